What follows belongs to an exercise in optimizing a design on an open flow for small area, a short achievable clock period and few clock cycles per item; a production flow would make more cautious choices.
At most, simulation tests tie the RTL to the original design; equivalence was not proved.
The runs stand in the order in which they began. Some may have run side by side, so a run need not build on the results above it, and the first need not be the original design.
Some runs may be left out. An edit can pass the tests and still lose a function that they never use.
No functional check of the RTL was part of runs 2, 3, 7, 12, 13 and 21.
Power figures rest on the tool's default switching activity, not on a simulated workload.

==> design.v <==
module mul_div_unit #(
    parameter int WIDTH = 64
) (
    input  logic             Clk,
    input  logic             Reset,
    input  logic             Start,
    input  logic [2:0]       Op,
    input  logic [WIDTH-1:0] BusA,
    input  logic [WIDTH-1:0] BusB,
    input  logic [4:0]       DestReg,
    output logic             Busy,
    output logic             Done,
    output logic [WIDTH-1:0] Result,
    output logic [4:0]       RW,
    output logic             RegWr
);
    localparam int CW = (WIDTH > 1) ? $clog2(WIDTH) : 1;
    localparam logic [CW-1:0] CNT_LAST = CW'(WIDTH - 1);
    localparam logic [2:0] OP_MUL   = 3'b000;
    localparam logic [2:0] OP_UMULH = 3'b001;
    localparam logic [2:0] OP_SMULH = 3'b010;
    localparam logic [2:0] OP_UDIV  = 3'b011;
    localparam logic [2:0] OP_SDIV  = 3'b100;
    typedef enum logic [1:0] {
        ST_IDLE  = 2'd0,
        ST_CALC  = 2'd1,
        ST_FIXUP = 2'd2,
        ST_DONE  = 2'd3
    } state_t;
    state_t               r_state;
    state_t               w_state_next;
    logic [2:0]           r_op;
    logic [4:0]           r_rw;
    logic [CW-1:0]        r_cnt;
    logic [2*WIDTH-1:0]   r_acc;
    logic [WIDTH-1:0]     r_b;
    logic                 r_neg;
    logic [WIDTH-1:0]     r_result;
    logic                 w_signed;
    logic                 w_a_neg;
    logic                 w_b_neg;
    logic [WIDTH-1:0]     w_a_mag;
    logic [WIDTH-1:0]     w_b_mag;
    logic                 w_is_div;
    logic                 w_early;
    logic [WIDTH:0]       w_sum;
    logic [2*WIDTH-1:0]   w_mul_next;
    logic [WIDTH:0]       w_rem_sh;
    logic [WIDTH:0]       w_diff;
    logic                 w_ge;
    logic [2*WIDTH-1:0]   w_div_next;
    logic [2*WIDTH-1:0]   w_prod_fix;
    logic [WIDTH-1:0]     w_quot_fix;
    logic [WIDTH-1:0]     w_result_fix;
    assign w_signed = (Op == OP_SMULH) || (Op == OP_SDIV);
    assign w_a_neg  = w_signed && BusA[WIDTH-1];
    assign w_b_neg  = w_signed && BusB[WIDTH-1];
    assign w_a_mag  = w_a_neg ? (~BusA + 1'b1) : BusA;
    assign w_b_mag  = w_b_neg ? (~BusB + 1'b1) : BusB;
    assign w_is_div = (r_op == OP_UDIV) || (r_op == OP_SDIV);
    assign w_early = 1'b0;
    assign w_sum      = {1'b0, r_acc[2*WIDTH-1:WIDTH]} + {1'b0, (r_acc[0] ? r_b : {WIDTH{1'b0}})};
    assign w_mul_next = {w_sum, r_acc[WIDTH-1:1]};
    assign w_rem_sh   = r_acc[2*WIDTH-1:WIDTH-1];
    assign w_diff     = w_rem_sh - {1'b0, r_b};
    assign w_ge       = ~w_diff[WIDTH];
    assign w_div_next = {(w_ge ? w_diff[WIDTH-1:0] : w_rem_sh[WIDTH-1:0]), r_acc[WIDTH-2:0], w_ge};
    assign w_prod_fix = r_neg ? (~r_acc + 1'b1) : r_acc;
    assign w_quot_fix = r_neg ? (~r_acc[WIDTH-1:0] + 1'b1) : r_acc[WIDTH-1:0];
    always_comb begin
        w_result_fix = '0;
        case (r_op)
            OP_MUL:            w_result_fix = r_acc[WIDTH-1:0];
            OP_UMULH:          w_result_fix = r_acc[2*WIDTH-1:WIDTH];
            OP_SMULH:          w_result_fix = w_prod_fix[2*WIDTH-1:WIDTH];
            OP_UDIV, OP_SDIV:  w_result_fix = (r_b == '0) ? '0 : w_quot_fix;
            default:           w_result_fix = '0;
        endcase
    end
    always_ff @(posedge Clk or posedge Reset) begin
        if (Reset) begin
            r_state <= ST_IDLE;
        end else begin
            r_state <= w_state_next;
        end
    end
    always_comb begin
        w_state_next = r_state;
        case (r_state)
            ST_IDLE:  if (Start) w_state_next = w_early ? ST_DONE : ST_CALC;
            ST_CALC:  if (r_cnt == CNT_LAST) w_state_next = ST_FIXUP;
            ST_FIXUP: w_state_next = ST_DONE;
            ST_DONE:  w_state_next = ST_IDLE;
            default:  w_state_next = ST_IDLE;
        endcase
    end
    always_comb begin
        Busy  = (r_state != ST_IDLE);
        Done  = (r_state == ST_DONE);
        RegWr = (r_state == ST_DONE) && (r_rw != 5'd31);
    end
    always_ff @(posedge Clk or posedge Reset) begin
        if (Reset) begin
            r_op     <= '0;
            r_rw     <= '0;
            r_cnt    <= '0;
            r_acc    <= '0;
            r_b      <= '0;
            r_neg    <= 1'b0;
            r_result <= '0;
        end else begin
            case (r_state)
                ST_IDLE: begin
                    if (Start) begin
                        r_op  <= Op;
                        r_rw  <= DestReg;
                        r_cnt <= '0;
                        r_acc <= {{WIDTH{1'b0}}, w_a_mag};
                        r_b   <= w_b_mag;
                        r_neg <= w_a_neg ^ w_b_neg;
                        if (w_early) r_result <= '0;
                    end
                end
                ST_CALC: begin
                    r_acc <= w_is_div ? w_div_next : w_mul_next;
                    r_cnt <= r_cnt + 1'b1;
                end
                ST_FIXUP: r_result <= w_result_fix;
                default: ;
            endcase
        end
    end
    assign Result = r_result;
    assign RW     = r_rw;
endmodule
==> run.sh <==
#!/bin/bash
# synth_recipe.tcl (not shown) runs the flow's synth.tcl, then flattens the netlist and writes it again
# the make line also repeats each setting of config.mk as NAME=value (left out here)
make -C /OpenROAD-flow-scripts/flow DESIGN_CONFIG=/design/flow/config.mk WORK_HOME=/design/flow/orfs CLKGATE_MAP_FILE= SYNTH_SCRIPT=/design/flow/synth_recipe.tcl finish
==> config.mk <==
export PLATFORM = sky130hd
export DESIGN_NAME = mul_div_unit
export DESIGN_NICKNAME = mul_div_unit
export VERILOG_FILES = /design/flow/design.v
export SDC_FILE = /design/flow/constraint.sdc
export NUM_CORES = 4
export LEC_CHECK = 0
export CAP_MARGIN = 20
export CORE_MARGIN = 2
export CORE_UTILIZATION = 40
export SLEW_MARGIN = 20
==> constraint.sdc <==
create_clock -name core_clock -period 5.0 [get_ports {Clk}]
set_input_delay 1.0000 -clock core_clock [delete_from_list [all_inputs] [get_ports {Clk}]]
set_output_delay 1.0000 -clock core_clock [all_outputs]
set_load 0.01 [all_outputs]
==> results of run 1 <==
-- flip-flops by register name (all words and copies together) (netlist names) --
signal    count
r_acc       128
r_b          64
r_result     64
r_cnt         6
r_rw          5
r_op          3
r_state       2
r_neg         1
-- final timing paths --
check                                to          from  depth (start not counted)
min in group asynchronous  r_result[24]         Reset                          2
setup / recovery             r_acc[110]        r_b[0]                         15
hold reg to reg            r_result[25]  r_result[25]                          1
max in group asynchronous     r_acc[12]         Reset                          3
hold / removal             r_result[25]  r_result[25]                          1
setup reg to reg             r_acc[110]        r_b[0]                         15
-- synth_stat cells, drive strengths merged (25+ instances only) --
master and count:
dfrtp 273, a21o 81, o2bb2ai 36, a31oi 29, o221ai 25, nand2 463, xnor2 153, nor3 129
or4 30, a211oi 32, ha 136, clkbuf 241, nand3 118, xor2 112, nand2b 31, nor2 340
nand4 59, or3 47, a22oi 34, o211ai 34, buf 25, a21oi 338, o21ai 449, nor4 59
o31ai 60, a221oi 38, inv 133
-- per-layer routing --
| metal | part of all wire [%] | track usage (%) |
|---|---|---|
| met1 | 43 | 42.89 |
| met2 | 43 | 48.53 |
| met3 | 8.8 | 5.812 |
| met4 | 4.9 | 13.97 |
| met5 | 0.0061 | 0 |
-- area by class of cell --
class / count / area, sq um / area share [%]
Antenna cell: 1 / 2.502 / 0.007722
Clock buffer: 46 / 1012 / 3.124
Clock inverter: 16 / 211.5 / 0.6525
Inverter: 133 / 503.0 / 1.552
Multi-Input combinational cell: 3155 / 19380 / 59.81
Sequential cell: 273 / 6835 / 21.09
Tap cell: 882 / 1104 / 3.406
Timing Repair Buffer: 367 / 3356 / 10.36
-- power breakdown --
part / internal [mW] / switching (mW) / leakage, nW / total [mW]
combinational: 6.27 / 11.3 / 9.41 / 17.5
clock: 1.65 / 1.11 / 0.594 / 2.76
sequential: 3.18 / 1.54 / 3.51 / 4.72
-- logic make-up (layout without fill, tap and decap cells) --
group                    Yosys count  in the layout  synth area share (%)
adder cells (fa/ha/maj)          138            138                 6.300
multiplexers                      25             25                0.9594
flip-flops                       273            273                 24.71
XOR/XNOR                         265            265                 8.395
AO/OA/AOI/OAI                   1346           1346                 30.61
AND/OR/NAND/NOR                 1381           1381                 23.57
other                              0              1                     0
buffers and inverters            399            562                 5.458
-- metrics by stage --
stage	cell area (sq um)	power [mW]	instances
finish	32400	25.00	4873
detailed placement	31180	21.65	4810
floorplan	27650	15.54	3827
global placement	31180	21.64	4810
CTS	32400	24.49	4872
global route	32400	26.70	4872
==> results.cfg, run 1 <==
[timing]
max_clock_freq_ghz = 0.2246
min_period_ps = 4453
timing_hold_violations_final = 0
clock_skew_ps = 29.95
timing_worst_slew_pin_value_ps = 938.5
report.final.setup_viol = 0
fin_ws_ps = 547.2
max_slew_margin_pct = 36.77
setup_total_negative_slack_ps = 0
period_utilization_post_route_pct = 89.06
final_max_slew_viol_count = 0
whs_ps = 474.2
rsz0062_at_grt = false

[synth]
synth_area_leader_cell = sky130_fd_sc_hd__dfrtp_1
async_flop_share_pct = 100.0
synth.ff_latch_count = 273
synthesis.yosys.warnings = 1
synth.area.top_cells = sky130_fd_sc_hd__dfrtp_1 (25%), sky130_fd_sc_hd__o21ai_0 (8.1%), sky130_fd_sc_hd__nand2_1 (6.3%)
synthesis.area_sq_um = 27650
fraction_of_post_synthesis_cell_area_in_the_top_cell_type_by_area_pct = 24.71
syn_nets = 4104
synth_enable_flop_cells = 0
ys_types = 96
ys_seq_area_share_pct = 24.71
most_used_flip_flop_cell_after_synthesis = sky130_fd_sc_hd__dfrtp_1
netlist_instances = 3827
syn-mean-instance-area_sq_um = 7.224

[setup_path]
critPathLaunchType = register
critical_path.n_buffers_inverters = 3
reg2reg_slack_ps = 550
critPathMaxStageDelay_ps = 500
critical_path_arrival_ps = 4870
critical-path-top-delay-family = compound AO/OA/AOI/OAI gates
cp_data_required_time_ps = 5420
critical_path_peak_fanout = 12
series_of_cell_instances_along_the_critical_path = ha_1, fa_1, nor2b_1, o31a_1, o2111ai_1, buf_4, nor3_1, o2111a_1, or4b_2, and3_1, buf_4, nor2_1, buf_4, a222oi_1, o21ai_0
setup.worst_path.class = reg -> reg
critical_path.endpoint_type = register
cp_slowest_cell = sky130_fd_sc_hd__dfrtp_1
path_common_cell = sky130_fd_sc_hd__buf_4

[placed_design]
io_buffers = 210
place_hpwl_mm = 88.90
pre_cts_ws_ps = 569.0
finalWeightedCongestion = 1.036

[cells_and_area]
layout_cell_share_with_drive_strength_beyond_1_pct = 7.168
final_core_utilization_pct = 47.33
fin_nets = 4245
layout.cells.most_common = sky130_fd_sc_hd__nand2_1
layout.cells.most_common_list = sky130_fd_sc_hd__nand2_1 (460), sky130_fd_sc_hd__o21ai_0 (446), sky130_fd_sc_hd__nor2_1 (338)
area_growth_syn_to_layout_pct = 17.21
fillerInstances = 6955

[cts]
cts.repair_timing.setup_buffer_count = 0
clkSinkCount = 273
clock_tree.htree_level_count = 2
cts_tree = built
clock_tree_root_driver_cell = sky130_fd_sc_hd__clkbuf_16
clk-insertion-delay-late_ps = 570
worst_setup_hold_path_clk_slew_ps = 60
ctsResizeCount = 0
maximum_clock_path_buffer_count = 3
cts_hold_buffers = 0
cts_inserted_buffers = 38

[global_routing]
grt_start_max_net_pins = 112
wire_length_of_the_first_global_routing_pass_mm = 173.6
groute.usage.overall_pct = 31.51
vias_in_the_first_global_route = 28410
grt_overflow = 0
grt_antenna_before_repair = 2

[pwr]
irDropWorstVdd_uv = 533.3
p_leak_nw = 13.51
power_density_nw_per_um2 = 771.5

[drt]
drt-wirelength-per-cell_um = 23.48
drc = 0
initialDrtViolationCount = 3474
dr.pass1.iters = 8
via_per_inst = 6.231
wl_mm = 114.4
post_route_ant_nets = 0
dr_total_vias = 30360

[die]
die_area_sq_um = 71240
io-pin-count = 211
core_sq_um = 68470
row_count = 96
horiz_die_dim_um = 266.9
fp.dieH_um = 266.9
initial_core_util_pct = 40.38

[run_status]
status = timing/DRC/antenna clean

[hold_path]
hold_class = reg -> reg

[job]
timing.max_cap.violations = 0
Testbench counts, summed over its fixed seeds: cycles 268,000, items 4,000.
==> run 2: changes to the inputs <==
==> design.v (replaced) <==
module mul_div_unit #(
    parameter int WIDTH = 64
) (
    input  logic             Clk,
    input  logic             Reset,
    input  logic             Start,
    input  logic [2:0]       Op,
    input  logic [WIDTH-1:0] BusA,
    input  logic [WIDTH-1:0] BusB,
    input  logic [4:0]       DestReg,
    output logic             Busy,
    output logic             Done,
    output logic [WIDTH-1:0] Result,
    output logic [4:0]       RW,
    output logic             RegWr
);
    localparam int LW = $clog2(WIDTH) + 1;    
    localparam int CW = $clog2(WIDTH);        
    localparam logic [2:0] OP_MUL   = 3'b000;
    localparam logic [2:0] OP_UMULH = 3'b001;
    localparam logic [2:0] OP_SMULH = 3'b010;
    localparam logic [2:0] OP_UDIV  = 3'b011;
    localparam logic [2:0] OP_SDIV  = 3'b100;
    function automatic logic [LW-1:0] bitlen(input logic [WIDTH-1:0] v);
        logic [LW-1:0] n;
        n = '0;
        for (int i = 0; i < WIDTH; i++) if (v[i]) n = i + 1;
        bitlen = n;
    endfunction
    function automatic logic ones_run(input logic [WIDTH-1:0] v);
        logic r;
        r = 1'b1;
        for (int i = 0; i < WIDTH - 1; i++) if (v[i+1] && !v[i]) r = 1'b0;
        ones_run = r;
    endfunction
    logic             r_busy;      
    logic             r_done;      
    logic             r_fix;       
    logic             r_div;       
    logic             r_negq;      
    logic             r_selhi;     
    logic             r_ysg;       
    logic             r_bit;       
    logic             r_sub;       
    logic [CW-1:0]    r_cnt;       
    logic [4:0]       r_rw;
    logic [WIDTH-1:0] r_x;         
    logic [WIDTH-1:0] r_y;         
    logic [WIDTH-1:0] r_lo;        
    logic [WIDTH-1:0] r_hi;        
    logic             w_is_mul, w_is_div, w_is_rsv, w_msgn, w_dsgn;
    logic             w_sa, w_sb;
    logic [WIDTH-1:0] w_va, w_vb;
    logic [LW-1:0]    w_la, w_lb;
    logic [LW-1:0]    w_ma, w_mb;           
    logic [LW-1:0]    w_da, w_db;           
    logic             w_swap;
    logic [LW-1:0]    w_steps;
    logic             w_zero;
    logic [WIDTH-1:0] w_maga, w_magb;
    logic [WIDTH-1:0] w_x0, w_y0;
    assign w_is_mul = (Op == OP_MUL) || (Op == OP_UMULH) || (Op == OP_SMULH);
    assign w_is_div = (Op == OP_UDIV) || (Op == OP_SDIV);
    assign w_is_rsv = !w_is_mul && !w_is_div;
    assign w_msgn   = (Op == OP_MUL) || (Op == OP_SMULH);
    assign w_dsgn   = (Op == OP_SDIV);
    assign w_sa = (w_msgn || w_dsgn) && BusA[WIDTH-1];
    assign w_sb = (w_msgn || w_dsgn) && BusB[WIDTH-1];
    assign w_va = BusA ^ {WIDTH{w_sa}};
    assign w_vb = BusB ^ {WIDTH{w_sb}};
    assign w_la = bitlen(w_va);
    assign w_lb = bitlen(w_vb);
    assign w_ma = w_la + {{(LW-1){1'b0}}, w_sa};
    assign w_mb = w_lb + {{(LW-1){1'b0}}, w_sb};
    assign w_da = w_la + {{(LW-1){1'b0}}, w_sa && ones_run(w_va)};
    assign w_db = w_lb + {{(LW-1){1'b0}}, w_sb && ones_run(w_vb)};
    assign w_swap  = w_is_mul && (w_mb < w_ma);
    assign w_steps = w_is_div ? w_da : (w_swap ? w_mb : w_ma);
    assign w_zero  = w_is_rsv || (w_steps == '0) || (w_is_div && (w_db == '0 || w_da < w_db));
    assign w_maga = w_sa ? (~BusA + 1'b1) : BusA;
    assign w_magb = w_sb ? (~BusB + 1'b1) : BusB;
    assign w_x0   = w_is_div ? w_maga : (w_swap ? BusB : BusA);
    assign w_y0   = w_is_div ? w_magb : (w_swap ? BusA : BusB);
    logic [WIDTH-1:0] w_add_a, w_add_b;
    logic             w_cin;
    logic [WIDTH:0]   w_sum;
    logic             w_c, w_ge, w_e;
    logic [WIDTH-1:0] w_h, w_hpm, w_hi_mul, w_lo_div;
    logic             w_last;
    assign w_add_a = r_fix ? '0 : {r_lo[WIDTH-2:0], r_div & r_bit};
    assign w_add_b = r_fix ? ~r_hi
                   : r_div ? ~r_y
                   : (r_bit ? (r_y ^ {WIDTH{r_sub}}) : '0);
    assign w_cin   = r_fix || r_div || (r_bit && r_sub);
    assign w_sum   = {1'b0, w_add_a} + {1'b0, w_add_b} + {{WIDTH{1'b0}}, w_cin};
    assign w_c     = w_sum[WIDTH];
    assign w_ge     = r_lo[WIDTH-1] || w_c;
    assign w_lo_div = w_ge ? w_sum[WIDTH-1:0] : w_add_a;
    assign w_e      = r_bit && (r_ysg ^ r_sub);
    assign w_h      = {r_hi[WIDTH-2:0], r_lo[WIDTH-1]};
    assign w_hpm    = ((w_h ^ {WIDTH{w_e}}) + 1'b1) ^ {WIDTH{w_e}};
    assign w_hi_mul = (w_c ^ w_e) ? w_hpm : w_h;
    assign w_last = (r_cnt == '0);
    always_ff @(posedge Clk or posedge Reset) begin
        if (Reset) begin
            r_busy <= 1'b0;
            r_done <= 1'b0;
        end else if (!r_busy) begin
            r_done <= Start && w_zero;
            r_busy <= Start && !w_zero;
        end else if (r_fix || (w_last && !r_negq)) begin
            r_busy <= 1'b0;
            r_done <= 1'b1;
        end
    end
    always_ff @(posedge Clk) begin
        if (!r_busy) begin
            if (Start) begin
                r_rw    <= DestReg;
                r_fix   <= 1'b0;
                r_div   <= w_is_div;
                r_negq  <= w_dsgn && (w_sa ^ w_sb);
                r_selhi <= !(w_is_mul && !w_zero && Op == OP_MUL);
                r_ysg   <= w_msgn && (w_swap ? BusA[WIDTH-1] : BusB[WIDTH-1]);
                r_bit   <= 1'b1;
                r_sub   <= w_is_mul && (w_swap ? w_sb : w_sa);
                r_cnt   <= w_steps[CW-1:0] - 1'b1;
                r_x     <= w_x0;
                r_y     <= w_y0;
                r_lo    <= '0;
                r_hi    <= '0;
            end
        end else if (r_fix) begin
            r_lo    <= w_sum[WIDTH-1:0];
            r_selhi <= 1'b0;
        end else begin
            r_sub <= 1'b0;
            r_bit <= (r_cnt == '0) ? 1'b0 : r_x[r_cnt - 1'b1];
            r_cnt <= r_cnt - 1'b1;
            if (r_div) begin
                r_lo <= w_lo_div;
                r_hi <= {r_hi[WIDTH-2:0], w_ge};
            end else begin
                r_lo <= w_sum[WIDTH-1:0];
                r_hi <= w_hi_mul;
            end
            if (w_last) r_fix <= r_negq;
        end
    end
    assign Busy   = r_busy;
    assign Done   = r_done;
    assign Result = r_selhi ? r_hi : r_lo;
    assign RW     = r_rw;
    assign RegWr  = r_done && (r_rw != 5'd31);
endmodule
==> run 2 against run 1 <==
  * Now fails the layout checks on setup timing
  * Global-route usage rose by 1.7 points
  * Sequential cell count rose by 3
  * Sequential power fell by 0.8%
  * Die area rose by 4.8%
  * Setup slack got worse by 1300 ps
  * Final cell count rose by 14%
  * Power fell by 12%
  * Largest cell class unchanged
  * Highest routed layer unchanged
==> results.cfg, run 2 <==
[cells_and_area]
stdcell_count = 5576
layout.cells.most_common = sky130_fd_sc_hd__buf_4
layout.cells.most_common_list = sky130_fd_sc_hd__buf_4 (836), sky130_fd_sc_hd__nand2_1 (369), sky130_fd_sc_hd__nor2_1 (315)
area_growth_syn_to_layout_pct = 49.86
layout_cell_share_with_drive_strength_beyond_1_pct = 34.68
fillerInstances = 6319
fin_nets = 4827
layout.cell_area.non_filler_sq_um = 43440

[cts]
clock_tree_root_driver_cell = sky130_fd_sc_hd__clkbuf_16
cts_hold_buffers = 0
clk-insertion-delay-late_ps = 560
cts_tree = built
worst_setup_hold_path_clk_slew_ps = 60
clkSinkCount = 276
clock_tree.htree_level_count = 2
cts_inserted_buffers = 34
maximum_clock_path_buffer_count = 3

[setup_path]
critical_path_arrival_ps = 6030
cp_data_required_time_ps = 5320
reg2reg_slack_ps = 50
critical_path_peak_fanout = 6
critPathLaunchType = input pin
critical_path.endpoint_type = register
worst_r2r_startpoint = r_sub
crit_start = Op[2]
capture_point_of_the_worst_reg_to_reg_path = r_hi[56]
timing.reg2reg.worst_path_depth = 24
setup.worst_path.class = in -> reg

[timing]
clock_skew_ps = 15.46
fin_ws_ps = -709.0
timing_worst_slew_pin_value_ps = 1022
rsz0062_at_grt = true
min_period_ps = 5709
timing_hold_violations_final = 0
max_clock_freq_ghz = 0.1752
report.final.setup_viol = 139
period_utilization_post_route_pct = 114.2
max_slew_margin_pct = 31.86
final_max_slew_viol_count = 0
whs_ps = 605.1
setup_total_negative_slack_ps = -79050

[global_routing]
grt_antenna_before_repair = 7
groute.usage.overall_pct = 33.17
grt_overflow = 0
vias_in_the_first_global_route = 31650
grt_start_max_net_pins = 82
wire_length_of_the_first_global_routing_pass_mm = 191.0

[drt]
initialDrtViolationCount = 3572
via_per_inst = 6.119
wl_mm = 131.7
post_route_ant_nets = 0
dr.pass1.iters = 6
drt-wirelength-per-cell_um = 23.62
drc = 0
dr_total_vias = 34120

[die]
horiz_die_dim_um = 273.2
core_sq_um = 71610
die_area_sq_um = 74640
io-pin-count = 211
initial_core_util_pct = 40.48
row_count = 98
fp.dieH_um = 273.2

[synth]
syn-mean-instance-area_sq_um = 7.742
fraction_of_post_synthesis_cell_area_in_the_top_cell_type_by_area_pct = 28.39
synth.ff_latch_count = 276
synth_area_leader_cell = sky130_fd_sc_hd__edfxtp_1
synthesis.area_sq_um = 28990
ys_types = 87
synthesis.yosys.warnings = 1
netlist_instances = 3744
synth.area.top_cells = sky130_fd_sc_hd__edfxtp_1 (28%), sky130_fd_sc_hd__a21oi_1 (6.1%), sky130_fd_sc_hd__nor2_1 (5.1%)
netlist_top_cells_count = sky130_fd_sc_hd__nor2_1 (397), sky130_fd_sc_hd__nand2_1 (382), sky130_fd_sc_hd__a21oi_1 (353)
ys_seq_area_share_pct = 28.56
async_flop_share_pct = 0.7246
synth_enable_flop_cells = 274
synth.most_common_cell = sky130_fd_sc_hd__nor2_1
most_used_flip_flop_cell_after_synthesis = sky130_fd_sc_hd__edfxtp_1
syn_nets = 3971

[pwr]
sequentialPowerShare_pct = 21.3
clock_power_share_pct = 11.7
switching_share_pct = 44.40
p_leak_nw = 16.98
cell_internal_pwr_mw = 12.19
pwr-share-comb_pct = 67.0
totalPowerFinal_mw = 21.93
irDropWorstVdd_uv = 380.5
netSwitchingPower_mw = 9.736
power_density_nw_per_um2 = 504.8

[placed_design]
placedInstanceArea_sq_um = 38510
placed_cells = 5414
finalWeightedCongestion = 1.008
io_buffers = 210
place_hpwl_mm = 97.21

[job]
timing.max_cap.violations = 0

[run_status]
status = failed layout checks
failed_checks = setup timing

[hold_path]
hold_class = in -> async
## run 2: cell types whose count changed in the layout (fill, tap and decap cells not counted), sizes merged, moves of 75 or more
cell	previous run	this run
dfrtp	273	2
o22ai	6	102
xnor2	153	78
edfxtp	0	274
nand2	463	382
clkdlybuf4s50	210	135
buf	157	950
o21ai	449	215
## run 2: power groups by stage
stage / combinational (mW) / sequential [mW] / clock (mW)
global placement: 12.9 / 4.63 / 0
detailed placement: 13.1 / 4.65 / 0
global route: 15.8 / 4.77 / 2.66
finish: 14.7 / 4.68 / 2.56
floorplan: 8.32 / 4.25 / 0
CTS: 13.5 / 4.61 / 2.59
## run 2: what timing repair did
item,4_1_cts,5_1_grt
gates resized for setup,358,343
endpoints found under the hold margin,0,0
pin swaps,89,200
gates cloned,13,16
endpoints found under the setup margin,263,266
setup buffers,44,46
## run 2: through the flow
step	setup WS (ps)	util, %
final	-709.0	60.66
after global routing	-922.6	60.66
after CTS	-515.6	57.68
after detailed placement	-2026	53.78
after global placement	-2021	53.78
after floorplan	-765.6	-
## run 2: cell type report
cell class                 instances  area [sq um]  share of cell area, %
antenna                            1         2.502               0.005761
clock buffer                      41         898.4                  2.068
clock inverter                    20         200.2                 0.4609
inverter                          86         336.6                 0.7748
multi-input combinational       3033         22070                  50.81
sequential                       276          8278                  19.06
tap                              950          1189                  2.736
timing repair buffer            1169         10460                  24.09
## run 2: metal layers
| layer | GRT usage [%] | wire (um) | vias to the layer above | part of all wire [%] |
|---|---|---|---|---|
| li1 | - | - | 15770 | - |
| met1 | 44.50 | 53210 | 16230 | 40 |
| met2 | 51.97 | 59340 | 1755 | 45 |
| met3 | 4.193 | 11190 | 351 | 8.5 |
| met4 | 17.89 | 7890 | 10 | 6.0 |
| met5 | 0 | 46 | - | 0.035 |
## run 2: worst max path at each step
stage	depth (start not counted)	slack (ps)	endpoint
floorplan	25	-770	r_busy
global placement	24	-2020	r_cnt[5]
detailed placement	24	-2030	r_cnt[5]
CTS	25	-520	r_busy
global route	23	-920	r_cnt[5]
finish	26	-710	r_x[40]
## run 2: logic make-up after synthesis
family	count (synthesis)	share of synthesized area [%]
flip-flops	276	28.56
adder cells (fa/ha/maj)	88	3.850
AO/OA/AOI/OAI	1188	27.02
multiplexers	113	5.106
AND/OR/NAND/NOR	1448	23.88
XOR/XNOR	194	5.862
buffers and inverters	437	5.724
## run 2: critical path: stages
cell and delay, ps:
sky130_fd_sc_hd__buf_6 100, sky130_fd_sc_hd__buf_6 110, sky130_fd_sc_hd__a21o_4 210, sky130_fd_sc_hd__buf_12 150, sky130_fd_sc_hd__buf_6 120, sky130_fd_sc_hd__nor4_4 150
sky130_fd_sc_hd__a31oi_2 80, sky130_fd_sc_hd__a311oi_4 290, sky130_fd_sc_hd__nor4_2 90, sky130_fd_sc_hd__o31a_1 370, sky130_fd_sc_hd__or4b_4 560, sky130_fd_sc_hd__a211oi_4 320
sky130_fd_sc_hd__xor2_2 200, sky130_fd_sc_hd__inv_1 100, sky130_fd_sc_hd__ha_4 250, sky130_fd_sc_hd__nand3_2 80, sky130_fd_sc_hd__nor2_2 50, sky130_fd_sc_hd__nor4_2 330
sky130_fd_sc_hd__o211ai_1 200, sky130_fd_sc_hd__o21a_4 270, sky130_fd_sc_hd__buf_4 140, sky130_fd_sc_hd__buf_8 140, sky130_fd_sc_hd__buf_12 130, sky130_fd_sc_hd__clkbuf_16 170
sky130_fd_sc_hd__clkbuf_16 170, sky130_fd_sc_hd__o221a_4 240
==> run 3: changes to the inputs <==
==> design.v (replaced) <==
module mul_div_unit #(
    parameter int WIDTH = 64
) (
    input  logic             Clk,
    input  logic             Reset,
    input  logic             Start,
    input  logic [2:0]       Op,
    input  logic [WIDTH-1:0] BusA,
    input  logic [WIDTH-1:0] BusB,
    input  logic [4:0]       DestReg,
    output logic             Busy,
    output logic             Done,
    output logic [WIDTH-1:0] Result,
    output logic [4:0]       RW,
    output logic             RegWr
);
    localparam int CW = $clog2(WIDTH);        
    localparam int LW = CW + 1;               
    localparam logic [2:0] OP_MUL   = 3'b000;
    localparam logic [2:0] OP_UMULH = 3'b001;
    localparam logic [2:0] OP_SMULH = 3'b010;
    localparam logic [2:0] OP_UDIV  = 3'b011;
    localparam logic [2:0] OP_SDIV  = 3'b100;
    function automatic logic [CW-1:0] topbit(input logic [WIDTH-1:0] v);
        logic [CW-1:0] n;
        n = '0;
        for (int i = 0; i < WIDTH; i++) if (v[i]) n = i;
        topbit = n;
    endfunction
    function automatic logic ones_run(input logic [WIDTH-1:0] v);
        logic r;
        r = 1'b1;
        for (int i = 0; i < WIDTH - 1; i++) if (v[i+1] && !v[i]) r = 1'b0;
        ones_run = r;
    endfunction
    logic             r_busy;      
    logic             r_done;      
    logic             r_fix;       
    logic             r_div;       
    logic             r_negq;      
    logic             r_selhi;     
    logic             r_swap;      
    logic             r_msg;       
    logic             r_inv;       
    logic             r_ax;        
    logic             r_ay;        
    logic             r_e;         
    logic [CW-1:0]    r_cnt;       
    logic [4:0]       r_rw;
    logic [WIDTH-1:0] r_x;         
    logic [WIDTH-1:0] r_y;         
    logic [WIDTH-1:0] r_lo;        
    logic [WIDTH-1:0] r_hi;        
    logic             w_is_mul, w_is_div, w_is_rsv, w_msgn, w_dsgn;
    logic             w_sa, w_sb, w_nza, w_nzb;
    logic [WIDTH-1:0] w_va, w_vb;
    logic [CW-1:0]    w_ta, w_tb;
    logic [LW-1:0]    w_ma, w_mb;           
    logic [LW-1:0]    w_da, w_db;           
    logic             w_swap;
    logic [LW-1:0]    w_steps;
    logic             w_zero;
    logic             w_first_neg;          
    logic [WIDTH-1:0] w_x0;
    assign w_is_mul = (Op == OP_MUL) || (Op == OP_UMULH) || (Op == OP_SMULH);
    assign w_is_div = (Op == OP_UDIV) || (Op == OP_SDIV);
    assign w_is_rsv = !w_is_mul && !w_is_div;
    assign w_msgn   = (Op == OP_MUL) || (Op == OP_SMULH);
    assign w_dsgn   = (Op == OP_SDIV);
    assign w_sa  = (w_msgn || w_dsgn) && BusA[WIDTH-1];
    assign w_sb  = (w_msgn || w_dsgn) && BusB[WIDTH-1];
    assign w_va  = BusA ^ {WIDTH{w_sa}};
    assign w_vb  = BusB ^ {WIDTH{w_sb}};
    assign w_nza = |w_va;
    assign w_nzb = |w_vb;
    assign w_ta  = topbit(w_va);
    assign w_tb  = topbit(w_vb);
    assign w_ma = w_nza ? ({1'b0, w_ta} + 1'b1 + w_sa) : {{CW{1'b0}}, w_sa};
    assign w_mb = w_nzb ? ({1'b0, w_tb} + 1'b1 + w_sb) : {{CW{1'b0}}, w_sb};
    assign w_da = w_nza ? ({1'b0, w_ta} + 1'b1 + (w_sa && ones_run(w_va))) : {{CW{1'b0}}, w_sa};
    assign w_db = w_nzb ? ({1'b0, w_tb} + 1'b1 + (w_sb && ones_run(w_vb))) : {{CW{1'b0}}, w_sb};
    assign w_swap      = w_is_mul && (w_mb < w_ma);
    assign w_steps     = w_is_div ? w_da : (w_swap ? w_mb : w_ma);
    assign w_zero      = w_is_rsv || (w_steps == '0) || (w_is_div && (w_db == '0 || w_da < w_db));
    assign w_first_neg = w_swap ? w_sb : w_sa;
    assign w_x0        = (w_dsgn && BusA[WIDTH-1]) ? (~BusA + 1'b1) : BusA;
    logic             w_bit;
    logic [WIDTH-1:0] w_add_a, w_add_b;
    logic             w_cin;
    logic [WIDTH:0]   w_sum;
    logic             w_c, w_ge;
    logic [WIDTH-1:0] w_h, w_hi_mul, w_lo_div;
    logic             w_last;
    logic             w_nbit;
    assign w_add_a = r_fix ? '0 : {r_lo[WIDTH-2:0], r_div & r_bit_unused_guard};
    assign w_add_b = r_fix ? ~r_hi
                   : (((r_x & {WIDTH{r_ax}}) | (r_y & {WIDTH{r_ay}})) ^ {WIDTH{r_inv}});
    assign w_cin   = r_fix || r_inv;
    logic [WIDTH-1:0] w_g [CW+1];
    logic [WIDTH-1:0] w_p [CW+1];
    logic [WIDTH-1:0] w_p0;
    always_comb begin
        w_p0    = w_add_a ^ w_add_b;
        w_g[0]  = w_add_a & w_add_b;
        w_p[0]  = w_p0;
        w_g[0][0] = w_g[0][0] | (w_p0[0] & w_cin);
        for (int l = 0; l < CW; l++) begin
            w_g[l+1] = w_g[l];
            w_p[l+1] = w_p[l];
            for (int i = 0; i < WIDTH; i++) begin
                if ((i >> l) & 1) begin
                    w_g[l+1][i] = w_g[l][i] | (w_p[l][i] & w_g[l][((i >> l) << l) - 1]);
                    w_p[l+1][i] = w_p[l][i] & w_p[l][((i >> l) << l) - 1];
                end
            end
        end
    end
    assign w_sum = {w_g[CW][WIDTH-1], w_p0 ^ {w_g[CW][WIDTH-2:0], w_cin}};
    assign w_c     = w_sum[WIDTH];
    assign w_ge     = r_lo[WIDTH-1] || w_c;
    assign w_lo_div = w_ge ? w_sum[WIDTH-1:0] : w_add_a;
    assign w_h      = {r_hi[WIDTH-2:0], r_lo[WIDTH-1]};
    logic [WIDTH-1:0] w_ht, w_hm;
    always_comb begin
        w_ht = w_h ^ {WIDTH{r_e}};
        w_hm[0] = 1'b1;
        for (int i = 1; i < WIDTH; i++) w_hm[i] = w_hm[i-1] & w_ht[i-1];
    end
    assign w_hi_mul = w_h ^ (w_hm & {WIDTH{w_c ^ r_e}});
    assign w_last = (r_cnt == '0);
    assign w_nbit = !w_last && (r_swap ? r_y[r_cnt - 1'b1] : r_x[r_cnt - 1'b1]);
    always_ff @(posedge Clk or posedge Reset) begin
        if (Reset) begin
            r_busy <= 1'b0;
            r_done <= 1'b0;
        end else if (!r_busy) begin
            r_done <= Start && w_zero;
            r_busy <= Start && !w_zero;
        end else if (r_fix || (w_last && !r_negq)) begin
            r_busy <= 1'b0;
            r_done <= 1'b1;
        end
    end
    always_ff @(posedge Clk) begin
        if (!r_busy) begin
            if (Start) begin
                r_rw    <= DestReg;
                r_fix   <= 1'b0;
                r_div   <= w_is_div;
                r_negq  <= w_dsgn && (w_sa ^ w_sb);
                r_selhi <= !(w_is_mul && Op == OP_MUL);
                r_swap  <= w_swap;
                r_msg   <= w_msgn;
                r_cnt   <= w_steps[CW-1:0] - 1'b1;
                r_x     <= w_x0;
                r_y     <= BusB;
                r_ax    <= w_is_mul && w_swap;
                r_ay    <= w_is_div || !w_swap;
                r_inv   <= w_is_div ? !w_sb : w_first_neg;
                r_e     <= w_is_mul && (w_msgn && (w_swap ? BusA[WIDTH-1] : BusB[WIDTH-1])) ^ w_first_neg;
            end
        end else if (r_fix) begin
            r_selhi <= 1'b0;
        end else begin
            r_cnt <= r_cnt - 1'b1;
            if (!r_div) begin
                r_ax  <= r_swap && w_nbit;
                r_ay  <= !r_swap && w_nbit;
                r_inv <= 1'b0;
                r_e   <= w_nbit && r_msg && (r_swap ? r_x[WIDTH-1] : r_y[WIDTH-1]);
            end
            if (w_last) r_fix <= r_negq;
        end
    end
    logic r_dbit;
    always_ff @(posedge Clk) begin
        if (!r_busy) r_dbit <= 1'b1;
        else         r_dbit <= w_nbit;
    end
    wire r_bit_unused_guard = r_dbit;
    always_ff @(posedge Clk) begin
        if (!r_busy) begin
            r_lo <= '0;
            r_hi <= '0;
        end else if (r_fix) begin
            r_lo <= w_sum[WIDTH-1:0];
        end else if (r_div) begin
            r_lo <= w_lo_div;
            r_hi <= {r_hi[WIDTH-2:0], w_ge};
        end else begin
            r_lo <= w_sum[WIDTH-1:0];
            r_hi <= w_hi_mul;
        end
    end
    assign Busy   = r_busy;
    assign Done   = r_done;
    assign Result = r_selhi ? r_hi : r_lo;
    assign RW     = r_rw;
    assign RegWr  = r_done && (r_rw != 5'd31);
endmodule
==> run 3 against run 2 <==
  * Still fails the layout checks on setup timing
  * Power is 10% lower
  * Critical path depth is 5 higher
  * Clock skew is 3.9 ps higher
  * Combinational power is 9% lower
  * Setup slack worse by 310 ps
  * Register-to-register slack worse by 30 ps
  * Sequential cell count is 4 higher
  * Clock power is 7% lower
  * Largest power group unchanged
==> results.cfg, run 3 <==
[run_status]
status = failed layout checks
failed_checks = setup timing

[timing]
period_utilization_post_route_pct = 120.3
min_period_ps = 6016
whs_ps = 461.9
max_slew_margin_pct = 35.06
clock_skew_ps = 19.31
final_max_slew_viol_count = 0
max_clock_freq_ghz = 0.1662
rsz0062_at_grt = true
timing_hold_violations_final = 0
report.final.setup_viol = 12
timing_worst_slew_pin_value_ps = 974.2
fin_ws_ps = -1016
setup_total_negative_slack_ps = -9036

[global_routing]
groute.layer.met3.usage_pct = 2.875
met2_usage_pct = 54.34
global_route_hottest_layer = met2
global_route.usage.met1_pct = 45.14
grt_start_max_net_pins = 81
wire_length_of_the_first_global_routing_pass_mm = 170.4
groute.usage.overall_pct = 32.58
grt_antenna_before_repair = 1
vias_in_the_first_global_route = 27810
grt_overflow = 0

[synth]
syn_nets = 3408
synthesis.yosys.warnings = 3
netlist_instances = 3178
async_flop_share_pct = 0.7143
fraction_of_post_synthesis_cell_area_in_the_top_cell_type_by_area_pct = 17.09
most_used_flip_flop_cell_after_synthesis = sky130_fd_sc_hd__edfxtp_1
synth_area_leader_cell = sky130_fd_sc_hd__edfxtp_1
synth.ff_latch_count = 280
ys_types = 117
syn-mean-instance-area_sq_um = 8.240
ys_seq_area_share_pct = 27.14
synthesis.area_sq_um = 26190
synth.most_common_cell = sky130_fd_sc_hd__nand2_1
synth.area.top_cells = sky130_fd_sc_hd__edfxtp_1 (17%), sky130_fd_sc_hd__dfxtp_1 (9.9%), sky130_fd_sc_hd__xor2_1 (4.9%)
synth_enable_flop_cells = 149
netlist_top_cells_count = sky130_fd_sc_hd__nand2_1 (308), sky130_fd_sc_hd__clkbuf_1 (213), sky130_fd_sc_hd__nor2_1 (208)

[cts]
clk-insertion-delay-late_ps = 590
cts_hold_buffers = 0
cts_inserted_buffers = 30
clkSinkCount = 280
maximum_clock_path_buffer_count = 3
clock_tree.htree_level_count = 1
cts_tree = built
worst_setup_hold_path_clk_slew_ps = 70
clock_tree_root_driver_cell = sky130_fd_sc_hd__clkbuf_16

[die]
core_sq_um = 64580
row_count = 93
initial_core_util_pct = 40.55
horiz_die_dim_um = 259.9
fp.dieH_um = 259.9
io-pin-count = 211
die_area_sq_um = 67530

[setup_path]
critical_path.endpoint_type = register
critical_path_arrival_ps = 6360
critPathLaunchType = input pin
critical_path_peak_fanout = 15
reg2reg_slack_ps = 20
setup.worst_path.class = in -> reg
path_common_cell = sky130_fd_sc_hd__inv_2
cp_data_required_time_ps = 5340
critPathMaxStageDelay_ps = 500
cp_slowest_cell = sky130_fd_sc_hd__or4_4

[cells_and_area]
fin_nets = 4195
layout_cell_share_with_drive_strength_beyond_1_pct = 32.59
area_growth_syn_to_layout_pct = 43.59
layout.cells.most_common_list = sky130_fd_sc_hd__buf_4 (718), sky130_fd_sc_hd__nand2_1 (298), sky130_fd_sc_hd__nor2_1 (189)
layout.cells.most_common = sky130_fd_sc_hd__buf_4

[drt]
post_route_ant_nets = 0
dr.pass1.iters = 8
drt-wirelength-per-cell_um = 24.06
via_per_inst = 5.964
wl_mm = 116.6
drc = 0
dr_total_vias = 28900
initialDrtViolationCount = 3042

[job]
timing.max_cap.violations = 0

[hold_path]
hold_class = reg -> reg

[pwr]
power_density_nw_per_um2 = 523.3
irDropWorstVdd_uv = 388.2
p_leak_nw = 15.39

[placed_design]
io_buffers = 210
place_hpwl_mm = 89.97
finalWeightedCongestion = 1.009
[run 3: kinds of logic (layout without fill, tap and decap cells)]
| logic type | after synthesis | after routing | synth area share [%] |
|---|---|---|---|
| AOI/OAI and AO/OA | 872 | 872 | 22.83 |
| xor gates and xnor gates | 270 | 270 | 9.059 |
| adders and majority gates | 91 | 91 | 4.548 |
| buffers and inverters | 344 | 1155 | 5.251 |
| DFF | 280 | 280 | 27.14 |
| muxes | 151 | 151 | 8.036 |
| other | 0 | 1 | 0 |
| and+or+nand+nor | 1170 | 1170 | 23.14 |
[run 3: path summary, 6_finish.rpt]
| path | start | endpoint | cells after the start |
|---|---|---|---|
| worst max-delay path | BusB[63] | r_cnt[5] | 31 |
| worst min-delay path | r_lo[36] | r_lo[37] | 2 |
| worst min register to register | r_lo[36] | r_lo[37] | 2 |
| max in group asynchronous | Reset | r_busy | 2 |
| min in group asynchronous | Reset | r_done | 2 |
| worst max register to register | r_ay | r_hi[63] | 22 |
[run 3: per-layer routing]
layer	up-vias	routed length [um]
li1	13400	-
met1	14070	50970
met2	1238	54170
met3	186	7466
met4	2	3956
met5	-	16
[run 3: worst max-delay path, delay by kind of cell]
| kind | cells | cell delay [ps] |
|---|---|---|
| compound gates | 10 | 2030 |
| fa+ha+maj | 2 | 370 |
| simple gates | 8 | 1510 |
| xor+xnor | 1 | 190 |
| buf+inv | 10 | 1220 |
[run 3: metrics by stage]
stage	setup slack (ps)	total power [mW]	area, sq um	utilization [%]	instances
after floorplan	-1492	11.23	26250	-	3178
after global placement	-2252	15.50	34150	52.88	4707
after detailed placement	-2249	15.79	34150	52.88	4707
after CTS	-911.1	18.58	36290	56.19	4800
after global routing	-1252	20.85	37600	58.22	4844
final	-1016	19.68	37600	58.23	4845
[run 3: what timing repair did]
item / CTS / global route
pin swaps: 64 / 85
setup buffers: 35 / 39
setup endpoints to repair: 128 / 117
cloned: 2 / 9
resized for setup: 278 / 226
[run 3: final cells by class]
class,instances,area [sq um]
well taps,855,1070
clock inverters,20,198.9
inverters,81,317.8
repair buffers,1018,8790
diodes,1,2.502
multi-input cells,2554,19270
clock buffers,36,847.1
fillers,5745,26980
flip-flops and latches,280,7108
[run 3: power by group]
part           internal (mW)  leakage [nW]  total, mW  switching [mW]
sequential              3.19          2.50       3.91           0.724
combinational           6.15          12.4       13.4            7.22
clock                   1.37         0.493       2.39            1.02
==> run 4: changes to the inputs <==
==> design.v (replaced) <==
module mul_div_unit #(
    parameter int WIDTH = 64
) (
    input  logic             Clk,
    input  logic             Reset,
    input  logic             Start,
    input  logic [2:0]       Op,
    input  logic [WIDTH-1:0] BusA,
    input  logic [WIDTH-1:0] BusB,
    input  logic [4:0]       DestReg,
    output logic             Busy,
    output logic             Done,
    output logic [WIDTH-1:0] Result,
    output logic [4:0]       RW,
    output logic             RegWr
);
    localparam int CW = $clog2(WIDTH);        
    localparam logic [2:0] OP_MUL   = 3'b000;
    localparam logic [2:0] OP_UMULH = 3'b001;
    localparam logic [2:0] OP_SMULH = 3'b010;
    localparam logic [2:0] OP_UDIV  = 3'b011;
    localparam logic [2:0] OP_SDIV  = 3'b100;
    function automatic logic [CW-1:0] topbit(input logic [WIDTH-1:0] v);
        logic [CW-1:0] z [WIDTH];
        logic          nz [WIDTH];
        logic [CW-1:0] zh, zl;
        logic          nh, nl;
        for (int i = 0; i < WIDTH; i++) begin
            nz[i] = v[i];
            z[i]  = '0;
        end
        for (int l = 0; l < CW; l++) begin
            for (int i = 0; i < (WIDTH >> (l + 1)); i++) begin
                nh = nz[2*i+1]; zh = z[2*i+1];
                nl = nz[2*i];   zl = z[2*i];
                nz[i] = nh | nl;
                z[i]  = nh ? zh : (zl | (1 << l));
            end
        end
        topbit = nz[0] ? ~z[0] : '0;
    endfunction
    function automatic logic ones_run(input logic [WIDTH-1:0] v);
        logic r;
        r = 1'b1;
        for (int i = 0; i < WIDTH - 1; i++) if (v[i+1] && !v[i]) r = 1'b0;
        ones_run = r;
    endfunction
    function automatic logic shorter(input logic [WIDTH-1:0] p, input logic [WIDTH-1:0] q);
        logic [WIDTH-1:0] above;     
        above[WIDTH-1] = p[WIDTH-1];
        for (int i = WIDTH - 2; i >= 0; i--) above[i] = above[i+1] | p[i];
        shorter = |(q & ~above);
    endfunction
    logic             r_busy;      
    logic             r_done;      
    logic             r_first;     
    logic             r_div;       
    logic             r_negq;      
    logic             r_selhi;     
    logic             r_swap;      
    logic             r_msg;       
    logic             r_inv;       
    logic             r_ax;        
    logic             r_ay;        
    logic             r_e;         
    logic             r_dbit;      
    logic [CW-1:0]    r_cnt;       
    logic [CW-1:0]    r_ta, r_tb;  
    logic             r_ea, r_eb;  
    logic             r_nzb;       
    logic             r_sb;        
    logic [4:0]       r_rw;
    logic [WIDTH-1:0] r_x;         
    logic [WIDTH-1:0] r_y;         
    logic [WIDTH-1:0] r_lo;        
    logic [WIDTH-1:0] r_hi;        
    logic             w_is_mul, w_is_div, w_msgn, w_dsgn;
    logic             w_sa, w_sb, w_nza, w_nzb;
    logic [WIDTH-1:0] w_va, w_vb;
    logic             w_swap, w_zero, w_first_neg;
    assign w_is_mul = (Op == OP_MUL) || (Op == OP_UMULH) || (Op == OP_SMULH);
    assign w_is_div = (Op == OP_UDIV) || (Op == OP_SDIV);
    assign w_msgn   = (Op == OP_MUL) || (Op == OP_SMULH);
    assign w_dsgn   = (Op == OP_SDIV);
    assign w_sa  = (w_msgn || w_dsgn) && BusA[WIDTH-1];
    assign w_sb  = (w_msgn || w_dsgn) && BusB[WIDTH-1];
    assign w_va  = BusA ^ {WIDTH{w_sa}};
    assign w_vb  = BusB ^ {WIDTH{w_sb}};
    assign w_nza = |w_va;
    assign w_nzb = |w_vb;
    assign w_swap      = w_is_mul && shorter(w_vb, w_va);
    assign w_first_neg = w_swap ? w_sb : w_sa;
    assign w_zero = !(w_is_mul || w_is_div)
                 || (w_is_mul && ((!w_nza && !w_sa) || (!w_nzb && !w_sb)))
                 || (w_is_div && (!w_nzb && !w_sb))
                 || (w_is_div && (!w_nza && !w_sa));
    logic [CW-1:0]    w_cnt0, w_cnt;
    logic [CW:0]      w_lena, w_lenb;
    logic             w_dzero;
    assign w_cnt0  = (r_swap ? r_tb : r_ta) + (r_swap ? r_eb : r_ea);
    assign w_cnt   = r_first ? w_cnt0 : r_cnt;
    assign w_lena  = {1'b0, r_ta} + r_ea;
    assign w_lenb  = r_nzb ? ({1'b0, r_tb} + 1'b1) : {{CW{1'b0}}, r_sb};
    assign w_dzero = r_first && r_div && (w_lena + 1'b1 < w_lenb);
    logic [WIDTH-1:0] w_add_a, w_add_b;
    logic             w_cin;
    logic [WIDTH:0]   w_sum;
    logic             w_c, w_ge;
    logic [WIDTH-1:0] w_hi_next, w_lo_next;
    logic             w_last;
    logic             w_nbit;
    assign w_add_a = {r_lo[WIDTH-2:0], r_div & r_dbit};
    assign w_add_b = ((r_x & {WIDTH{r_ax}}) | (r_y & {WIDTH{r_ay}})) ^ {WIDTH{r_inv}};
    assign w_cin   = r_inv;
    logic [WIDTH-1:0] w_g [CW+1];
    logic [WIDTH-1:0] w_p [CW+1];
    logic [WIDTH-1:0] w_p0;
    always_comb begin
        w_p0      = w_add_a ^ w_add_b;
        w_g[0]    = w_add_a & w_add_b;
        w_p[0]    = w_p0;
        w_g[0][0] = w_g[0][0] | (w_p0[0] & w_cin);
        for (int l = 0; l < CW; l++) begin
            w_g[l+1] = w_g[l];
            w_p[l+1] = w_p[l];
            for (int i = 0; i < WIDTH; i++) begin
                if ((i >> l) & 1) begin
                    w_g[l+1][i] = w_g[l][i] | (w_p[l][i] & w_g[l][((i >> l) << l) - 1]);
                    w_p[l+1][i] = w_p[l][i] & w_p[l][((i >> l) << l) - 1];
                end
            end
        end
    end
    assign w_sum = {w_g[CW][WIDTH-1], w_p0 ^ {w_g[CW][WIDTH-2:0], w_cin}};
    assign w_c   = w_sum[WIDTH];
    assign w_ge      = r_lo[WIDTH-1] || w_c;
    assign w_lo_next = (r_div && !w_ge) ? w_add_a : w_sum[WIDTH-1:0];
    logic             w_b0, w_flip;
    logic [WIDTH-1:0] w_ht, w_hm;
    assign w_b0   = r_div ? (w_ge ^ r_negq) : r_lo[WIDTH-1];
    assign w_flip = r_div ? (r_negq && w_last) : (w_c ^ r_e);
    always_comb begin
        w_ht    = {r_hi[WIDTH-2:0] ^ {(WIDTH-1){r_e}}, 1'b1};
        w_hm[0] = 1'b1;
        for (int i = 1; i < WIDTH; i++) w_hm[i] = w_hm[i-1] & w_ht[i-1];
    end
    assign w_hi_next = {r_hi[WIDTH-2:0], w_b0}
                     ^ (w_hm & {WIDTH{w_flip}} & {{(WIDTH-1){w_b0 ^ r_e}}, 1'b1});
    assign w_last = (w_cnt == '0);
    assign w_nbit = !w_last && (r_swap ? r_y[w_cnt - 1'b1] : r_x[w_cnt - 1'b1]);
    always_ff @(posedge Clk or posedge Reset) begin
        if (Reset) begin
            r_busy <= 1'b0;
            r_done <= 1'b0;
        end else if (!r_busy) begin
            r_done <= Start && w_zero;
            r_busy <= Start && !w_zero;
        end else if (w_last || w_dzero) begin
            r_busy <= 1'b0;
            r_done <= 1'b1;
        end
    end
    always_ff @(posedge Clk) begin
        if (!r_busy) begin
            if (Start) begin
                r_rw    <= DestReg;
                r_first <= 1'b1;
                r_div   <= w_is_div;
                r_negq  <= w_dsgn && (w_sa ^ w_sb);
                r_selhi <= (Op != OP_MUL);
                r_swap  <= w_swap;
                r_msg   <= w_msgn;
                r_x     <= (w_dsgn && BusA[WIDTH-1]) ? (~BusA + 1'b1) : BusA;
                r_y     <= BusB;
                r_ta    <= topbit(w_va);
                r_tb    <= topbit(w_vb);
                r_ea    <= w_nza && w_sa && (!w_is_div || ones_run(w_va));
                r_eb    <= w_nzb && w_sb;
                r_nzb   <= w_nzb;
                r_sb    <= w_sb;
                r_ax    <= w_is_mul && w_swap;
                r_ay    <= w_is_div || !w_swap;
                r_inv   <= w_is_div ? !w_sb : w_first_neg;
                r_e     <= w_is_mul && ((w_msgn && (w_swap ? BusA[WIDTH-1] : BusB[WIDTH-1])) ^ w_first_neg);
                r_dbit  <= 1'b1;
            end
        end else begin
            r_first <= 1'b0;
            r_cnt   <= w_cnt - 1'b1;
            r_dbit  <= w_nbit;
            if (!r_div) begin
                r_ax  <= r_swap && w_nbit;
                r_ay  <= !r_swap && w_nbit;
                r_inv <= 1'b0;
                r_e   <= w_nbit && r_msg && (r_swap ? r_x[WIDTH-1] : r_y[WIDTH-1]);
            end
        end
    end
    always_ff @(posedge Clk) begin
        if (!r_busy) begin
            r_lo <= '0;
            r_hi <= {WIDTH{w_dsgn && (w_sa ^ w_sb) && !w_zero}};
        end else begin
            r_lo <= w_lo_next;
            r_hi <= w_dzero ? '0 : w_hi_next;
        end
    end
    assign Busy   = r_busy;
    assign Done   = r_done;
    assign Result = r_selhi ? r_hi : r_lo;
    assign RW     = r_rw;
    assign RegWr  = r_done && (r_rw != 5'd31);
endmodule
--- a/config.mk
+++ b/config.mk
@@ -7,2 +7,3 @@
 export LEC_CHECK = 0
+export ABC_CLOCK_PERIOD_IN_PS = 3000
 export CAP_MARGIN = 20
==> run 4 against run 3 <==
  * Now clean on timing, DRC and antenna
  * Final cell count shrank 19%
  * Synthesized cell count shrank 8.8%
  * Worst hold slack gained 17 ps
  * Setup slack gained 1400 ps
  * Power shrank 23%
  * Combinational power shrank 32%
  * Clock skew shrank 5.5 ps
  * Global-route usage shrank 4.8 points
  * Critical path type is now reg -> reg
  * Highest routed layer is now met4
==> results.cfg, run 4 <==
[cts]
worst_setup_hold_path_clk_slew_ps = 70
clock_tree.htree_level_count = 1
cts_hold_buffers = 0
clock_tree_root_driver_cell = sky130_fd_sc_hd__clkbuf_16
clk-insertion-delay-late_ps = 570
clkSinkCount = 296
cts_tree = built
maximum_clock_path_buffer_count = 3
cts_inserted_buffers = 29

[cells_and_area]
area_growth_syn_to_layout_pct = 19.34
layout_cell_share_with_drive_strength_beyond_1_pct = 12.17
final_core_utilization_pct = 48.29
layout.cells.most_common = sky130_fd_sc_hd__nand2_1
layout.cells.most_common_list = sky130_fd_sc_hd__nand2_1 (245), sky130_fd_sc_hd__o21ai_0 (238), sky130_fd_sc_hd__nor2_1 (235)
stdcell_count = 3913
layout.cell_area.non_filler_sq_um = 29150
fillerInstances = 5756
fin_nets = 3330
antenna_cell_count = 0

[timing]
max_slew_margin_pct = 41.76
report.final.setup_viol = 0
whs_ps = 479.0
clock_skew_ps = 13.80
timing_hold_violations_final = 0
setup_total_negative_slack_ps = 0
final_max_slew_viol_count = 0
rsz0062_at_grt = false
max_clock_freq_ghz = 0.2148
min_period_ps = 4655
period_utilization_post_route_pct = 93.10
timing_worst_slew_pin_value_ps = 866.2

[placed_design]
placedInstanceArea_sq_um = 28170
io_buffers = 210
finalWeightedCongestion = 1.081
placed_cells = 3857
place_hpwl_mm = 70.50

[synth]
netlist_instances = 2899
synth_enable_flop_cells = 165
synth.area.top_cells = sky130_fd_sc_hd__edfxtp_1 (20%), sky130_fd_sc_hd__dfxtp_1 (11%), sky130_fd_sc_hd__xnor2_1 (7.9%)
synth.most_common_cell = sky130_fd_sc_hd__nand2_1
syn-mean-instance-area_sq_um = 8.425
fraction_of_post_synthesis_cell_area_in_the_top_cell_type_by_area_pct = 20.29
netlist_top_cells_count = sky130_fd_sc_hd__nand2_1 (246), sky130_fd_sc_hd__o21ai_0 (238), sky130_fd_sc_hd__nor2_1 (236)
synth_area_leader_cell = sky130_fd_sc_hd__edfxtp_1
synth.ff_latch_count = 296
most_used_flip_flop_cell_after_synthesis = sky130_fd_sc_hd__edfxtp_1
async_flop_share_pct = 0.6757
synthesis.area_sq_um = 24420
syn_nets = 3120
ys_types = 91
synthesis.yosys.warnings = 7
ys_seq_area_share_pct = 31.06

[job]
timing.max_cap.violations = 0

[pwr]
p_leak_nw = 10.63
switching_share_pct = 43.71
irDropWorstVdd_uv = 284.4
cell_internal_pwr_mw = 8.508
power_density_nw_per_um2 = 518.5
clock_power_share_pct = 14.7
pwr-share-comb_pct = 60.1
netSwitchingPower_mw = 6.606
sequentialPowerShare_pct = 25.2

[setup_path]
cp_slowest_cell = sky130_fd_sc_hd__edfxtp_1
critPathMaxStageDelay_ps = 440
reg2reg_slack_ps = 350
setup.worst_path.class = reg -> reg
cp_data_required_time_ps = 5450
critical_path.endpoint_type = register
critical_path_arrival_ps = 5110
series_of_cell_instances_along_the_critical_path = buf_12, a22oi_1, buf_4, nor2_1, a21oi_1, fa_1, nor2b_1, o31ai_1, a21oi_1, o2111ai_1, nand4_1, buf_4, o41ai_2, o211a_1, o21ai_1, a221oi_1, mux2i_1, a311o_1
critical_path_peak_fanout = 36
critPathLaunchType = register

[drt]
wl_mm = 89.62
post_route_ant_nets = 0
dr_total_vias = 23870
initialDrtViolationCount = 2552
dr.pass1.iters = 7
drt-wirelength-per-cell_um = 22.90
drc = 0
via_per_inst = 6.100

[die]
row_count = 90
initial_core_util_pct = 40.47
die_area_sq_um = 63050
core_sq_um = 60360
fp.dieH_um = 251.1
io-pin-count = 211
horiz_die_dim_um = 251.1

[hold_path]
hold_class = reg -> reg

[run_status]
status = timing/DRC/antenna clean

[global_routing]
grt_antenna_before_repair = 3
vias_in_the_first_global_route = 22920
wire_length_of_the_first_global_routing_pass_mm = 137.4
groute.usage.overall_pct = 27.82
grt_overflow = 0
grt_start_max_net_pins = 117
-- run 4: cell count changes after synthesis, moves of 20 or more --
| cell | delta |
|---|---|
| sky130_fd_sc_hd__nand2_1 | -62 |
| sky130_fd_sc_hd__xnor2_1 | +96 |
| sky130_fd_sc_hd__nor2_1 | +28 |
| sky130_fd_sc_hd__a2111oi_0 | -20 |
| sky130_fd_sc_hd__clkbuf_1 | -60 |
| sky130_fd_sc_hd__nand2b_1 | -81 |
| sky130_fd_sc_hd__a211oi_1 | -20 |
| sky130_fd_sc_hd__inv_1 | +30 |
| sky130_fd_sc_hd__o21ai_0 | +56 |
| sky130_fd_sc_hd__a21o_1 | -22 |
| sky130_fd_sc_hd__a21oi_1 | -20 |
| sky130_fd_sc_hd__xor2_1 | -67 |
| sky130_fd_sc_hd__nor2b_1 | -85 |
-- run 4: cells by family (layout without fill, tap and decap cells) --
family | count (synthesis) | after routing | share of synthesized area (%)
simple gates | 918 | 918 | 18.35
compound gates | 843 | 843 | 22.30
buf+inv | 326 | 558 | 5.251
xor+xnor | 298 | 298 | 10.69
flops | 296 | 296 | 31.06
mux | 136 | 136 | 7.961
fa+ha+maj | 82 | 82 | 4.385
-- run 4: per-layer routing --
metal / share of wire [%] / up-vias / GRT usage (%)
li1: - / 11210 / -
met1: 44 / 11390 / 38.55
met2: 44 / 1058 / 44.02
met3: 6.5 / 205 / 2.941
met4: 4.8 / 0 / 12.07
met5: 0 / - / 0
-- run 4: final cells by class --
| cell class | instances | area, sq um | area share [%] |
|---|---|---|---|
| Inverter | 109 | 409.1 | 1.404 |
| Multi-Input combinational cell | 2277 | 15620 | 53.57 |
| Clock inverter | 21 | 210.2 | 0.7212 |
| Clock buffer | 32 | 737.0 | 2.528 |
| Tap cell | 782 | 978.4 | 3.357 |
| Timing Repair Buffer | 396 | 3611 | 12.39 |
| Sequential cell | 296 | 7587 | 26.03 |
-- run 4: power groups by stage --
stage	combinational (mW)	sequential [mW]	clock, mW
floorplan	6.57	3.58	0
global placement	8.77	3.84	0
detailed placement	8.96	3.86	0
CTS	9.01	3.81	2.27
global route	10.0	3.88	2.34
finish	9.08	3.81	2.22
-- run 4: path summary, 6_finish.rpt --
check,startpoint,depth (start not counted),endpoint
worst min-delay path,r_lo[55],2,r_lo[56]
worst max-delay path,r_ax,18,r_lo[63]
worst min register to register,r_lo[55],2,r_lo[56]
worst max register to register,r_ax,18,r_lo[63]
min in group asynchronous,Reset,2,r_done
max in group asynchronous,Reset,2,r_busy
-- run 4: worst max-delay path, delay by kind of cell, from the launching register on --
kind / cells / cell delay, ps
AND/OR/NAND/NOR: 3 / 390
AO/OA/AOI/OAI: 10 / 2690
multiplexers: 1 / 130
buffers and inverters: 3 / 650
adder cells (fa/ha/maj): 1 / 240
flip-flops: 1 / 440
-- run 4: repair_timing --
action	CTS	global route
resized for setup	0	2
setup endpoints to repair	0	32
setup buffers	0	3
-- run 4: through the flow --
| step | power [mW] | setup WS [ps] |
|---|---|---|
| floorplan | 10.15 | 724.4 |
| global placement | 12.62 | 44.71 |
| detailed placement | 12.83 | 90.23 |
| CTS | 15.08 | 193.1 |
| global route | 16.26 | 102.5 |
| finish | 15.11 | 345.1 |
Testbench counts for the RTL of run 4, summed over its fixed seeds: cycles 51,130, items 4,000.
==> run 5: changes to the inputs <==
--- a/config.mk
+++ b/config.mk
@@ -7,3 +7,2 @@
 export LEC_CHECK = 0
-export ABC_CLOCK_PERIOD_IN_PS = 3000
 export CAP_MARGIN = 20
==> run 5 against run 4 <==
  * Area after synthesis unchanged
  * Maximum frequency stayed put
  * Sequential power barely moved
  * Critical path type unchanged
  * Non-clock buffer count is the same
  * Still clean
==> results.cfg, run 5 <==
[timing]
timing_worst_slew_pin_value_ps = 866.2
clock_skew_ps = 13.80
rsz0062_at_grt = false
final_max_slew_viol_count = 0
setup_total_negative_slack_ps = 0
fin_ws_ps = 345.1
min_period_ps = 4655
max_slew_margin_pct = 41.76
timing_hold_violations_final = 0
period_utilization_post_route_pct = 93.10
report.final.setup_viol = 0
max_clock_freq_ghz = 0.2148

[global_routing]
wire_length_of_the_first_global_routing_pass_mm = 137.4
vias_in_the_first_global_route = 22920
groute.usage.overall_pct = 27.82
grt_overflow = 0
grt_start_max_net_pins = 117
grt_antenna_before_repair = 3

[die]
io-pin-count = 211
row_count = 90
initial_core_util_pct = 40.47
horiz_die_dim_um = 251.1
die_area_sq_um = 63050
core_sq_um = 60360
fp.dieH_um = 251.1

[drt]
drc = 0
drt-wirelength-per-cell_um = 22.90
via_per_inst = 6.100
post_route_ant_nets = 0
wl_mm = 89.62
dr.pass1.iters = 7
initialDrtViolationCount = 2552
dr_total_vias = 23870

[cts]
clk-insertion-delay-late_ps = 570
worst_setup_hold_path_clk_slew_ps = 70
maximum_clock_path_buffer_count = 3
clock_tree.htree_level_count = 1
clock_tree_root_driver_cell = sky130_fd_sc_hd__clkbuf_16
clkSinkCount = 296
cts_hold_buffers = 0
cts_inserted_buffers = 29
cts_tree = built

[placed_design]
finalWeightedCongestion = 1.081
io_buffers = 210
placed_cells = 3857
placedInstanceArea_sq_um = 28170
pre_cts_ws_ps = 90.23
place_hpwl_mm = 70.50

[synth]
fraction_of_post_synthesis_cell_area_in_the_top_cell_type_by_area_pct = 20.29
syn-mean-instance-area_sq_um = 8.425
synthesis.yosys.warnings = 7
netlist_instances = 2899
synth.most_common_cell = sky130_fd_sc_hd__nand2_1
synth_area_leader_cell = sky130_fd_sc_hd__edfxtp_1
ys_types = 91
synth.ff_latch_count = 296
netlist_top_cells_count = sky130_fd_sc_hd__nand2_1 (246), sky130_fd_sc_hd__o21ai_0 (238), sky130_fd_sc_hd__nor2_1 (236)
syn_nets = 3120
ys_seq_area_share_pct = 31.06
synthesis.area_sq_um = 24420
synth.area.top_cells = sky130_fd_sc_hd__edfxtp_1 (20%), sky130_fd_sc_hd__dfxtp_1 (11%), sky130_fd_sc_hd__xnor2_1 (7.9%)
synth_enable_flop_cells = 165
async_flop_share_pct = 0.6757
most_used_flip_flop_cell_after_synthesis = sky130_fd_sc_hd__edfxtp_1

[cells_and_area]
fillerInstances = 5756
stdcell_count = 3913
fin_nets = 3330
layout.cell_area.non_filler_sq_um = 29150
layout_cell_share_with_drive_strength_beyond_1_pct = 12.17
area_growth_syn_to_layout_pct = 19.34
layout.cells.most_common = sky130_fd_sc_hd__nand2_1
layout.cells.most_common_list = sky130_fd_sc_hd__nand2_1 (245), sky130_fd_sc_hd__o21ai_0 (238), sky130_fd_sc_hd__nor2_1 (235)
multi_input_comb_area_sq_um = 15620
seq_area_sq_um = 7587
antenna_cell_count = 0

[pwr]
irDropWorstVdd_uv = 284.4
totalPowerFinal_mw = 15.11
power_density_nw_per_um2 = 518.5
p_leak_nw = 10.63

[hold_path]
hold_class = reg -> reg

[setup_path]
critical_path_arrival_ps = 5110
critical_path.endpoint_type = register
critical_path_peak_fanout = 36
critPathLaunchType = register
setup.worst_path.class = reg -> reg
cp_data_required_time_ps = 5450

[job]
timing.max_cap.violations = 0

[run_status]
status = timing/DRC/antenna clean
run 5: cell counts after synthesis:
No cell type changed its count.
run 5: final timing paths:
| path | startpoint | end | slack [ps] | depth (start not counted) |
|---|---|---|---|---|
| max reg2reg | r_ax | r_lo[63] | 350 | 18 |
| max in group asynchronous | Reset | r_busy | 4300 | 2 |
| min | r_lo[55] | r_lo[56] | 480 | 2 |
| min in group asynchronous | Reset | r_done | 590 | 2 |
| min reg2reg | r_lo[55] | r_lo[56] | 480 | 2 |
| max | r_ax | r_lo[63] | 350 | 18 |
run 5: cells by family after synthesis:
group / share of synthesized area [%]
buffers and inverters: 5.251
AO/OA/AOI/OAI: 22.30
adder cells (fa/ha/maj): 4.385
XOR/XNOR: 10.69
flip-flops: 31.06
AND/OR/NAND/NOR: 18.35
multiplexers: 7.961
run 5: timing repair:
action	4_1_cts	5_1_grt
endpoints found under the setup margin	0	32
setup buffers	0	3
resized for setup	0	2
run 5: area by class of cell:
type,instances,share of cell area (%)
multi-input combinational,2277,53.57
sequential,296,26.03
timing repair buffer,396,12.39
tap,782,3.357
clock buffer,32,2.528
inverter,109,1.404
clock inverter,21,0.7212
run 5: where the power goes:
part	internal [mW]	switching [mW]
logic	4.02	5.06
registers	3.26	0.553
clock network	1.23	0.992
run 5: routing by layer:
layer	up-vias	track usage (%)	wire, um	share of wire, %
li1	11210	-	-	-
met2	1058	44.02	39870	44
met5	-	0	0	0
met3	205	2.941	5812	6.5
met4	0	12.07	4336	4.8
met1	11390	38.55	39600	44
run 5: stage by stage:
step	util, %	hold slack (ps)
floorplan	-	446.6
global placement	46.66	469.6
detailed placement	46.67	475.4
CTS	48.24	484.5
global route	48.29	509.9
finish	48.29	479.0
run 5: critical path, stage by stage, from the launching register on:
cell	delay (ps)
sky130_fd_sc_hd__edfxtp_1	440
sky130_fd_sc_hd__buf_12	200
sky130_fd_sc_hd__a22oi_1	300
sky130_fd_sc_hd__buf_4	200
sky130_fd_sc_hd__nor2_1	50
sky130_fd_sc_hd__a21oi_1	150
sky130_fd_sc_hd__fa_1	240
sky130_fd_sc_hd__nor2b_1	80
sky130_fd_sc_hd__o31ai_1	290
sky130_fd_sc_hd__a21oi_1	190
sky130_fd_sc_hd__o2111ai_1	290
sky130_fd_sc_hd__nand4_1	260
sky130_fd_sc_hd__buf_4	250
sky130_fd_sc_hd__o41ai_2	400
sky130_fd_sc_hd__o211a_1	230
sky130_fd_sc_hd__o21ai_1	100
sky130_fd_sc_hd__a221oi_1	420
sky130_fd_sc_hd__mux2i_1	130
sky130_fd_sc_hd__a311o_1	320
==> run 6: changes to the inputs <==
--- a/config.mk
+++ b/config.mk
@@ -10,2 +10,3 @@
 export CORE_UTILIZATION = 40
+export SETUP_SLACK_MARGIN = 1.3
 export SLEW_MARGIN = 20
==> run 6 against run 5 <==
  * Area after synthesis stayed put
  * Synthesized cell count stayed put
  * Final cell count is 3.3% higher
  * Clock power is 7% higher
  * Critical path depth is 1 higher
  * Largest cell class unchanged
  * Clock skew is 2.6 ps higher
  * Maximum frequency is 11% higher
  * Cell area is 12% higher
  * Setup slack better by 480 ps
  * Sequential share of layout area is 2.8 points lower
  * Still clean
  * Count of clock-buffer cells in the layout is 1 higher
==> results.cfg, run 6 <==
[synth]
syn-mean-instance-area_sq_um = 8.425
ys_seq_area_share_pct = 31.06
synth_enable_flop_cells = 165
synth_area_leader_cell = sky130_fd_sc_hd__edfxtp_1
fraction_of_post_synthesis_cell_area_in_the_top_cell_type_by_area_pct = 20.29
syn_nets = 3120
async_flop_share_pct = 0.6757
netlist_instances = 2899
synth.ff_latch_count = 296
synth.most_common_cell = sky130_fd_sc_hd__nand2_1
synthesis.area_sq_um = 24420
netlist_top_cells_count = sky130_fd_sc_hd__nand2_1 (246), sky130_fd_sc_hd__o21ai_0 (238), sky130_fd_sc_hd__nor2_1 (236)
most_used_flip_flop_cell_after_synthesis = sky130_fd_sc_hd__edfxtp_1
synthesis.yosys.warnings = 7
synth.area.top_cells = sky130_fd_sc_hd__edfxtp_1 (20%), sky130_fd_sc_hd__dfxtp_1 (11%), sky130_fd_sc_hd__xnor2_1 (7.9%)
ys_types = 91

[hold_path]
min_path_cells = 2
hold_class = reg -> reg

[pwr]
sequentialPowerShare_pct = 21.3
clock_power_share_pct = 13.2
switching_share_pct = 43.96
power_density_nw_per_um2 = 548.5
pwr-share-comb_pct = 65.4
p_leak_nw = 12.36
cell_internal_pwr_mw = 10.03
netSwitchingPower_mw = 7.863
irDropWorstVdd_uv = 324.8

[timing]
clock_skew_ps = 16.44
report.final.setup_viol = 0
final_max_slew_viol_count = 0
timing_worst_slew_pin_value_ps = 1045
setup_total_negative_slack_ps = 0
timing_hold_violations_final = 0
max_clock_freq_ghz = 0.2395
min_period_ps = 4175
max_slew_margin_pct = 30.31
rsz0062_at_grt = true
period_utilization_post_route_pct = 83.50

[setup_path]
cp_data_required_time_ps = 5450
critical_path_peak_fanout = 12
critical-path-top-delay-family = compound AO/OA/AOI/OAI gates
worst-path-stages = 19
critPathLaunchType = register
critical_path.n_buffers_inverters = 5
setup.worst_path.class = reg -> reg
path_common_cell = sky130_fd_sc_hd__buf_6
timing.reg2reg.worst_path_depth = 19
critPathMaxStageDelay_ps = 390
critical_path_arrival_ps = 4620
critical_path.endpoint_type = register
series_of_cell_instances_along_the_critical_path = buf_6, buf_12, a22oi_2, xnor2_2, ha_1, a211oi_1, o31ai_2, a21oi_1, o2111a_1, o211ai_1, buf_4, o22ai_4, mux2_4, o31ai_4, buf_6, clkbuf_16, nor3_1, xnor2_1, o21ai_0
cp_slowest_cell = sky130_fd_sc_hd__edfxtp_1

[cts]
clock_tree_root_driver_cell = sky130_fd_sc_hd__clkbuf_16
cts_inserted_buffers = 31
clkSinkCount = 296
clock_tree.htree_level_count = 1
worst_setup_hold_path_clk_slew_ps = 70
cts_tree = built
maximum_clock_path_buffer_count = 3
clk-insertion-delay-late_ps = 580

[drt]
initialDrtViolationCount = 2676
drt-wirelength-per-cell_um = 24.42
via_per_inst = 6.234
dr.pass1.iters = 6
post_route_ant_nets = 0
drc = 0
wl_mm = 98.70
dr_total_vias = 25190

[die]
initial_core_util_pct = 40.47
core_sq_um = 60360
row_count = 90
die_area_sq_um = 63050
fp.dieH_um = 251.1
horiz_die_dim_um = 251.1
io-pin-count = 211

[cells_and_area]
layout_cell_share_with_drive_strength_beyond_1_pct = 22.64
area_growth_syn_to_layout_pct = 33.54
layout.cell_area.non_filler_sq_um = 32620
layout.cells.most_common = sky130_fd_sc_hd__nand2_1
antenna_cell_count = 0
fin_nets = 3455
layout.cells.most_common_list = sky130_fd_sc_hd__nand2_1 (238), sky130_fd_sc_hd__buf_4 (223), sky130_fd_sc_hd__nor2_1 (222)

[global_routing]
wire_length_of_the_first_global_routing_pass_mm = 143.3
groute.usage.overall_pct = 29.07
vias_in_the_first_global_route = 23720
grt_antenna_before_repair = 1
grt_overflow = 0
grt_start_max_net_pins = 111

[job]
timing.max_cap.violations = 0

[run_status]
status = timing/DRC/antenna clean

[placed_design]
place_hpwl_mm = 69.76
io_buffers = 210
finalWeightedCongestion = 1.046
placedInstanceArea_sq_um = 28230
## run 6: cell counts after synthesis
Identical to the previous run, type by type.
## run 6: layout make-up
| class | count | area [sq um] |
|---|---|---|
| Fill cell | 5386 | 27740 |
| Inverter | 109 | 417.9 |
| Timing Repair Buffer | 519 | 5507 |
| Clock buffer | 33 | 783.3 |
| Clock inverter | 25 | 252.7 |
| Tap cell | 782 | 978.4 |
| Multi-Input combinational cell | 2277 | 17090 |
| Sequential cell | 296 | 7587 |
## run 6: timing repair
| action | 4_1_cts | 5_1_grt |
|---|---|---|
| gates cloned | 13 | 15 |
| resized for setup | 221 | 227 |
| setup buffers | 56 | 50 |
| endpoints found under the setup margin | 152 | 151 |
| hold buffers | 0 | 0 |
| pin swaps | 38 | 78 |
## run 6: kinds of logic after synthesis
group / count (synthesis) / share of synthesized area (%)
adder cells (fa/ha/maj): 82 / 4.385
multiplexers: 136 / 7.961
XOR/XNOR: 298 / 10.69
flip-flops: 296 / 31.06
AND/OR/NAND/NOR: 918 / 18.35
buffers and inverters: 326 / 5.251
AO/OA/AOI/OAI: 843 / 22.30
## run 6: through the flow
| stage | std cells | hold WS (ps) | utilization [%] | total power, mW | worst slack (ps) |
|---|---|---|---|---|---|
| after global routing | 4041 | 500.7 | 54.04 | 18.98 | 622.9 |
| after global placement | 3849 | 473.2 | 46.76 | 12.63 | 158.4 |
| after CTS | 3976 | 488.5 | 51.49 | 16.61 | 954.4 |
| final | 4041 | 484.4 | 54.04 | 17.89 | 824.8 |
| after detailed placement | 3849 | 476.7 | 46.76 | 12.85 | 84.30 |
| after floorplan | 2899 | 446.2 | - | 10.30 | 1256 |
## run 6: worst register-to-register path, delay by kind of cell (launching register included)
family / cells / cell delay, ps
compound gates: 9 / 1790
buf+inv: 5 / 880
flops: 1 / 390
mux: 1 / 350
xor+xnor: 2 / 300
fa+ha+maj: 1 / 270
simple gates: 1 / 70
## run 6: worst paths after layout
path	start	slack (ps)	endpoint
setup reg to reg	r_ay	820	r_hi[50]
max in group asynchronous	Reset	4310	r_done
hold reg to reg	r_lo[53]	480	r_lo[54]
setup / recovery	r_ay	820	r_hi[50]
hold / removal	r_lo[53]	480	r_lo[54]
min in group asynchronous	Reset	580	r_busy
## run 6: power by group through the flow
stage / logic (mW) / registers (mW) / clock network, mW
floorplan: 6.72 / 3.59 / 0
global placement: 8.81 / 3.82 / 0
detailed placement: 9.01 / 3.84 / 0
CTS: 10.4 / 3.78 / 2.40
global route: 12.6 / 3.88 / 2.49
finish: 11.7 / 3.82 / 2.37
## run 6: routing by layer
metal | up-vias | global-route usage [%] | share of wire, %
li1 | 11470 | - | -
met1 | 12050 | 39.43 | 41
met2 | 1359 | 46.07 | 45
met3 | 316 | 2.464 | 7.3
met4 | 0 | 15.73 | 6.5
met5 | - | 0 | 0
==> run 7: changes to the inputs <==
--- a/design.v
+++ b/design.v
@@ -61,6 +61,6 @@
     logic             r_msg;       
-    logic             r_inv;       
-    logic             r_ax;        
-    logic             r_ay;        
+    logic             r_fneg;      
+    logic             r_cin;       
     logic             r_e;         
+    logic [WIDTH-1:0] r_b;         
     logic             r_dbit;      
@@ -99,3 +99,3 @@
     logic             w_dzero;
-    assign w_cnt0  = (r_swap ? r_tb : r_ta) + (r_swap ? r_eb : r_ea);
+    assign w_cnt0  = (r_swap ? r_tb : r_ta) + (r_swap ? r_eb : r_ea);    
     assign w_cnt   = r_first ? w_cnt0 : r_cnt;
@@ -111,5 +111,5 @@
     logic             w_nbit;
-    assign w_add_a = {r_lo[WIDTH-2:0], r_div & r_dbit};
-    assign w_add_b = ((r_x & {WIDTH{r_ax}}) | (r_y & {WIDTH{r_ay}})) ^ {WIDTH{r_inv}};
-    assign w_cin   = r_inv;
+    assign w_add_a = {r_lo[WIDTH-2:0], r_div ? r_dbit : r_cin};
+    assign w_add_b = r_b;
+    assign w_cin   = r_cin;
     logic [WIDTH-1:0] w_g [CW+1];
@@ -150,2 +150,6 @@
     assign w_nbit = !w_last && (r_swap ? r_y[w_cnt - 1'b1] : r_x[w_cnt - 1'b1]);
+    logic [WIDTH-1:0] w_m;
+    logic             w_mfill;
+    assign w_m     = r_swap ? r_x : r_y;
+    assign w_mfill = r_msg && w_m[WIDTH-1];
     always_ff @(posedge Clk or posedge Reset) begin
@@ -176,10 +180,10 @@
                 r_tb    <= topbit(w_vb);
-                r_ea    <= w_nza && w_sa && (!w_is_div || ones_run(w_va));
-                r_eb    <= w_nzb && w_sb;
+                r_ea    <= w_sa && (w_is_div ? (w_nza && ones_run(w_va)) : 1'b1);
+                r_eb    <= w_sb;
                 r_nzb   <= w_nzb;
                 r_sb    <= w_sb;
-                r_ax    <= w_is_mul && w_swap;
-                r_ay    <= w_is_div || !w_swap;
-                r_inv   <= w_is_div ? !w_sb : w_first_neg;
-                r_e     <= w_is_mul && ((w_msgn && (w_swap ? BusA[WIDTH-1] : BusB[WIDTH-1])) ^ w_first_neg);
+                r_fneg  <= w_first_neg;
+                r_e     <= 1'b0;
+                r_cin   <= w_is_div && !w_sb;
+                r_b     <= BusB ^ {WIDTH{w_is_div && !w_sb}};
                 r_dbit  <= 1'b1;
@@ -191,6 +195,5 @@
             if (!r_div) begin
-                r_ax  <= r_swap && w_nbit;
-                r_ay  <= !r_swap && w_nbit;
-                r_inv <= 1'b0;
-                r_e   <= w_nbit && r_msg && (r_swap ? r_x[WIDTH-1] : r_y[WIDTH-1]);
+                r_b   <= w_m & {WIDTH{w_nbit}};
+                r_cin <= r_first && r_fneg;
+                r_e   <= w_nbit && w_mfill;
             end
@@ -202,2 +205,5 @@
             r_hi <= {WIDTH{w_dsgn && (w_sa ^ w_sb) && !w_zero}};
+        end else if (r_first && !r_div) begin
+            r_lo <= w_m ^ {WIDTH{r_fneg}};
+            r_hi <= {WIDTH{w_mfill ^ r_fneg}};
         end else begin
--- a/config.mk
+++ b/config.mk
@@ -10,3 +10,2 @@
 export CORE_UTILIZATION = 40
-export SETUP_SLACK_MARGIN = 1.3
 export SLEW_MARGIN = 20
==> run 7 against run 6 <==
  * Final cell count up 7.8%
  * Global-route usage fell by 3.2 points
  * Worst hold slack gained 30 ps
  * Setup slack worse by 470 ps
  * Core utilization is 6.9 points lower
  * Critical path type unchanged
  * Largest power group unchanged
==> results.cfg, run 7 <==
[run_status]
status = timing/DRC/antenna clean

[synth]
syn_nets = 3455
synthesis.yosys.warnings = 7
async_flop_share_pct = 0.5587
synthesis.area_sq_um = 28830
synth_area_leader_cell = sky130_fd_sc_hd__edfxtp_1
most_used_flip_flop_cell_after_synthesis = sky130_fd_sc_hd__edfxtp_1
synth.most_common_cell = sky130_fd_sc_hd__xnor2_1
synth.area.top_cells = sky130_fd_sc_hd__edfxtp_1 (24%), sky130_fd_sc_hd__dfxtp_1 (9.0%), sky130_fd_sc_hd__xnor2_1 (7.3%)
fraction_of_post_synthesis_cell_area_in_the_top_cell_type_by_area_pct = 23.65
netlist_top_cells_count = sky130_fd_sc_hd__xnor2_1 (241), sky130_fd_sc_hd__edfxtp_1 (227), sky130_fd_sc_hd__nand2_1 (210)
synth_enable_flop_cells = 227
netlist_instances = 3234
synth.ff_latch_count = 358
syn-mean-instance-area_sq_um = 8.914
ys_types = 111
ys_seq_area_share_pct = 32.78

[setup_path]
critical_path.endpoint_type = register
reg2reg_slack_ps = 350
cp_slowest_cell = sky130_fd_sc_hd__mux2i_4
series_of_cell_instances_along_the_critical_path = mux2i_1, buf_4, fa_1, inv_1, fa_1, a211oi_2, o21ai_1, a211oi_2, buf_4, o211a_1, nand3_2, a21oi_2, mux2i_4, buf_12, o21ai_0, or4_1, nand3_1
setup.worst_path.class = reg -> reg
critical_path.n_buffers_inverters = 4
critPathLaunchType = register
critical_path_peak_fanout = 18
critical-path-top-delay-family = compound AO/OA/AOI/OAI gates
critPathMaxStageDelay_ps = 520
worst_r2r_startpoint = r_div
timing.reg2reg.worst_path_depth = 17
capture_point_of_the_worst_reg_to_reg_path = r_hi[19]
cp_data_required_time_ps = 5490
critical_path_arrival_ps = 5140
crit_start = r_div

[die]
die_area_sq_um = 74230
initial_core_util_pct = 40.40
fp.dieH_um = 272.5
horiz_die_dim_um = 272.5
io-pin-count = 211
core_sq_um = 71360
row_count = 98

[cts]
maximum_clock_path_buffer_count = 3
clock_tree.htree_level_count = 2
clock_tree_root_driver_cell = sky130_fd_sc_hd__clkbuf_16
cts.repair_timing.setup_buffer_count = 0
clk-insertion-delay-late_ps = 570
worst_setup_hold_path_clk_slew_ps = 60
ctsResizeCount = 0
clkSinkCount = 358
cts_hold_buffers = 0
cts_tree = built
cts_inserted_buffers = 40

[timing]
fin_ws_ps = 354.2
final_max_slew_viol_count = 0
max_clock_freq_ghz = 0.2153
max_slew_margin_pct = 27.10
period_utilization_post_route_pct = 92.92
whs_ps = 514.2
rsz0062_at_grt = false
timing_worst_slew_pin_value_ps = 1089
min_period_ps = 4646
setup_total_negative_slack_ps = 0
report.final.setup_viol = 0
timing_hold_violations_final = 0
clock_skew_ps = 23.64

[placed_design]
pre_cts_ws_ps = 306.6
io_buffers = 210
finalWeightedCongestion = 0.9329
place_hpwl_mm = 75.79

[global_routing]
vias_in_the_first_global_route = 24450
wire_length_of_the_first_global_routing_pass_mm = 150.5
grt_antenna_before_repair = 0
global_route_hottest_layer = met2
groute.usage.overall_pct = 25.91
global_route.usage.met1_pct = 37.70
met2_usage_pct = 40.00
grt_overflow = 0
grt_start_max_net_pins = 67
groute.layer.met3.usage_pct = 2.795

[hold_path]
min_delay_worst_endpoint = r_hi[63]
hold_class = reg -> reg
critical_hold_path_startpoint = r_hi[62]
min_path_cells = 2

[drt]
via_per_inst = 5.990
dr_total_vias = 26100
post_route_ant_nets = 0
wl_mm = 98.60
dr.pass1.iters = 6
drc = 0
drt-wirelength-per-cell_um = 22.63
initialDrtViolationCount = 2510

[cells_and_area]
final_core_utilization_pct = 47.13
area_growth_syn_to_layout_pct = 16.67
layout.cells.most_common = sky130_fd_sc_hd__xnor2_1
fin_nets = 3599
layout.cells.most_common_list = sky130_fd_sc_hd__xnor2_1 (241), sky130_fd_sc_hd__edfxtp_1 (227), sky130_fd_sc_hd__clkdlybuf4s50_1 (210)
layout_cell_share_with_drive_strength_beyond_1_pct = 11.45
fillerInstances = 6852

[job]
timing.max_cap.violations = 0

[pwr]
p_leak_nw = 12.26
power_density_nw_per_um2 = 559.7
irDropWorstVdd_uv = 606.9
[run 7: changes by cell type after synthesis, sizes merged, moves of 26 or more]
| cell | before | now |
|---|---|---|
| mux2i | 30 | 96 |
| a22oi | 72 | 20 |
| o22ai | 32 | 87 |
| nand3 | 86 | 161 |
| xor2 | 79 | 120 |
| nor2 | 237 | 211 |
| a31oi | 39 | 65 |
| or3 | 37 | 67 |
| o21ai | 242 | 204 |
| nand2 | 246 | 210 |
| edfxtp | 165 | 227 |
| buf | 64 | 106 |
[run 7: per-layer routing]
layer,vias to the layer above,routed length [um]
met3,150,6536
met2,1036,43200
met1,12490,45520
met4,0,3351
li1,12430,-
met5,-,0
[run 7: worst max-delay path by stage]
stage          endpoint  slack [ps]  cells past startpoint
3_3_place_gp     r_swap         270                     10
5_1_grt         r_hi[5]         150                     17
6_report       r_hi[19]         350                     17
2_1_floorplan    r_b[0]         150                      3
4_1_cts         r_hi[5]         360                     17
3_5_place_dp     r_swap         310                     10
[run 7: logic make-up (layout without fill, tap and decap cells)]
group	count (synthesis)	in the layout	share of synthesized area [%]
AOI/OAI and AO/OA	888	888	20.38
xor gates and xnor gates	361	361	10.97
adders and majority gates	82	82	3.741
buffers and inverters	365	538	5.577
DFF	358	358	32.78
muxes	204	204	9.141
other	0	1	0
and+or+nand+nor	976	976	17.41
[run 7: through the flow]
stage / total power [mW] / area, sq um / instances
after floorplan: 12.60 / 28840 / 3234
after global placement: 15.65 / 32320 / 4286
after detailed placement: 15.73 / 32320 / 4286
after CTS: 18.83 / 33630 / 4357
after global routing: 20.13 / 33630 / 4357
final: 18.82 / 33630 / 4358
[run 7: cell type report]
type | count | area (sq um) | share of cell area (%)
multi-input cells | 2511 | 17850 | 53.07
flip-flops and latches | 358 | 9453 | 28.11
repair buffers | 370 | 3466 | 10.30
well taps | 950 | 1189 | 3.534
clock buffers | 53 | 1060 | 3.151
inverters | 97 | 364.1 | 1.083
clock inverters | 18 | 251.5 | 0.7477
diodes | 1 | 2.502 | 0.007440
[run 7: where the power goes]
part           switching (mW)  leakage (nW)  internal [mW]  total [mW]
registers               0.982          3.25           4.49        5.47
logic                    5.77          8.38           4.54        10.3
clock network            1.24         0.634           1.80        3.04
total                    7.99          12.3           10.8        18.8
[run 7: worst reg2reg max path, cell delays in order, from the launching register on]
cell and delay, ps:
sky130_fd_sc_hd__edfxtp_1 420, sky130_fd_sc_hd__mux2i_1 300, sky130_fd_sc_hd__buf_4 200, sky130_fd_sc_hd__fa_1 160, sky130_fd_sc_hd__inv_1 50, sky130_fd_sc_hd__fa_1 450, sky130_fd_sc_hd__a211oi_2 240, sky130_fd_sc_hd__o21ai_1 180
sky130_fd_sc_hd__a211oi_2 210, sky130_fd_sc_hd__buf_4 190, sky130_fd_sc_hd__o211a_1 200, sky130_fd_sc_hd__nand3_2 180, sky130_fd_sc_hd__a21oi_2 310, sky130_fd_sc_hd__mux2i_4 520, sky130_fd_sc_hd__buf_12 220, sky130_fd_sc_hd__o21ai_0 170
sky130_fd_sc_hd__or4_1 520, sky130_fd_sc_hd__nand3_1 80
==> run 8: changes to the inputs <==
==> design.v: back to that of run 4 <==
--- a/config.mk
+++ b/config.mk
@@ -7,2 +7,3 @@
 export LEC_CHECK = 0
+export ABC_AREA = 1
 export CAP_MARGIN = 20
==> run 8 against run 7 <==
  * The layout now fails its checks (setup timing)
  * First-iteration DRC count shrank 32%
  * Final cell count shrank 0.23%
  * Global-route usage shrank 1.1 points
==> results.cfg, run 8 <==
[synth]
async_flop_share_pct = 0.6757
netlist_instances = 3143
ys_types = 65
netlist_top_cells_count = sky130_fd_sc_hd__nand2_1 (571), sky130_fd_sc_hd__inv_1 (431), sky130_fd_sc_hd__o21ai_0 (362)
synth.most_common_cell = sky130_fd_sc_hd__nand2_1
synth.area.top_cells = sky130_fd_sc_hd__edfxtp_1 (22%), sky130_fd_sc_hd__dfxtp_1 (11%), sky130_fd_sc_hd__xor2_1 (10%)
ys_seq_area_share_pct = 33.40
synth.ff_latch_count = 296
most_used_flip_flop_cell_after_synthesis = sky130_fd_sc_hd__edfxtp_1
synthesis.area_sq_um = 22720
syn_nets = 3364
synthesis.yosys.warnings = 7
syn-mean-instance-area_sq_um = 7.227
fraction_of_post_synthesis_cell_area_in_the_top_cell_type_by_area_pct = 21.81
synth_enable_flop_cells = 165
synth_area_leader_cell = sky130_fd_sc_hd__edfxtp_1

[global_routing]
vias_in_the_first_global_route = 21460
grt_overflow = 0
grt_antenna_before_repair = 0
groute.usage.overall_pct = 24.83
grt_start_max_net_pins = 118
wire_length_of_the_first_global_routing_pass_mm = 117.3

[die]
initial_core_util_pct = 40.36
die_area_sq_um = 58710
row_count = 87
horiz_die_dim_um = 242.3
fp.dieH_um = 242.3
core_sq_um = 56280
io-pin-count = 211

[cts]
cts_tree = built
clock_tree.htree_level_count = 2
clock_tree_root_driver_cell = sky130_fd_sc_hd__clkbuf_16
clkSinkCount = 296
clk-insertion-delay-late_ps = 530
cts_hold_buffers = 0
worst_setup_hold_path_clk_slew_ps = 60
cts_inserted_buffers = 34
maximum_clock_path_buffer_count = 3

[setup_path]
critical_path_arrival_ps = 5600
path_common_cell = sky130_fd_sc_hd__nand4_4
critical_path.endpoint_type = register
critical_path.n_buffers_inverters = 3
critical_path_peak_fanout = 8
setup.worst_path.class = reg -> reg
cp_slowest_cell = sky130_fd_sc_hd__edfxtp_1
worst-path-stages = 38
critPathLaunchType = register
timing.reg2reg.worst_path_depth = 38
cp_data_required_time_ps = 5400
critical-path-top-delay-family = simple AND/OR/NAND/NOR gates
critPathMaxStageDelay_ps = 430

[placed_design]
io_buffers = 210
placed_cells = 4247
placedInstanceArea_sq_um = 27380
place_hpwl_mm = 59.35
finalWeightedCongestion = 0.9494
pre_cts_ws_ps = -233.0

[drt]
post_route_ant_nets = 0
via_per_inst = 5.182
dr_total_vias = 22530
drc = 0
drt-wirelength-per-cell_um = 17.41
wl_mm = 75.70
initialDrtViolationCount = 1703
dr.pass1.iters = 5

[run_status]
status = failed layout checks
failed_checks = setup timing

[timing]
min_period_ps = 5205
max_slew_margin_pct = 28.57
max_clock_freq_ghz = 0.1921
rsz0062_at_grt = true
period_utilization_post_route_pct = 104.1
fin_ws_ps = -204.7
clock_skew_ps = 23.84
final_max_slew_viol_count = 0
report.final.setup_viol = 11
timing_worst_slew_pin_value_ps = 1072
timing_hold_violations_final = 0

[cells_and_area]
area_growth_syn_to_layout_pct = 29.04
antenna_cell_count = 0
fin_nets = 3788
fillerInstances = 5343
layout_cell_share_with_drive_strength_beyond_1_pct = 14.42
layout.cell_area.non_filler_sq_um = 29310
layout.cells.most_common = sky130_fd_sc_hd__nand2_1
stdcell_count = 4348
layout.cells.most_common_list = sky130_fd_sc_hd__nand2_1 (553), sky130_fd_sc_hd__inv_1 (424), sky130_fd_sc_hd__o21ai_0 (330)

[job]
timing.max_cap.violations = 0

[pwr]
irDropWorstVdd_uv = 480.6
power_density_nw_per_um2 = 611.4
p_leak_nw = 13.05

[hold_path]
hold_class = reg -> reg
min_path_cells = 2
run 8: cell families after synthesis:
family / Yosys count / share of synthesized area (%)
multiplexers: 18 / 0.8868
flip-flops: 296 / 33.40
XOR/XNOR: 312 / 12.03
adder cells (fa/ha/maj): 82 / 4.715
buffers and inverters: 559 / 9.353
AND/OR/NAND/NOR: 1085 / 20.72
AO/OA/AOI/OAI: 791 / 18.90
run 8: timing repair:
action / CTS / global route
endpoints found under the hold margin: 0 / 0
pin swaps: 21 / 58
cloned: 3 / 2
setup buffers: 18 / 17
endpoints found under the setup margin: 13 / 44
resized for setup: 47 / 95
run 8: final cells by class:
cell class | count | area, sq um | area share, %
clock buffers | 47 | 1035 | 3.530
clock inverters | 14 | 82.58 | 0.2817
inverters | 438 | 1652 | 5.634
multi-input cells | 2288 | 13440 | 45.83
flip-flops and latches | 296 | 7589 | 25.89
well taps | 756 | 945.9 | 3.227
repair buffers | 509 | 4574 | 15.61
run 8: metal layers:
layer	GRT usage, %	up-vias	routed length [um]
met2	39.55	757	33900
met3	2.216	100	3897
met1	36.10	10410	36170
met5	0	-	0
met4	6.282	0	1738
li1	-	11270	-
run 8: through the flow:
step	total power, mW	util [%]	hold WS, ps	setup TNS [ps]
2_1_floorplan	10.61	-	443.2	0
4_1_cts	17.30	51.21	493.0	-889.0
3_3_place_gp	14.14	48.64	484.9	-7472
6_report	17.92	52.09	491.6	-1658
5_1_grt	19.43	52.09	533.0	-7387
3_5_place_dp	14.45	48.64	485.1	-10860
run 8: power by group:
part	switching, mW	internal [mW]
Sequential	0.495	3.32
Combinational	6.61	5.01
Clock	1.03	1.45
run 8: worst paths after layout:
kind / startpoint / endpoint / slack (ps)
min in group asynchronous: Reset / r_done / 680
worst max-delay path: r_ax / r_hi[63] / -200
worst max register to register: r_ax / r_hi[63] / -200
worst min register to register: r_lo[9] / r_lo[10] / 490
max in group asynchronous: Reset / r_busy / 4150
worst min-delay path: r_lo[9] / r_lo[10] / 490
run 8: tightest hold or removal path: stages (launching register included):
cell and delay [ps]:
sky130_fd_sc_hd__dfxtp_1 320, sky130_fd_sc_hd__inv_1 70, sky130_fd_sc_hd__a21oi_1 50
Testbench counts for the RTL of run 8, summed over its fixed seeds: cycles 51,130, items 4,000.
==> run 9: changes to the inputs <==
--- a/design.v
+++ b/design.v
@@ -56,2 +56,3 @@
     logic             r_first;     
+    logic             r_prep;      
     logic             r_div;       
@@ -148,3 +149,3 @@
                      ^ (w_hm & {WIDTH{w_flip}} & {{(WIDTH-1){w_b0 ^ r_e}}, 1'b1});
-    assign w_last = (w_cnt == '0);
+    assign w_last = (w_cnt == '0) && !r_prep;
     assign w_nbit = !w_last && (r_swap ? r_y[w_cnt - 1'b1] : r_x[w_cnt - 1'b1]);
@@ -172,3 +173,3 @@
                 r_msg   <= w_msgn;
-                r_x     <= (w_dsgn && BusA[WIDTH-1]) ? (~BusA + 1'b1) : BusA;
+                r_prep  <= w_dsgn && BusA[WIDTH-1];
                 r_y     <= BusB;
@@ -180,8 +181,14 @@
                 r_sb    <= w_sb;
-                r_ax    <= w_is_mul && w_swap;
-                r_ay    <= w_is_div || !w_swap;
-                r_inv   <= w_is_div ? !w_sb : w_first_neg;
+                r_ax    <= (w_is_mul && w_swap) || (w_dsgn && BusA[WIDTH-1]);
+                r_ay    <= (w_is_div && !(w_dsgn && BusA[WIDTH-1])) || (w_is_mul && !w_swap);
+                r_inv   <= w_is_div ? (!w_sb || BusA[WIDTH-1]) : w_first_neg;
                 r_e     <= w_is_mul && ((w_msgn && (w_swap ? BusA[WIDTH-1] : BusB[WIDTH-1])) ^ w_first_neg);
-                r_dbit  <= 1'b1;
-            end
+                r_dbit  <= !(w_dsgn && BusA[WIDTH-1]);
+            end
+        end else if (r_prep) begin
+            r_prep <= 1'b0;
+            r_ax   <= 1'b0;
+            r_ay   <= 1'b1;
+            r_inv  <= !r_sb;
+            r_dbit <= 1'b1;
         end else begin
@@ -200,2 +207,9 @@
         if (!r_busy) begin
+            if (Start) r_x <= BusA;
+        end else if (r_prep) begin
+            r_x <= w_sum[WIDTH-1:0];
+        end
+    end
+    always_ff @(posedge Clk) begin
+        if (!r_busy) begin
             r_lo <= '0;
--- a/config.mk
+++ b/config.mk
@@ -7,6 +7,5 @@
 export LEC_CHECK = 0
-export ABC_AREA = 1
 export CAP_MARGIN = 20
 export CORE_MARGIN = 2
-export CORE_UTILIZATION = 40
+export CORE_UTILIZATION = 65
 export SLEW_MARGIN = 20
==> run 9 against run 8 <==
  * The run now finishes clean
  * Clock power rose by 3%
  * Non-clock buffer count fell by 191
  * Combinational power rose by about 10%
  * Sequential cell count rose by 1
  * Area after synthesis rose by 4.4%
  * Sequential share of layout area rose by 1.5 points
  * Sequential power rose by 21%
  * Register-to-register slack improved by 350 ps
  * Final cell count fell by 21%
  * Clock skew fell by 5.7 ps
  * Setup slack improved by 350 ps
  * Largest power group unchanged
==> results.cfg, run 9 <==
[run_status]
status = timing/DRC/antenna clean

[drt]
drt-wirelength-per-cell_um = 25.69
dr.pass1.iters = 10
via_per_inst = 7.183
dr_total_vias = 24690
post_route_ant_nets = 0
drc = 0
initialDrtViolationCount = 3902
wl_mm = 88.32

[hold_path]
critical_hold_path_startpoint = r_lo[45]
hold_class = reg -> reg
min_delay_worst_endpoint = r_lo[46]
min_path_cells = 2

[die]
horiz_die_dim_um = 195.0
row_count = 69
initial_core_util_pct = 66.34
die_area_sq_um = 38020
io-pin-count = 211
core_sq_um = 35740
fp.dieH_um = 195.0

[pwr]
p_leak_nw = 10.49
netSwitchingPower_mw = 9.535
switching_share_pct = 47.73
totalPowerFinal_mw = 19.98
cell_internal_pwr_mw = 10.44
power_density_nw_per_um2 = 719.0
pwr-share-comb_pct = 64.0
irDropWorstVdd_uv = 423.8
sequentialPowerShare_pct = 23.1
clock_power_share_pct = 12.8

[setup_path]
critical_path.n_buffers_inverters = 1
reg2reg_slack_ps = 150
worst_r2r_startpoint = r_ax
cp_data_required_time_ps = 5430
critPathLaunchType = register
critical_path_peak_fanout = 64
setup.worst_path.class = reg -> reg
critical_path_arrival_ps = 5290
capture_point_of_the_worst_reg_to_reg_path = r_hi[34]
timing.reg2reg.worst_path_depth = 15
cp_slowest_cell = sky130_fd_sc_hd__o31ai_1
critical_path.endpoint_type = register
critical-path-top-delay-family = compound AO/OA/AOI/OAI gates
series_of_cell_instances_along_the_critical_path = buf_12, a22oi_1, xnor2_1, ha_1, a21oi_1, o21ai_0, o31ai_1, nand3_1, and3_2, o21a_1, o311a_1, o21ba_4, o2111ai_2, mux2_2, o311ai_0
critPathMaxStageDelay_ps = 600

[synth]
ys_seq_area_share_pct = 32.12
most_used_flip_flop_cell_after_synthesis = sky130_fd_sc_hd__edfxtp_1
synthesis.area_sq_um = 23710
fraction_of_post_synthesis_cell_area_in_the_top_cell_type_by_area_pct = 21.02
synth_enable_flop_cells = 166
syn_nets = 3016
synth_area_leader_cell = sky130_fd_sc_hd__edfxtp_1
async_flop_share_pct = 0.6734
syn-mean-instance-area_sq_um = 8.477
netlist_top_cells_count = sky130_fd_sc_hd__nand2_1 (323), sky130_fd_sc_hd__o21ai_0 (215), sky130_fd_sc_hd__a21oi_1 (184)
synthesis.yosys.warnings = 7
synth.most_common_cell = sky130_fd_sc_hd__nand2_1
ys_types = 85
synth.ff_latch_count = 297
netlist_instances = 2797
synth.area.top_cells = sky130_fd_sc_hd__edfxtp_1 (21%), sky130_fd_sc_hd__dfxtp_1 (11%), sky130_fd_sc_hd__xnor2_1 (5.4%)

[global_routing]
groute.usage.overall_pct = 45.60
wire_length_of_the_first_global_routing_pass_mm = 134.8
vias_in_the_first_global_route = 23270
grt_overflow = 0
grt_antenna_before_repair = 0
grt_start_max_net_pins = 70

[timing]
report.final.setup_viol = 0
timing_worst_slew_pin_value_ps = 901.2
setup_total_negative_slack_ps = 0
final_max_slew_viol_count = 0
fin_ws_ps = 147.8
min_period_ps = 4852
timing_hold_violations_final = 0
whs_ps = 479.6
period_utilization_post_route_pct = 97.04
max_clock_freq_ghz = 0.2061
clock_skew_ps = 18.17
rsz0062_at_grt = false
max_slew_margin_pct = 39.92

[placed_design]
place_hpwl_mm = 65.82
io_buffers = 210
finalWeightedCongestion = 1.076
pre_cts_ws_ps = -138.3

[cts]
cts_inserted_buffers = 35
clk-insertion-delay-late_ps = 550
cts_tree = built
clock_tree.htree_level_count = 2
maximum_clock_path_buffer_count = 3
clock_tree_root_driver_cell = sky130_fd_sc_hd__clkbuf_16
clkSinkCount = 297
worst_setup_hold_path_clk_slew_ps = 60
cts_hold_buffers = 0

[cells_and_area]
area_growth_syn_to_layout_pct = 17.19
fin_nets = 3171
layout.cells.most_common = sky130_fd_sc_hd__nand2_1
layout.cells.most_common_list = sky130_fd_sc_hd__nand2_1 (322), sky130_fd_sc_hd__o21ai_0 (214), sky130_fd_sc_hd__clkdlybuf4s50_1 (210)
layout_cell_share_with_drive_strength_beyond_1_pct = 11.02

[job]
timing.max_cap.violations = 0
run 9: cell types whose count changed after synthesis, sizes merged, moves of 42 or more:
| cell | previous run | this run |
|---|---|---|
| a22oi | 0 | 71 |
| nand2 | 586 | 323 |
| a21oi | 308 | 185 |
| mux2 | 17 | 88 |
| nor2 | 279 | 176 |
| inv | 437 | 96 |
| o21ai | 372 | 217 |
| mux4 | 0 | 42 |
| xor2 | 272 | 86 |
| xnor2 | 40 | 145 |
| clkbuf | 96 | 138 |
run 9: per-stage QoR:
step	area (sq um)	util (%)	cells
after global routing	27780	77.74	3437
after detailed placement	26640	74.52	3376
final	27790	77.74	3438
after global placement	26640	74.52	3376
after CTS	27760	77.66	3437
after floorplan	23710	-	2797
run 9: routing by layer:
layer | GRT usage, % | part of all wire [%] | up-vias
met1 | 61.93 | 37 | 11400
met3 | 11.57 | 15 | 370
met5 | 0 | 0 | -
li1 | - | - | 10740
met4 | 23.98 | 6.0 | 0
met2 | 67.26 | 42 | 2191
run 9: worst register-to-register path: stages (launching register included):
cell and delay [ps]:
sky130_fd_sc_hd__edfxtp_1 420, sky130_fd_sc_hd__buf_12 210, sky130_fd_sc_hd__a22oi_1 340, sky130_fd_sc_hd__xnor2_1 200, sky130_fd_sc_hd__ha_1 320, sky130_fd_sc_hd__a21oi_1 160
sky130_fd_sc_hd__o21ai_0 210, sky130_fd_sc_hd__o31ai_1 600, sky130_fd_sc_hd__nand3_1 130, sky130_fd_sc_hd__and3_2 280, sky130_fd_sc_hd__o21a_1 260, sky130_fd_sc_hd__o311a_1 330
sky130_fd_sc_hd__o21ba_4 280, sky130_fd_sc_hd__o2111ai_2 500, sky130_fd_sc_hd__mux2_2 410, sky130_fd_sc_hd__o311ai_0 100
run 9: power groups by stage:
stage / registers, mW / logic, mW / clock network, mW
after detailed placement: 4.58 / 12.1 / 0
final: 4.62 / 12.8 / 2.56
after floorplan: 4.23 / 8.67 / 0
after CTS: 4.56 / 12.3 / 2.57
after global placement: 4.51 / 11.5 / 0
after global routing: 4.67 / 13.6 / 2.66
run 9: worst max-delay path by stage:
stage	from	to	slack [ps]	depth (start not counted)
global route	r_ax	r_hi[12]	20	17
detailed placement	Op[1]	r_ay	-140	13
floorplan	r_swap	r_ax	380	13
global placement	Op[1]	r_ay	3	13
finish	r_ax	r_hi[34]	150	15
CTS	r_ax	r_hi[9]	90	17
run 9: final cells by class:
class	count	area, sq um
multi-input combinational	2204	15020
fill	2359	7955
sequential	297	7621
timing repair buffer	318	3088
clock buffer	49	1001
tap	461	576.8
inverter	96	361.6
clock inverter	12	120.1
antenna	1	2.502
run 9: logic make-up (layout without fill, tap and decap cells):
logic type                 count (synthesis)  count (layout)  synth area share (%)
muxes                                    149             149                 8.971
and+or+nand+nor                          912             912                 18.23
xor gates and xnor gates                 231             231                 8.533
other                                      0               1                     0
buffers and inverters                    296             475                 4.870
AOI/OAI and AO/OA                        832             832                 22.86
adders and majority gates                 80              80                 4.411
DFF                                      297             297                 32.12
run 9: timing repair:
action                                  CTS  global route
endpoints found under the setup margin    0            63
gates resized for setup                   0             7
setup buffers                             0             0
Testbench counts for the RTL of run 9, summed over its fixed seeds: cycles 51,315, items 4,000.
==> run 10: changes to the inputs <==
--- a/config.mk
+++ b/config.mk
@@ -9,3 +9,3 @@
 export CORE_MARGIN = 2
-export CORE_UTILIZATION = 65
+export CORE_UTILIZATION = 40
 export SLEW_MARGIN = 20
==> run 10 against run 9 <==
  * Still clean on timing, DRC and antenna
  * Sequential power shrank 1%
  * Core utilization is 29 points lower
  * Sequential share of layout area decreased by 0.94 points
  * Worst hold slack hardly changed
  * First-iteration DRC count shrank 43%
  * Die area is 61% higher
  * Combinational power barely moved
  * Largest cell class unchanged
==> results.cfg, run 10 <==
[setup_path]
critical_path.endpoint_type = register
crit_start = r_ax
critPathLaunchType = register
cp_slowest_cell = sky130_fd_sc_hd__edfxtp_1
cp_data_required_time_ps = 5240
series_of_cell_instances_along_the_critical_path = buf_12, a22oi_1, xnor2_1, ha_1, a21o_1, a221oi_1, o221a_2, o22ai_1, a211o_1, buf_4, o21ai_0, a311oi_1, buf_4, a21o_1, a211oi_1, o31ai_1
critical-path-top-delay-family = compound AO/OA/AOI/OAI gates
worst_r2r_startpoint = r_ax
critPathMaxStageDelay_ps = 430
critical_path_arrival_ps = 4790
setup.worst_path.class = reg -> reg
critical_path_peak_fanout = 13
critical_path.n_buffers_inverters = 3

[job]
timing.max_cap.violations = 0

[cts]
ctsResizeCount = 0
cts_inserted_buffers = 37
cts_hold_buffers = 0
cts.repair_timing.setup_buffer_count = 0
clock_tree_root_driver_cell = sky130_fd_sc_hd__clkbuf_16
clock_tree.htree_level_count = 2
maximum_clock_path_buffer_count = 3
clkSinkCount = 297
worst_setup_hold_path_clk_slew_ps = 60
clk-insertion-delay-late_ps = 540
cts_tree = built

[timing]
timing_hold_violations_final = 0
final_max_slew_viol_count = 0
min_period_ps = 4559
max_clock_freq_ghz = 0.2194
clock_skew_ps = 29.24
max_slew_margin_pct = 24.23
period_utilization_post_route_pct = 91.17
setup_total_negative_slack_ps = 0
whs_ps = 479.7
fin_ws_ps = 441.4
rsz0062_at_grt = false
report.final.setup_viol = 0
timing_worst_slew_pin_value_ps = 1128

[pwr]
pwr-share-comb_pct = 63.2
power_density_nw_per_um2 = 689.8
switching_share_pct = 45.86
clock_power_share_pct = 13.8
irDropWorstVdd_uv = 468.3
cell_internal_pwr_mw = 10.75
p_leak_nw = 10.84
netSwitchingPower_mw = 9.104
sequentialPowerShare_pct = 23.0
totalPowerFinal_mw = 19.85

[cells_and_area]
seq_area_sq_um = 7621
layout_cell_share_with_drive_strength_beyond_1_pct = 12.82
layout.cell_area.non_filler_sq_um = 28780
fillerInstances = 5577
stdcell_count = 3816
area_growth_syn_to_layout_pct = 21.37
final_core_utilization_pct = 48.94
layout.cells.most_common_list = sky130_fd_sc_hd__nand2_1 (322), sky130_fd_sc_hd__o21ai_0 (215), sky130_fd_sc_hd__clkdlybuf4s50_1 (210)
fin_nets = 3234
layout.cells.most_common = sky130_fd_sc_hd__nand2_1
multi_input_comb_area_sq_um = 14990

[synth]
synth.ff_latch_count = 297
fraction_of_post_synthesis_cell_area_in_the_top_cell_type_by_area_pct = 21.02
synth_area_leader_cell = sky130_fd_sc_hd__edfxtp_1
netlist_top_cells_count = sky130_fd_sc_hd__nand2_1 (323), sky130_fd_sc_hd__o21ai_0 (215), sky130_fd_sc_hd__a21oi_1 (184)
synth.most_common_cell = sky130_fd_sc_hd__nand2_1
ys_seq_area_share_pct = 32.12
netlist_instances = 2797
synthesis.area_sq_um = 23710
syn_nets = 3016
synth.area.top_cells = sky130_fd_sc_hd__edfxtp_1 (21%), sky130_fd_sc_hd__dfxtp_1 (11%), sky130_fd_sc_hd__xnor2_1 (5.4%)
ys_types = 85
most_used_flip_flop_cell_after_synthesis = sky130_fd_sc_hd__edfxtp_1
synth_enable_flop_cells = 166
syn-mean-instance-area_sq_um = 8.477
synthesis.yosys.warnings = 7
async_flop_share_pct = 0.6734

[run_status]
status = timing/DRC/antenna clean

[hold_path]
critical_hold_path_startpoint = r_lo[42]
hold_class = reg -> reg

[global_routing]
grt_overflow = 0
wire_length_of_the_first_global_routing_pass_mm = 139.3
groute.usage.overall_pct = 30.08
grt_start_max_net_pins = 84
vias_in_the_first_global_route = 22050
grt_antenna_before_repair = 11

[drt]
dr_total_vias = 23730
via_per_inst = 6.217
post_route_ant_nets = 0
drt-wirelength-per-cell_um = 24.59
wl_mm = 93.84
drc = 0
initialDrtViolationCount = 2226
dr.pass1.iters = 7

[placed_design]
io_buffers = 210
pre_cts_ws_ps = 148.7
placedInstanceArea_sq_um = 27510
place_hpwl_mm = 74.23
finalWeightedCongestion = 0.9676
placed_cells = 3747

[die]
horiz_die_dim_um = 247.5
io-pin-count = 211
fp.dieH_um = 247.5
initial_core_util_pct = 40.33
die_area_sq_um = 61240
core_sq_um = 58800
row_count = 89
==> run 10: routing by layer <==
metal / track usage, % / up-vias / wire, um
met3: 3.990 / 181 / 7820
met2: 45.30 / 1220 / 40420
li1: - / 10860 / -
met5: 0 / - / 46
met1: 43.55 / 11460 / 41840
met4: 11.69 / 6 / 3713
==> run 10: power by group through the flow <==
stage	combinational (mW)	sequential, mW	clock [mW]
finish	12.5	4.56	2.74
global route	13.7	4.65	2.87
global placement	12.0	4.59	0
detailed placement	12.2	4.62	0
floorplan	8.67	4.23	0
CTS	12.3	4.58	2.79
==> run 10: cells by family after synthesis <==
family / share of synthesized area [%]
and+or+nand+nor: 18.23
AOI/OAI and AO/OA: 22.86
DFF: 32.12
buffers and inverters: 4.870
xor gates and xnor gates: 8.533
muxes: 8.971
adders and majority gates: 4.411
==> run 10: tightest hold or removal path, cell delays in order, from the launching register on <==
cell and delay (ps):
sky130_fd_sc_hd__dfxtp_1 320, sky130_fd_sc_hd__nand2_1 60, sky130_fd_sc_hd__a21oi_1 50
==> run 10: worst paths after layout <==
kind / endpoint / slack, ps / cells past startpoint
min: r_lo[43] / 480 / 2
max in group asynchronous: r_busy / 4090 / 2
max: r_x[60] / 440 / 16
min reg2reg: r_lo[43] / 480 / 2
max reg2reg: r_x[60] / 440 / 16
min in group asynchronous: r_busy / 770 / 2
==> run 10: final cells by class <==
cell class / instances / area share, %
Timing Repair Buffer: 379 / 12.54
Antenna cell: 1 / 0.008696
Inverter: 96 / 1.257
Clock buffer: 50 / 3.609
Multi-Input combinational cell: 2204 / 52.08
Sequential cell: 297 / 26.48
Clock inverter: 16 / 0.6609
Tap cell: 773 / 3.361
==> run 11: changes to the inputs <==
--- a/design.v
+++ b/design.v
@@ -63,2 +63,3 @@
     logic             r_inv;       
+    logic             r_rs;        
     logic             r_ax;        
@@ -108,3 +109,3 @@
     logic [WIDTH:0]   w_sum;
-    logic             w_c, w_ge;
+    logic             w_c, w_rs, w_q;
     logic [WIDTH-1:0] w_hi_next, w_lo_next;
@@ -136,7 +137,8 @@
     assign w_c   = w_sum[WIDTH];
-    assign w_ge      = r_lo[WIDTH-1] || w_c;
-    assign w_lo_next = (r_div && !w_ge) ? w_add_a : w_sum[WIDTH-1:0];
+    assign w_rs      = r_lo[WIDTH-1] ^ r_sb ^ r_inv ^ w_c;
+    assign w_q       = !w_rs && !r_prep;
+    assign w_lo_next = w_sum[WIDTH-1:0];
     logic             w_b0, w_flip;
     logic [WIDTH-1:0] w_ht, w_hm;
-    assign w_b0   = r_div ? (w_ge ^ r_negq) : r_lo[WIDTH-1];
+    assign w_b0   = r_div ? (w_q ^ r_negq) : r_lo[WIDTH-1];
     assign w_flip = r_div ? (r_negq && w_last) : (w_c ^ r_e);
@@ -186,2 +188,3 @@
                 r_dbit  <= !(w_dsgn && BusA[WIDTH-1]);
+                r_rs    <= 1'b0;
             end
@@ -197,3 +200,6 @@
             r_dbit  <= w_nbit;
-            if (!r_div) begin
+            if (r_div) begin
+                r_rs  <= w_rs;
+                r_inv <= w_rs ^ !r_sb;
+            end else begin
                 r_ax  <= r_swap && w_nbit;
@@ -217,3 +223,3 @@
         end else begin
-            r_lo <= w_lo_next;
+            r_lo <= r_prep ? '0 : w_lo_next;
             r_hi <= w_dzero ? '0 : w_hi_next;
==> run 11 against run 10 <==
  * Core utilization decreased by 0.76 points
  * Final cell count shrank 6.1%
  * Still clean
  * Clock power down 7%
==> results.cfg, run 11 <==
[run_status]
status = timing/DRC/antenna clean

[setup_path]
critical-path-top-delay-family = compound AO/OA/AOI/OAI gates
worstSetupEndpoint = r_hi[11]
setup.worst_path.class = reg -> reg
capture_point_of_the_worst_reg_to_reg_path = r_hi[11]
critPathLaunchType = register
critical_path.endpoint_type = register
cp_slowest_cell = sky130_fd_sc_hd__edfxtp_1
critical_path_peak_fanout = 64
crit_start = r_ax
critPathMaxStageDelay_ps = 410
worst-path-stages = 17
path_common_cell = sky130_fd_sc_hd__buf_12
critical_path.n_buffers_inverters = 2
reg2reg_slack_ps = 370
timing.reg2reg.worst_path_depth = 17
worst_r2r_startpoint = r_ax
cp_data_required_time_ps = 5380
critical_path_arrival_ps = 5010
series_of_cell_instances_along_the_critical_path = buf_12, a22oi_1, nor2_1, a21oi_1, fa_1, nor2b_1, o31a_1, o21bai_1, a31oi_1, o211a_1, or3_1, a221oi_2, mux2i_4, buf_12, nor4_1, xnor2_1, o21ai_1

[die]
initial_core_util_pct = 40.40
horiz_die_dim_um = 245.4
core_sq_um = 57700
row_count = 88
io-pin-count = 211
die_area_sq_um = 60210
fp.dieH_um = 245.4

[synth]
ys_seq_area_share_pct = 32.68
synth.area.top_cells = sky130_fd_sc_hd__edfxtp_1 (21%), sky130_fd_sc_hd__dfxtp_1 (11%), sky130_fd_sc_hd__xnor2_1 (8.3%)
synth.most_common_cell = sky130_fd_sc_hd__xnor2_1
synthesis.area_sq_um = 23310
netlist_top_cells_count = sky130_fd_sc_hd__xnor2_1 (221), sky130_fd_sc_hd__nand2_1 (192), sky130_fd_sc_hd__nor2_1 (175)
async_flop_share_pct = 0.6734
synth.ff_latch_count = 297
syn_nets = 2840
netlist_instances = 2621
most_used_flip_flop_cell_after_synthesis = sky130_fd_sc_hd__edfxtp_1
syn-mean-instance-area_sq_um = 8.892
synth_enable_flop_cells = 166
fraction_of_post_synthesis_cell_area_in_the_top_cell_type_by_area_pct = 21.39
ys_types = 96
synth_area_leader_cell = sky130_fd_sc_hd__edfxtp_1
synthesis.yosys.warnings = 7

[global_routing]
grt_start_max_net_pins = 69
grt_antenna_before_repair = 1
vias_in_the_first_global_route = 21080
wire_length_of_the_first_global_routing_pass_mm = 133.2
grt_overflow = 0
groute.usage.overall_pct = 29.09

[cts]
cts_inserted_buffers = 34
cts_tree = built
clkSinkCount = 297
cts.repair_timing.setup_buffer_count = 0
clock_tree.htree_level_count = 2
cts_hold_buffers = 0
clock_tree_root_driver_cell = sky130_fd_sc_hd__clkbuf_16
ctsResizeCount = 0
worst_setup_hold_path_clk_slew_ps = 60
clk-insertion-delay-late_ps = 550
maximum_clock_path_buffer_count = 3

[drt]
initialDrtViolationCount = 2364
drc = 0
dr_total_vias = 21960
dr.pass1.iters = 5
via_per_inst = 6.131
wl_mm = 88.94
drt-wirelength-per-cell_um = 24.83
post_route_ant_nets = 0

[timing]
rsz0062_at_grt = false
max_slew_margin_pct = 37.48
timing_worst_slew_pin_value_ps = 914.2
final_max_slew_viol_count = 0
period_utilization_post_route_pct = 92.67
setup_total_negative_slack_ps = 0
timing_hold_violations_final = 0
max_clock_freq_ghz = 0.2158
whs_ps = 564.9
report.final.setup_viol = 0
fin_ws_ps = 366.6
min_period_ps = 4633
clock_skew_ps = 28.58

[cells_and_area]
multi_input_comb_area_sq_um = 14610
layout.cell_area.non_filler_sq_um = 27800
antenna_cell_count = 0
fin_nets = 3011
layout.cells.most_common = sky130_fd_sc_hd__xnor2_1
area_growth_syn_to_layout_pct = 19.27
layout.cells.most_common_list = sky130_fd_sc_hd__xnor2_1 (221), sky130_fd_sc_hd__clkdlybuf4s50_1 (210), sky130_fd_sc_hd__nand2_1 (191)
fillerInstances = 5514
layout_cell_share_with_drive_strength_beyond_1_pct = 13.03
seq_area_sq_um = 7621

[pwr]
totalPowerFinal_mw = 19.32
p_leak_nw = 9.903
irDropWorstVdd_uv = 417.1
power_density_nw_per_um2 = 694.9

[placed_design]
place_hpwl_mm = 70.25
finalWeightedCongestion = 0.9851
pre_cts_ws_ps = 246.5
io_buffers = 210
placedInstanceArea_sq_um = 26680

[job]
timing.max_cap.violations = 0

[hold_path]
hold_class = reg -> reg
-- run 11: cell type report --
class	instances	share of cell area, %
well taps	765	3.443
repair buffers	319	11.09
flip-flops and latches	297	27.42
clock inverters	15	0.6617
multi-input cells	2031	52.55
clock buffers	46	3.367
inverters	109	1.476
-- run 11: kinds of logic (layout without fill, tap and decap cells) --
logic type | Yosys count | after routing | synth area share (%)
adder cells (fa/ha/maj) | 80 | 80 | 4.488
flip-flops | 297 | 297 | 32.68
buffers and inverters | 293 | 489 | 4.934
XOR/XNOR | 252 | 252 | 9.470
AND/OR/NAND/NOR | 775 | 775 | 17.44
multiplexers | 167 | 167 | 9.819
AO/OA/AOI/OAI | 757 | 757 | 21.17
-- run 11: power breakdown --
group          total (mW)  switching (mW)  leakage [nW]  internal (mW)
Sequential           4.49           0.669          2.64           3.82
Clock                2.54            1.06         0.548           1.49
Combinational        12.3            7.04          6.72           5.24
Total                19.3            8.77          9.90           10.6
-- run 11: worst reg2reg max path, cell delays in order (launching register included) --
cell and delay, ps:
sky130_fd_sc_hd__edfxtp_1 410, sky130_fd_sc_hd__buf_12 210, sky130_fd_sc_hd__a22oi_1 420, sky130_fd_sc_hd__nor2_1 90
sky130_fd_sc_hd__a21oi_1 170, sky130_fd_sc_hd__fa_1 240, sky130_fd_sc_hd__nor2b_1 70, sky130_fd_sc_hd__o31a_1 280
sky130_fd_sc_hd__o21bai_1 240, sky130_fd_sc_hd__a31oi_1 170, sky130_fd_sc_hd__o211a_1 300, sky130_fd_sc_hd__or3_1 400
sky130_fd_sc_hd__a221oi_2 380, sky130_fd_sc_hd__mux2i_4 320, sky130_fd_sc_hd__buf_12 340, sky130_fd_sc_hd__nor4_1 170
sky130_fd_sc_hd__xnor2_1 180, sky130_fd_sc_hd__o21ai_1 70
-- run 11: worst min path at each step --
stage | from | to | slack [ps] | depth (start not counted)
CTS | r_hi[62] | r_hi[63] | 570 | 2
global route | r_hi[28] | r_hi[29] | 620 | 2
floorplan | r_hi[62] | r_hi[63] | 510 | 2
detailed placement | r_hi[62] | r_hi[63] | 560 | 2
global placement | r_hi[62] | r_hi[63] | 530 | 2
finish | r_hi[62] | r_hi[63] | 560 | 2
-- run 11: through the flow --
| step | cells | util (%) |
|---|---|---|
| floorplan | 2621 | - |
| global placement | 3521 | 46.24 |
| detailed placement | 3521 | 46.24 |
| CTS | 3582 | 48.18 |
| global route | 3582 | 48.18 |
| finish | 3582 | 48.18 |
-- run 11: routing by layer --
metal / vias up / routed length [um] / track usage [%]
met5: - / 0 / 0
met1: 10710 / 40140 / 42.09
met4: 0 / 3341 / 10.20
met2: 1008 / 38700 / 44.56
met3: 161 / 6756 / 3.612
li1: 10080 / - / -
Testbench counts for the RTL of run 11, summed over its fixed seeds: cycles 51,315, items 4,000.
==> run 12: changes to the inputs <==
--- a/design.v
+++ b/design.v
@@ -67,2 +67,4 @@
     logic             r_e;         
+    logic             r_pinc;      
+    logic             r_pdec;      
     logic             r_dbit;      
@@ -140,13 +142,17 @@
     assign w_lo_next = w_sum[WIDTH-1:0];
-    logic             w_b0, w_flip;
-    logic [WIDTH-1:0] w_ht, w_hm;
-    assign w_b0   = r_div ? (w_q ^ r_negq) : r_lo[WIDTH-1];
-    assign w_flip = r_div ? (r_negq && w_last) : (w_c ^ r_e);
+    logic             w_b0;
+    logic [WIDTH-1:0] w_hm, w_hfix;
+    assign w_b0 = r_div ? (w_q ^ r_negq) : r_lo[WIDTH-1];
+    logic [WIDTH-1:0] w_ta [CW+1];
     always_comb begin
-        w_ht    = {r_hi[WIDTH-2:0] ^ {(WIDTH-1){r_e}}, 1'b1};
-        w_hm[0] = 1'b1;
-        for (int i = 1; i < WIDTH; i++) w_hm[i] = w_hm[i-1] & w_ht[i-1];
-    end
-    assign w_hi_next = {r_hi[WIDTH-2:0], w_b0}
-                     ^ (w_hm & {WIDTH{w_flip}} & {{(WIDTH-1){w_b0 ^ r_e}}, 1'b1});
+        w_ta[0] = {r_hi[WIDTH-2:0] ^ {(WIDTH-1){r_pdec}}, r_pinc || r_pdec};
+        for (int l = 0; l < CW; l++) begin
+            w_ta[l+1] = w_ta[l];
+            for (int i = 0; i < WIDTH; i++)
+                if ((i >> l) & 1) w_ta[l+1][i] = w_ta[l][i] & w_ta[l][((i >> l) << l) - 1];
+        end
+        w_hm = w_ta[CW];
+    end
+    assign w_hfix    = r_hi ^ w_hm;
+    assign w_hi_next = {w_hfix[WIDTH-2:0], w_b0};
     assign w_last = (w_cnt == '0) && !r_prep;
@@ -227,5 +233,17 @@
     end
+    always_ff @(posedge Clk) begin
+        if (!r_busy) begin
+            r_pinc <= 1'b0;
+            r_pdec <= 1'b0;
+        end else if (r_div) begin
+            r_pinc <= r_negq && w_last && !w_dzero;
+            r_pdec <= 1'b0;
+        end else begin
+            r_pinc <= w_c && !r_e;
+            r_pdec <= r_e && !w_c;
+        end
+    end
     assign Busy   = r_busy;
     assign Done   = r_done;
-    assign Result = r_selhi ? r_hi : r_lo;
+    assign Result = r_selhi ? w_hfix : r_lo;
     assign RW     = r_rw;
==> run 12 against run 11 <==
  * Clock power increased by 14%
  * Setup slack got worse by 240 ps
  * Count of clock-buffer cells in the layout rose by 5
  * Area after synthesis down 1.4%
  * Power rose by 1.4%
  * Combinational power is essentially flat
  * Die area decreased by 1.4%
  * Highest routed layer unchanged
==> results.cfg, run 12 <==
[timing]
report.final.setup_viol = 0
final_max_slew_viol_count = 0
max_slew_margin_pct = 22.89
period_utilization_post_route_pct = 97.43
timing_hold_violations_final = 0
timing_worst_slew_pin_value_ps = 1148
clock_skew_ps = 27.86
min_period_ps = 4871
max_clock_freq_ghz = 0.2053
fin_ws_ps = 128.6

[global_routing]
grt_overflow = 0
groute.usage.overall_pct = 28.68
vias_in_the_first_global_route = 21430
grt_start_max_net_pins = 99
wire_length_of_the_first_global_routing_pass_mm = 131.0
grt_antenna_before_repair = 1

[cells_and_area]
seq_area_sq_um = 7665
layout_cell_share_with_drive_strength_beyond_1_pct = 10.95
multi_input_comb_area_sq_um = 14260
fillerInstances = 5384
layout.cells.most_common = sky130_fd_sc_hd__nor2_1
fin_nets = 3116
layout.cells.most_common_list = sky130_fd_sc_hd__nor2_1 (250), sky130_fd_sc_hd__o21ai_0 (215), sky130_fd_sc_hd__nand2_1 (200)
area_growth_syn_to_layout_pct = 21.71

[placed_design]
place_hpwl_mm = 68.37
finalWeightedCongestion = 1.024
pre_cts_ws_ps = -39.54
io_buffers = 210

[job]
timing.max_cap.violations = 0

[cts]
cts_inserted_buffers = 37
cts_hold_buffers = 0
clkSinkCount = 299
clk-insertion-delay-late_ps = 570
maximum_clock_path_buffer_count = 3
worst_setup_hold_path_clk_slew_ps = 60
cts_tree = built
clock_tree.htree_level_count = 2
clock_tree_root_driver_cell = sky130_fd_sc_hd__clkbuf_16

[pwr]
totalPowerFinal_mw = 19.60
power_density_nw_per_um2 = 700.7
irDropWorstVdd_uv = 381.5
pwr-share-comb_pct = 62.1
netSwitchingPower_mw = 8.676
cell_internal_pwr_mw = 10.92
switching_share_pct = 44.28
p_leak_nw = 10.38
sequentialPowerShare_pct = 23.1
clock_power_share_pct = 14.8

[drt]
post_route_ant_nets = 0
initialDrtViolationCount = 2360
dr_total_vias = 22440
drt-wirelength-per-cell_um = 23.82
wl_mm = 87.65
via_per_inst = 6.099
dr.pass1.iters = 6
drc = 0

[synth]
fraction_of_post_synthesis_cell_area_in_the_top_cell_type_by_area_pct = 21.70
netlist_instances = 2699
async_flop_share_pct = 0.6689
synth_area_leader_cell = sky130_fd_sc_hd__edfxtp_1
most_used_flip_flop_cell_after_synthesis = sky130_fd_sc_hd__edfxtp_1
synth.most_common_cell = sky130_fd_sc_hd__nor2_1
synth_enable_flop_cells = 166
synth.ff_latch_count = 299
netlist_top_cells_count = sky130_fd_sc_hd__nor2_1 (255), sky130_fd_sc_hd__o21ai_0 (216), sky130_fd_sc_hd__a21oi_1 (202)
syn-mean-instance-area_sq_um = 8.513
synth.area.top_cells = sky130_fd_sc_hd__edfxtp_1 (22%), sky130_fd_sc_hd__dfxtp_1 (11%), sky130_fd_sc_hd__xnor2_1 (6.8%)
ys_types = 89
ys_seq_area_share_pct = 33.33
synthesis.yosys.warnings = 8
syn_nets = 2918
synthesis.area_sq_um = 22980

[die]
initial_core_util_pct = 40.59
die_area_sq_um = 59370
io-pin-count = 211
core_sq_um = 56600
fp.dieH_um = 243.7
row_count = 87
horiz_die_dim_um = 243.7

[setup_path]
setup.worst_path.class = reg -> out
critical_path.endpoint_type = output pin
critPathLaunchType = register
critical_path_peak_fanout = 8
cp_data_required_time_ps = 4000
critical_path_arrival_ps = 3870

[hold_path]
hold_class = reg -> reg

[run_status]
status = timing/DRC/antenna clean
## run 12: logic make-up after synthesis
group	after synthesis	share of synthesized area (%)
and+or+nand+nor	870	18.50
AOI/OAI and AO/OA	811	22.48
DFF	299	33.33
buffers and inverters	296	5.064
xor gates and xnor gates	245	9.339
muxes	98	6.731
adders and majority gates	80	4.553
## run 12: area by class of cell
class | instances | share of cell area [%]
multi-input combinational | 2104 | 51.00
sequential | 299 | 27.41
timing repair buffer | 348 | 12.05
clock buffer | 51 | 3.906
tap | 756 | 3.383
inverter | 107 | 1.441
clock inverter | 14 | 0.8009
antenna | 1 | 0.008949
## run 12: power by group through the flow
stage / combinational [mW] / sequential (mW) / clock, mW
after floorplan: 8.38 / 4.24 / 0
after global placement: 11.6 / 4.53 / 0
after detailed placement: 11.8 / 4.56 / 0
after CTS: 12.0 / 4.51 / 2.95
after global routing: 13.3 / 4.61 / 3.05
final: 12.2 / 4.53 / 2.90
## run 12: worst max-delay path, stage by stage (launching register included)
cell,delay [ps]
sky130_fd_sc_hd__dfxtp_4,400
sky130_fd_sc_hd__or3b_1,370
sky130_fd_sc_hd__mux2_2,300
sky130_fd_sc_hd__nand2b_2,230
sky130_fd_sc_hd__or4_4,490
sky130_fd_sc_hd__buf_4,190
sky130_fd_sc_hd__or3_1,380
sky130_fd_sc_hd__xor2_1,200
sky130_fd_sc_hd__a21oi_2,180
sky130_fd_sc_hd__clkdlybuf4s50_1,550
## run 12: metrics by stage
step / hold WS [ps] / util (%) / std cells / setup TNS, ps / area (sq um)
floorplan: 504.5 / - / 2699 / 0 / 22980
global placement: 556.5 / 46.71 / 3605 / 0 / 26440
detailed placement: 561.1 / 46.71 / 3605 / -49.93 / 26440
CTS: 556.2 / 49.22 / 3674 / 0 / 27860
global route: 585.4 / 49.40 / 3679 / -3.140 / 27960
finish: 560.4 / 49.40 / 3680 / 0 / 27960
## run 12: final timing paths
| check | from | depth (start not counted) | end | slack, ps |
|---|---|---|---|---|
| max in group asynchronous | Reset | 2 | r_busy | 4270 |
| max reg2reg | r_ax | 14 | r_x[51] | 340 |
| min reg2reg | r_msg | 2 | r_e | 560 |
| min | r_msg | 2 | r_e | 560 |
| max | r_pdec | 9 | Result[32] | 130 |
| min in group asynchronous | Reset | 2 | r_busy | 590 |
## run 12: repair_timing
action / 4_1_cts / 5_1_grt
gates resized for setup: 22 / 15
gates cloned: 1 / 1
pin swaps: 2 / 1
setup endpoints to repair: 42 / 21
setup buffers: 3 / 4
## run 12: routing by layer
metal  vias to the layer above  track usage [%]  part of all wire [%]
met3                       184            4.494                   8.7
met5                         -                0                     0
met2                      1117            42.56                    42
met1                     10770            41.49                    45
met4                         0            11.50                   4.3
li1                      10370                -                     -
==> run 13: changes to the inputs <==
--- a/config.mk
+++ b/config.mk
@@ -10,2 +10,5 @@
 export CORE_UTILIZATION = 40
+export CTS_BUF_LIST = sky130_fd_sc_hd__clkbuf_16
+export CTS_CLUSTER_DIAMETER = 60
+export CTS_CLUSTER_SIZE = 24
 export SLEW_MARGIN = 20
==> run 13 against run 12 <==
  * Sequential share of layout area increased by 0.22 points
  * Die area unchanged
  * Power is 2.1% lower
  * Largest cell class unchanged
==> results.cfg, run 13 <==
[run_status]
status = timing/DRC/antenna clean

[die]
initial_core_util_pct = 40.59
die_area_sq_um = 59370
row_count = 87
fp.dieH_um = 243.7
core_sq_um = 56600
horiz_die_dim_um = 243.7
io-pin-count = 211

[drt]
drc = 0
drt-wirelength-per-cell_um = 23.83
wl_mm = 87.55
dr.pass1.iters = 6
post_route_ant_nets = 0
dr_total_vias = 22370
via_per_inst = 6.087
initialDrtViolationCount = 2375

[synth]
synth_area_leader_cell = sky130_fd_sc_hd__edfxtp_1
ys_seq_area_share_pct = 33.33
synth_enable_flop_cells = 166
netlist_instances = 2699
synthesis.area_sq_um = 22980
netlist_top_cells_count = sky130_fd_sc_hd__nor2_1 (255), sky130_fd_sc_hd__o21ai_0 (216), sky130_fd_sc_hd__a21oi_1 (202)
syn_nets = 2918
synth.area.top_cells = sky130_fd_sc_hd__edfxtp_1 (22%), sky130_fd_sc_hd__dfxtp_1 (11%), sky130_fd_sc_hd__xnor2_1 (6.8%)
synth.ff_latch_count = 299
synth.most_common_cell = sky130_fd_sc_hd__nor2_1
syn-mean-instance-area_sq_um = 8.513
most_used_flip_flop_cell_after_synthesis = sky130_fd_sc_hd__edfxtp_1
synthesis.yosys.warnings = 8
ys_types = 89
async_flop_share_pct = 0.6689
fraction_of_post_synthesis_cell_area_in_the_top_cell_type_by_area_pct = 21.70

[setup_path]
critical_path_arrival_ps = 3860
critPathLaunchType = register
critical_path.n_buffers_inverters = 2
capture_point_of_the_worst_reg_to_reg_path = r_x[52]
series_of_cell_instances_along_the_critical_path = or3b_1, mux2_2, nand2b_4, or4_4, and4b_1, buf_4, nand2_1, nor2_1, xnor2_1, a21oi_1, clkdlybuf4s50_1
worst_r2r_startpoint = r_ax
critPathMaxStageDelay_ps = 560
critical_path.endpoint_type = output pin
cp_slowest_cell = sky130_fd_sc_hd__clkdlybuf4s50_1
critical-path-top-delay-family = simple AND/OR/NAND/NOR gates
setup.worst_path.class = reg -> out
reg2reg_slack_ps = 280
crit_start = r_pdec
timing.reg2reg.worst_path_depth = 14
critical_path_peak_fanout = 8
cp_data_required_time_ps = 4000

[pwr]
irDropWorstVdd_uv = 377.5
totalPowerFinal_mw = 19.19
p_leak_nw = 10.28
power_density_nw_per_um2 = 691.9

[placed_design]
place_hpwl_mm = 68.37
placed_cells = 3605
finalWeightedCongestion = 1.024
placedInstanceArea_sq_um = 26440
io_buffers = 210

[global_routing]
grt_start_max_net_pins = 99
wire_length_of_the_first_global_routing_pass_mm = 130.7
vias_in_the_first_global_route = 21390
groute.usage.overall_pct = 28.50
grt_overflow = 0
grt_antenna_before_repair = 1

[cts]
clk-insertion-delay-late_ps = 620
cts_inserted_buffers = 31
worst_setup_hold_path_clk_slew_ps = 80
maximum_clock_path_buffer_count = 3
clock_tree.htree_level_count = 1
clkSinkCount = 299
clock_tree_root_driver_cell = sky130_fd_sc_hd__clkbuf_16
cts_tree = built

[cells_and_area]
layout.cell_area.non_filler_sq_um = 27740
area_growth_syn_to_layout_pct = 20.73
final_core_utilization_pct = 49.01
layout.cells.most_common = sky130_fd_sc_hd__nor2_1
layout.cells.most_common_list = sky130_fd_sc_hd__nor2_1 (251), sky130_fd_sc_hd__o21ai_0 (215), sky130_fd_sc_hd__nand2_1 (199)
stdcell_count = 3674
fin_nets = 3113
antenna_cell_count = 0
layout_cell_share_with_drive_strength_beyond_1_pct = 10.93

[timing]
period_utilization_post_route_pct = 97.16
min_period_ps = 4858
timing_worst_slew_pin_value_ps = 1178
final_max_slew_viol_count = 0
max_clock_freq_ghz = 0.2058
clock_skew_ps = 18.32
report.final.setup_viol = 0
setup_total_negative_slack_ps = 0
timing_hold_violations_final = 0
max_slew_margin_pct = 20.89

[job]
timing.max_cap.violations = 0

[hold_path]
hold_class = in -> async
run 13: cell counts after synthesis:
Identical to the previous run, type by type.
run 13: layout make-up:
class                      count  area (sq um)
sequential                   299          7665
clock buffer                  31         775.7
multi-input combinational   2104         14270
tap                          756         945.9
clock inverter                26         306.5
fill                        5403         28870
inverter                     107         402.9
timing repair buffer         351          3377
run 13: stage by stage:
step / worst slack [ps] / hold slack (ps)
floorplan: 414.4 / 504.5
global placement: 92.98 / 556.5
detailed placement: -39.54 / 561.1
CTS: -3.485 / 505.8
global route: -2.021 / 529.6
finish: 141.8 / 531.3
run 13: cell families (layout without fill, tap and decap cells):
| logic type | count (synthesis) | count (layout) | share of synthesized area (%) |
|---|---|---|---|
| XOR/XNOR | 245 | 245 | 9.339 |
| multiplexers | 98 | 98 | 6.731 |
| flip-flops | 299 | 299 | 33.33 |
| AND/OR/NAND/NOR | 870 | 870 | 18.50 |
| adder cells (fa/ha/maj) | 80 | 80 | 4.553 |
| AO/OA/AOI/OAI | 811 | 811 | 22.48 |
| buffers and inverters | 296 | 515 | 5.064 |
run 13: how the worst max path moves through the flow:
stage | cells past startpoint | end
2_1_floorplan | 13 | r_ax
3_3_place_gp | 14 | r_hi[62]
3_5_place_dp | 14 | r_hi[30]
4_1_cts | 10 | Result[53]
5_1_grt | 12 | Result[63]
6_report | 11 | Result[52]
run 13: metal layers:
metal / part of all wire, % / vias to the layer above / GRT usage, %
met3: 8.1 / 179 / 4.032
li1: - / 10370 / -
met4: 4.0 / 0 / 10.46
met5: 0 / - / 0
met2: 43 / 1080 / 42.90
met1: 45 / 10740 / 41.38
run 13: worst reg2reg max path, delay by kind of cell (launching register included):
kind	cells	cell delay, ps
AO/OA/AOI/OAI	7	2490
flip-flops	1	670
AND/OR/NAND/NOR	4	580
multiplexers	1	300
adder cells (fa/ha/maj)	1	260
XOR/XNOR	1	170
run 13: what timing repair did:
action                     in CTS  in global routing
cloned                          1                  1
setup endpoints to repair      43                 23
pin swaps                       2                  2
gates resized for setup        30                 10
setup buffers                   5                  5
hold buffers                    0                  0
run 13: report_power, final:
part	total (mW)	internal, mW	switching, mW
Clock	2.50	1.30	1.20
Combinational	12.2	5.29	6.87
Sequential	4.53	3.86	0.665
Total	19.2	10.5	8.73
==> run 14: changes to the inputs <==
--- a/design.v
+++ b/design.v
@@ -67,4 +67,2 @@
     logic             r_e;         
-    logic             r_pinc;      
-    logic             r_pdec;      
     logic             r_dbit;      
@@ -142,17 +140,13 @@
     assign w_lo_next = w_sum[WIDTH-1:0];
-    logic             w_b0;
-    logic [WIDTH-1:0] w_hm, w_hfix;
-    assign w_b0 = r_div ? (w_q ^ r_negq) : r_lo[WIDTH-1];
-    logic [WIDTH-1:0] w_ta [CW+1];
+    logic             w_b0, w_flip;
+    logic [WIDTH-1:0] w_ht, w_hm;
+    assign w_b0   = r_div ? (w_q ^ r_negq) : r_lo[WIDTH-1];
+    assign w_flip = r_div ? (r_negq && w_last) : (w_c ^ r_e);
     always_comb begin
-        w_ta[0] = {r_hi[WIDTH-2:0] ^ {(WIDTH-1){r_pdec}}, r_pinc || r_pdec};
-        for (int l = 0; l < CW; l++) begin
-            w_ta[l+1] = w_ta[l];
-            for (int i = 0; i < WIDTH; i++)
-                if ((i >> l) & 1) w_ta[l+1][i] = w_ta[l][i] & w_ta[l][((i >> l) << l) - 1];
-        end
-        w_hm = w_ta[CW];
-    end
-    assign w_hfix    = r_hi ^ w_hm;
-    assign w_hi_next = {w_hfix[WIDTH-2:0], w_b0};
+        w_ht    = {r_hi[WIDTH-2:0] ^ {(WIDTH-1){r_e}}, 1'b1};
+        w_hm[0] = 1'b1;
+        for (int i = 1; i < WIDTH; i++) w_hm[i] = w_hm[i-1] & w_ht[i-1];
+    end
+    assign w_hi_next = {r_hi[WIDTH-2:0], w_b0}
+                     ^ (w_hm & {WIDTH{w_flip}} & {{(WIDTH-1){w_b0 ^ r_e}}, 1'b1});
     assign w_last = (w_cnt == '0) && !r_prep;
@@ -233,17 +227,5 @@
     end
-    always_ff @(posedge Clk) begin
-        if (!r_busy) begin
-            r_pinc <= 1'b0;
-            r_pdec <= 1'b0;
-        end else if (r_div) begin
-            r_pinc <= r_negq && w_last && !w_dzero;
-            r_pdec <= 1'b0;
-        end else begin
-            r_pinc <= w_c && !r_e;
-            r_pdec <= r_e && !w_c;
-        end
-    end
     assign Busy   = r_busy;
     assign Done   = r_done;
-    assign Result = r_selhi ? w_hfix : r_lo;
+    assign Result = r_selhi ? r_hi : r_lo;
     assign RW     = r_rw;
==> run 14 against run 13 <==
  * The layout now fails its checks (antenna rules)
  * Clock skew up 1.4 ps
  * Core utilization down 1.0 points
  * Count of clock-buffer cells in the layout shrank 4
  * Area after synthesis rose by 1.4%
  * Highest routed layer unchanged
  * Critical path depth is 6 higher
  * Die area increased by 1.4%
  * Routed wire length grew 1.5%
  * First-iteration DRC count shrank 1.6%
  * Power down 0.46%
==> results.cfg, run 14 <==
[run_status]
status = failed layout checks
failed_checks = antenna rules

[global_routing]
grt_overflow = 0
vias_in_the_first_global_route = 21020
grt_antenna_before_repair = 1
groute.usage.overall_pct = 28.95
grt_start_max_net_pins = 69
wire_length_of_the_first_global_routing_pass_mm = 132.9

[cells_and_area]
fin_nets = 3003
layout.cell_area.non_filler_sq_um = 27680
layout.cells.most_common = sky130_fd_sc_hd__xnor2_1
layout.cells.most_common_list = sky130_fd_sc_hd__xnor2_1 (221), sky130_fd_sc_hd__clkdlybuf4s50_1 (210), sky130_fd_sc_hd__nand2_1 (191)
layout_cell_share_with_drive_strength_beyond_1_pct = 12.95
area_growth_syn_to_layout_pct = 18.77
fillerInstances = 5493

[cts]
clock_tree.htree_level_count = 1
maximum_clock_path_buffer_count = 3
clk-insertion-delay-late_ps = 570
ctsResizeCount = 0
clock_tree_root_driver_cell = sky130_fd_sc_hd__clkbuf_16
clkSinkCount = 297
cts_inserted_buffers = 26
cts_tree = built
cts_hold_buffers = 0
worst_setup_hold_path_clk_slew_ps = 90
cts.repair_timing.setup_buffer_count = 0

[die]
initial_core_util_pct = 40.40
row_count = 88
die_area_sq_um = 60210
fp.dieH_um = 245.4
io-pin-count = 211
horiz_die_dim_um = 245.4
core_sq_um = 57700

[placed_design]
place_hpwl_mm = 70.25
placedInstanceArea_sq_um = 26680
io_buffers = 210
finalWeightedCongestion = 0.9851
pre_cts_ws_ps = 246.5

[drt]
via_per_inst = 6.161
dr.pass1.iters = 6
wl_mm = 88.84
initialDrtViolationCount = 2336
dr_total_vias = 22030
drt-wirelength-per-cell_um = 24.85
drc = 0
post_route_ant_nets = 1

[timing]
max_clock_freq_ghz = 0.2127
fin_ws_ps = 298.9
timing_hold_violations_final = 0
period_utilization_post_route_pct = 94.02
min_period_ps = 4701
timing_worst_slew_pin_value_ps = 901.2
setup_total_negative_slack_ps = 0
report.final.setup_viol = 0
clock_skew_ps = 19.74
rsz0062_at_grt = false
final_max_slew_viol_count = 0
max_slew_margin_pct = 39.92

[setup_path]
setup.worst_path.class = reg -> reg
worst_r2r_startpoint = r_ax
critical_path.endpoint_type = register
critPathLaunchType = register
critical_path_arrival_ps = 5110
crit_start = r_ax
cp_data_required_time_ps = 5410
critical_path_peak_fanout = 64

[synth]
syn_nets = 2840
synth.most_common_cell = sky130_fd_sc_hd__xnor2_1
synth_enable_flop_cells = 166
synth.area.top_cells = sky130_fd_sc_hd__edfxtp_1 (21%), sky130_fd_sc_hd__dfxtp_1 (11%), sky130_fd_sc_hd__xnor2_1 (8.3%)
synth.ff_latch_count = 297
async_flop_share_pct = 0.6734
most_used_flip_flop_cell_after_synthesis = sky130_fd_sc_hd__edfxtp_1
syn-mean-instance-area_sq_um = 8.892
ys_types = 96
synthesis.yosys.warnings = 7
synth_area_leader_cell = sky130_fd_sc_hd__edfxtp_1
netlist_instances = 2621
ys_seq_area_share_pct = 32.68
fraction_of_post_synthesis_cell_area_in_the_top_cell_type_by_area_pct = 21.39
netlist_top_cells_count = sky130_fd_sc_hd__xnor2_1 (221), sky130_fd_sc_hd__nand2_1 (192), sky130_fd_sc_hd__nor2_1 (175)
synthesis.area_sq_um = 23310

[pwr]
power_density_nw_per_um2 = 690.1
irDropWorstVdd_uv = 414.3
p_leak_nw = 9.834

[hold_path]
critical_hold_path_startpoint = r_hi[62]
hold_class = reg -> reg

[job]
timing.max_cap.violations = 0
## run 14: cell count changes after synthesis, moves of 42 or more
cell,previous run,this run
sky130_fd_sc_hd__xnor2_1,179,221
sky130_fd_sc_hd__nor2_1,255,175
sky130_fd_sc_hd__a21oi_1,202,140
sky130_fd_sc_hd__o21ai_1,1,67
sky130_fd_sc_hd__o21ai_0,216,151
sky130_fd_sc_hd__mux2_2,32,93
## run 14: power by group
| group | internal, mW | switching, mW |
|---|---|---|
| clock network | 1.15 | 1.16 |
| logic | 5.24 | 7.06 |
| registers | 3.82 | 0.670 |
## run 14: cells by family after synthesis
logic type                 Yosys count  synth area share [%]
and+or+nand+nor                    775                 17.44
AOI/OAI and AO/OA                  757                 21.17
DFF                                297                 32.68
buffers and inverters              293                 4.934
xor gates and xnor gates           252                 9.470
muxes                              167                 9.819
adders and majority gates           80                 4.488
## run 14: cell type report
type,instances,area (sq um),area share (%)
multi-input cells,2031,14610,52.77
repair buffers,319,3083,11.14
inverters,109,410.4,1.483
well taps,765,957.2,3.458
clock buffers,27,675.6,2.441
flip-flops and latches,297,7621,27.53
clock inverters,21,311.5,1.126
diodes,6,15.01,0.05424
## run 14: metal layers
| layer | global-route usage (%) | share of wire [%] | vias to the layer above | routed length [um] |
|---|---|---|---|---|
| met5 | 0 | 0 | - | 0 |
| met4 | 9.305 | 3.4 | 0 | 3028 |
| met3 | 3.514 | 8.4 | 138 | 7422 |
| met2 | 44.57 | 44 | 1087 | 38840 |
| met1 | 42.07 | 45 | 10730 | 39550 |
| li1 | - | - | 10070 | - |
## run 14: final timing paths
path,to,slack (ps),cells past startpoint
setup / recovery,r_hi[14],300,17
hold / removal,r_hi[63],570,2
setup reg to reg,r_hi[14],300,17
hold reg to reg,r_hi[63],570,2
max in group asynchronous,r_busy,4210,2
min in group asynchronous,r_done,610,2
## run 14: metrics by stage
step	cells	total power, mW	util (%)	hold WS (ps)
2_1_floorplan	2621	12.90	-	512.7
3_3_place_gp	3521	16.32	46.24	530.4
3_5_place_dp	3521	16.59	46.24	558.8
4_1_cts	3569	18.98	47.95	581.5
5_1_grt	3569	20.35	47.95	607.2
6_report	3575	19.10	47.98	573.0
## run 14: critical path: stages (launching register included)
cell and delay, ps:
sky130_fd_sc_hd__edfxtp_1 420, sky130_fd_sc_hd__buf_12 210, sky130_fd_sc_hd__a22oi_1 360, sky130_fd_sc_hd__nor2_1 90
sky130_fd_sc_hd__a21oi_1 170, sky130_fd_sc_hd__fa_1 240, sky130_fd_sc_hd__nor2b_1 70, sky130_fd_sc_hd__o31a_1 280
sky130_fd_sc_hd__o21bai_1 250, sky130_fd_sc_hd__a31oi_1 170, sky130_fd_sc_hd__o211a_1 300, sky130_fd_sc_hd__or3_1 400
sky130_fd_sc_hd__a221oi_2 390, sky130_fd_sc_hd__mux2i_4 320, sky130_fd_sc_hd__buf_12 340, sky130_fd_sc_hd__nor4_2 120
sky130_fd_sc_hd__xnor2_1 210, sky130_fd_sc_hd__o21ai_1 100
Testbench counts for the RTL of run 14, summed over its fixed seeds: cycles 51,315, items 4,000.
==> run 15: changes to the inputs <==
--- a/config.mk
+++ b/config.mk
@@ -10,5 +10,6 @@
 export CORE_UTILIZATION = 40
-export CTS_BUF_LIST = sky130_fd_sc_hd__clkbuf_16
-export CTS_CLUSTER_DIAMETER = 60
-export CTS_CLUSTER_SIZE = 24
+export CTS_BUF_LIST = sky130_fd_sc_hd__clkbuf_8
+export CTS_CLUSTER_DIAMETER = 50
+export CTS_CLUSTER_SIZE = 14
+export SETUP_SLACK_MARGIN = 0.5
 export SLEW_MARGIN = 20
==> run 15 against run 14 <==
  * The run now finishes clean
  * Final cell count rose by 0.78%
  * Worst hold slack got worse by 5.1 ps
  * Clock skew rose by 10 ps
  * Global-route usage rose by 0.20 points
  * Non-clock buffer count rose by 20
  * Via count rose by 1.1%
  * Cell area rose by 2.5%
==> results.cfg, run 15 <==
[run_status]
status = timing/DRC/antenna clean

[timing]
report.final.setup_viol = 0
setup_total_negative_slack_ps = 0
whs_ps = 567.9
timing_worst_slew_pin_value_ps = 1273
clock_skew_ps = 30.12
max_clock_freq_ghz = 0.2238
timing_hold_violations_final = 0
rsz0062_at_grt = true
min_period_ps = 4467
max_slew_margin_pct = 15.11
fin_ws_ps = 532.5
period_utilization_post_route_pct = 89.35
final_max_slew_viol_count = 0

[synth]
async_flop_share_pct = 0.6734
netlist_instances = 2621
ys_types = 96
synth.area.top_cells = sky130_fd_sc_hd__edfxtp_1 (21%), sky130_fd_sc_hd__dfxtp_1 (11%), sky130_fd_sc_hd__xnor2_1 (8.3%)
synth.ff_latch_count = 297
synth.most_common_cell = sky130_fd_sc_hd__xnor2_1
most_used_flip_flop_cell_after_synthesis = sky130_fd_sc_hd__edfxtp_1
synth_area_leader_cell = sky130_fd_sc_hd__edfxtp_1
synth_enable_flop_cells = 166
syn-mean-instance-area_sq_um = 8.892
syn_nets = 2840
fraction_of_post_synthesis_cell_area_in_the_top_cell_type_by_area_pct = 21.39
synthesis.yosys.warnings = 7
netlist_top_cells_count = sky130_fd_sc_hd__xnor2_1 (221), sky130_fd_sc_hd__nand2_1 (192), sky130_fd_sc_hd__nor2_1 (175)
synthesis.area_sq_um = 23310
ys_seq_area_share_pct = 32.68

[die]
initial_core_util_pct = 40.40
fp.dieH_um = 245.4
io-pin-count = 211
die_area_sq_um = 60210
horiz_die_dim_um = 245.4
core_sq_um = 57700
row_count = 88

[global_routing]
grt_start_max_net_pins = 69
grt_overflow = 0
wire_length_of_the_first_global_routing_pass_mm = 133.5
vias_in_the_first_global_route = 21130
groute.usage.overall_pct = 29.15
grt_antenna_before_repair = 2

[cts]
clock_tree.htree_level_count = 2
clk-insertion-delay-late_ps = 590
worst_setup_hold_path_clk_slew_ps = 90
cts_inserted_buffers = 34
clock_tree_root_driver_cell = sky130_fd_sc_hd__clkbuf_8
maximum_clock_path_buffer_count = 3
cts_tree = built
clkSinkCount = 297
cts_hold_buffers = 0

[cells_and_area]
fin_nets = 3031
layout.cells.most_common_list = sky130_fd_sc_hd__xnor2_1 (221), sky130_fd_sc_hd__clkdlybuf4s50_1 (210), sky130_fd_sc_hd__nand2_1 (191)
layout_cell_share_with_drive_strength_beyond_1_pct = 15.62
stdcell_count = 3603
fillerInstances = 5440
area_growth_syn_to_layout_pct = 21.68
layout.cells.most_common = sky130_fd_sc_hd__xnor2_1

[placed_design]
finalWeightedCongestion = 0.9851
pre_cts_ws_ps = 246.5
place_hpwl_mm = 70.25
placed_cells = 3521
io_buffers = 210

[pwr]
cell_internal_pwr_mw = 10.49
p_leak_nw = 10.17
power_density_nw_per_um2 = 699.9
sequentialPowerShare_pct = 22.7
netSwitchingPower_mw = 9.356
clock_power_share_pct = 9.5
pwr-share-comb_pct = 67.7
switching_share_pct = 47.14
irDropWorstVdd_uv = 349.6

[drt]
dr_total_vias = 22280
via_per_inst = 6.183
drt-wirelength-per-cell_um = 25.68
wl_mm = 92.53
dr.pass1.iters = 8
initialDrtViolationCount = 2614
post_route_ant_nets = 0
drc = 0

[setup_path]
setup.worst_path.class = reg -> reg
reg2reg_slack_ps = 530
timing.reg2reg.worst_path_depth = 18
critical_path_arrival_ps = 4910
critical_path_peak_fanout = 8
critPathLaunchType = register
worst_r2r_startpoint = r_ax
critical_path.endpoint_type = register
cp_data_required_time_ps = 5450
capture_point_of_the_worst_reg_to_reg_path = r_hi[26]

[hold_path]
critical_hold_path_startpoint = r_hi[62]
min_path_cells = 2
hold_class = reg -> reg
min_delay_worst_endpoint = r_hi[63]

[job]
timing.max_cap.violations = 0
[run 15: cell counts after synthesis]
No cell type changed its count.
[run 15: cell families after synthesis]
logic type                 synth area share [%]
and+or+nand+nor                           17.44
muxes                                     9.819
DFF                                       32.68
adders and majority gates                 4.488
buffers and inverters                     4.934
xor gates and xnor gates                  9.470
AOI/OAI and AO/OA                         21.17
[run 15: routing by layer]
metal  global-route usage (%)  vias up  routed length [um]
li1                         -    10130                   -
met1                    41.90    10920               40750
met2                    45.01     1060               41260
met3                    3.983      166                7038
met4                    9.572        0                3481
met5                        0        -                   0
[run 15: repair_timing]
item | 4_1_cts | 5_1_grt
gates resized for setup | 8 | 91
gates cloned | 1 | 11
setup buffers | 0 | 8
pin swaps | 0 | 28
endpoints found under the setup margin | 38 | 80
[run 15: area by class of cell]
| type | instances | area, sq um | area share, % |
|---|---|---|---|
| Multi-Input combinational cell | 2031 | 15170 | 53.50 |
| Sequential cell | 297 | 7621 | 26.87 |
| Timing Repair Buffer | 339 | 3445 | 12.15 |
| Tap cell | 765 | 957.2 | 3.375 |
| Clock buffer | 37 | 509.2 | 1.796 |
| Inverter | 109 | 410.4 | 1.447 |
| Clock inverter | 23 | 240.2 | 0.8471 |
| Antenna cell | 2 | 5.005 | 0.01765 |
[run 15: worst max path at each step]
| stage | from | end | slack, ps | depth (start not counted) |
|---|---|---|---|---|
| finish | r_ax | r_hi[26] | 530 | 18 |
| global route | r_ax | r_hi[23] | 350 | 18 |
| CTS | r_ax | r_hi[62] | 510 | 16 |
| detailed placement | Op[1] | r_hi[14] | 250 | 15 |
| global placement | Op[1] | r_hi[7] | 330 | 16 |
| floorplan | r_swap | r_ax | 630 | 15 |
[run 15: critical path: stages, from the launching register on]
cell and delay (ps):
sky130_fd_sc_hd__edfxtp_1 380, sky130_fd_sc_hd__buf_6 170, sky130_fd_sc_hd__clkbuf_16 190, sky130_fd_sc_hd__a22oi_2 180, sky130_fd_sc_hd__xnor2_1 140, sky130_fd_sc_hd__ha_1 300, sky130_fd_sc_hd__a211oi_2 260, sky130_fd_sc_hd__o211ai_1 160
sky130_fd_sc_hd__a21oi_2 280, sky130_fd_sc_hd__nand3b_1 170, sky130_fd_sc_hd__o211a_1 300, sky130_fd_sc_hd__or3_4 430, sky130_fd_sc_hd__a221oi_4 350, sky130_fd_sc_hd__mux2i_4 300, sky130_fd_sc_hd__buf_12 180, sky130_fd_sc_hd__buf_6 220
sky130_fd_sc_hd__nor3_1 100, sky130_fd_sc_hd__xnor2_1 150, sky130_fd_sc_hd__o21ai_1 80
[run 15: power groups by stage]
stage          clock network (mW)  logic, mW  registers, mW
2_1_floorplan                   0       8.72           4.18
3_3_place_gp                    0       11.8           4.49
3_5_place_dp                    0       12.1           4.52
4_1_cts                      1.93       12.3           4.46
5_1_grt                      2.00       14.5           4.58
6_report                     1.89       13.4           4.51
[run 15: through the flow]
step | util [%] | power (mW) | area, sq um
floorplan | - | 12.90 | 23310
global placement | 46.24 | 16.32 | 26680
detailed placement | 46.24 | 16.59 | 26680
CTS | 47.68 | 18.69 | 27510
global route | 49.15 | 21.05 | 28360
finish | 49.15 | 19.85 | 28360
==> run 16: changes to the inputs <==
--- a/config.mk
+++ b/config.mk
@@ -13,3 +13,2 @@
 export CTS_CLUSTER_SIZE = 14
-export SETUP_SLACK_MARGIN = 0.5
 export SLEW_MARGIN = 20
==> run 16 against run 15 <==
  * Still clean
  * Synthesized cell count stayed put
  * Clock power is essentially flat
  * Final cell count is 0.58% lower
  * Sequential power hardly changed
  * Global-route usage is 0.12 points lower
  * Count of clock-buffer cells in the layout did not move
  * Sequential share of layout area up 0.91 points
  * Cell area down 3.3%
  * Area after synthesis stayed put
  * Via count decreased by 1.4%
  * Setup slack worse by 190 ps
==> results.cfg, run 16 <==
[die]
io-pin-count = 211
core_sq_um = 57700
horiz_die_dim_um = 245.4
initial_core_util_pct = 40.40
row_count = 88
die_area_sq_um = 60210
fp.dieH_um = 245.4

[synth]
synthesis.yosys.warnings = 7
netlist_instances = 2621
syn-mean-instance-area_sq_um = 8.892
fraction_of_post_synthesis_cell_area_in_the_top_cell_type_by_area_pct = 21.39
synth_enable_flop_cells = 166
synth_area_leader_cell = sky130_fd_sc_hd__edfxtp_1
syn_nets = 2840
synthesis.area_sq_um = 23310
async_flop_share_pct = 0.6734
synth.ff_latch_count = 297
synth.area.top_cells = sky130_fd_sc_hd__edfxtp_1 (21%), sky130_fd_sc_hd__dfxtp_1 (11%), sky130_fd_sc_hd__xnor2_1 (8.3%)
ys_types = 96
netlist_top_cells_count = sky130_fd_sc_hd__xnor2_1 (221), sky130_fd_sc_hd__nand2_1 (192), sky130_fd_sc_hd__nor2_1 (175)
most_used_flip_flop_cell_after_synthesis = sky130_fd_sc_hd__edfxtp_1
ys_seq_area_share_pct = 32.68
synth.most_common_cell = sky130_fd_sc_hd__xnor2_1

[cells_and_area]
layout.cells.most_common = sky130_fd_sc_hd__xnor2_1
layout_cell_share_with_drive_strength_beyond_1_pct = 13.07
area_growth_syn_to_layout_pct = 17.69
layout.cells.most_common_list = sky130_fd_sc_hd__xnor2_1 (221), sky130_fd_sc_hd__clkdlybuf4s50_1 (210), sky130_fd_sc_hd__nand2_1 (191)
fillerInstances = 5550
stdcell_count = 3582
final_core_utilization_pct = 47.54
fin_nets = 3011

[cts]
clock_tree_root_driver_cell = sky130_fd_sc_hd__clkbuf_8
cts.repair_timing.setup_buffer_count = 0
worst_setup_hold_path_clk_slew_ps = 90
cts_inserted_buffers = 34
ctsResizeCount = 0
clkSinkCount = 297
cts_tree = built
cts_hold_buffers = 0
clk-insertion-delay-late_ps = 590
clock_tree.htree_level_count = 2
maximum_clock_path_buffer_count = 3

[placed_design]
finalWeightedCongestion = 0.9851
place_hpwl_mm = 70.25
placed_cells = 3521
io_buffers = 210

[setup_path]
series_of_cell_instances_along_the_critical_path = buf_12, a22oi_1, xnor2_1, ha_1, nand2_1, or4_1, a31o_2, a211oi_1, nor2_1, o31ai_1, a21oi_1, o211ai_1, xor2_1, mux2_2
critPathLaunchType = register
worst-path-stages = 14
crit_start = r_ax
cp_data_required_time_ps = 5340
cp_slowest_cell = sky130_fd_sc_hd__or4_1
critPathMaxStageDelay_ps = 580
worst_r2r_startpoint = r_ax
timing.reg2reg.worst_path_depth = 14
critical_path_arrival_ps = 4990
reg2reg_slack_ps = 340
setup.worst_path.class = reg -> reg
critical-path-top-delay-family = compound AO/OA/AOI/OAI gates
critical_path.n_buffers_inverters = 1
worstSetupEndpoint = r_x[45]
critical_path.endpoint_type = register
critical_path_peak_fanout = 64
capture_point_of_the_worst_reg_to_reg_path = r_x[45]

[timing]
final_max_slew_viol_count = 0
setup_total_negative_slack_ps = 0
clock_skew_ps = 31.15
min_period_ps = 4655
report.final.setup_viol = 0
max_clock_freq_ghz = 0.2148
timing_hold_violations_final = 0
rsz0062_at_grt = false
max_slew_margin_pct = 39.59
timing_worst_slew_pin_value_ps = 906.2
period_utilization_post_route_pct = 93.10

[global_routing]
grt_start_max_net_pins = 69
grt_overflow = 0
vias_in_the_first_global_route = 21060
grt_antenna_before_repair = 2
wire_length_of_the_first_global_routing_pass_mm = 132.9
groute.usage.overall_pct = 29.04

[pwr]
power_density_nw_per_um2 = 680.8
irDropWorstVdd_uv = 412.4
p_leak_nw = 9.748
totalPowerFinal_mw = 18.68

[drt]
drc = 0
dr_total_vias = 21960
wl_mm = 88.99
drt-wirelength-per-cell_um = 24.84
initialDrtViolationCount = 2273
dr.pass1.iters = 5
post_route_ant_nets = 0
via_per_inst = 6.131

[hold_path]
hold_class = reg -> reg

[job]
timing.max_cap.violations = 0

[run_status]
status = timing/DRC/antenna clean
-- run 16: cell counts after synthesis --
Identical to the previous run, type by type.
-- run 16: kinds of logic after synthesis --
| logic type | Yosys count | share of synthesized area (%) |
|---|---|---|
| fa+ha+maj | 80 | 4.488 |
| xor+xnor | 252 | 9.470 |
| mux | 167 | 9.819 |
| compound gates | 757 | 21.17 |
| simple gates | 775 | 17.44 |
| buf+inv | 293 | 4.934 |
| flops | 297 | 32.68 |
-- run 16: stage by stage --
stage / setup slack (ps) / hold WS (ps) / instance area [sq um]
after CTS: 426.6 / 572.2 / 27430
after floorplan: 625.6 / 512.7 / 23310
after global placement: 326.8 / 530.4 / 26680
after global routing: 76.39 / 586.7 / 27430
after detailed placement: 246.5 / 558.8 / 26680
final: 344.9 / 567.7 / 27430
-- run 16: routing by layer --
layer | up-vias | GRT usage, % | share of wire (%)
li1 | 10070 | - | -
met1 | 10750 | 41.91 | 45
met2 | 1007 | 44.43 | 44
met3 | 138 | 3.918 | 7.6
met4 | 0 | 10.00 | 3.4
met5 | - | 0 | 0
-- run 16: power breakdown --
group	switching [mW]	internal (mW)	total, mW
Clock	0.969	0.917	1.89
Sequential	0.670	3.82	4.49
Combinational	7.06	5.24	12.3
Total	8.70	9.98	18.7
-- run 16: worst min path at each step --
stage / slack [ps] / depth (start not counted) / from / endpoint
2_1_floorplan: 510 / 2 / r_hi[62] / r_hi[63]
3_3_place_gp: 530 / 2 / r_hi[62] / r_hi[63]
3_5_place_dp: 560 / 2 / r_hi[62] / r_hi[63]
4_1_cts: 570 / 2 / Reset / r_busy
5_1_grt: 590 / 2 / Reset / r_busy
6_report: 570 / 2 / r_hi[62] / r_hi[63]
-- run 16: cell type report --
class / instances / area [sq um] / share of cell area, %
sequential: 297 / 7621 / 27.78
clock inverter: 23 / 240.2 / 0.8758
antenna: 1 / 2.502 / 0.009123
inverter: 109 / 410.4 / 1.496
tap: 765 / 957.2 / 3.489
multi-input combinational: 2031 / 14610 / 53.25
clock buffer: 37 / 509.2 / 1.856
timing repair buffer: 319 / 3083 / 11.24
-- run 16: worst reg2reg max path, stage by stage (launching register included) --
cell,delay [ps]
sky130_fd_sc_hd__edfxtp_1,420
sky130_fd_sc_hd__buf_12,220
sky130_fd_sc_hd__a22oi_1,470
sky130_fd_sc_hd__xnor2_1,120
sky130_fd_sc_hd__ha_1,340
sky130_fd_sc_hd__nand2_1,90
sky130_fd_sc_hd__or4_1,580
sky130_fd_sc_hd__a31o_2,300
sky130_fd_sc_hd__a211oi_1,360
sky130_fd_sc_hd__nor2_1,180
sky130_fd_sc_hd__o31ai_1,440
sky130_fd_sc_hd__a21oi_1,250
sky130_fd_sc_hd__o211ai_1,230
sky130_fd_sc_hd__xor2_1,150
sky130_fd_sc_hd__mux2_2,280
==> run 17: changes to the inputs <==
--- a/config.mk
+++ b/config.mk
@@ -13,2 +13,3 @@
 export CTS_CLUSTER_SIZE = 14
+export SETUP_SLACK_MARGIN = 0.8
 export SLEW_MARGIN = 20
==> run 17 against run 16 <==
  * Combinational power increased by 17%
  * Final cell count up 1.7%
  * Synthesized cell count is the same
  * Sequential cell count is the same
  * Via count rose by 2.1%
  * First-iteration DRC count increased by 0.53%
  * Worst hold slack got worse by 2.2 ps
  * Critical path type unchanged
  * Critical endpoint is now r_hi[50]
  * Largest power group unchanged
  * Highest routed layer is now met5
==> results.cfg, run 17 <==
[run_status]
status = timing/DRC/antenna clean

[drt]
drc = 0
drt-wirelength-per-cell_um = 24.89
via_per_inst = 6.159
wl_mm = 90.65
dr.pass1.iters = 5
post_route_ant_nets = 0
initialDrtViolationCount = 2285
dr_total_vias = 22430

[synth]
synth.ff_latch_count = 297
ys_seq_area_share_pct = 32.68
netlist_instances = 2621
most_used_flip_flop_cell_after_synthesis = sky130_fd_sc_hd__edfxtp_1
synthesis.area_sq_um = 23310
synth_area_leader_cell = sky130_fd_sc_hd__edfxtp_1
synth_compound_gate_area_share_pct = 21.17
post_synth_xor_area_fraction_pct = 9.470
fraction_of_post_synthesis_cell_area_in_the_top_cell_type_by_area_pct = 21.39
portion_of_netlist_area_occupied_by_mux_cells_pct = 9.819
synth_comb_area_leader = compound AO/OA/AOI/OAI gates
synthesis.yosys.warnings = 7
synthSimpleGateAreaFrac_pct = 17.44
async_flop_share_pct = 0.6734
syn-mean-instance-area_sq_um = 8.892
syn_nets = 2840
synth_enable_flop_cells = 166
netlist_top_cells_count = sky130_fd_sc_hd__xnor2_1 (221), sky130_fd_sc_hd__nand2_1 (192), sky130_fd_sc_hd__nor2_1 (175)
synthAdderAreaFrac_pct = 4.488
synth.area.top_cells = sky130_fd_sc_hd__edfxtp_1 (21%), sky130_fd_sc_hd__dfxtp_1 (11%), sky130_fd_sc_hd__xnor2_1 (8.3%)
synth.most_common_cell = sky130_fd_sc_hd__xnor2_1
ys_types = 96

[cts]
clk-insertion-delay-late_ps = 600
clock_tree_root_driver_cell = sky130_fd_sc_hd__clkbuf_8
maximum_clock_path_buffer_count = 3
cts_tree = built
worst_setup_hold_path_clk_slew_ps = 90
clkSinkCount = 297
cts_inserted_buffers = 39
clock_tree.htree_level_count = 2

[timing]
max_slew_margin_pct = 32.84
whs_ps = 565.5
rsz0062_at_grt = true
period_utilization_post_route_pct = 89.68
report.final.setup_viol = 0
fin_ws_ps = 516.1
clock_skew_ps = 30.85
timing_worst_slew_pin_value_ps = 1005
timing_hold_violations_final = 0
setup_total_negative_slack_ps = 0
min_period_ps = 4484
max_clock_freq_ghz = 0.2230
final_max_slew_viol_count = 0

[setup_path]
critical_path_arrival_ps = 4930
critical_path_peak_fanout = 16
critPathLaunchType = register
critical_path.endpoint_type = register
timing.reg2reg.worst_path_depth = 17
setup.worst_path.class = reg -> reg
cp_data_required_time_ps = 5450

[cells_and_area]
fin_nets = 3064
fillerInstances = 5382
layout.cells.most_common = sky130_fd_sc_hd__xnor2_1
final_core_utilization_pct = 50.21
layout.cell_area.non_filler_sq_um = 28970
layout_cell_share_with_drive_strength_beyond_1_pct = 17.88
area_growth_syn_to_layout_pct = 24.31
layout.cells.most_common_list = sky130_fd_sc_hd__xnor2_1 (216), sky130_fd_sc_hd__clkdlybuf4s50_1 (209), sky130_fd_sc_hd__nand2_1 (191)

[hold_path]
hold_class = reg -> reg
min_path_cells = 2

[die]
io-pin-count = 211
die_area_sq_um = 60210
initial_core_util_pct = 40.40
horiz_die_dim_um = 245.4
row_count = 88
fp.dieH_um = 245.4
core_sq_um = 57700

[global_routing]
grt_start_max_net_pins = 69
grt_overflow = 0
groute.usage.overall_pct = 29.05
grt_antenna_before_repair = 3
wire_length_of_the_first_global_routing_pass_mm = 134.0
vias_in_the_first_global_route = 21610

[placed_design]
place_hpwl_mm = 67.51
finalWeightedCongestion = 0.9738
pre_cts_ws_ps = 242.2
placedInstanceArea_sq_um = 26600
io_buffers = 210

[pwr]
power_density_nw_per_um2 = 732.8
irDropWorstVdd_uv = 401.9
p_leak_nw = 10.48

[job]
timing.max_cap.violations = 0
-- run 17: cell counts after synthesis --
Identical to the previous run, type by type.
-- run 17: logic make-up after synthesis --
family | count (synthesis)
xor+xnor | 252
simple gates | 775
fa+ha+maj | 80
buf+inv | 293
compound gates | 757
flops | 297
mux | 167
-- run 17: critical path, cell delays in order, from the launching register on --
cell                       delay [ps]
sky130_fd_sc_hd__edfxtp_1         490
sky130_fd_sc_hd__buf_12           210
sky130_fd_sc_hd__a22oi_2          240
sky130_fd_sc_hd__xnor2_1          170
sky130_fd_sc_hd__ha_1             310
sky130_fd_sc_hd__a21oi_1          250
sky130_fd_sc_hd__nor2b_1           90
sky130_fd_sc_hd__o21a_2           240
sky130_fd_sc_hd__nand3b_1         250
sky130_fd_sc_hd__o211a_1          300
sky130_fd_sc_hd__or3_4            400
sky130_fd_sc_hd__a221oi_4         330
sky130_fd_sc_hd__mux2i_4          340
sky130_fd_sc_hd__buf_6            200
sky130_fd_sc_hd__buf_16           160
sky130_fd_sc_hd__nor3_2            60
sky130_fd_sc_hd__xnor2_1          170
sky130_fd_sc_hd__o21ai_1           90
-- run 17: layout make-up --
type | count | area, sq um | share of cell area [%]
inverter | 109 | 410.4 | 1.417
tap | 765 | 957.2 | 3.304
antenna | 2 | 5.005 | 0.01727
sequential | 297 | 7621 | 26.31
clock buffer | 42 | 578.1 | 1.995
clock inverter | 29 | 330.3 | 1.140
timing repair buffer | 367 | 3712 | 12.81
multi-input combinational | 2031 | 15360 | 53.01
-- run 17: per-layer routing --
metal	up-vias	routed length [um]	share of wire [%]	track usage, %
li1	10200	-	-	-
met1	10840	39200	43	40.70
met2	1185	39920	44	44.69
met3	206	7548	8.3	4.376
met4	2	3970	4.4	11.89
met5	-	17	0.019	0
-- run 17: where the power goes --
part | internal (mW) | switching (mW) | leakage, nW
combinational | 6.46 | 7.99 | 7.34
sequential | 3.82 | 0.758 | 2.64
clock | 1.13 | 1.08 | 0.498
-- run 17: worst paths after layout --
path / startpoint / to / slack, ps
min in group asynchronous: Reset / r_busy / 580
worst min-delay path: r_hi[62] / r_hi[63] / 570
worst min register to register: r_hi[62] / r_hi[63] / 570
worst max-delay path: r_ax / r_hi[50] / 520
max in group asynchronous: Reset / r_busy / 4250
worst max register to register: r_ax / r_hi[50] / 520
-- run 17: metrics by stage --
step	instances	power, mW
global placement	3510	16.33
floorplan	2621	12.91
CTS	3619	20.19
global route	3642	22.44
detailed placement	3510	16.65
finish	3642	21.23
-- run 17: what timing repair did --
| item | in CTS | in global routing |
|---|---|---|
| hold buffers | 0 | 0 |
| pin swaps | 4 | 18 |
| setup buffers | 30 | 16 |
| endpoints found under the setup margin | 86 | 97 |
| resized for setup | 84 | 57 |
| cloned | 8 | 5 |
==> run 18: changes to the inputs <==
--- a/config.mk
+++ b/config.mk
@@ -13,3 +13,4 @@
 export CTS_CLUSTER_SIZE = 14
-export SETUP_SLACK_MARGIN = 0.8
+export PLACE_DENSITY = 0.85
+export SETUP_SLACK_MARGIN = 0.5
 export SLEW_MARGIN = 20
==> run 18 against run 17 <==
  * Still clean on timing, DRC and antenna
  * Sequential share of layout area up 1.2 points
  * Non-clock buffer count fell by 57
  * Area after synthesis unchanged
  * Power fell by 9.2%
  * Clock power is 22% lower
  * Sequential cell count is the same
  * Global-route usage fell by 2.9 points
  * Highest routed layer unchanged
==> results.cfg, run 18 <==
[drt]
via_per_inst = 6.295
maxUsedRoutingLayer = met5
dr.pass1.iters = 9
dr_total_vias = 22460
detailroute.wirelength.met2_mm = 36.78
drc = 0
drt-wirelength-per-cell_um = 23.52
post_route_ant_nets = 0
wl_met1_mm = 33.58
wl_mm = 83.91
initialDrtViolationCount = 2811
met3WireLength_mm = 9.669

[global_routing]
groute.usage.overall_pct = 26.14
grt_start_max_net_pins = 72
grt_antenna_before_repair = 2
grt_overflow = 0
vias_in_the_first_global_route = 20510
wire_length_of_the_first_global_routing_pass_mm = 122.5

[setup_path]
series_of_cell_instances_along_the_critical_path = buf_12, a22oi_2, nor2_1, a21oi_1, fa_2, nor2b_1, o31a_1, o21bai_2, a31oi_2, o211a_1, or3_4, a221oi_4, mux2i_4, buf_12, clkbuf_16, nor4_2, xnor2_1, o21ai_1
cp_slowest_cell = sky130_fd_sc_hd__edfxtp_1
critical_path_arrival_ps = 5000
critPathMaxStageDelay_ps = 430
capture_point_of_the_worst_reg_to_reg_path = r_hi[33]
path_common_cell = sky130_fd_sc_hd__buf_12
critical-path-top-delay-family = compound AO/OA/AOI/OAI gates
critical_path.n_buffers_inverters = 3
critical_path.endpoint_type = register
cp_data_required_time_ps = 5460
setup.worst_path.class = reg -> reg
worst_r2r_startpoint = r_ax
critPathLaunchType = register
critical_path_peak_fanout = 51
reg2reg_slack_ps = 460
timing.reg2reg.worst_path_depth = 18

[pwr]
irDropWorstVdd_uv = 385.0
power_density_nw_per_um2 = 694.7
p_leak_nw = 9.813

[synth]
synth_enable_flop_cells = 166
synthesis.area_sq_um = 23310
syn-mean-instance-area_sq_um = 8.892
netlist_instances = 2621
ys_seq_area_share_pct = 32.68
post_synth_xor_area_fraction_pct = 9.470
synthSimpleGateAreaFrac_pct = 17.44
syn_nets = 2840
synth.ff_latch_count = 297
synthesis.yosys.warnings = 7
synth_area_leader_cell = sky130_fd_sc_hd__edfxtp_1
netlist_top_cells_count = sky130_fd_sc_hd__xnor2_1 (221), sky130_fd_sc_hd__nand2_1 (192), sky130_fd_sc_hd__nor2_1 (175)
most_used_flip_flop_cell_after_synthesis = sky130_fd_sc_hd__edfxtp_1
synth.most_common_cell = sky130_fd_sc_hd__xnor2_1
portion_of_netlist_area_occupied_by_mux_cells_pct = 9.819
ys_types = 96
async_flop_share_pct = 0.6734
synth_comb_area_leader = compound AO/OA/AOI/OAI gates
synth_compound_gate_area_share_pct = 21.17
fraction_of_post_synthesis_cell_area_in_the_top_cell_type_by_area_pct = 21.39
synth.area.top_cells = sky130_fd_sc_hd__edfxtp_1 (21%), sky130_fd_sc_hd__dfxtp_1 (11%), sky130_fd_sc_hd__xnor2_1 (8.3%)
synthAdderAreaFrac_pct = 4.488

[die]
initial_core_util_pct = 40.40
io-pin-count = 211
fp.dieH_um = 245.4
horiz_die_dim_um = 245.4
die_area_sq_um = 60210
row_count = 88
core_sq_um = 57700

[cells_and_area]
fillerInstances = 5226
seq_area_sq_um = 7621
fin_nets = 2998
multi_input_comb_area_sq_um = 15030
layout_cell_share_with_drive_strength_beyond_1_pct = 14.28
layout.cells.most_common_list = sky130_fd_sc_hd__xnor2_1 (221), sky130_fd_sc_hd__clkdlybuf4s50_1 (210), sky130_fd_sc_hd__nand2_1 (191)
area_growth_syn_to_layout_pct = 19.10
layout.cells.most_common = sky130_fd_sc_hd__xnor2_1

[cts]
worst_setup_hold_path_clk_slew_ps = 90
clk-insertion-delay-late_ps = 640
cts_inserted_buffers = 30
maximum_clock_path_buffer_count = 3
cts_hold_buffers = 0
cts_tree = built
clock_tree.htree_level_count = 1
clock_tree_root_driver_cell = sky130_fd_sc_hd__clkbuf_8
clkSinkCount = 297

[timing]
max_clock_freq_ghz = 0.2201
timing_worst_slew_pin_value_ps = 970.8
max_slew_margin_pct = 35.28
min_period_ps = 4544
report.final.setup_viol = 0
period_utilization_post_route_pct = 90.87
setup_total_negative_slack_ps = 0
rsz0062_at_grt = true
clock_skew_ps = 36.64
whs_ps = 558.3
timing_hold_violations_final = 0
final_max_slew_viol_count = 0

[placed_design]
place_hpwl_mm = 63.56
io_buffers = 210
finalWeightedCongestion = 1.029

[job]
timing.max_cap.violations = 0

[hold_path]
hold_class = in -> async

[run_status]
status = timing/DRC/antenna clean
-- run 18: cell count changes in the layout (fill, tap and decap cells not counted), sizes merged --
cell / previous run / this run
clkinv: 9 / 8
bufinv: 6 / 3
clkbuf: 46 / 36
bufbuf: 2 / 0
diode: 2 / 1
buf: 151 / 97
clkinvlp: 0 / 2
clkdlybuf4s50: 209 / 210
inv: 123 / 117
dlymetal6s2s: 1 / 0
-- run 18: metrics by stage --
stage / power (mW) / instances / utilization, % / instance area (sq um) / worst slack (ps)
after floorplan: 12.90 / 2621 / - / 23310 / 625.6
after global placement: 15.99 / 3499 / 45.89 / 26480 / 395.7
after detailed placement: 16.36 / 3499 / 45.89 / 26480 / 251.1
after CTS: 18.22 / 3554 / 47.09 / 27170 / 401.2
after global routing: 20.35 / 3567 / 48.11 / 27760 / 376.3
final: 19.28 / 3567 / 48.11 / 27760 / 456.3
-- run 18: where the power goes --
part | switching, mW | internal, mW
registers | 0.736 | 3.82
logic | 7.45 | 5.57
clock network | 0.929 | 0.783
-- run 18: area by class of cell --
cell class | count | area share (%)
diodes | 1 | 0.009016
clock buffers | 33 | 1.636
clock inverters | 21 | 0.7167
inverters | 109 | 1.479
multi-input cells | 2031 | 54.13
flip-flops and latches | 297 | 27.46
well taps | 765 | 3.448
repair buffers | 310 | 11.12
-- run 18: cell families (layout without fill, tap and decap cells) --
logic type | count (synthesis) | after routing
mux | 167 | 167
buf+inv | 293 | 473
fa+ha+maj | 80 | 80
simple gates | 775 | 775
other cells | 0 | 1
compound gates | 757 | 757
flops | 297 | 297
xor+xnor | 252 | 252
-- run 18: metal layers --
layer / vias to the layer above / track usage, %
li1: 10050 / -
met1: 10600 / 36.63
met2: 1569 / 40.22
met3: 233 / 4.147
met4: 2 / 10.34
met5: - / 0
-- run 18: worst max path at each step --
stage / from / end / slack, ps / cells after the start
2_1_floorplan: r_swap / r_ax / 630 / 15
3_3_place_gp: Op[1] / r_hi[3] / 400 / 16
3_5_place_dp: Op[1] / r_tb[1] / 250 / 15
4_1_cts: r_ay / r_hi[61] / 400 / 17
5_1_grt: r_ax / r_hi[33] / 380 / 18
6_report: r_ax / r_hi[33] / 460 / 18
-- run 18: what timing repair did --
item,CTS,global route
setup buffers,0,9
resized for setup,1,73
gates cloned,1,3
setup endpoints to repair,53,83
pin swaps,0,6
==> run 19: changes to the inputs <==
--- a/config.mk
+++ b/config.mk
@@ -13,4 +13,4 @@
 export CTS_CLUSTER_SIZE = 14
-export PLACE_DENSITY = 0.85
-export SETUP_SLACK_MARGIN = 0.5
+export PLACE_DENSITY = 0.75
+export SETUP_SLACK_MARGIN = 0.3
 export SLEW_MARGIN = 20
==> run 19 against run 18 <==
  * First-iteration DRC count rose by 1.5%
  * Maximum frequency fell by 0.72%
  * Power fell by 2.1%
  * Clock power rose by 9%
  * Area after synthesis did not move
  * Sequential share of layout area rose by 0.33 points
  * Combinational power fell by 4%
  * Count of clock-buffer cells in the layout fell by 1
  * Clock skew rose by 3.0 ps
  * Synthesized cell count did not move
  * Largest power group unchanged
==> results.cfg, run 19 <==
[run_status]
status = timing/DRC/antenna clean

[setup_path]
timing.reg2reg.worst_path_depth = 16
setup.worst_path.class = reg -> reg
cp_data_required_time_ps = 5500
critical_path_arrival_ps = 5080
critical-path-top-delay-family = compound AO/OA/AOI/OAI gates
critPathMaxStageDelay_ps = 590
critical_path.endpoint_type = register
series_of_cell_instances_along_the_critical_path = buf_12, a22oi_1, xnor2_1, ha_1, nand4_1, or4_1, a31oi_1, o211a_1, o21ai_1, a221oi_4, mux2i_4, buf_12, clkbuf_16, nor4_2, xnor2_1, o21ai_1
critical_path.n_buffers_inverters = 3
critPathLaunchType = register
cp_slowest_cell = sky130_fd_sc_hd__or4_1
critical_path_peak_fanout = 25
worst-path-stages = 16

[cts]
clock_tree_root_driver_cell = sky130_fd_sc_hd__clkbuf_8
clk-insertion-delay-late_ps = 660
cts_hold_buffers = 0
cts_inserted_buffers = 30
worst_setup_hold_path_clk_slew_ps = 90
clkSinkCount = 297
maximum_clock_path_buffer_count = 3
clock_tree.htree_level_count = 1
cts_tree = built

[drt]
dr_total_vias = 22110
initialDrtViolationCount = 2852
via_per_inst = 6.199
post_route_ant_nets = 0
wl_mm = 83.39
drt-wirelength-per-cell_um = 23.38
dr.pass1.iters = 7
drc = 0

[global_routing]
grt_antenna_before_repair = 5
wire_length_of_the_first_global_routing_pass_mm = 123.8
grt_overflow = 0
groute.usage.overall_pct = 26.52
vias_in_the_first_global_route = 20350
grt_start_max_net_pins = 78

[synth]
synth.most_common_cell = sky130_fd_sc_hd__xnor2_1
synth.area.top_cells = sky130_fd_sc_hd__edfxtp_1 (21%), sky130_fd_sc_hd__dfxtp_1 (11%), sky130_fd_sc_hd__xnor2_1 (8.3%)
netlist_instances = 2621
syn_nets = 2840
ys_types = 96
ys_seq_area_share_pct = 32.68
synthesis.area_sq_um = 23310
synth.ff_latch_count = 297
synth_enable_flop_cells = 166
async_flop_share_pct = 0.6734
netlist_top_cells_count = sky130_fd_sc_hd__xnor2_1 (221), sky130_fd_sc_hd__nand2_1 (192), sky130_fd_sc_hd__nor2_1 (175)
most_used_flip_flop_cell_after_synthesis = sky130_fd_sc_hd__edfxtp_1
synth_area_leader_cell = sky130_fd_sc_hd__edfxtp_1
synthesis.yosys.warnings = 7
fraction_of_post_synthesis_cell_area_in_the_top_cell_type_by_area_pct = 21.39
syn-mean-instance-area_sq_um = 8.892

[cells_and_area]
layout.cell_area.non_filler_sq_um = 27430
fillerInstances = 5416
fin_nets = 2997
area_growth_syn_to_layout_pct = 17.68
layout.cells.most_common_list = sky130_fd_sc_hd__xnor2_1 (221), sky130_fd_sc_hd__clkdlybuf4s50_1 (210), sky130_fd_sc_hd__nand2_1 (191)
layout_cell_share_with_drive_strength_beyond_1_pct = 12.82
layout.cells.most_common = sky130_fd_sc_hd__xnor2_1

[pwr]
irDropWorstVdd_uv = 400.6
p_leak_nw = 9.724
totalPowerFinal_mw = 18.87
power_density_nw_per_um2 = 688.2

[timing]
final_max_slew_viol_count = 0
fin_ws_ps = 423.1
timing_hold_violations_final = 0
period_utilization_post_route_pct = 91.54
rsz0062_at_grt = true
report.final.setup_viol = 0
max_clock_freq_ghz = 0.2185
setup_total_negative_slack_ps = 0
max_slew_margin_pct = 35.92
timing_worst_slew_pin_value_ps = 936.9
whs_ps = 557.8
min_period_ps = 4577
clock_skew_ps = 39.65

[die]
row_count = 88
horiz_die_dim_um = 245.4
core_sq_um = 57700
io-pin-count = 211
initial_core_util_pct = 40.40
fp.dieH_um = 245.4
die_area_sq_um = 60210

[hold_path]
hold_class = reg -> reg
min_path_cells = 2

[placed_design]
pre_cts_ws_ps = 335.0
place_hpwl_mm = 64.68
io_buffers = 210
placedInstanceArea_sq_um = 26510
finalWeightedCongestion = 1.040

[job]
timing.max_cap.violations = 0
[run 19: stage by stage]
| step | instances | utilization, % |
|---|---|---|
| 6_report | 3567 | 47.54 |
| 5_1_grt | 3567 | 47.54 |
| 3_5_place_dp | 3504 | 45.95 |
| 4_1_cts | 3559 | 47.21 |
| 2_1_floorplan | 2621 | - |
| 3_3_place_gp | 3504 | 45.95 |
[run 19: final timing paths]
path                            startpoint       end  slack (ps)
worst max-delay path                  r_ax  r_hi[28]         420
worst min-delay path              r_hi[47]  r_hi[48]         560
worst max register to register        r_ax  r_hi[28]         420
worst min register to register    r_hi[47]  r_hi[48]         560
max in group asynchronous            Reset    r_busy        4240
min in group asynchronous            Reset    r_busy         620
[run 19: timing repair]
item                                    in CTS  in global routing
gates resized for setup                      0                 12
endpoints found under the setup margin       0                 68
setup buffers                                0                  4
[run 19: cell families after synthesis]
group | count (synthesis) | share of synthesized area (%)
and+or+nand+nor | 775 | 17.44
AOI/OAI and AO/OA | 757 | 21.17
DFF | 297 | 32.68
buffers and inverters | 293 | 4.934
xor gates and xnor gates | 252 | 9.470
muxes | 167 | 9.819
adders and majority gates | 80 | 4.488
[run 19: power breakdown]
part / switching (mW) / total [mW] / internal (mW)
clock: 0.949 / 1.87 / 0.924
combinational: 7.08 / 12.5 / 5.41
sequential: 0.691 / 4.51 / 3.82
total: 8.72 / 18.9 / 10.2
[run 19: worst min-delay path, delay by kind of cell (launching register included)]
kind	cells	cell delay, ps
AOI/OAI and AO/OA	1	50
xor gates and xnor gates	1	150
DFF	1	340
[run 19: layout make-up]
| type | instances | area [sq um] | area share, % |
|---|---|---|---|
| timing repair buffer | 309 | 3047 | 11.11 |
| antenna | 1 | 2.502 | 0.009124 |
| tap | 765 | 957.2 | 3.490 |
| sequential | 297 | 7621 | 27.79 |
| inverter | 109 | 410.4 | 1.496 |
| clock inverter | 23 | 285.3 | 1.040 |
| clock buffer | 32 | 440.4 | 1.606 |
| multi-input combinational | 2031 | 14660 | 53.46 |
[run 19: metal layers]
layer | up-vias | GRT usage [%] | wire length [um]
met1 | 10480 | 37.67 | 35200
li1 | 10070 | - | -
met4 | 6 | 10.14 | 3542
met3 | 207 | 4.496 | 8698
met2 | 1349 | 40.11 | 35910
met5 | - | 0 | 41
==> run 20: changes to the inputs <==
--- a/config.mk
+++ b/config.mk
@@ -14,3 +14,3 @@
 export PLACE_DENSITY = 0.75
-export SETUP_SLACK_MARGIN = 0.3
+export SETUP_SLACK_MARGIN = 0.5
 export SLEW_MARGIN = 20
==> run 20 against run 19 <==
  * Clock skew is 9.1 ps higher
  * Critical path depth is 2 higher
  * Sequential power hardly changed
  * Non-clock buffer count is 14 higher
  * Core utilization is 0.80 points higher
  * Clock power hardly changed
  * Power is 3.5% higher
==> results.cfg, run 20 <==
[timing]
rsz0062_at_grt = true
period_utilization_post_route_pct = 88.85
timing_hold_violations_final = 0
report.final.setup_viol = 0
clock_skew_ps = 48.70
final_max_slew_viol_count = 0
fin_ws_ps = 557.3
timing_worst_slew_pin_value_ps = 1230
max_clock_freq_ghz = 0.2251
min_period_ps = 4443
setup_total_negative_slack_ps = 0
max_slew_margin_pct = 17.98

[synth]
most_used_flip_flop_cell_after_synthesis = sky130_fd_sc_hd__edfxtp_1
netlist_top_cells_count = sky130_fd_sc_hd__xnor2_1 (221), sky130_fd_sc_hd__nand2_1 (192), sky130_fd_sc_hd__nor2_1 (175)
synth.most_common_cell = sky130_fd_sc_hd__xnor2_1
synthesis.area_sq_um = 23310
netlist_instances = 2621
async_flop_share_pct = 0.6734
ys_types = 96
ys_seq_area_share_pct = 32.68
synth.ff_latch_count = 297
syn_nets = 2840
syn-mean-instance-area_sq_um = 8.892
synth_enable_flop_cells = 166
fraction_of_post_synthesis_cell_area_in_the_top_cell_type_by_area_pct = 21.39
synth.area.top_cells = sky130_fd_sc_hd__edfxtp_1 (21%), sky130_fd_sc_hd__dfxtp_1 (11%), sky130_fd_sc_hd__xnor2_1 (8.3%)
synthesis.yosys.warnings = 7
synth_area_leader_cell = sky130_fd_sc_hd__edfxtp_1

[setup_path]
cp_data_required_time_ps = 5520
critical_path.endpoint_type = register
critical_path.n_buffers_inverters = 4
setup.worst_path.class = reg -> reg
critPathLaunchType = register
critical_path_peak_fanout = 25
critPathMaxStageDelay_ps = 440
critical-path-top-delay-family = compound AO/OA/AOI/OAI gates
series_of_cell_instances_along_the_critical_path = buf_4, clkbuf_16, a22oi_1, xnor2_1, ha_1, a21oi_1, o21ai_1, nor2b_1, o21ba_1, o31a_1, or3_4, a221oi_4, mux2i_4, buf_12, clkbuf_16, nor4_2, xnor2_1, o21ai_1
cp_slowest_cell = sky130_fd_sc_hd__edfxtp_1
critical_path_arrival_ps = 4960

[pwr]
power_density_nw_per_um2 = 700.4
irDropWorstVdd_uv = 398.3
totalPowerFinal_mw = 19.53
p_leak_nw = 9.910

[cts]
cts_tree = built
clk-insertion-delay-late_ps = 670
worst_setup_hold_path_clk_slew_ps = 100
clock_tree_root_driver_cell = sky130_fd_sc_hd__clkbuf_8
clkSinkCount = 297
clock_tree.htree_level_count = 1
cts_inserted_buffers = 30
maximum_clock_path_buffer_count = 3

[global_routing]
global_route_hottest_layer = met2
met2_usage_pct = 40.14
vias_in_the_first_global_route = 20370
global_route.usage.met1_pct = 37.58
grt_start_max_net_pins = 78
grt_antenna_before_repair = 5
groute.usage.overall_pct = 26.52
wire_length_of_the_first_global_routing_pass_mm = 123.8
groute.layer.met3.usage_pct = 4.605
grt_overflow = 0

[drt]
drt-wirelength-per-cell_um = 23.66
dr.pass1.iters = 6
post_route_ant_nets = 0
via_per_inst = 6.193
wl_mm = 84.75
drc = 0
initialDrtViolationCount = 2818
dr_total_vias = 22180

[cells_and_area]
stdcell_count = 3582
area_growth_syn_to_layout_pct = 19.65
seq_area_sq_um = 7621
fillerInstances = 5343
multi_input_comb_area_sq_um = 14970
fin_nets = 3011
layout_cell_share_with_drive_strength_beyond_1_pct = 14.64
layout.cells.most_common = sky130_fd_sc_hd__xnor2_1
layout.cells.most_common_list = sky130_fd_sc_hd__xnor2_1 (217), sky130_fd_sc_hd__clkdlybuf4s50_1 (210), sky130_fd_sc_hd__nand2_1 (191)
layout.cell_area.non_filler_sq_um = 27890

[placed_design]
placed_cells = 3504
placedInstanceArea_sq_um = 26510
finalWeightedCongestion = 1.040
io_buffers = 210
place_hpwl_mm = 64.68
pre_cts_ws_ps = 335.0

[die]
io-pin-count = 211
core_sq_um = 57700
row_count = 88
horiz_die_dim_um = 245.4
die_area_sq_um = 60210
fp.dieH_um = 245.4
initial_core_util_pct = 40.40

[hold_path]
hold_class = reg -> reg

[run_status]
status = timing/DRC/antenna clean

[job]
timing.max_cap.violations = 0
==> run 20: cell count changes in the layout (fill, tap and decap cells not counted), moves of 3 or more <==
| cell | previous run | this run |
|---|---|---|
| sky130_fd_sc_hd__a22oi_1 | 73 | 59 |
| sky130_fd_sc_hd__a22oi_2 | 1 | 15 |
| sky130_fd_sc_hd__buf_4 | 82 | 92 |
| sky130_fd_sc_hd__nor4_4 | 0 | 10 |
| sky130_fd_sc_hd__nor4_1 | 19 | 13 |
| sky130_fd_sc_hd__ha_1 | 74 | 70 |
| sky130_fd_sc_hd__nor4_2 | 24 | 20 |
| sky130_fd_sc_hd__xnor2_1 | 221 | 217 |
| sky130_fd_sc_hd__xnor2_2 | 0 | 4 |
| sky130_fd_sc_hd__a21oi_1 | 140 | 137 |
| sky130_fd_sc_hd__a21oi_2 | 1 | 4 |
| sky130_fd_sc_hd__buf_6 | 3 | 6 |
==> run 20: tightest hold or removal path: stages, from the launching register on <==
cell	delay [ps]
sky130_fd_sc_hd__dfxtp_1	340
sky130_fd_sc_hd__xnor2_1	150
sky130_fd_sc_hd__o21ai_1	50
==> run 20: final timing paths <==
path                                from       end  slack, ps  cells past startpoint
min in group asynchronous          Reset    r_busy        620                      2
worst max-delay path                r_ax  r_hi[11]        560                     18
worst max register to register      r_ax  r_hi[11]        560                     18
worst min-delay path            r_hi[47]  r_hi[48]        560                      2
worst min register to register  r_hi[47]  r_hi[48]        560                      2
max in group asynchronous          Reset    r_busy       4250                      2
==> run 20: power breakdown <==
group,switching (mW),internal [mW]
clock,0.951,0.924
combinational,7.39,5.73
sequential,0.715,3.82
==> run 20: stage by stage <==
| step | hold slack, ps | utilization, % |
|---|---|---|
| final | 563.3 | 48.33 |
| after global routing | 597.7 | 48.33 |
| after CTS | 563.7 | 47.27 |
| after detailed placement | 556.9 | 45.95 |
| after global placement | 525.3 | 45.95 |
| after floorplan | 512.7 | - |
==> run 20: repair_timing <==
action / in CTS / in global routing
endpoints found under the setup margin: 24 / 80
pin swaps: 0 / 24
cloned: 0 / 7
resized for setup: 5 / 60
hold buffers: 0 / 0
setup buffers: 0 / 14
hold endpoints to repair: 0 / 0
==> run 20: layout make-up <==
class	count	share of cell area, %
antenna	2	0.01795
clock buffer	32	1.579
clock inverter	23	1.023
inverter	109	1.472
multi-input combinational	2031	53.69
sequential	297	27.33
tap	765	3.432
timing repair buffer	323	11.45
==> run 20: kinds of logic (layout without fill, tap and decap cells) <==
group                      Yosys count  in the layout  share of synthesized area [%]
xor gates and xnor gates           252            252                          9.470
adders and majority gates           80             80                          4.488
muxes                              167            167                          9.819
other                                0              2                              0
and+or+nand+nor                    775            775                          17.44
AOI/OAI and AO/OA                  757            757                          21.17
DFF                                297            297                          32.68
buffers and inverters              293            487                          4.934
==> run 20: per-layer routing <==
metal  share of wire (%)  wire length (um)
met4                 4.2              3560
met3                  11              8998
met2                  44             36960
met1                  42             35200
met5               0.048                41
==> run 21: changes to the inputs <==
--- a/design.v
+++ b/design.v
@@ -140,6 +140,7 @@
     assign w_lo_next = w_sum[WIDTH-1:0];
-    logic             w_b0, w_flip;
-    logic [WIDTH-1:0] w_ht, w_hm;
+    logic             w_b0, w_flip, w_late;
+    logic [WIDTH-1:0] w_ht, w_hm, w_hflip;
     assign w_b0   = r_div ? (w_q ^ r_negq) : r_lo[WIDTH-1];
     assign w_flip = r_div ? (r_negq && w_last) : (w_c ^ r_e);
+    assign w_late = w_flip && (w_b0 ^ r_e);
     always_comb begin
@@ -149,4 +150,4 @@
     end
-    assign w_hi_next = {r_hi[WIDTH-2:0], w_b0}
-                     ^ (w_hm & {WIDTH{w_flip}} & {{(WIDTH-1){w_b0 ^ r_e}}, 1'b1});
+    assign w_hflip   = {r_hi[WIDTH-2:0], 1'b0} ^ w_hm;
+    assign w_hi_next = {w_late ? w_hflip[WIDTH-1:1] : r_hi[WIDTH-2:0], w_b0 ^ w_flip};
     assign w_last = (w_cnt == '0) && !r_prep;
==> run 21 against run 20 <==
  * Routed wire length down 6.5%
  * Sequential share of layout area up 0.41 points
  * Still clean
  * Largest cell class unchanged
  * Non-clock buffer count up 3
  * Maximum frequency down 3.0%
  * Final cell count down 0.31%
  * Sequential cell count unchanged
  * Clock power down 4%
  * Core utilization down 0.52 points
  * Largest power group unchanged
==> results.cfg, run 21 <==
[run_status]
status = timing/DRC/antenna clean

[synth]
async_flop_share_pct = 0.6734
synthesis.area_sq_um = 23180
netlist_top_cells_count = sky130_fd_sc_hd__xnor2_1 (222), sky130_fd_sc_hd__nand2_1 (213), sky130_fd_sc_hd__nor2_1 (180)
ys_types = 99
most_used_flip_flop_cell_after_synthesis = sky130_fd_sc_hd__edfxtp_1
synth.area.top_cells = sky130_fd_sc_hd__edfxtp_1 (22%), sky130_fd_sc_hd__dfxtp_1 (11%), sky130_fd_sc_hd__xnor2_1 (8.4%)
syn-mean-instance-area_sq_um = 8.898
netlist_instances = 2605
syn_nets = 2824
synthesis.yosys.warnings = 7
synth_area_leader_cell = sky130_fd_sc_hd__edfxtp_1
fraction_of_post_synthesis_cell_area_in_the_top_cell_type_by_area_pct = 21.50
synth.ff_latch_count = 297
synth_enable_flop_cells = 166
ys_seq_area_share_pct = 32.86
synth.most_common_cell = sky130_fd_sc_hd__xnor2_1

[pwr]
p_leak_nw = 9.865
totalPowerFinal_mw = 18.80
switching_share_pct = 45.79
irDropWorstVdd_uv = 397.7
pwr-share-comb_pct = 66.1
sequentialPowerShare_pct = 24.2
power_density_nw_per_um2 = 684.1
clock_power_share_pct = 9.6
cell_internal_pwr_mw = 10.19
netSwitchingPower_mw = 8.607

[cts]
cts_tree = built
clock_tree.htree_level_count = 2
clkSinkCount = 297
maximum_clock_path_buffer_count = 3
worst_setup_hold_path_clk_slew_ps = 90
clk-insertion-delay-late_ps = 580
clock_tree_root_driver_cell = sky130_fd_sc_hd__clkbuf_8
cts_inserted_buffers = 34
cts_hold_buffers = 0

[setup_path]
cp_data_required_time_ps = 5450
critPathLaunchType = register
series_of_cell_instances_along_the_critical_path = buf_12, a22oi_2, xnor2_1, ha_1, a211oi_2, o21bai_1, a221oi_2, a21boi_1, o21ai_2, nand3_2, a21oi_4, mux2_4, or3_1, a31oi_4, mux2i_1, mux2i_1, nand3_1
critical-path-top-delay-family = compound AO/OA/AOI/OAI gates
critical_path_peak_fanout = 24
critPathMaxStageDelay_ps = 490
critical_path.endpoint_type = register
setup.worst_path.class = reg -> reg
cp_slowest_cell = sky130_fd_sc_hd__edfxtp_1
critical_path.n_buffers_inverters = 1
path_common_cell = sky130_fd_sc_hd__mux2i_1
critical_path_arrival_ps = 5030

[timing]
period_utilization_post_route_pct = 91.59
max_clock_freq_ghz = 0.2184
min_period_ps = 4579
rsz0062_at_grt = true
clock_skew_ps = 25.88
max_slew_margin_pct = 35.79
timing_hold_violations_final = 0
whs_ps = 574.8
report.final.setup_viol = 0
setup_total_negative_slack_ps = 0
final_max_slew_viol_count = 0
timing_worst_slew_pin_value_ps = 963.2

[drt]
post_route_ant_nets = 0
drt-wirelength-per-cell_um = 22.20
initialDrtViolationCount = 2776
drc = 0
wl_mm = 79.27
dr_total_vias = 21780
via_per_inst = 6.098
dr.pass1.iters = 7

[global_routing]
grt_antenna_before_repair = 3
grt_overflow = 0
groute.usage.overall_pct = 25.44
wire_length_of_the_first_global_routing_pass_mm = 118.6
vias_in_the_first_global_route = 20010
groute.layer.met3.usage_pct = 4.538
grt_start_max_net_pins = 72
global_route_hottest_layer = met2
global_route.usage.met1_pct = 36.33
met2_usage_pct = 38.35

[cells_and_area]
layout_cell_share_with_drive_strength_beyond_1_pct = 14.62
fin_nets = 3000
area_growth_syn_to_layout_pct = 18.54
stdcell_count = 3571
layout.cells.most_common_list = sky130_fd_sc_hd__xnor2_1 (219), sky130_fd_sc_hd__nand2_1 (212), sky130_fd_sc_hd__clkdlybuf4s50_1 (210)
layout.cells.most_common = sky130_fd_sc_hd__xnor2_1

[job]
timing.max_cap.violations = 0

[die]
io-pin-count = 211
die_area_sq_um = 59890
core_sq_um = 57480
initial_core_util_pct = 40.33
fp.dieH_um = 244.7
horiz_die_dim_um = 244.7
row_count = 88

[placed_design]
finalWeightedCongestion = 1.027
io_buffers = 210
placed_cells = 3501
place_hpwl_mm = 61.51

[hold_path]
hold_class = reg -> reg
-- run 21: cell types whose count changed in the layout (fill, tap and decap cells not counted), sizes merged, moves of 20 or more --
cell / before / now
a211oi: 23 / 44
nor4: 43 / 14
a21oi: 142 / 164
a2111oi: 7 / 27
nand2: 192 / 216
-- run 21: cells by family after synthesis --
kind of cell,share of synthesized area [%]
simple gates,16.22
mux,9.651
xor+xnor,9.446
buf+inv,5.592
flops,32.86
compound gates,21.72
fa+ha+maj,4.513
-- run 21: power groups by stage --
stage	sequential (mW)	combinational [mW]	clock, mW
2_1_floorplan	4.23	8.60	0
3_3_place_gp	4.52	11.4	0
3_5_place_dp	4.56	11.7	0
4_1_cts	4.51	11.9	1.83
5_1_grt	4.63	13.4	1.93
6_report	4.55	12.4	1.81
-- run 21: cell type report --
class	instances	area (sq um)
multi-input combinational	2020	14640
fill	5373	30000
timing repair buffer	326	3142
sequential	297	7621
inverter	102	387.9
clock buffer	38	523.0
clock inverter	22	202.7
tap	765	957.2
antenna	1	2.502
-- run 21: through the flow --
stage                     instance area, sq um  utilization (%)  setup slack [ps]
after global routing                     27480            47.80             246.7
after floorplan                          23180                -             519.0
after detailed placement                 26310            45.78             73.67
after CTS                                27150            47.23             454.4
after global placement                   26310            45.78             150.2
final                                    27480            47.81             420.7
-- run 21: worst paths after layout --
kind / startpoint / end / slack [ps] / cells after the start
min in group asynchronous: Reset / r_busy / 590 / 2
max in group asynchronous: Reset / r_busy / 4270 / 2
setup / recovery: r_ax / r_hi[63] / 420 / 17
hold / removal: r_hi[2] / r_hi[3] / 570 / 2
hold reg to reg: r_hi[2] / r_hi[3] / 570 / 2
setup reg to reg: r_ax / r_hi[63] / 420 / 17
-- run 21: worst min-delay path: stages, from the launching register on --
cell and delay (ps):
sky130_fd_sc_hd__dfxtp_1 330, sky130_fd_sc_hd__xnor2_1 140, sky130_fd_sc_hd__o21ai_0 70
-- run 21: layer usage --
| metal | up-vias | routed length, um | part of all wire (%) |
|---|---|---|---|
| met1 | 10350 | 33460 | 42 |
| li1 | 9970 | - | - |
| met5 | - | 27 | 0.034 |
| met2 | 1248 | 34110 | 43 |
| met4 | 4 | 3162 | 4.0 |
| met3 | 203 | 8515 | 11 |
-- run 21: what timing repair did --
action	4_1_cts	5_1_grt
gates cloned	0	1
gates resized for setup	20	59
pin swaps	6	10
setup endpoints to repair	54	75
setup buffers	3	5
==> run 22: changes to the inputs <==
--- a/design.v
+++ b/design.v
@@ -140,7 +140,6 @@
     assign w_lo_next = w_sum[WIDTH-1:0];
-    logic             w_b0, w_flip, w_late;
-    logic [WIDTH-1:0] w_ht, w_hm, w_hflip;
+    logic             w_b0, w_flip;
+    logic [WIDTH-1:0] w_ht, w_hm;
     assign w_b0   = r_div ? (w_q ^ r_negq) : r_lo[WIDTH-1];
     assign w_flip = r_div ? (r_negq && w_last) : (w_c ^ r_e);
-    assign w_late = w_flip && (w_b0 ^ r_e);
     always_comb begin
@@ -150,4 +149,4 @@
     end
-    assign w_hflip   = {r_hi[WIDTH-2:0], 1'b0} ^ w_hm;
-    assign w_hi_next = {w_late ? w_hflip[WIDTH-1:1] : r_hi[WIDTH-2:0], w_b0 ^ w_flip};
+    assign w_hi_next = {r_hi[WIDTH-2:0], w_b0}
+                     ^ (w_hm & {WIDTH{w_flip}} & {{(WIDTH-1){w_b0 ^ r_e}}, 1'b1});
     assign w_last = (w_cnt == '0) && !r_prep;
--- a/config.mk
+++ b/config.mk
@@ -13,4 +13,4 @@
 export CTS_CLUSTER_SIZE = 14
-export PLACE_DENSITY = 0.75
-export SETUP_SLACK_MARGIN = 0.5
+export PLACE_DENSITY = 0.7
+export SETUP_SLACK_MARGIN = 0.6
 export SLEW_MARGIN = 20
==> run 22 against run 21 <==
  * Register-to-register slack gained 140 ps
  * Count of clock-buffer cells in the layout shrank 6
  * Die area grew 0.54%
  * First-iteration DRC count shrank 6.2%
  * Clock power shrank 9%
  * Routed wire length grew 10%
  * Clock skew grew 19 ps
  * Final cell count grew 0.78%
  * Core utilization grew 0.82 points
  * Critical path type unchanged
  * Critical endpoint is now r_hi[60]
  * Largest cell class unchanged
==> results.cfg, run 22 <==
[synth]
synthesis.yosys.warnings = 7
ys_types = 96
netlist_instances = 2621
synth.area.top_cells = sky130_fd_sc_hd__edfxtp_1 (21%), sky130_fd_sc_hd__dfxtp_1 (11%), sky130_fd_sc_hd__xnor2_1 (8.3%)
syn-mean-instance-area_sq_um = 8.892
fraction_of_post_synthesis_cell_area_in_the_top_cell_type_by_area_pct = 21.39
synth_area_leader_cell = sky130_fd_sc_hd__edfxtp_1
synth.most_common_cell = sky130_fd_sc_hd__xnor2_1
ys_seq_area_share_pct = 32.68
async_flop_share_pct = 0.6734
synth_enable_flop_cells = 166
netlist_top_cells_count = sky130_fd_sc_hd__xnor2_1 (221), sky130_fd_sc_hd__nand2_1 (192), sky130_fd_sc_hd__nor2_1 (175)
syn_nets = 2840
synthesis.area_sq_um = 23310
synth.ff_latch_count = 297
most_used_flip_flop_cell_after_synthesis = sky130_fd_sc_hd__edfxtp_1

[drt]
drt-wirelength-per-cell_um = 24.27
initialDrtViolationCount = 2603
post_route_ant_nets = 0
via_per_inst = 6.213
dr_total_vias = 22360
wl_mm = 87.33
dr.pass1.iters = 6
drc = 0

[setup_path]
critical_path.endpoint_type = register
critical_path_arrival_ps = 4950
critical_path_peak_fanout = 24
critical-path-top-delay-family = compound AO/OA/AOI/OAI gates
cp_data_required_time_ps = 5510
critPathMaxStageDelay_ps = 460
cp_slowest_cell = sky130_fd_sc_hd__edfxtp_1
critical_path.n_buffers_inverters = 5
setup.worst_path.class = reg -> reg
critPathLaunchType = register
series_of_cell_instances_along_the_critical_path = buf_6, clkbuf_16, a22oi_2, xnor2_1, ha_1, and4_1, o21ai_0, o21bai_1, a31oi_1, buf_4, o211a_1, or3_4, a221oi_4, mux2i_4, buf_4, buf_16, nor4_1, xnor2_1, o21ai_1

[die]
core_sq_um = 57700
die_area_sq_um = 60210
io-pin-count = 211
horiz_die_dim_um = 245.4
row_count = 88
fp.dieH_um = 245.4
initial_core_util_pct = 40.40

[hold_path]
hold_class = in -> async

[cts]
cts_inserted_buffers = 31
clock_tree.htree_level_count = 1
clock_tree_root_driver_cell = sky130_fd_sc_hd__clkbuf_8
clk-insertion-delay-late_ps = 650
worst_setup_hold_path_clk_slew_ps = 100
cts_tree = built
maximum_clock_path_buffer_count = 3
cts_hold_buffers = 0
clkSinkCount = 297

[global_routing]
grt_start_max_net_pins = 69
grt_overflow = 0
vias_in_the_first_global_route = 21200
groute.usage.overall_pct = 27.85
wire_length_of_the_first_global_routing_pass_mm = 129.0
grt_antenna_before_repair = 4

[timing]
final_max_slew_viol_count = 0
setup_total_negative_slack_ps = 0
whs_ps = 539.2
rsz0062_at_grt = true
timing_worst_slew_pin_value_ps = 1136
timing_hold_violations_final = 0
clock_skew_ps = 44.70
report.final.setup_viol = 0
max_clock_freq_ghz = 0.2250
max_slew_margin_pct = 24.24
period_utilization_post_route_pct = 88.88
min_period_ps = 4444

[pwr]
p_leak_nw = 10.07
irDropWorstVdd_uv = 500.5
power_density_nw_per_um2 = 694.6

[placed_design]
place_hpwl_mm = 67.14
io_buffers = 210
finalWeightedCongestion = 0.9954

[cells_and_area]
layout.cells.most_common = sky130_fd_sc_hd__xnor2_1
layout.cells.most_common_list = sky130_fd_sc_hd__xnor2_1 (216), sky130_fd_sc_hd__clkdlybuf4s50_1 (210), sky130_fd_sc_hd__nand2_1 (191)
fin_nets = 3027
area_growth_syn_to_layout_pct = 20.37
layout_cell_share_with_drive_strength_beyond_1_pct = 15.25

[run_status]
status = timing/DRC/antenna clean

[job]
timing.max_cap.violations = 0
## run 22: changes by cell type after synthesis, moves of 13 or more
cell	change
sky130_fd_sc_hd__a21oi_1	-22
sky130_fd_sc_hd__clkbuf_1	+15
sky130_fd_sc_hd__buf_6	-17
sky130_fd_sc_hd__a2111oi_1	-18
sky130_fd_sc_hd__nor4_2	+22
sky130_fd_sc_hd__and3_1	-13
sky130_fd_sc_hd__nand2_1	-21
sky130_fd_sc_hd__a211oi_1	-16
## run 22: timing repair
item                                    4_1_cts  5_1_grt
gates resized for setup                      29       59
pin swaps                                    10        4
setup buffers                                12       11
gates cloned                                  2        4
endpoints found under the setup margin       70       84
## run 22: worst reg2reg max path: cells and delay by family (launching register included)
family / cells / cell delay (ps)
AOI/OAI and AO/OA: 7 / 1220
xor gates and xnor gates: 2 / 340
adders and majority gates: 1 / 300
buffers and inverters: 5 / 900
DFF: 1 / 460
muxes: 1 / 120
and+or+nand+nor: 3 / 980
## run 22: cells by family after synthesis
group	Yosys count	synth area share, %
simple gates	775	17.44
compound gates	757	21.17
flops	297	32.68
buf+inv	293	4.934
xor+xnor	252	9.470
mux	167	9.819
fa+ha+maj	80	4.488
## run 22: worst paths after layout
path,startpoint,slack (ps),cells past startpoint,end
worst min register to register,r_hi[62],570,2,r_hi[63]
worst max register to register,r_ax,560,19,r_hi[60]
worst max-delay path,r_ax,560,19,r_hi[60]
worst min-delay path,Reset,540,2,r_busy
min in group core_clock,r_hi[62],570,2,r_hi[63]
max in group asynchronous,Reset,4290,2,r_busy
## run 22: final cells by class
type	count	area, sq um
Multi-Input combinational cell	2031	15090
Timing Repair Buffer	338	3336
Sequential cell	297	7621
Tap cell	765	957.2
Fill cell	5332	29640
Clock inverter	26	191.4
Inverter	109	410.4
Antenna cell	1	2.502
Clock buffer	32	440.4
## run 22: report_power, final
group	switching [mW]	leakage (nW)	internal, mW	total (mW)
registers	0.688	2.64	3.82	4.51
clock network	0.969	0.349	0.681	1.65
logic	7.50	7.09	5.82	13.3
## run 22: metrics by stage
stage	power, mW	std cells	instance area, sq um	setup WS, ps	util (%)
after floorplan	12.90	2621	23310	625.6	-
after global placement	16.09	3511	26580	330.8	46.07
after detailed placement	16.49	3511	26580	233.2	46.07
after CTS	18.67	3583	27530	547.7	47.71
after global routing	20.69	3599	28050	349.2	48.62
final	19.49	3599	28050	556.2	48.62
## run 22: per-layer routing
metal / routed length [um] / track usage (%)
met2: 37950 / 42.66
met4: 4184 / 11.98
met5: 25 / 0
met3: 8164 / 4.060
met1: 37010 / 39.01
Testbench counts for the RTL of run 22, summed over its fixed seeds: cycles 51,315, items 4,000.
==> run 23: changes to the inputs <==
--- a/config.mk
+++ b/config.mk
@@ -9,3 +9,3 @@
 export CORE_MARGIN = 2
-export CORE_UTILIZATION = 40
+export CORE_UTILIZATION = 50
 export CTS_BUF_LIST = sky130_fd_sc_hd__clkbuf_8
@@ -13,4 +13,4 @@
 export CTS_CLUSTER_SIZE = 14
-export PLACE_DENSITY = 0.7
-export SETUP_SLACK_MARGIN = 0.6
+export PLACE_DENSITY = 0.75
+export SETUP_SLACK_MARGIN = 0.5
 export SLEW_MARGIN = 20
==> run 23 against run 22 <==
  * Die area fell by 20%
  * Area after synthesis did not move
  * Synthesized cell count did not move
  * Cell area fell by 0.77%
  * Clock skew rose by 2.6 ps
  * Clock power rose by 12%
  * Sequential share of layout area rose by 0.21 points
  * Largest power group unchanged
==> results.cfg, run 23 <==
[run_status]
status = timing/DRC/antenna clean

[pwr]
irDropWorstVdd_uv = 387.4
clock_power_share_pct = 9.3
netSwitchingPower_mw = 9.377
cell_internal_pwr_mw = 10.48
totalPowerFinal_mw = 19.86
switching_share_pct = 47.22
power_density_nw_per_um2 = 713.3
p_leak_nw = 9.962
pwr-share-comb_pct = 67.8
sequentialPowerShare_pct = 22.9

[drt]
initialDrtViolationCount = 2928
dr.pass1.iters = 6
drt-wirelength-per-cell_um = 25.34
post_route_ant_nets = 0
dr_total_vias = 22700
via_per_inst = 6.627
drc = 0
wl_mm = 86.79

[synth]
netlist_instances = 2621
ys_seq_area_share_pct = 32.68
ys_types = 96
most_used_flip_flop_cell_after_synthesis = sky130_fd_sc_hd__edfxtp_1
synth.ff_latch_count = 297
synth.most_common_cell = sky130_fd_sc_hd__xnor2_1
synth_area_leader_cell = sky130_fd_sc_hd__edfxtp_1
syn-mean-instance-area_sq_um = 8.892
synthesis.area_sq_um = 23310
synth_enable_flop_cells = 166
fraction_of_post_synthesis_cell_area_in_the_top_cell_type_by_area_pct = 21.39
synthesis.yosys.warnings = 7
synth.area.top_cells = sky130_fd_sc_hd__edfxtp_1 (21%), sky130_fd_sc_hd__dfxtp_1 (11%), sky130_fd_sc_hd__xnor2_1 (8.3%)
syn_nets = 2840
async_flop_share_pct = 0.6734
netlist_top_cells_count = sky130_fd_sc_hd__xnor2_1 (221), sky130_fd_sc_hd__nand2_1 (192), sky130_fd_sc_hd__nor2_1 (175)

[cts]
clk-insertion-delay-late_ps = 590
clock_tree.htree_level_count = 2
maximum_clock_path_buffer_count = 3
worst_setup_hold_path_clk_slew_ps = 90
clock_tree_root_driver_cell = sky130_fd_sc_hd__clkbuf_8
cts_inserted_buffers = 34
cts_tree = built
clkSinkCount = 297

[setup_path]
timing.reg2reg.worst_path_depth = 19
reg2reg_slack_ps = 440
critPathMaxStageDelay_ps = 400
critical_path.n_buffers_inverters = 5
cp_slowest_cell = sky130_fd_sc_hd__or3_4
critPathLaunchType = register
path_common_cell = sky130_fd_sc_hd__buf_6
cp_data_required_time_ps = 5420
critical_path.endpoint_type = register
critical_path_peak_fanout = 8
setup.worst_path.class = reg -> reg
worst_r2r_startpoint = r_ax
critical-path-top-delay-family = compound AO/OA/AOI/OAI gates
series_of_cell_instances_along_the_critical_path = buf_6, buf_6, clkbuf_16, a22oi_2, xnor2_2, ha_1, nor2b_2, o31a_1, o21bai_4, a31oi_4, o211a_1, or3_4, a221oi_4, mux2i_4, buf_6, clkbuf_16, nor4_2, xnor2_1, o21ai_1
critical_path_arrival_ps = 4990
capture_point_of_the_worst_reg_to_reg_path = r_hi[60]

[timing]
report.final.setup_viol = 0
timing_hold_violations_final = 0
setup_total_negative_slack_ps = 0
min_period_ps = 4565
timing_worst_slew_pin_value_ps = 949.1
period_utilization_post_route_pct = 91.30
fin_ws_ps = 435.2
final_max_slew_viol_count = 0
clock_skew_ps = 47.25
max_clock_freq_ghz = 0.2191
max_slew_margin_pct = 36.73
whs_ps = 585.6
rsz0062_at_grt = true

[placed_design]
pre_cts_ws_ps = 80.72
finalWeightedCongestion = 1.067
place_hpwl_mm = 64.50
io_buffers = 210
placedInstanceArea_sq_um = 26180
placed_cells = 3326

[cells_and_area]
layout.cell_area.non_filler_sq_um = 27840
fillerInstances = 3899
fin_nets = 3011
area_growth_syn_to_layout_pct = 19.44
multi_input_comb_area_sq_um = 15090
seq_area_sq_um = 7621
final_core_utilization_pct = 60.18
layout.cells.most_common = sky130_fd_sc_hd__xnor2_1
stdcell_count = 3425
layout_cell_share_with_drive_strength_beyond_1_pct = 15.16
layout.cells.most_common_list = sky130_fd_sc_hd__xnor2_1 (218), sky130_fd_sc_hd__clkdlybuf4s50_1 (210), sky130_fd_sc_hd__nand2_1 (191)

[global_routing]
groute.usage.overall_pct = 34.11
wire_length_of_the_first_global_routing_pass_mm = 125.4
grt_antenna_before_repair = 4
grt_start_max_net_pins = 69
vias_in_the_first_global_route = 20920
grt_overflow = 0

[job]
timing.max_cap.violations = 0

[die]
core_sq_um = 46260
fp.dieH_um = 219.9
io-pin-count = 211
horiz_die_dim_um = 219.9
initial_core_util_pct = 50.38
row_count = 79
die_area_sq_um = 48360

[hold_path]
min_path_cells = 2
min_delay_worst_endpoint = r_hi[48]
critical_hold_path_startpoint = r_hi[47]
hold_class = reg -> reg
run 23: area by class of cell:
cell class                 count  share of cell area [%]
timing repair buffer         319                   11.57
tap                          607                   2.728
multi-input combinational   2031                   54.20
clock inverter                25                  0.8405
inverter                     109                   1.492
sequential                   297                   27.38
clock buffer                  36                   1.780
antenna                        1                0.008990
run 23: worst max path at each step:
stage                     depth (start not counted)       end  startpoint  slack (ps)
after floorplan                                  15      r_ax      r_swap         630
after global placement                           13      r_ax       Op[1]         200
after detailed placement                         14  r_hi[17]    BusB[63]          80
after CTS                                        16  r_hi[50]        r_ax         500
after global routing                             19  r_hi[62]        r_ax         330
final                                            19  r_hi[60]        r_ax         440
run 23: power groups by stage:
stage                     clock (mW)  sequential (mW)  combinational (mW)
final                           1.85             4.55                13.5
after global routing            1.94             4.61                14.4
after CTS                       1.85             4.49                12.2
after detailed placement           0             4.53                11.9
after global placement             0             4.49                11.5
after floorplan                    0             4.18                8.72
run 23: what timing repair did:
action / CTS / global route
resized for setup: 18 / 76
setup buffers: 1 / 24
cloned: 2 / 10
endpoints found under the setup margin: 68 / 78
pin swaps: 4 / 26
hold buffers: 0 / 0
run 23: cell families (layout without fill, tap and decap cells):
kind of cell | after synthesis | count (layout) | share of synthesized area [%]
other cells | 0 | 1 | 0
buf+inv | 293 | 489 | 4.934
simple gates | 775 | 775 | 17.44
xor+xnor | 252 | 252 | 9.470
compound gates | 757 | 757 | 21.17
fa+ha+maj | 80 | 80 | 4.488
flops | 297 | 297 | 32.68
mux | 167 | 167 | 9.819
run 23: tightest hold or removal path, stage by stage (launching register included):
cell,delay [ps]
sky130_fd_sc_hd__dfxtp_1,340
sky130_fd_sc_hd__xnor2_1,150
sky130_fd_sc_hd__o21ai_1,50
run 23: per-layer routing:
| metal | part of all wire, % | global-route usage, % | vias up | wire length [um] |
|---|---|---|---|---|
| met2 | 44 | 51.16 | 1510 | 37840 |
| met4 | 4.6 | 13.91 | 2 | 4004 |
| met5 | 0.015 | 0 | - | 13 |
| met3 | 11 | 5.673 | 251 | 9866 |
| met1 | 40 | 48.69 | 10840 | 35060 |
| li1 | - | - | 10090 | - |
==> run 24: changes to the inputs <==
--- a/design.v
+++ b/design.v
@@ -71,3 +71,5 @@
     logic             r_ea, r_eb;  
+    logic             r_nza;       
     logic             r_nzb;       
+    logic             r_hsg;       
     logic             r_sb;        
@@ -106,2 +108,6 @@
     assign w_dzero = r_first && r_div && (w_lena + 1'b1 < w_lenb);
+    logic [CW+1:0]    w_plen;
+    logic             w_hzero;
+    assign w_plen  = (r_nza ? {2'b0, r_ta} + 1'b1 : '0) + (r_nzb ? {2'b0, r_tb} + 1'b1 : '0);
+    assign w_hzero = r_first && !r_div && r_selhi && (w_plen <= (r_msg ? 62 : 64));
     logic [WIDTH-1:0] w_add_a, w_add_b;
@@ -160,3 +166,3 @@
             r_busy <= Start && !w_zero;
-        end else if (w_last || w_dzero) begin
+        end else if (w_last || w_dzero || w_hzero) begin
             r_busy <= 1'b0;
@@ -181,3 +187,5 @@
                 r_eb    <= w_nzb && w_sb;
+                r_nza   <= w_nza;
                 r_nzb   <= w_nzb;
+                r_hsg   <= (Op == OP_SMULH) && (w_sa ^ w_sb);
                 r_sb    <= w_sb;
@@ -224,3 +232,3 @@
             r_lo <= r_prep ? '0 : w_lo_next;
-            r_hi <= w_dzero ? '0 : w_hi_next;
+            r_hi <= (w_dzero || w_hzero) ? {WIDTH{w_hzero && r_hsg}} : w_hi_next;
         end
--- a/config.mk
+++ b/config.mk
@@ -9,3 +9,3 @@
 export CORE_MARGIN = 2
-export CORE_UTILIZATION = 50
+export CORE_UTILIZATION = 40
 export CTS_BUF_LIST = sky130_fd_sc_hd__clkbuf_8
==> run 24 against run 23 <==
  * Now fails the layout checks on setup timing
  * Final cell count increased by 11%
  * Worst hold slack got worse by 56 ps
  * Count of clock-buffer cells in the layout up 4
  * Critical path type unchanged
==> results.cfg, run 24 <==
[drt]
drc = 0
dr_total_vias = 23650
wl_mm = 90.83
dr.pass1.iters = 6
post_route_ant_nets = 0
initialDrtViolationCount = 2818
via_per_inst = 6.201
drt-wirelength-per-cell_um = 23.81

[global_routing]
grt_overflow = 0
grt_start_max_net_pins = 93
vias_in_the_first_global_route = 21760
wire_length_of_the_first_global_routing_pass_mm = 132.7
grt_antenna_before_repair = 3
groute.usage.overall_pct = 27.66

[die]
row_count = 89
fp.dieH_um = 248.8
core_sq_um = 59130
io-pin-count = 211
horiz_die_dim_um = 248.8
initial_core_util_pct = 40.55
die_area_sq_um = 61910

[timing]
fin_ws_ps = -73.17
max_slew_margin_pct = 33.06
whs_ps = 529.5
rsz0062_at_grt = true
max_clock_freq_ghz = 0.1971
setup_total_negative_slack_ps = -580.6
final_max_slew_viol_count = 0
timing_hold_violations_final = 0
min_period_ps = 5073
timing_worst_slew_pin_value_ps = 1004
period_utilization_post_route_pct = 101.5
report.final.setup_viol = 27
clock_skew_ps = 38.36

[cts]
cts_inserted_buffers = 38
clock_tree.htree_level_count = 2
maximum_clock_path_buffer_count = 3
clkSinkCount = 299
clk-insertion-delay-late_ps = 630
cts_hold_buffers = 0
worst_setup_hold_path_clk_slew_ps = 90
cts_tree = built
clock_tree_root_driver_cell = sky130_fd_sc_hd__clkbuf_8

[cells_and_area]
area_growth_syn_to_layout_pct = 26.70
stdcell_count = 3814
layout_cell_share_with_drive_strength_beyond_1_pct = 19.87
layout.cells.most_common_list = sky130_fd_sc_hd__clkdlybuf4s50_1 (210), sky130_fd_sc_hd__xnor2_1 (208), sky130_fd_sc_hd__nand2_1 (198)
layout.cells.most_common = sky130_fd_sc_hd__clkdlybuf4s50_1
fin_nets = 3245

[pwr]
totalPowerFinal_mw = 20.68
power_density_nw_per_um2 = 680.7
pwr-share-comb_pct = 66.9
sequentialPowerShare_pct = 22.9
switching_share_pct = 46.56
netSwitchingPower_mw = 9.627
p_leak_nw = 11.02
irDropWorstVdd_uv = 359.8
cell_internal_pwr_mw = 11.05
clock_power_share_pct = 10.2

[synth]
synth.area.top_cells = sky130_fd_sc_hd__edfxtp_1 (21%), sky130_fd_sc_hd__dfxtp_1 (11%), sky130_fd_sc_hd__xnor2_1 (7.9%)
ys_seq_area_share_pct = 32.02
synth.most_common_cell = sky130_fd_sc_hd__xnor2_1
syn-mean-instance-area_sq_um = 8.867
synthesis.yosys.warnings = 7
synth_area_leader_cell = sky130_fd_sc_hd__edfxtp_1
netlist_top_cells_count = sky130_fd_sc_hd__xnor2_1 (216), sky130_fd_sc_hd__nand2_1 (205), sky130_fd_sc_hd__o21ai_0 (195)
netlist_instances = 2704
synth_enable_flop_cells = 168
fraction_of_post_synthesis_cell_area_in_the_top_cell_type_by_area_pct = 21.04
async_flop_share_pct = 0.6689
ys_types = 95
most_used_flip_flop_cell_after_synthesis = sky130_fd_sc_hd__edfxtp_1
syn_nets = 2938
synth.ff_latch_count = 299
synthesis.area_sq_um = 23980

[setup_path]
critical_path_arrival_ps = 5570
critical_path_peak_fanout = 10
critical_path.endpoint_type = register
series_of_cell_instances_along_the_critical_path = buf_6, buf_16, a22oi_2, xnor2_2, ha_1, a211o_1, o211ai_1, buf_4, a2111oi_4, or3_4, a2111o_1, a41o_1, a41oi_4, o32ai_4, buf_4, or4b_4, buf_12, a2111oi_4, xnor2_1, o21ai_1
critical_path.n_buffers_inverters = 5
cp_data_required_time_ps = 5500
critical-path-top-delay-family = compound AO/OA/AOI/OAI gates
cp_slowest_cell = sky130_fd_sc_hd__or4b_4
critPathLaunchType = register
setup.worst_path.class = reg -> reg
critPathMaxStageDelay_ps = 600

[placed_design]
pre_cts_ws_ps = -78.31
finalWeightedCongestion = 1.063
place_hpwl_mm = 68.52
io_buffers = 210
placed_cells = 3691

[hold_path]
hold_class = reg -> reg

[run_status]
status = failed layout checks
failed_checks = setup timing

[job]
timing.max_cap.violations = 0
==> run 24: cell count changes in the layout (fill, tap and decap cells not counted), moves of 13 or more <==
cell / previous run / this run
sky130_fd_sc_hd__and3_1: 17 / 41
sky130_fd_sc_hd__a211oi_2: 4 / 19
sky130_fd_sc_hd__a22oi_1: 53 / 35
sky130_fd_sc_hd__buf_6: 8 / 24
sky130_fd_sc_hd__a211oi_1: 19 / 34
sky130_fd_sc_hd__a31oi_1: 33 / 20
sky130_fd_sc_hd__and2_1: 49 / 68
sky130_fd_sc_hd__a2111oi_4: 1 / 21
sky130_fd_sc_hd__a22oi_2: 21 / 38
sky130_fd_sc_hd__ha_1: 73 / 87
sky130_fd_sc_hd__a21oi_1: 136 / 161
sky130_fd_sc_hd__nor4_4: 18 / 0
sky130_fd_sc_hd__buf_4: 82 / 182
==> run 24: final timing paths <==
path	slack [ps]	endpoint	depth (start not counted)	from
worst max-delay path	-70	r_hi[58]	20	r_ay
worst min-delay path	530	r_hi[63]	2	r_hi[62]
worst max register to register	-70	r_hi[58]	20	r_ay
worst min register to register	530	r_hi[63]	2	r_hi[62]
max in group asynchronous	4230	r_busy	2	Reset
min in group asynchronous	570	r_busy	2	Reset
==> run 24: per-layer routing <==
layer	part of all wire, %	GRT usage (%)	vias to the layer above
met4	4.0	9.212	6
met2	43	42.00	1413
met3	11	5.559	205
met1	41	39.16	11310
met5	0.039	0	-
li1	-	-	10710
==> run 24: what timing repair did <==
item | in CTS | in global routing
setup buffers | 20 | 26
cloned | 5 | 2
endpoints found under the setup margin | 65 | 90
resized for setup | 43 | 133
pin swaps | 16 | 66
hold endpoints to repair | 0 | 0
==> run 24: power by group through the flow <==
stage,Sequential (mW),Combinational (mW),Clock (mW)
2_1_floorplan,4.30,8.90,0
5_1_grt,4.80,14.9,2.21
6_report,4.74,13.8,2.10
3_5_place_dp,4.69,12.4,0
4_1_cts,4.64,12.9,2.12
3_3_place_gp,4.67,12.2,0
==> run 24: kinds of logic (layout without fill, tap and decap cells) <==
group / Yosys count / after routing / synth area share, %
other cells: 0 / 1 / 0
xor+xnor: 250 / 250 / 9.133
mux: 154 / 154 / 9.018
fa+ha+maj: 95 / 95 / 5.177
buf+inv: 295 / 629 / 4.864
simple gates: 790 / 792 / 16.48
flops: 299 / 299 / 32.02
compound gates: 821 / 821 / 23.31
==> run 24: tightest hold or removal path: stages (launching register included) <==
cell	delay, ps
sky130_fd_sc_hd__dfxtp_1	340
sky130_fd_sc_hd__nand3_1	70
sky130_fd_sc_hd__nand3_1	70
==> run 24: metrics by stage <==
| stage | cell area [sq um] | utilization [%] |
|---|---|---|
| finish | 30380 | 51.37 |
| global route | 30370 | 51.37 |
| CTS | 29600 | 50.06 |
| detailed placement | 28260 | 47.79 |
| global placement | 28260 | 47.79 |
| floorplan | 24460 | - |
==> run 24: area by class of cell <==
type | count | area, sq um
tap | 773 | 967.2
timing repair buffer | 444 | 4329
fill | 5229 | 28750
antenna | 1 | 2.502
multi-input combinational | 2112 | 16090
sequential | 299 | 7681
clock inverter | 29 | 314.1
inverter | 116 | 439.2
clock buffer | 40 | 550.5
Testbench counts for the RTL of run 24, summed over its fixed seeds: cycles 46,999, items 4,000.
==> run 25: changes to the inputs <==
--- a/design.v
+++ b/design.v
@@ -74,2 +74,3 @@
     logic             r_hsg;       
+    logic             r_d1;        
     logic             r_sb;        
@@ -84,2 +85,3 @@
     logic             w_swap, w_zero, w_first_neg;
+    logic             w_bm1, w_d1;
     assign w_is_mul = (Op == OP_MUL) || (Op == OP_UMULH) || (Op == OP_SMULH);
@@ -100,2 +102,4 @@
                  || (w_is_div && (!w_nza && !w_sa));
+    assign w_bm1 = w_dsgn && (BusB == {WIDTH{1'b1}});
+    assign w_d1  = w_is_div && (BusB == {{(WIDTH-1){1'b0}}, 1'b1} || w_bm1);
     logic [CW-1:0]    w_cnt0, w_cnt;
@@ -166,3 +170,3 @@
             r_busy <= Start && !w_zero;
-        end else if (w_last || w_dzero || w_hzero) begin
+        end else if (w_last || w_dzero || w_hzero || (r_first && r_d1)) begin
             r_busy <= 1'b0;
@@ -178,6 +182,7 @@
                 r_negq  <= w_dsgn && (w_sa ^ w_sb);
-                r_selhi <= (Op != OP_MUL);
+                r_selhi <= (Op != OP_MUL) && !w_d1;
+                r_d1    <= w_d1;
                 r_swap  <= w_swap;
                 r_msg   <= w_msgn;
-                r_prep  <= w_dsgn && BusA[WIDTH-1];
+                r_prep  <= w_dsgn && BusA[WIDTH-1] && !w_d1;
                 r_y     <= BusB;
@@ -191,7 +196,7 @@
                 r_sb    <= w_sb;
-                r_ax    <= (w_is_mul && w_swap) || (w_dsgn && BusA[WIDTH-1]);
-                r_ay    <= (w_is_div && !(w_dsgn && BusA[WIDTH-1])) || (w_is_mul && !w_swap);
-                r_inv   <= w_is_div ? (!w_sb || BusA[WIDTH-1]) : w_first_neg;
+                r_ax    <= (w_is_mul && w_swap) || (w_dsgn && BusA[WIDTH-1]) || w_d1;
+                r_ay    <= (w_is_div && !(w_dsgn && BusA[WIDTH-1]) && !w_d1) || (w_is_mul && !w_swap);
+                r_inv   <= w_d1 ? w_bm1 : w_is_div ? (!w_sb || BusA[WIDTH-1]) : w_first_neg;
                 r_e     <= w_is_mul && ((w_msgn && (w_swap ? BusA[WIDTH-1] : BusB[WIDTH-1])) ^ w_first_neg);
-                r_dbit  <= !(w_dsgn && BusA[WIDTH-1]);
+                r_dbit  <= !(w_dsgn && BusA[WIDTH-1]) && !w_d1;
                 r_rs    <= 1'b0;
==> run 25 against run 24 <==
  * Now clean on timing, DRC and antenna
  * Register-to-register slack improved by 260 ps
  * Final cell count rose by 8.8%
  * Die area rose by 4.0%
  * Setup slack better by 260 ps
  * Critical path depth is 1 higher
  * Clock power grew 2%
  * Non-clock buffer count grew 69
  * Routed wire length up 9.6%
==> results.cfg, run 25 <==
[drt]
post_route_ant_nets = 0
drt-wirelength-per-cell_um = 23.99
wl_mm = 99.51
dr.pass1.iters = 6
initialDrtViolationCount = 2922
dr_total_vias = 26050
drc = 0
via_per_inst = 6.279

[pwr]
pwr-share-comb_pct = 67.8
power_density_nw_per_um2 = 670.6
p_leak_nw = 11.80
clock_power_share_pct = 10.2
totalPowerFinal_mw = 20.97
netSwitchingPower_mw = 9.875
irDropWorstVdd_uv = 421.3
cell_internal_pwr_mw = 11.10
sequentialPowerShare_pct = 22.0
switching_share_pct = 47.08

[job]
timing.max_cap.violations = 0

[setup_path]
cp_slowest_cell = sky130_fd_sc_hd__or4_4
capture_point_of_the_worst_reg_to_reg_path = r_hi[27]
cp_data_required_time_ps = 5540
critical_path.endpoint_type = register
path_common_cell = sky130_fd_sc_hd__buf_4
series_of_cell_instances_along_the_critical_path = buf_8, buf_4, a22oi_1, xnor2_1, ha_1, nand2_2, a21oi_1, o221ai_2, a31oi_4, buf_4, a22oi_2, a211oi_4, or4_4, o211a_4, or3_4, buf_12, buf_16, buf_6, buf_4, o211ai_1, nand3_1
critPathLaunchType = register
critical_path_peak_fanout = 18
critical-path-top-delay-family = compound AO/OA/AOI/OAI gates
crit_start = r_ax
critical_path_arrival_ps = 5350
timing.reg2reg.worst_path_depth = 21
critical_path.n_buffers_inverters = 7
worst_r2r_startpoint = r_ax
reg2reg_slack_ps = 190
setup.worst_path.class = reg -> reg
critPathMaxStageDelay_ps = 590

[run_status]
status = timing/DRC/antenna clean

[timing]
final_max_slew_viol_count = 0
whs_ps = 532.9
report.final.setup_viol = 0
max_clock_freq_ghz = 0.2077
timing_hold_violations_final = 0
clock_skew_ps = 40.45
timing_worst_slew_pin_value_ps = 917.3
rsz0062_at_grt = true
setup_total_negative_slack_ps = 0
period_utilization_post_route_pct = 96.28
min_period_ps = 4814
max_slew_margin_pct = 38.85

[cts]
worst_setup_hold_path_clk_slew_ps = 90
cts_hold_buffers = 0
clock_tree.htree_level_count = 2
maximum_clock_path_buffer_count = 3
clk-insertion-delay-late_ps = 660
clkSinkCount = 300
cts_inserted_buffers = 40
clock_tree_root_driver_cell = sky130_fd_sc_hd__clkbuf_8
cts_tree = built

[synth]
post_synth_xor_area_fraction_pct = 6.669
synthesis.area_sq_um = 24950
netlist_instances = 2937
synthSimpleGateAreaFrac_pct = 20.99
netlist_top_cells_count = sky130_fd_sc_hd__nor2_1 (235), sky130_fd_sc_hd__nand2_1 (214), sky130_fd_sc_hd__clkbuf_1 (169), sky130_fd_sc_hd__edfxtp_1 (169), sky130_fd_sc_hd__xnor2_1 (165)
synthesis.yosys.warnings = 7
portion_of_netlist_area_occupied_by_mux_cells_pct = 8.459
synth_enable_flop_cells = 169
synth.ff_latch_count = 300
synth.area.top_cells = sky130_fd_sc_hd__edfxtp_1 (20%), sky130_fd_sc_hd__dfxtp_1 (10%), sky130_fd_sc_hd__xnor2_1 (5.8%)
synth_compound_gate_area_share_pct = 22.68
ys_seq_area_share_pct = 30.89
synth.most_common_cell = sky130_fd_sc_hd__nor2_1
async_flop_share_pct = 0.6667
syn-mean-instance-area_sq_um = 8.496
syn_nets = 3171
ys_types = 94
synth_comb_area_leader = compound AO/OA/AOI/OAI gates
synth_area_leader_cell = sky130_fd_sc_hd__edfxtp_1
fraction_of_post_synthesis_cell_area_in_the_top_cell_type_by_area_pct = 20.34
synthAdderAreaFrac_pct = 4.974
most_used_flip_flop_cell_after_synthesis = sky130_fd_sc_hd__edfxtp_1

[cells_and_area]
layout_cell_share_with_drive_strength_beyond_1_pct = 18.59
fin_nets = 3511
layout.cells.most_common_list = sky130_fd_sc_hd__buf_4 (277), sky130_fd_sc_hd__nor2_1 (232), sky130_fd_sc_hd__nand2_1 (212)
area_growth_syn_to_layout_pct = 25.34
stdcell_count = 4148
final_core_utilization_pct = 50.68
layout.cells.most_common = sky130_fd_sc_hd__buf_4

[placed_design]
finalWeightedCongestion = 1.034
placed_cells = 4014
io_buffers = 210
place_hpwl_mm = 76.00

[global_routing]
groute.usage.overall_pct = 29.82
grt_antenna_before_repair = 4
grt_start_max_net_pins = 119
vias_in_the_first_global_route = 23920
wire_length_of_the_first_global_routing_pass_mm = 146.1
grt_overflow = 0

[die]
io-pin-count = 211
row_count = 91
core_sq_um = 61710
die_area_sq_um = 64400
fp.dieH_um = 253.8
initial_core_util_pct = 40.43
horiz_die_dim_um = 253.8

[hold_path]
hold_class = in -> async
## run 25: worst register-to-register path: stages, from the launching register on
cell and delay, ps:
sky130_fd_sc_hd__edfxtp_1 400, sky130_fd_sc_hd__buf_8 170, sky130_fd_sc_hd__buf_4 220, sky130_fd_sc_hd__a22oi_1 270, sky130_fd_sc_hd__xnor2_1 120, sky130_fd_sc_hd__ha_1 370, sky130_fd_sc_hd__nand2_2 150, sky130_fd_sc_hd__a21oi_1 90
sky130_fd_sc_hd__o221ai_2 280, sky130_fd_sc_hd__a31oi_4 160, sky130_fd_sc_hd__buf_4 170, sky130_fd_sc_hd__a22oi_2 220, sky130_fd_sc_hd__a211oi_4 120, sky130_fd_sc_hd__or4_4 590, sky130_fd_sc_hd__o211a_4 170, sky130_fd_sc_hd__or3_4 450
sky130_fd_sc_hd__buf_12 150, sky130_fd_sc_hd__buf_16 140, sky130_fd_sc_hd__buf_6 130, sky130_fd_sc_hd__buf_4 130, sky130_fd_sc_hd__o211ai_1 160, sky130_fd_sc_hd__nand3_1 80
## run 25: power groups by stage
stage	registers, mW	logic (mW)	clock network [mW]
global route	4.68	15.2	2.22
global placement	4.57	12.0	0
CTS	4.55	13.4	2.15
floorplan	4.18	8.61	0
finish	4.61	14.2	2.14
detailed placement	4.59	12.3	0
## run 25: how the worst max path moves through the flow
stage	endpoint	slack, ps	cells after the start
after floorplan	r_hi[58]	510	18
after global placement	r_ay	20	14
after detailed placement	r_hi[6]	-70	17
after CTS	r_hi[28]	350	23
after global routing	r_hi[27]	20	21
final	r_hi[27]	190	21
## run 25: what timing repair did
action / in CTS / in global routing
resized for setup: 70 / 61
pin swaps: 34 / 48
endpoints found under the setup margin: 66 / 84
setup buffers: 28 / 26
gates cloned: 3 / 1
## run 25: logic make-up (layout without fill, tap and decap cells)
group	count (synthesis)	after routing
adders and majority gates	95	95
buffers and inverters	346	717
AOI/OAI and AO/OA	835	836
and+or+nand+nor	1021	1021
DFF	300	300
other	0	2
muxes	150	150
xor gates and xnor gates	190	190
## run 25: cell type report
cell class / instances / area (sq um)
repair buffers: 513 / 4651
flip-flops and latches: 300 / 7711
fillers: 5734 / 30440
clock inverters: 31 / 285.3
multi-input cells: 2292 / 16490
inverters: 130 / 489.2
clock buffers: 43 / 591.8
well taps: 837 / 1047
diodes: 2 / 5.005
## run 25: per-layer routing
layer | GRT usage (%) | vias up | wire (um)
met4 | 15.68 | 2 | 5816
met5 | 0 | - | 11
met1 | 40.71 | 12360 | 40030
met2 | 44.52 | 1633 | 42450
met3 | 5.808 | 252 | 11200
li1 | - | 11800 | -
## run 25: per-stage QoR
step	area, sq um	setup WS, ps
after global placement	29280	17.99
after global routing	31270	15.66
after detailed placement	29280	-67.69
after CTS	30810	352.4
final	31280	185.9
after floorplan	24980	507.7
Testbench counts for the RTL of run 25, summed over its fixed seeds: cycles 46,035, items 4,000.
==> run 26: changes to the inputs <==
--- a/design.v
+++ b/design.v
@@ -74,3 +74,6 @@
     logic             r_hsg;       
+    logic             r_force;     
+    logic             r_fval;
     logic             r_d1;        
+    logic             r_al;        
     logic             r_sb;        
@@ -85,3 +88,3 @@
     logic             w_swap, w_zero, w_first_neg;
-    logic             w_bm1, w_d1;
+    logic             w_bm1, w_d1, w_al;
     assign w_is_mul = (Op == OP_MUL) || (Op == OP_UMULH) || (Op == OP_SMULH);
@@ -104,2 +107,3 @@
     assign w_d1  = w_is_div && (BusB == {{(WIDTH-1){1'b0}}, 1'b1} || w_bm1);
+    assign w_al  = w_is_div && !w_sa && !w_d1 && !shorter(w_vb, w_va);
     logic [CW-1:0]    w_cnt0, w_cnt;
@@ -161,3 +165,3 @@
                      ^ (w_hm & {WIDTH{w_flip}} & {{(WIDTH-1){w_b0 ^ r_e}}, 1'b1});
-    assign w_last = (w_cnt == '0) && !r_prep;
+    assign w_last = ((w_cnt == '0) || (r_first && r_al)) && !r_prep;
     assign w_nbit = !w_last && (r_swap ? r_y[w_cnt - 1'b1] : r_x[w_cnt - 1'b1]);
@@ -184,2 +188,3 @@
                 r_d1    <= w_d1;
+                r_al    <= w_al;
                 r_swap  <= w_swap;
@@ -200,3 +205,3 @@
                 r_e     <= w_is_mul && ((w_msgn && (w_swap ? BusA[WIDTH-1] : BusB[WIDTH-1])) ^ w_first_neg);
-                r_dbit  <= !(w_dsgn && BusA[WIDTH-1]) && !w_d1;
+                r_dbit  <= w_al ? BusA[0] : (!(w_dsgn && BusA[WIDTH-1]) && !w_d1);
                 r_rs    <= 1'b0;
@@ -233,3 +238,3 @@
         if (!r_busy) begin
-            r_lo <= '0;
+            r_lo <= {1'b0, BusA[WIDTH-1:1] & {(WIDTH-1){w_al}}};
             r_hi <= {WIDTH{w_dsgn && (w_sa ^ w_sb) && !w_zero}};
@@ -237,3 +242,3 @@
             r_lo <= r_prep ? '0 : w_lo_next;
-            r_hi <= (w_dzero || w_hzero) ? {WIDTH{w_hzero && r_hsg}} : w_hi_next;
+            r_hi <= w_hi_next;
         end
@@ -242,3 +247,11 @@
     assign Done   = r_done;
-    assign Result = r_selhi ? r_hi : r_lo;
+    always_ff @(posedge Clk) begin
+        if (!r_busy) begin
+            r_force <= 1'b0;
+        end else if (r_first) begin
+            r_force <= w_dzero || w_hzero;
+            r_fval  <= w_hzero && r_hsg;
+        end
+    end
+    assign Result = r_force ? {WIDTH{r_fval}} : (r_selhi ? r_hi : r_lo);
     assign RW     = r_rw;
==> run 26 against run 25 <==
  * Still clean on timing, DRC and antenna
  * Register-to-register slack improved by 250 ps
  * Routed wire length increased by 2.6%
  * Core utilization decreased by 1.9 points
  * Critical path type unchanged
==> results.cfg, run 26 <==
[run_status]
status = timing/DRC/antenna clean

[setup_path]
critPathMaxStageDelay_ps = 460
setup.worst_path.class = reg -> reg
critical_path_arrival_ps = 5090
cp_slowest_cell = sky130_fd_sc_hd__a2111o_1
critPathLaunchType = register
series_of_cell_instances_along_the_critical_path = buf_4, clkbuf_16, a22oi_2, xnor2_2, ha_1, a211o_1, a211oi_2, o22ai_2, or3_4, a31o_4, a2111o_1, nand4_4, mux2i_4, and2_4, buf_12, nor4b_1, or3_1
critical_path.n_buffers_inverters = 3
worst-path-stages = 17
critical_path.endpoint_type = register
timing.reg2reg.worst_path_depth = 17
capture_point_of_the_worst_reg_to_reg_path = r_hi[52]
crit_start = r_ay
worst_r2r_startpoint = r_ay
critical_path_peak_fanout = 13
cp_data_required_time_ps = 5520
critical-path-top-delay-family = compound AO/OA/AOI/OAI gates
reg2reg_slack_ps = 430
worstSetupEndpoint = r_hi[52]

[die]
io-pin-count = 211
fp.dieH_um = 257.1
row_count = 92
initial_core_util_pct = 40.54
horiz_die_dim_um = 257.1
core_sq_um = 63200
die_area_sq_um = 66090

[global_routing]
grt_antenna_before_repair = 4
groute.usage.overall_pct = 29.62
wire_length_of_the_first_global_routing_pass_mm = 150.9
grt_overflow = 0
grt_start_max_net_pins = 130
vias_in_the_first_global_route = 24020

[hold_path]
hold_class = in -> async

[synth]
synth.most_common_cell = sky130_fd_sc_hd__nor2_1
synth_enable_flop_cells = 171
synth_area_leader_cell = sky130_fd_sc_hd__edfxtp_1
netlist_top_cells_count = sky130_fd_sc_hd__nor2_1 (285), sky130_fd_sc_hd__nand2_1 (232), sky130_fd_sc_hd__clkbuf_1 (176)
async_flop_share_pct = 0.6601
fraction_of_post_synthesis_cell_area_in_the_top_cell_type_by_area_pct = 20.04
synthesis.area_sq_um = 25620
netlist_instances = 3064
synth.ff_latch_count = 303
syn-mean-instance-area_sq_um = 8.361
synth.area.top_cells = sky130_fd_sc_hd__edfxtp_1 (20%), sky130_fd_sc_hd__dfxtp_1 (10%), sky130_fd_sc_hd__xnor2_1 (5.2%)
synthesis.yosys.warnings = 7
syn_nets = 3298
most_used_flip_flop_cell_after_synthesis = sky130_fd_sc_hd__edfxtp_1
ys_seq_area_share_pct = 30.40
ys_types = 106

[cells_and_area]
fin_nets = 3494
layout_cell_share_with_drive_strength_beyond_1_pct = 12.78
layout.cells.most_common_list = sky130_fd_sc_hd__nor2_1 (282), sky130_fd_sc_hd__nand2_1 (230), sky130_fd_sc_hd__clkdlybuf4s50_1 (210)
area_growth_syn_to_layout_pct = 20.25
stdcell_count = 4140
layout.cell_area.non_filler_sq_um = 30810
seq_area_sq_um = 7792
multi_input_comb_area_sq_um = 16690
fillerInstances = 5925
final_core_utilization_pct = 48.75
layout.cells.most_common = sky130_fd_sc_hd__nor2_1

[cts]
cts_hold_buffers = 0
worst_setup_hold_path_clk_slew_ps = 80
clock_tree.htree_level_count = 2
clkSinkCount = 303
cts_inserted_buffers = 42
maximum_clock_path_buffer_count = 3
clk-insertion-delay-late_ps = 670
cts_tree = built
clock_tree_root_driver_cell = sky130_fd_sc_hd__clkbuf_8

[drt]
initialDrtViolationCount = 4165
wl_mm = 102.1
drt-wirelength-per-cell_um = 24.65
dr.pass1.iters = 7
dr_total_vias = 26410
drc = 0
post_route_ant_nets = 0
via_per_inst = 6.380

[timing]
clock_skew_ps = 53.88
max_slew_margin_pct = 34.82
max_clock_freq_ghz = 0.2190
timing_worst_slew_pin_value_ps = 976.8
whs_ps = 512.9
min_period_ps = 4565
timing_hold_violations_final = 0
period_utilization_post_route_pct = 91.31
report.final.setup_viol = 0
setup_total_negative_slack_ps = 0
final_max_slew_viol_count = 0
rsz0062_at_grt = true
fin_ws_ps = 434.7

[placed_design]
io_buffers = 210
pre_cts_ws_ps = 99.33
finalWeightedCongestion = 1.075
placed_cells = 4040
placedInstanceArea_sq_um = 29320
place_hpwl_mm = 77.21

[pwr]
irDropWorstVdd_uv = 423.6
p_leak_nw = 11.33
power_density_nw_per_um2 = 624.6
totalPowerFinal_mw = 19.24

[job]
timing.max_cap.violations = 0
==> run 26: power breakdown <==
group	internal [mW]	switching (mW)
Sequential	3.68	0.775
Clock	1.03	1.22
Combinational	5.54	7.00
==> run 26: kinds of logic after synthesis <==
group / count (synthesis) / share of synthesized area (%)
AO/OA/AOI/OAI: 920 / 24.86
XOR/XNOR: 190 / 6.496
adder cells (fa/ha/maj): 95 / 4.845
buffers and inverters: 366 / 5.612
flip-flops: 303 / 30.40
multiplexers: 113 / 6.652
AND/OR/NAND/NOR: 1077 / 21.14
==> run 26: worst register-to-register path, delay by kind of cell (launching register included) <==
kind | cells | cell delay, ps
flops | 1 | 450
fa+ha+maj | 1 | 290
buf+inv | 3 | 500
xor+xnor | 1 | 160
simple gates | 5 | 1140
mux | 1 | 340
compound gates | 6 | 1570
==> run 26: timing repair <==
action	in CTS	in global routing
gates cloned	0	7
endpoints found under the setup margin	59	71
setup buffers	2	13
pin swaps	4	14
gates resized for setup	10	52
==> run 26: area by class of cell <==
type,count,area share (%)
clock buffers,43,1.921
flip-flops and latches,303,25.29
diodes,1,0.008123
repair buffers,398,12.60
well taps,846,3.436
multi-input cells,2395,54.19
clock inverters,34,1.076
inverters,120,1.470
==> run 26: metal layers <==
| layer | global-route usage, % | wire (um) |
|---|---|---|
| met1 | 41.92 | 40740 |
| met2 | 43.01 | 42780 |
| met3 | 6.344 | 13320 |
| met4 | 13.42 | 5209 |
| met5 | 0 | 12 |
==> run 26: worst min path at each step <==
| stage | end | cells past startpoint | startpoint | slack, ps |
|---|---|---|---|---|
| 2_1_floorplan | r_force | 2 | r_force | 480 |
| 6_report | r_busy | 2 | Reset | 510 |
| 4_1_cts | r_busy | 2 | Reset | 480 |
| 5_1_grt | r_busy | 2 | Reset | 520 |
| 3_3_place_gp | r_hi[5] | 2 | r_hi[4] | 520 |
| 3_5_place_dp | r_hi[63] | 2 | r_hi[62] | 530 |
Testbench counts for the RTL of run 26, summed over its fixed seeds: cycles 44,069, items 4,000.
==> run 27: changes to the inputs <==
--- a/config.mk
+++ b/config.mk
@@ -13,4 +13,2 @@
 export CTS_CLUSTER_SIZE = 14
-export PLACE_DENSITY = 0.75
-export SETUP_SLACK_MARGIN = 0.5
 export SLEW_MARGIN = 20
==> run 27 against run 26 <==
  * Die area stayed put
  * Clock skew is 23 ps lower
  * Critical path depth stayed put
  * Setup slack worse by 260 ps
  * Count of clock-buffer cells in the layout is 12 higher
  * Power is 0.43% higher
  * Synthesized cell count stayed put
  * Register-to-register slack worse by 260 ps
  * Via count is 0.23% higher
  * Core utilization is 0.23 points higher
  * Global-route usage is 2.4 points higher
  * Worst hold slack worse by 64 ps
  * Largest cell class unchanged
==> results.cfg, run 27 <==
[run_status]
status = timing/DRC/antenna clean

[synth]
synth.area.top_cells = sky130_fd_sc_hd__edfxtp_1 (20%), sky130_fd_sc_hd__dfxtp_1 (10%), sky130_fd_sc_hd__xnor2_1 (5.2%)
netlist_top_cells_count = sky130_fd_sc_hd__nor2_1 (285), sky130_fd_sc_hd__nand2_1 (232), sky130_fd_sc_hd__clkbuf_1 (176)
synth.most_common_cell = sky130_fd_sc_hd__nor2_1
synth_enable_flop_cells = 171
netlist_instances = 3064
syn-mean-instance-area_sq_um = 8.361
async_flop_share_pct = 0.6601
syn_nets = 3298
synthesis.area_sq_um = 25620
fraction_of_post_synthesis_cell_area_in_the_top_cell_type_by_area_pct = 20.04
ys_seq_area_share_pct = 30.40
ys_types = 106
synth.ff_latch_count = 303
most_used_flip_flop_cell_after_synthesis = sky130_fd_sc_hd__edfxtp_1
synth_area_leader_cell = sky130_fd_sc_hd__edfxtp_1
synthesis.yosys.warnings = 7

[cells_and_area]
final_core_utilization_pct = 48.98
antenna_cell_count = 0
layout.cells.most_common = sky130_fd_sc_hd__nor2_1
fin_nets = 3534
area_growth_syn_to_layout_pct = 20.82
layout_cell_share_with_drive_strength_beyond_1_pct = 13.21
layout.cells.most_common_list = sky130_fd_sc_hd__nor2_1 (283), sky130_fd_sc_hd__nand2_1 (230), sky130_fd_sc_hd__clkdlybuf4s50_1 (210)

[placed_design]
io_buffers = 210
finalWeightedCongestion = 1.024
place_hpwl_mm = 84.89

[timing]
final_max_slew_viol_count = 0
timing_hold_violations_final = 0
report.final.setup_viol = 0
timing_worst_slew_pin_value_ps = 951.4
max_clock_freq_ghz = 0.2074
setup_total_negative_slack_ps = 0
period_utilization_post_route_pct = 96.43
max_slew_margin_pct = 36.58
clock_skew_ps = 31.16
min_period_ps = 4822

[global_routing]
grt_start_max_net_pins = 129
groute.layer.met3.usage_pct = 6.284
wire_length_of_the_first_global_routing_pass_mm = 160.6
met2_usage_pct = 46.92
global_route_hottest_layer = met2
groute.usage.overall_pct = 31.98
grt_overflow = 0
vias_in_the_first_global_route = 24530
grt_antenna_before_repair = 2
global_route.usage.met1_pct = 45.88

[drt]
dr.pass1.iters = 9
drc = 0
dr_total_vias = 26470
post_route_ant_nets = 0
via_per_inst = 6.317
initialDrtViolationCount = 3164
wl_mm = 109.7
drt-wirelength-per-cell_um = 26.17

[cts]
clock_tree.htree_level_count = 2
maximum_clock_path_buffer_count = 3
cts_inserted_buffers = 53
cts_tree = built
worst_setup_hold_path_clk_slew_ps = 80
clk-insertion-delay-late_ps = 720
clkSinkCount = 303
clock_tree_root_driver_cell = sky130_fd_sc_hd__clkbuf_8

[die]
horiz_die_dim_um = 257.1
io-pin-count = 211
row_count = 92
initial_core_util_pct = 40.54
die_area_sq_um = 66090
fp.dieH_um = 257.1
core_sq_um = 63200

[setup_path]
path_common_cell = sky130_fd_sc_hd__buf_4
setup.worst_path.class = reg -> reg
critical_path.endpoint_type = register
series_of_cell_instances_along_the_critical_path = buf_12, buf_4, a22oi_1, xnor2_1, ha_1, o21a_1, a211oi_1, o22ai_1, or3_1, a31o_2, a2111o_1, nand4_2, mux2i_2, and2_2, buf_4, or4_1, nand3_1
cp_slowest_cell = sky130_fd_sc_hd__or4_1
critPathLaunchType = register
critPathMaxStageDelay_ps = 520
cp_data_required_time_ps = 5640
critical_path_arrival_ps = 5460
critical_path_peak_fanout = 49

[pwr]
irDropWorstVdd_uv = 263.9
p_leak_nw = 11.53
power_density_nw_per_um2 = 624.3

[hold_path]
hold_class = in -> async

[job]
timing.max_cap.violations = 0
==> run 27: cell counts after synthesis <==
Identical to the previous run, type by type.
==> run 27: final timing paths <==
kind | cells after the start | start | to | slack [ps]
worst max-delay path | 17 | r_ax | r_hi[39] | 180
worst min-delay path | 2 | Reset | r_busy | 450
worst max register to register | 17 | r_ax | r_hi[39] | 180
worst min register to register | 2 | r_force | r_force | 530
max in group asynchronous | 2 | Reset | r_busy | 4430
min in group core_clock | 2 | r_force | r_force | 530
==> run 27: what timing repair did <==
item | in CTS | in global routing
gates resized for setup | 0 | 6
setup buffers | 0 | 3
endpoints found under the setup margin | 0 | 26
hold buffers | 0 | 0
==> run 27: per-stage QoR <==
step / instances / cell area, sq um / hold WS, ps / setup WS [ps] / power (mW)
2_1_floorplan: 3064 / 25620 / 478.5 / 340.7 / 12.37
3_3_place_gp: 4086 / 29670 / 511.6 / 154.5 / 15.98
3_5_place_dp: 4086 / 29670 / 513.0 / 34.24 / 16.25
4_1_cts: 4186 / 30880 / 395.5 / 147.1 / 19.06
5_1_grt: 4191 / 30950 / 442.1 / -5.396 / 20.43
6_report: 4191 / 30950 / 449.1 / 178.5 / 19.32
==> run 27: logic make-up (layout without fill, tap and decap cells) <==
family / after synthesis / count (layout) / share of synthesized area (%)
and+or+nand+nor: 1077 / 1079 / 21.14
AOI/OAI and AO/OA: 920 / 920 / 24.86
buffers and inverters: 366 / 645 / 5.612
DFF: 303 / 303 / 30.40
xor gates and xnor gates: 190 / 190 / 6.496
muxes: 113 / 113 / 6.652
adders and majority gates: 95 / 95 / 4.845
==> run 27: worst max-delay path, delay by kind of cell, from the launching register on <==
family,cells,cell delay [ps]
xor+xnor,1,160
compound gates,6,1610
simple gates,5,1490
flops,1,420
mux,1,130
buf+inv,3,580
fa+ha+maj,1,310
==> run 27: per-layer routing <==
metal	up-vias	part of all wire (%)
li1	12020	-
met1	12740	44
met2	1480	42
met3	235	10
met4	4	4.5
met5	-	0.025
==> run 27: power breakdown <==
group / switching (mW) / internal [mW] / total, mW
Combinational: 7.01 / 5.22 / 12.2
Clock: 1.37 / 1.36 / 2.73
Sequential: 0.679 / 3.68 / 4.36
==> run 27: area by class of cell <==
class / count / area (sq um)
Clock buffer: 55 / 757.0
Fill cell: 6053 / 32240
Timing Repair Buffer: 425 / 3941
Tap cell: 846 / 1059
Clock inverter: 45 / 455.4
Inverter: 120 / 452.9
Multi-Input combinational cell: 2397 / 16490
Sequential cell: 303 / 7792
==> run 28: changes to the inputs <==
--- a/design.v
+++ b/design.v
@@ -76,4 +76,2 @@
     logic             r_fval;
-    logic             r_d1;        
-    logic             r_al;        
     logic             r_sb;        
@@ -88,3 +86,2 @@
     logic             w_swap, w_zero, w_first_neg;
-    logic             w_bm1, w_d1, w_al;
     assign w_is_mul = (Op == OP_MUL) || (Op == OP_UMULH) || (Op == OP_SMULH);
@@ -105,5 +102,2 @@
                  || (w_is_div && (!w_nza && !w_sa));
-    assign w_bm1 = w_dsgn && (BusB == {WIDTH{1'b1}});
-    assign w_d1  = w_is_div && (BusB == {{(WIDTH-1){1'b0}}, 1'b1} || w_bm1);
-    assign w_al  = w_is_div && !w_sa && !w_d1 && !shorter(w_vb, w_va);
     logic [CW-1:0]    w_cnt0, w_cnt;
@@ -165,3 +159,3 @@
                      ^ (w_hm & {WIDTH{w_flip}} & {{(WIDTH-1){w_b0 ^ r_e}}, 1'b1});
-    assign w_last = ((w_cnt == '0) || (r_first && r_al)) && !r_prep;
+    assign w_last = (w_cnt == '0) && !r_prep;
     assign w_nbit = !w_last && (r_swap ? r_y[w_cnt - 1'b1] : r_x[w_cnt - 1'b1]);
@@ -174,3 +168,3 @@
             r_busy <= Start && !w_zero;
-        end else if (w_last || w_dzero || w_hzero || (r_first && r_d1)) begin
+        end else if (w_last || w_dzero || w_hzero) begin
             r_busy <= 1'b0;
@@ -186,8 +180,6 @@
                 r_negq  <= w_dsgn && (w_sa ^ w_sb);
-                r_selhi <= (Op != OP_MUL) && !w_d1;
-                r_d1    <= w_d1;
-                r_al    <= w_al;
+                r_selhi <= (Op != OP_MUL);
                 r_swap  <= w_swap;
                 r_msg   <= w_msgn;
-                r_prep  <= w_dsgn && BusA[WIDTH-1] && !w_d1;
+                r_prep  <= w_dsgn && BusA[WIDTH-1];
                 r_y     <= BusB;
@@ -201,7 +193,7 @@
                 r_sb    <= w_sb;
-                r_ax    <= (w_is_mul && w_swap) || (w_dsgn && BusA[WIDTH-1]) || w_d1;
-                r_ay    <= (w_is_div && !(w_dsgn && BusA[WIDTH-1]) && !w_d1) || (w_is_mul && !w_swap);
-                r_inv   <= w_d1 ? w_bm1 : w_is_div ? (!w_sb || BusA[WIDTH-1]) : w_first_neg;
+                r_ax    <= (w_is_mul && w_swap) || (w_dsgn && BusA[WIDTH-1]);
+                r_ay    <= (w_is_div && !(w_dsgn && BusA[WIDTH-1])) || (w_is_mul && !w_swap);
+                r_inv   <= w_is_div ? (!w_sb || BusA[WIDTH-1]) : w_first_neg;
                 r_e     <= w_is_mul && ((w_msgn && (w_swap ? BusA[WIDTH-1] : BusB[WIDTH-1])) ^ w_first_neg);
-                r_dbit  <= w_al ? BusA[0] : (!(w_dsgn && BusA[WIDTH-1]) && !w_d1);
+                r_dbit  <= !(w_dsgn && BusA[WIDTH-1]);
                 r_rs    <= 1'b0;
@@ -238,3 +230,3 @@
         if (!r_busy) begin
-            r_lo <= {1'b0, BusA[WIDTH-1:1] & {(WIDTH-1){w_al}}};
+            r_lo <= '0;
             r_hi <= {WIDTH{w_dsgn && (w_sa ^ w_sb) && !w_zero}};
--- a/config.mk
+++ b/config.mk
@@ -13,2 +13,4 @@
 export CTS_CLUSTER_SIZE = 14
+export PLACE_DENSITY = 0.75
+export SETUP_SLACK_MARGIN = 0.5
 export SLEW_MARGIN = 20
==> run 28 against run 27 <==
  * Still clean
  * Critical endpoint is now r_hi[4]
  * Via count decreased by 5.7%
  * Combinational power increased by 25%
  * Non-clock buffer count decreased by 24
  * Largest power group unchanged
==> results.cfg, run 28 <==
[run_status]
status = timing/DRC/antenna clean

[synth]
synthAdderAreaFrac_pct = 4.995
synthesis.yosys.warnings = 7
synthSimpleGateAreaFrac_pct = 21.97
synth.ff_latch_count = 301
synthesis.area_sq_um = 24850
async_flop_share_pct = 0.6645
synth_comb_area_leader = simple AND/OR/NAND/NOR gates
most_used_flip_flop_cell_after_synthesis = sky130_fd_sc_hd__edfxtp_1
netlist_instances = 2917
synth_enable_flop_cells = 169
post_synth_xor_area_fraction_pct = 6.979
synth_compound_gate_area_share_pct = 21.38
synth.area.top_cells = sky130_fd_sc_hd__edfxtp_1 (20%), sky130_fd_sc_hd__dfxtp_1 (10%), sky130_fd_sc_hd__xnor2_1 (5.1%)
synth_area_leader_cell = sky130_fd_sc_hd__edfxtp_1
portion_of_netlist_area_occupied_by_mux_cells_pct = 8.534
fraction_of_post_synthesis_cell_area_in_the_top_cell_type_by_area_pct = 20.42
synth.most_common_cell = sky130_fd_sc_hd__nor2_1
netlist_top_cells_count = sky130_fd_sc_hd__nor2_1 (239), sky130_fd_sc_hd__nand2_1 (229), sky130_fd_sc_hd__edfxtp_1 (169)
syn_nets = 3151
ys_types = 106
syn-mean-instance-area_sq_um = 8.519
ys_seq_area_share_pct = 31.10

[hold_path]
min_path_cells = 1
hold_class = reg -> reg
critical_hold_path_startpoint = r_prep
min_delay_worst_endpoint = r_lo[63]

[global_routing]
vias_in_the_first_global_route = 22600
grt_overflow = 0
grt_start_max_net_pins = 101
groute.usage.overall_pct = 27.27
grt_antenna_before_repair = 1
wire_length_of_the_first_global_routing_pass_mm = 135.2

[setup_path]
setup.worst_path.class = reg -> reg
critical_path.endpoint_type = register
critPathLaunchType = register
worst_r2r_startpoint = r_ax
reg2reg_slack_ps = 320
critical_path_peak_fanout = 11
critical_path_arrival_ps = 5130
capture_point_of_the_worst_reg_to_reg_path = r_hi[4]
cp_data_required_time_ps = 5460
timing.reg2reg.worst_path_depth = 17
crit_start = r_ax

[timing]
min_period_ps = 4675
max_slew_margin_pct = 27.00
timing_hold_violations_final = 0
report.final.setup_viol = 0
timing_worst_slew_pin_value_ps = 1093
period_utilization_post_route_pct = 93.51
clock_skew_ps = 51.53
max_clock_freq_ghz = 0.2139
rsz0062_at_grt = true
setup_total_negative_slack_ps = 0
final_max_slew_viol_count = 0

[cells_and_area]
area_growth_syn_to_layout_pct = 22.75
fin_nets = 3388
layout_cell_share_with_drive_strength_beyond_1_pct = 15.30
layout.cells.most_common_list = sky130_fd_sc_hd__nor2_1 (237), sky130_fd_sc_hd__nand2_1 (227), sky130_fd_sc_hd__clkdlybuf4s50_1 (210)
layout.cells.most_common = sky130_fd_sc_hd__nor2_1

[drt]
via_per_inst = 6.217
drc = 0
post_route_ant_nets = 0
drt-wirelength-per-cell_um = 22.84
dr_total_vias = 24970
dr.pass1.iters = 8
wl_mm = 91.74
initialDrtViolationCount = 3516

[cts]
cts_tree = built
maximum_clock_path_buffer_count = 3
clock_tree_root_driver_cell = sky130_fd_sc_hd__clkbuf_8
clkSinkCount = 301
clk-insertion-delay-late_ps = 600
clock_tree.htree_level_count = 2
worst_setup_hold_path_clk_slew_ps = 90
cts_inserted_buffers = 34

[die]
fp.dieH_um = 253.3
die_area_sq_um = 64140
initial_core_util_pct = 40.34
row_count = 91
io-pin-count = 211
core_sq_um = 61600
horiz_die_dim_um = 253.3

[placed_design]
io_buffers = 210
finalWeightedCongestion = 1.024
place_hpwl_mm = 67.72

[pwr]
p_leak_nw = 11.32
power_density_nw_per_um2 = 708.1
totalPowerFinal_mw = 21.60
irDropWorstVdd_uv = 414.8

[job]
timing.max_cap.violations = 0
run 28: changes by cell type after synthesis, sizes merged, moves of 15 or more:
cell,delta
nor2,-47
clkbuf,-40
mux2i,+25
a31oi,-23
nand3b,+20
or4,-15
a22o,-56
or3,+19
and3,+17
nor3,-29
and2,+35
xor2,+15
run 28: per-stage QoR:
step                utilization, %  instance area [sq um]  setup slack, ps  hold WS (ps)  instances
finish                       49.52                  30500            324.6         469.0       4016
global route                 49.52                  30500            156.7         507.4       4015
CTS                          48.07                  29610            479.0         469.3       3970
detailed placement           45.92                  28280            104.4         449.1       3882
global placement             45.92                  28280            187.1         440.1       3882
floorplan                        -                  24860            504.7         417.2       2917
run 28: critical path, stage by stage (launching register included):
cell,delay [ps]
sky130_fd_sc_hd__edfxtp_1,490
sky130_fd_sc_hd__buf_12,190
sky130_fd_sc_hd__buf_12,130
sky130_fd_sc_hd__a22oi_2,200
sky130_fd_sc_hd__xnor2_1,150
sky130_fd_sc_hd__ha_1,280
sky130_fd_sc_hd__a21oi_2,160
sky130_fd_sc_hd__o21bai_1,100
sky130_fd_sc_hd__a221oi_2,330
sky130_fd_sc_hd__nor2b_1,80
sky130_fd_sc_hd__a311o_1,390
sky130_fd_sc_hd__buf_6,150
sky130_fd_sc_hd__or4b_4,590
sky130_fd_sc_hd__and3_4,270
sky130_fd_sc_hd__or3_1,370
sky130_fd_sc_hd__mux2i_1,230
sky130_fd_sc_hd__nor2_1,70
sky130_fd_sc_hd__or3b_1,340
run 28: cell type report:
cell class | instances | area, sq um
antenna | 2 | 5.005
fill | 5598 | 31090
inverter | 116 | 436.7
clock buffer | 37 | 509.2
tap | 837 | 1047
timing repair buffer | 401 | 3944
multi-input combinational | 2300 | 16660
sequential | 301 | 7732
clock inverter | 22 | 173.9
run 28: worst max-delay path by stage:
stage / slack (ps) / to
6_report: 320 / r_hi[4]
5_1_grt: 160 / r_hi[29]
4_1_cts: 480 / r_hi[15]
3_5_place_dp: 100 / r_hi[43]
3_3_place_gp: 190 / r_hi[43]
2_1_floorplan: 500 / r_ax
run 28: report_power, final:
group | total, mW | leakage, nW | switching [mW] | internal, mW
sequential | 4.66 | 2.68 | 0.799 | 3.86
combinational | 15.2 | 8.28 | 8.34 | 6.81
clock | 1.79 | 0.361 | 0.984 | 0.805
total | 21.6 | 11.3 | 10.1 | 11.5
run 28: routing by layer:
metal / GRT usage [%] / wire length (um) / part of all wire, %
met5: 0 / 0 / 0
met4: 11.23 / 4090 / 4.5
met3: 4.585 / 10300 / 11
met2: 41.33 / 39800 / 43
met1: 38.37 / 37550 / 41
run 28: logic make-up after synthesis:
| family | count (synthesis) |
|---|---|
| AOI/OAI and AO/OA | 792 |
| buffers and inverters | 318 |
| DFF | 301 |
| and+or+nand+nor | 1062 |
| adders and majority gates | 95 |
| muxes | 151 |
| xor gates and xnor gates | 198 |
run 28: repair_timing:
action,CTS,global route
setup endpoints to repair,64,72
gates cloned,6,1
pin swaps,9,31
gates resized for setup,68,102
setup buffers,23,42
hold buffers,0,0
Testbench counts for the RTL of run 28, summed over its fixed seeds: cycles 46,999, items 4,000.
==> run 29: changes to the inputs <==
--- a/config.mk
+++ b/config.mk
@@ -13,4 +13,2 @@
 export CTS_CLUSTER_SIZE = 14
-export PLACE_DENSITY = 0.75
-export SETUP_SLACK_MARGIN = 0.5
 export SLEW_MARGIN = 20
==> run 29 against run 28 <==
  * Setup slack got worse by 75 ps
  * Cell area down 3.2%
  * First-iteration DRC count down 29%
  * Worst hold slack got worse by 17 ps
  * Clock power increased by 17%
  * Synthesized cell count stayed put
  * Critical path depth stayed put
  * Maximum frequency fell by 1.6%
  * Via count decreased by 2.4%
==> results.cfg, run 29 <==
[run_status]
status = timing/DRC/antenna clean

[global_routing]
vias_in_the_first_global_route = 23060
grt_overflow = 0
grt_antenna_before_repair = 3
wire_length_of_the_first_global_routing_pass_mm = 143.7
met2_usage_pct = 46.81
global_route_hottest_layer = met2
grt_start_max_net_pins = 129
groute.layer.met3.usage_pct = 3.454
groute.usage.overall_pct = 29.57
global_route.usage.met1_pct = 41.34

[synth]
portion_of_netlist_area_occupied_by_mux_cells_pct = 8.534
post_synth_xor_area_fraction_pct = 6.979
synth_compound_gate_area_share_pct = 21.38
synth_comb_area_leader = simple AND/OR/NAND/NOR gates
fraction_of_post_synthesis_cell_area_in_the_top_cell_type_by_area_pct = 20.42
synth.most_common_cell = sky130_fd_sc_hd__nor2_1
synthAdderAreaFrac_pct = 4.995
synth.area.top_cells = sky130_fd_sc_hd__edfxtp_1 (20%), sky130_fd_sc_hd__dfxtp_1 (10%), sky130_fd_sc_hd__xnor2_1 (5.1%)
ys_types = 106
synthesis.area_sq_um = 24850
netlist_top_cells_count = sky130_fd_sc_hd__nor2_1 (239), sky130_fd_sc_hd__nand2_1 (229), sky130_fd_sc_hd__edfxtp_1 (169)
synth_area_leader_cell = sky130_fd_sc_hd__edfxtp_1
synthSimpleGateAreaFrac_pct = 21.97
synthesis.yosys.warnings = 7
async_flop_share_pct = 0.6645
synth_enable_flop_cells = 169
netlist_instances = 2917
ys_seq_area_share_pct = 31.10
synth.ff_latch_count = 301
syn_nets = 3151
most_used_flip_flop_cell_after_synthesis = sky130_fd_sc_hd__edfxtp_1
syn-mean-instance-area_sq_um = 8.519

[cells_and_area]
stdcell_count = 3999
layout.cells.most_common_list = sky130_fd_sc_hd__nor2_1 (238), sky130_fd_sc_hd__nand2_1 (227), sky130_fd_sc_hd__clkdlybuf4s50_1 (210)
seq_area_sq_um = 7732
area_growth_syn_to_layout_pct = 18.82
layout.cells.most_common = sky130_fd_sc_hd__nor2_1
fin_nets = 3367
layout.cell_area.non_filler_sq_um = 29530
layout_cell_share_with_drive_strength_beyond_1_pct = 12.06
fillerInstances = 5976
multi_input_comb_area_sq_um = 15960

[drt]
dr_total_vias = 24360
wl_mm = 96.96
dr.pass1.iters = 6
drc = 0
drt-wirelength-per-cell_um = 24.25
initialDrtViolationCount = 2493
post_route_ant_nets = 0
via_per_inst = 6.091

[setup_path]
cp_slowest_cell = sky130_fd_sc_hd__mux2i_2
critPathMaxStageDelay_ps = 450
critical_path.n_buffers_inverters = 3
critical_path_arrival_ps = 5240
critical_path.endpoint_type = register
cp_data_required_time_ps = 5490
critical_path_peak_fanout = 23
setup.worst_path.class = reg -> reg
critical-path-top-delay-family = compound AO/OA/AOI/OAI gates
critPathLaunchType = register
series_of_cell_instances_along_the_critical_path = buf_12, buf_4, xnor2_1, ha_1, a211oi_2, nor2_1, o41ai_2, o21ai_1, a311o_1, or3b_1, o2111ai_2, o21ai_1, nand3_4, buf_12, mux2i_2, mux2i_1, a311o_1

[die]
horiz_die_dim_um = 253.3
die_area_sq_um = 64140
io-pin-count = 211
initial_core_util_pct = 40.34
fp.dieH_um = 253.3
core_sq_um = 61600
row_count = 91

[placed_design]
finalWeightedCongestion = 1.001
pre_cts_ws_ps = -35.06
placedInstanceArea_sq_um = 28600
place_hpwl_mm = 76.09
io_buffers = 210
placed_cells = 3931

[timing]
final_max_slew_viol_count = 0
max_slew_margin_pct = 26.30
clock_skew_ps = 28.11
rsz0062_at_grt = false
period_utilization_post_route_pct = 95.01
setup_total_negative_slack_ps = 0
report.final.setup_viol = 0
min_period_ps = 4750
timing_worst_slew_pin_value_ps = 1105
fin_ws_ps = 249.7
timing_hold_violations_final = 0
max_clock_freq_ghz = 0.2105

[pwr]
p_leak_nw = 11.00
totalPowerFinal_mw = 20.02
irDropWorstVdd_uv = 325.7
power_density_nw_per_um2 = 678.1

[cts]
cts_inserted_buffers = 37
maximum_clock_path_buffer_count = 3
clkSinkCount = 301
cts.repair_timing.setup_buffer_count = 0
clock_tree.htree_level_count = 2
ctsResizeCount = 0
worst_setup_hold_path_clk_slew_ps = 80
cts_tree = built
clk-insertion-delay-late_ps = 610
clock_tree_root_driver_cell = sky130_fd_sc_hd__clkbuf_8
cts_hold_buffers = 0

[hold_path]
hold_class = reg -> reg

[job]
timing.max_cap.violations = 0
## run 29: cell count changes in the layout (fill, tap and decap cells not counted), sizes merged
cell,previous run,this run
diode,2,3
buf,190,169
bufinv,2,6
and3,35,33
clkinvlp,6,2
clkbuf,38,41
inv,122,124
## run 29: worst reg2reg max path: cells and delay by family (launching register included)
kind / cells / cell delay [ps]
XOR/XNOR: 1 / 130
AND/OR/NAND/NOR: 3 / 630
multiplexers: 2 / 610
adder cells (fa/ha/maj): 1 / 340
AO/OA/AOI/OAI: 7 / 1770
flip-flops: 1 / 380
buffers and inverters: 3 / 770
## run 29: logic make-up (layout without fill, tap and decap cells)
family	after synthesis	count (layout)
mux	151	151
buf+inv	318	560
compound gates	792	792
fa+ha+maj	95	95
simple gates	1062	1062
flops	301	301
xor+xnor	198	198
other cells	0	3
## run 29: metal layers
| metal | routed length, um | up-vias | part of all wire, % |
|---|---|---|---|
| met5 | 0 | - | 0 |
| met4 | 3645 | 0 | 3.8 |
| met3 | 7311 | 153 | 7.5 |
| met2 | 43410 | 1101 | 45 |
| met1 | 42600 | 11860 | 44 |
| li1 | - | 11250 | - |
## run 29: final timing paths
path / from / endpoint / slack, ps / cells past startpoint
worst max-delay path: r_inv / r_hi[25] / 250 / 17
worst min-delay path: r_prep / r_lo[63] / 450 / 1
worst max register to register: r_inv / r_hi[25] / 250 / 17
worst min register to register: r_prep / r_lo[63] / 450 / 1
max in group asynchronous: Reset / r_busy / 4340 / 2
min in group asynchronous: Reset / r_busy / 540 / 2
## run 29: cell type report
type	instances	share of cell area (%)
multi-input cells	2298	54.04
flip-flops and latches	301	26.19
repair buffers	379	11.81
well taps	837	3.547
clock buffers	41	1.911
inverters	116	1.479
clock inverters	24	1.000
diodes	3	0.02542
## run 29: power breakdown
part / switching, mW / internal, mW / leakage [nW]
Clock: 1.01 / 1.09 / 0.459
Combinational: 7.54 / 5.79 / 7.86
Sequential: 0.731 / 3.86 / 2.68
## run 29: through the flow
step	hold slack (ps)	util, %
after global routing	462.9	47.93
after global placement	432.7	46.43
final	451.7	47.94
after floorplan	417.2	-
after CTS	451.1	47.83
after detailed placement	433.5	46.43

==> static timing again, ports no longer ideal <==
The flow's constraints put no driver on any port. The routed layouts listed below were extracted and timed again, unchanged, in two steps. Step 1 sets driving cells, clkbuf_16 on the clock port and buf_2 on the other inputs (assumed; they add their load-dependent delay and slew). Step 2 also shifts input and output timing later by t, the mid clock arrival at the registers, as if the neighbouring blocks saw the same clock. Slacks: no drivers / after step 1 / after step 2; pairs: no drivers / after step 1.
| run | t (ns) | setup slack, ns | worst setup path at the end | slew at the worst register clock pin (ns) |
|---|---|---|---|---|
| run 1 | 0.616 | 0.547 / 0.547 / 0.531 | input to register | 0.07 / 0.07 |
| run 2 | 0.619 | -0.709 / -0.676 / -1.294 | input to register | 0.06 / 0.06 |
| run 3 | 0.645 | -1.016 / -0.990 / -1.635 | input to register | 0.07 / 0.07 |
| run 4 | 0.612 | 0.345 / 0.345 / -0.003 | input to register | 0.07 / 0.07 |
| run 5 | 0.612 | 0.345 / 0.345 / -0.003 | input to register | 0.07 / 0.07 |
| run 6 | 0.631 | 0.825 / 0.825 / 0.651 | input to register | 0.07 / 0.07 |
| run 7 | 0.617 | 0.354 / 0.354 / 0.239 | input to register | 0.06 / 0.06 |
| run 8 | 0.575 | -0.205 / -0.205 / -0.205 | register to register | 0.07 / 0.07 |
| run 9 | 0.598 | 0.148 / 0.148 / -0.356 | input to register | 0.07 / 0.07 |
| run 10 | 0.593 | 0.441 / 0.441 / -0.031 | input to register | 0.06 / 0.06 |
| run 11 | 0.591 | 0.367 / 0.367 / 0.175 | input to register | 0.07 / 0.07 |
| run 12 | 0.610 | 0.129 / 0.072 / -0.066 | input to register | 0.07 / 0.07 |
| run 13 | 0.676 | 0.142 / 0.082 / -0.032 | input to register | 0.08 / 0.08 |
| run 14 | 0.621 | 0.299 / 0.299 / 0.193 | input to register | 0.09 / 0.09 |
| run 15 | 0.626 | 0.533 / 0.533 / 0.199 | input to register | 0.10 / 0.10 |
| run 16 | 0.627 | 0.345 / 0.345 / 0.199 | input to register | 0.10 / 0.10 |
| run 17 | 0.639 | 0.516 / 0.516 / 0.304 | input to register | 0.09 / 0.09 |
| run 18 | 0.677 | 0.456 / 0.456 / 0.138 | input to register | 0.10 / 0.10 |
| run 19 | 0.695 | 0.423 / 0.423 / 0.232 | input to register | 0.10 / 0.10 |
| run 20 | 0.702 | 0.557 / 0.557 / 0.205 | input to register | 0.10 / 0.10 |
| run 21 | 0.620 | 0.421 / 0.421 / 0.060 | input to register | 0.09 / 0.09 |
| run 22 | 0.688 | 0.556 / 0.556 / 0.190 | input to register | 0.10 / 0.10 |
| run 23 | 0.623 | 0.435 / 0.435 / 0.111 | input to register | 0.09 / 0.09 |
| run 24 | 0.666 | -0.073 / -0.073 / -0.113 | input to register | 0.09 / 0.09 |
| run 25 | 0.697 | 0.186 / 0.186 / 0.019 | input to register | 0.10 / 0.10 |
| run 26 | 0.709 | 0.435 / 0.435 / -0.033 | input to register | 0.09 / 0.09 |
| run 27 | 0.760 | 0.178 / 0.178 / -0.044 | input to register | 0.08 / 0.08 |
| run 28 | 0.637 | 0.325 / 0.325 / 0.001 | input to register | 0.10 / 0.10 |
| run 29 | 0.659 | 0.250 / 0.250 / -0.088 | input to register | 0.10 / 0.10 |
Met with ideal ports but missed after step 2: setup timing in 9 of these runs. For run 3, which loses most, drivers alone change the setup slack by +0.026 ns; drivers and shift together by -0.619 ns.
